Source: an optimization exercise on an open RTL-to-GDS flow (aim: small area, a short achievable clock period and few clock cycles). Production flows keep margins and buffers that such runs may drop.
Function was checked by simulation only, so behaviour that the tests miss may differ from the original.
The runs stand in the order in which they began. Some may have run side by side, so a run need not build on the results above it, and the first need not be the original design.
Some runs may be left out. An edit can pass the tests and still lose a function that they never use.
Power and IR drop assume default switching activity.

==> design/flow/design.v <==
package tbc_pkg;
    localparam int CAPACITY    = 64;
    localparam int ADDR_W      = $clog2(CAPACITY);
    localparam int CNT_W       = $clog2(CAPACITY + 1);
    localparam int CHAR_W      = 8;
    localparam int OPCODE_W    = 3;
    localparam int COUNT_W     = 7;
    localparam int QUEUE_DEPTH = 2;
    localparam int CMD_W       = 3 + CHAR_W + COUNT_W;
    localparam logic [OPCODE_W-1:0] OP_INSERT     = 3'd0;
    localparam logic [OPCODE_W-1:0] OP_DELETE     = 3'd1;
    localparam logic [OPCODE_W-1:0] OP_MOVE_LEFT  = 3'd2;
    localparam logic [OPCODE_W-1:0] OP_MOVE_RIGHT = 3'd3;
    localparam logic [OPCODE_W-1:0] OP_SHOW_RIGHT = 3'd4;
    localparam logic [OPCODE_W-1:0] OP_FULL_TEXT  = 3'd5;
    typedef enum logic [2:0] {
        CMD_NOP,
        CMD_INSERT,
        CMD_DELETE,
        CMD_MOVE_LEFT,
        CMD_MOVE_RIGHT,
        CMD_SHOW_RIGHT,
        CMD_SHOW_ALL
    } cmd_kind_t;
    typedef struct packed {
        logic [OPCODE_W-1:0] opcode;
        logic [CHAR_W-1:0]   char_in;
        logic [COUNT_W-1:0]  count;
    } in_t;
    typedef struct packed {
        logic [CHAR_W-1:0]  char_out;
        logic               char_valid;
        logic [COUNT_W-1:0] cursor_pos;
        logic [COUNT_W-1:0] text_length;
        logic [COUNT_W-1:0] done_count;
        logic               full_error;
        logic               last;
    } out_t;
    typedef struct packed {
        cmd_kind_t          kind;
        logic [CHAR_W-1:0]  ch;
        logic [COUNT_W-1:0] count;
    } cmd_t;
    function automatic logic [CNT_W-1:0] clamp_count(input logic [COUNT_W-1:0] k,
                                                     input logic [CNT_W-1:0] avail);
        logic [COUNT_W-1:0] avail_ext;
        avail_ext = COUNT_W'(avail);
        if (k < avail_ext)
            clamp_count = CNT_W'(k);
        else
            clamp_count = avail;
    endfunction
endpackage
module tbc_front (
    input  logic           clk,
    input  logic           rst_n,
    input  logic           in_valid,
    output logic           in_ready,
    input  tbc_pkg::in_t   in_data,
    output logic           cmd_valid,
    input  logic           cmd_ready,
    output tbc_pkg::cmd_t  cmd
);
    logic          stage_valid_reg;
    tbc_pkg::cmd_t stage_reg;
    tbc_pkg::cmd_t stage_next;
    assign in_ready  = !stage_valid_reg || cmd_ready;
    assign cmd_valid = stage_valid_reg;
    assign cmd       = stage_reg;
    always_comb
    begin
        stage_next.ch    = in_data.char_in;
        stage_next.count = in_data.count;
        unique case (in_data.opcode)
            tbc_pkg::OP_INSERT:     stage_next.kind = tbc_pkg::CMD_INSERT;
            tbc_pkg::OP_DELETE:     stage_next.kind = tbc_pkg::CMD_DELETE;
            tbc_pkg::OP_MOVE_LEFT:  stage_next.kind = tbc_pkg::CMD_MOVE_LEFT;
            tbc_pkg::OP_MOVE_RIGHT: stage_next.kind = tbc_pkg::CMD_MOVE_RIGHT;
            tbc_pkg::OP_SHOW_RIGHT: stage_next.kind = tbc_pkg::CMD_SHOW_RIGHT;
            tbc_pkg::OP_FULL_TEXT:  stage_next.kind = tbc_pkg::CMD_SHOW_ALL;
            default:                stage_next.kind = tbc_pkg::CMD_NOP;
        endcase
    end
    always_ff @(posedge clk or negedge rst_n)
    begin
        if (!rst_n)
            stage_valid_reg <= 1'b0;
        else if (in_ready)
            stage_valid_reg <= in_valid;
    end
    always_ff @(posedge clk)
    begin
        if (in_valid && in_ready)
            stage_reg <= stage_next;
    end
endmodule
module tbc_queue (
    input  logic           clk,
    input  logic           rst_n,
    input  logic           push_valid,
    output logic           push_ready,
    input  tbc_pkg::cmd_t  push_cmd,
    output logic           pop_valid,
    input  logic           pop_ready,
    output tbc_pkg::cmd_t  pop_cmd
);
    localparam int PTR_W  = $clog2(tbc_pkg::QUEUE_DEPTH);
    localparam int FILL_W = $clog2(tbc_pkg::QUEUE_DEPTH + 1);
    logic [tbc_pkg::CMD_W-1:0] entries_reg [tbc_pkg::QUEUE_DEPTH];
    logic [PTR_W-1:0]  wr_ptr_reg;
    logic [PTR_W-1:0]  rd_ptr_reg;
    logic [FILL_W-1:0] fill_reg;
    logic              push;
    logic              pop;
    assign push_ready = (fill_reg != FILL_W'(tbc_pkg::QUEUE_DEPTH));
    assign pop_valid  = (fill_reg != '0);
    assign pop_cmd    = entries_reg[rd_ptr_reg];
    assign push       = push_valid && push_ready;
    assign pop        = pop_valid && pop_ready;
    always_ff @(posedge clk or negedge rst_n)
    begin
        if (!rst_n)
        begin
            wr_ptr_reg <= '0;
            rd_ptr_reg <= '0;
            fill_reg   <= '0;
        end
        else
        begin
            if (push)
                wr_ptr_reg <= wr_ptr_reg + PTR_W'(1);
            if (pop)
                rd_ptr_reg <= rd_ptr_reg + PTR_W'(1);
            if (push && !pop)
                fill_reg <= fill_reg + FILL_W'(1);
            else if (pop && !push)
                fill_reg <= fill_reg - FILL_W'(1);
        end
    end
    always_ff @(posedge clk)
    begin
        if (push)
            entries_reg[wr_ptr_reg] <= push_cmd;
    end
endmodule
module tbc_ram #(
    parameter int WIDTH = 8,
    parameter int DEPTH = 64
) (
    input  logic                     clk,
    input  logic                     we,
    input  logic [$clog2(DEPTH)-1:0] waddr,
    input  logic [WIDTH-1:0]         wdata,
    input  logic                     re,
    input  logic [$clog2(DEPTH)-1:0] raddr,
    output logic [WIDTH-1:0]         rdata
);
    logic [WIDTH-1:0] mem [DEPTH];
    always_ff @(posedge clk)
    begin
        if (we)
            mem[waddr] <= wdata;
    end
    always_ff @(posedge clk)
    begin
        if (re)
            rdata <= mem[raddr];
    end
endmodule
module tbc_back (
    input  logic           clk,
    input  logic           rst_n,
    input  logic           cmd_valid,
    output logic           cmd_ready,
    input  tbc_pkg::cmd_t  cmd,
    output logic           out_valid,
    input  logic           out_ready,
    output tbc_pkg::out_t  out_data
);
    localparam int ADDR_W = tbc_pkg::ADDR_W;
    localparam int CNT_W  = tbc_pkg::CNT_W;
    localparam int CW     = tbc_pkg::COUNT_W;
    typedef enum logic [1:0] {S_IDLE, S_MOVE, S_SHOW, S_STAT} state_t;
    state_t                       state_reg, state_next;
    logic [CNT_W-1:0]             left_reg, left_next;
    logic [CNT_W-1:0]             right_reg, right_next;
    logic [CNT_W-1:0]             rem_reg, rem_next;
    logic [CNT_W-1:0]             done_reg, done_next;
    logic                         err_reg, err_next;
    logic                         dir_right_reg, dir_right_next;
    logic [ADDR_W-1:0]            rd_addr_reg, rd_addr_next;
    logic [ADDR_W-1:0]            wr_addr_reg, wr_addr_next;
    logic [CNT_W-1:0]             idx_reg, idx_next;
    logic                         pend_reg, pend_next;
    logic                         pend_last_reg, pend_last_next;
    logic                         out_valid_reg, out_valid_next;
    tbc_pkg::out_t                out_reg, out_next;
    logic                         ram_we;
    logic [ADDR_W-1:0]            ram_waddr;
    logic [tbc_pkg::CHAR_W-1:0]   ram_wdata;
    logic                         ram_re;
    logic [ADDR_W-1:0]            ram_raddr;
    logic [tbc_pkg::CHAR_W-1:0]   ram_rdata;
    logic [CNT_W-1:0]             total;
    logic [CNT_W-1:0]             gap;
    logic                         full;
    logic [CNT_W-1:0]             d_left;
    logic [CNT_W-1:0]             d_right;
    logic [ADDR_W-1:0]            show_addr;
    logic                         out_free;
    logic                         load;
    logic                         issue;
    assign total     = left_reg + right_reg;
    assign gap       = CNT_W'(tbc_pkg::CAPACITY) - total;
    assign full      = (total == CNT_W'(tbc_pkg::CAPACITY));
    assign d_left    = tbc_pkg::clamp_count(cmd.count, left_reg);
    assign d_right   = tbc_pkg::clamp_count(cmd.count, right_reg);
    assign show_addr = (idx_reg < left_reg) ? ADDR_W'(idx_reg) : ADDR_W'(idx_reg + gap);
    assign out_free  = !out_valid_reg || out_ready;
    assign cmd_ready = (state_reg == S_IDLE);
    assign out_valid = out_valid_reg;
    assign out_data  = out_reg;
    tbc_ram #(
        .WIDTH (tbc_pkg::CHAR_W),
        .DEPTH (tbc_pkg::CAPACITY)
    ) u_store (
        .clk   (clk),
        .we    (ram_we),
        .waddr (ram_waddr),
        .wdata (ram_wdata),
        .re    (ram_re),
        .raddr (ram_raddr),
        .rdata (ram_rdata)
    );
    always_comb
    begin
        state_next     = state_reg;
        left_next      = left_reg;
        right_next     = right_reg;
        rem_next       = rem_reg;
        done_next      = done_reg;
        err_next       = err_reg;
        dir_right_next = dir_right_reg;
        rd_addr_next   = rd_addr_reg;
        wr_addr_next   = wr_addr_reg;
        idx_next       = idx_reg;
        pend_next      = pend_reg;
        pend_last_next = pend_last_reg;
        out_valid_next = out_valid_reg && !out_ready;
        out_next       = out_reg;
        ram_we         = 1'b0;
        ram_waddr      = '0;
        ram_wdata      = '0;
        ram_re         = 1'b0;
        ram_raddr      = '0;
        load           = 1'b0;
        issue          = 1'b0;
        unique case (state_reg)
            S_IDLE:
            begin
                if (cmd_valid)
                begin
                    err_next   = 1'b0;
                    done_next  = '0;
                    pend_next  = 1'b0;
                    state_next = S_STAT;
                    unique case (cmd.kind)
                        tbc_pkg::CMD_INSERT:
                        begin
                            if (full)
                                err_next = 1'b1;
                            else
                            begin
                                ram_we    = 1'b1;
                                ram_waddr = ADDR_W'(left_reg);
                                ram_wdata = cmd.ch;
                                left_next = left_reg + CNT_W'(1);
                                done_next = CNT_W'(1);
                            end
                        end
                        tbc_pkg::CMD_DELETE:
                        begin
                            left_next = left_reg - d_left;
                            done_next = d_left;
                        end
                        tbc_pkg::CMD_MOVE_LEFT:
                        begin
                            done_next      = d_left;
                            rem_next       = d_left;
                            dir_right_next = 1'b0;
                            rd_addr_next   = ADDR_W'(left_reg - CNT_W'(1));
                            wr_addr_next   = ADDR_W'(CNT_W'(tbc_pkg::CAPACITY - 1) - right_reg);
                            if (d_left != '0)
                                state_next = S_MOVE;
                        end
                        tbc_pkg::CMD_MOVE_RIGHT:
                        begin
                            done_next      = d_right;
                            rem_next       = d_right;
                            dir_right_next = 1'b1;
                            rd_addr_next   = ADDR_W'(CNT_W'(tbc_pkg::CAPACITY) - right_reg);
                            wr_addr_next   = ADDR_W'(left_reg);
                            if (d_right != '0)
                                state_next = S_MOVE;
                        end
                        tbc_pkg::CMD_SHOW_RIGHT:
                        begin
                            done_next = d_right;
                            rem_next  = d_right;
                            idx_next  = left_reg;
                            if (d_right != '0)
                                state_next = S_SHOW;
                        end
                        tbc_pkg::CMD_SHOW_ALL:
                        begin
                            done_next = total;
                            rem_next  = total;
                            idx_next  = '0;
                            if (total != '0)
                                state_next = S_SHOW;
                        end
                        default:
                        begin
                            done_next = '0;
                        end
                    endcase
                end
            end
            S_MOVE:
            begin
                if (rem_reg != '0)
                begin
                    ram_re       = 1'b1;
                    ram_raddr    = rd_addr_reg;
                    rem_next     = rem_reg - CNT_W'(1);
                    rd_addr_next = dir_right_reg ? rd_addr_reg + ADDR_W'(1)
                                                 : rd_addr_reg - ADDR_W'(1);
                end
                pend_next = (rem_reg != '0);
                if (pend_reg)
                begin
                    ram_we       = 1'b1;
                    ram_waddr    = wr_addr_reg;
                    ram_wdata    = ram_rdata;
                    wr_addr_next = dir_right_reg ? wr_addr_reg + ADDR_W'(1)
                                                 : wr_addr_reg - ADDR_W'(1);
                    if (dir_right_reg)
                    begin
                        left_next  = left_reg + CNT_W'(1);
                        right_next = right_reg - CNT_W'(1);
                    end
                    else
                    begin
                        left_next  = left_reg - CNT_W'(1);
                        right_next = right_reg + CNT_W'(1);
                    end
                end
                if (rem_reg == '0)
                    state_next = S_STAT;
            end
            S_SHOW:
            begin
                load  = pend_reg && out_free;
                issue = (rem_reg != '0) && (!pend_reg || load);
                if (load)
                begin
                    out_valid_next       = 1'b1;
                    out_next.char_out    = ram_rdata;
                    out_next.char_valid  = 1'b1;
                    out_next.cursor_pos  = CW'(left_reg);
                    out_next.text_length = CW'(total);
                    out_next.done_count  = CW'(done_reg);
                    out_next.full_error  = 1'b0;
                    out_next.last        = pend_last_reg;
                end
                if (issue)
                begin
                    ram_re         = 1'b1;
                    ram_raddr      = show_addr;
                    idx_next       = idx_reg + CNT_W'(1);
                    rem_next       = rem_reg - CNT_W'(1);
                    pend_last_next = (rem_reg == CNT_W'(1));
                end
                pend_next = issue || (pend_reg && !load);
                if ((rem_reg == '0) && !pend_next)
                    state_next = S_IDLE;
            end
            S_STAT:
            begin
                if (out_free)
                begin
                    out_valid_next       = 1'b1;
                    out_next.char_out    = '0;
                    out_next.char_valid  = 1'b0;
                    out_next.cursor_pos  = CW'(left_reg);
                    out_next.text_length = CW'(total);
                    out_next.done_count  = CW'(done_reg);
                    out_next.full_error  = err_reg;
                    out_next.last        = 1'b1;
                    state_next           = S_IDLE;
                end
            end
            default:
            begin
                state_next = S_IDLE;
            end
        endcase
    end
    always_ff @(posedge clk or negedge rst_n)
    begin
        if (!rst_n)
        begin
            state_reg     <= S_IDLE;
            left_reg      <= '0;
            right_reg     <= '0;
            rem_reg       <= '0;
            done_reg      <= '0;
            err_reg       <= 1'b0;
            dir_right_reg <= 1'b0;
            rd_addr_reg   <= '0;
            wr_addr_reg   <= '0;
            idx_reg       <= '0;
            pend_reg      <= 1'b0;
            pend_last_reg <= 1'b0;
            out_valid_reg <= 1'b0;
            out_reg       <= '0;
        end
        else
        begin
            state_reg     <= state_next;
            left_reg      <= left_next;
            right_reg     <= right_next;
            rem_reg       <= rem_next;
            done_reg      <= done_next;
            err_reg       <= err_next;
            dir_right_reg <= dir_right_next;
            rd_addr_reg   <= rd_addr_next;
            wr_addr_reg   <= wr_addr_next;
            idx_reg       <= idx_next;
            pend_reg      <= pend_next;
            pend_last_reg <= pend_last_next;
            out_valid_reg <= out_valid_next;
            out_reg       <= out_next;
        end
    end
endmodule
module text_buffer_with_cursor (
    input  logic           clk,
    input  logic           rst_n,
    input  logic           in_valid,
    output logic           in_ready,
    input  logic [17:0]    in_data,
    output logic           out_valid,
    input  logic           out_ready,
    output logic [31:0]    out_data
);
    tbc_pkg::in_t  in_rec;
    tbc_pkg::out_t out_rec;
    assign in_rec   = in_data;
    assign out_data = out_rec;
    logic          front_valid;
    logic          front_ready;
    tbc_pkg::cmd_t front_cmd;
    logic          exec_valid;
    logic          exec_ready;
    tbc_pkg::cmd_t exec_cmd;
    tbc_front u_front (
        .clk       (clk),
        .rst_n     (rst_n),
        .in_valid  (in_valid),
        .in_ready  (in_ready),
        .in_data   (in_rec),
        .cmd_valid (front_valid),
        .cmd_ready (front_ready),
        .cmd       (front_cmd)
    );
    tbc_queue u_queue (
        .clk        (clk),
        .rst_n      (rst_n),
        .push_valid (front_valid),
        .push_ready (front_ready),
        .push_cmd   (front_cmd),
        .pop_valid  (exec_valid),
        .pop_ready  (exec_ready),
        .pop_cmd    (exec_cmd)
    );
    tbc_back u_back (
        .clk       (clk),
        .rst_n     (rst_n),
        .cmd_valid (exec_valid),
        .cmd_ready (exec_ready),
        .cmd       (exec_cmd),
        .out_valid (out_valid),
        .out_ready (out_ready),
        .out_data  (out_rec)
    );
endmodule
==> design/flow/run.sh <==
#!/bin/bash
# synth_recipe.tcl (not shown) runs the flow's synth.tcl, then flattens the netlist and writes it again
# the make line also repeats each setting of config.mk as NAME=value (left out here)
make -C /OpenROAD-flow-scripts/flow DESIGN_CONFIG=/design/flow/config.mk WORK_HOME=/design/flow/orfs CLKGATE_MAP_FILE= SYNTH_SCRIPT=/design/flow/synth_recipe.tcl finish
==> design/flow/config.mk <==
export PLATFORM = sky130hd
export DESIGN_NAME = text_buffer_with_cursor
export DESIGN_NICKNAME = text_buffer_with_cursor
export VERILOG_FILES = /design/flow/design.v
export SDC_FILE = /design/flow/constraint.sdc
export NUM_CORES = 4
export LEC_CHECK = 0
export CAP_MARGIN = 20
export CORE_MARGIN = 2
export CORE_UTILIZATION = 40
export SLEW_MARGIN = 20
==> design/flow/constraint.sdc <==
create_clock -name core_clock -period 6.0 [get_ports {clk}]
set_input_delay 1.2000 -clock core_clock [delete_from_list [all_inputs] [get_ports {clk}]]
set_output_delay 1.2000 -clock core_clock [all_outputs]
set_load 0.01 [all_outputs]
==> reports/metrics.cfg, run 1 <==
[drt]
drtAntennaViolNets=0
vias=19868
routed_wl_mm=81.1
viasPerCell=5.85
dr.pass1.iters=6
wire_per_inst_um=23.9
drt_drc_violations_left=0
drt_iter0_markers=2162

[critical_path]
crit_buf_inv=2
cp_max_fo=16
max_stage_delay_ps=610
cp.depth=15
cpLargestDelayFamily=compound AO/OA/AOI/OAI gates
rr_worst_depth=15
crit_chain=ha_1 -> fa_1 -> inv_1 -> ha_1 -> nor2b_1 -> o21a_1 -> o21a_1 -> o31ai_1 -> a22o_1 -> nand2_1 -> buf_4 -> a221oi_1 -> nor4_1 -> o22ai_1 -> a31o_1
crit_type=flop to flop
r2r-start=u_back.right_reg[0]$_DFFE_PN0P_
arrival_ps=5740
critical_path_required_ps=6490
cp_slowest_cell=fa_1
timing.rr.end=u_back.u_store.rdata[3]$_DFFE_PP_
reg2reg_setup_slack_ps=750
end_kind=flop
cp-start-kind=flop

[cts]
path_clk_slew_ps=60
ctsHoldBuffers=0
root_buffer=clkbuf_16
cts_resized=0
h-tree-depth=3
cts-buffers-inserted=72
clockBufferDepth=3
numClockSinks=665
post_cts_buffers=0
insertion_delay_ps=630
cts_tree=done

[final_layout]
fin_cells=3398
finish.net_count=2469
layout-drive-gt1-share=0.100
antenna_cells=0
largest_register_ffs=512
stdcell_area_um2=34000
area_growth_pct=14.4

[timing]
hold_viol=0
tns_ps=0
tightestPinTransition_ps=988
max_freq_mhz=190
min_period_ps=5250
slew_headroom=0.340
finClkSkew_ps=46.0
setup-violations-final=0
rsz0062_at_grt=false
maxSlewViolCount=0
final_min_period_over_clock_period=0.875

[place]
place_inst=3276
gp_congestion=0.945
port_buffers=55
placed_area_um2=31800
dp_hpwl_mm=51.8

[synthesis]
netlist-cell-type-count=80
ys_warn_count=4
synthSimpleGateAreaFrac=0.0916
avgSynthCellArea_um2=12.9
synth_fa_ha_area_frac=0.0284
ys_dominant_reg_cell=edfxtp_1
synth-compound-area-share=0.131
synthXorXnorAreaFrac=0.0127
synth_comb_area_leader=compound AO/OA/AOI/OAI gates
ys_seq_area_frac=0.656
ys_ff_latch=665
syn_area_um2=29800
synth_edf_count=574
ys_async_sr_fraction=0.137
synthesis.nets=2387
synthMuxAreaShare=0.0518
syn_inst=2301

[floorplanning]
start_util=0.402
coreArea_um2=74100
die_area_um2=76600
dieWidth_um=277
ios=56
row_count=100
die_y_um=277

[power]
powerDensity_nw_per_um2=605
leakage_nw=11.8
vdd_drop_max_uv=433

[global_routing]
overflow=0
antenna_found_initial=0
met2_usage=0.334
top_usage_layer=met2
grt_usage=0.209
grt_pass1_vias=19566
grt_pass1_wl_mm=122
use_met1=0.283
grt_max_degree=80
use_met3=0.0296

[outcome]
status=complete, no violations

[hold_path]
min_path_type=input port to async pin

[flow_run]
cap_viol_max_count=0

power breakdown:
part | total (mW) | switching (mW) | internal [mW] | leakage, nW
sequential | 6.19 | 0.485 | 5.71 | 6.55
combinational | 10.2 | 6.53 | 3.66 | 4.21
clock | 4.23 | 1.82 | 2.41 | 1.07
total | 20.6 | 8.83 | 11.8 | 11.8
routing by layer:
layer  wire (um)  vias up
met2       37600      921
li1            -     8952
met4        3500        0
met5           0        -
met3        5990      181
met1       34000     9814
layout make-up:
| type | count | area (um2) |
|---|---|---|
| inverter | 49 | 184 |
| fill | 6516 | 40000 |
| clock buffer | 87 | 1880 |
| multi-input combinational | 1447 | 9510 |
| timing repair buffer | 148 | 1420 |
| clock inverter | 33 | 330 |
| tap | 969 | 1210 |
| sequential | 665 | 19500 |
cell usage after synthesis (47+ instances only):
cell	count	area [um2]
o21ai_0	92	460
dfrtp_1	91	2280
mux2i_1	126	1260
a211oi_1	56	420
buf_2	47	235
a221oi_1	80	701
edfxtp_1	574	17200
nor2_1	132	495
clkbuf_1	69	259
a21oi_1	165	826
ha_1	58	726
nand2_1	297	1110
per-stage QoR:
step                      total power [mW]  utilization  hold WS (ps)  setup WS (ps)
after floorplan                       12.9            -           421            378
after global placement                16.1        0.429           426            728
after CTS                             20.5        0.459           379            642
final                                 20.6        0.460           403            747
after detailed placement              16.3        0.429           435            683
after global routing                  21.7        0.460           401            570
placed cells by master (no fill, tap or decap), types with 16 or more instances in the layout:
cell               n
edfxtp_1         574
nand2_1          296
a21oi_1          165
nor2_1           130
mux2i_1          126
dfrtp_1           91
o21ai_0           83
a221oi_1          80
buf_4             80
clkbuf_16         72
ha_1              58
a211oi_1          56
clkdlybuf4s50_1   54
inv_1             46
nand3_1           39
and3_1            35
xnor2_1           34
nor3_1            29
a31oi_1           26
mux2_2            25
nor4_1            21
nand2b_1          16
o22ai_1           16
cell families after synthesis:
logic type               Yosys count
buffers and inverters            189
adder cells (fa/ha/maj)           64
flip-flops                       665
AO/OA/AOI/OAI                    579
AND/OR/NAND/NOR                  610
XOR/XNOR                          43
multiplexers                     151
worst register-to-register path, cell delays in order, from the launching register on:
cell	delay (ps)
dfrtp_1	480
ha_1	260
fa_1	610
inv_1	160
ha_1	310
nor2b_1	120
o21a_1	180
o21a_1	200
o31ai_1	470
a22o_1	460
nand2_1	350
buf_4	340
a221oi_1	300
nor4_1	130
o22ai_1	560
a31o_1	180
worst max-delay path by stage:
| stage | start | slack [ps] | end |
|---|---|---|---|
| 2_1_floorplan | u_back.left_reg[0]$_DFFE_PN0P_ | 380 | u_back.u_store.mem[0][0]$_DFFE_PP_ |
| 3_3_place_gp | u_back.right_reg[0]$_DFFE_PN0P_ | 730 | u_back.u_store.rdata[0]$_DFFE_PP_ |
| 3_5_place_dp | u_back.right_reg[0]$_DFFE_PN0P_ | 680 | u_back.u_store.rdata[7]$_DFFE_PP_ |
| 4_1_cts | u_back.right_reg[0]$_DFFE_PN0P_ | 640 | u_back.u_store.rdata[7]$_DFFE_PP_ |
| 5_1_grt | u_queue.rd_ptr_reg$_DFFE_PN0P_ | 570 | u_back.left_reg[6]$_DFFE_PN0P_ |
| 6_report | u_back.right_reg[0]$_DFFE_PN0P_ | 750 | u_back.u_store.rdata[3]$_DFFE_PP_ |
Testbench counts, summed over its fixed seeds: cycles 73,082.
==> inputs of run 2 (changes only) <==
==> design/flow/design.v (replaced) <==
package tbc_pkg;
    localparam int CAPACITY = 64;
    localparam int ADDR_W   = $clog2(CAPACITY);
    localparam int CNT_W    = $clog2(CAPACITY + 1);
    localparam int CHAR_W   = 8;
    localparam int OPCODE_W = 3;
    localparam int COUNT_W  = 7;
    localparam int CMD_W    = 3 + CHAR_W + COUNT_W;
    localparam logic [OPCODE_W-1:0] OP_INSERT     = 3'd0;
    localparam logic [OPCODE_W-1:0] OP_DELETE     = 3'd1;
    localparam logic [OPCODE_W-1:0] OP_MOVE_LEFT  = 3'd2;
    localparam logic [OPCODE_W-1:0] OP_MOVE_RIGHT = 3'd3;
    localparam logic [OPCODE_W-1:0] OP_SHOW_RIGHT = 3'd4;
    localparam logic [OPCODE_W-1:0] OP_FULL_TEXT  = 3'd5;
    typedef struct packed {
        logic [OPCODE_W-1:0] opcode;
        logic [CHAR_W-1:0]   char_in;
        logic [COUNT_W-1:0]  count;
    } in_t;
    typedef struct packed {
        logic [CHAR_W-1:0]  char_out;
        logic               char_valid;
        logic [COUNT_W-1:0] cursor_pos;
        logic [COUNT_W-1:0] text_length;
        logic [COUNT_W-1:0] done_count;
        logic               full_error;
        logic               last;
    } out_t;
endpackage
module tbc_front (
    input  logic          clk,
    input  logic          rst_n,
    input  logic          in_valid,
    output logic          in_ready,
    input  tbc_pkg::in_t  in_data,
    output logic          req_valid,
    input  logic          req_pop,
    output tbc_pkg::in_t  req
);
    logic         a_valid_reg;
    logic         b_valid_reg;
    tbc_pkg::in_t a_reg;
    tbc_pkg::in_t b_reg;
    logic         take;
    logic         a_load;
    assign in_ready  = !b_valid_reg;
    assign req_valid = a_valid_reg;
    assign req       = a_reg;
    assign take      = in_valid && !b_valid_reg;
    assign a_load    = !a_valid_reg || req_pop;
    always_ff @(posedge clk or negedge rst_n)
    begin
        if (!rst_n)
        begin
            a_valid_reg <= 1'b0;
            b_valid_reg <= 1'b0;
        end
        else if (a_load)
        begin
            a_valid_reg <= b_valid_reg || take;
            b_valid_reg <= 1'b0;
        end
        else if (take)
            b_valid_reg <= 1'b1;
    end
    always_ff @(posedge clk)
    begin
        if (a_load)
            a_reg <= b_valid_reg ? b_reg : in_data;
        if (!a_load && take)
            b_reg <= in_data;
    end
endmodule
module tbc_ram (
    input  logic       clk,
    input  logic [6:0] pos,       
    input  logic       ins,       
    input  logic       shr,       
    input  logic       shl,       
    input  logic [7:0] ch,
    input  logic [5:0] raddr,
    output logic [7:0] rdata
);
    logic [7:0] mem [64];
    for (genvar i = 0; i < 64; i++)
    begin : g_ent
        logic       at;
        logic       past;
        logic [7:0] lnb;
        logic [7:0] rnb;
        assign at   = (pos == 7'(i));
        assign past = (pos < 7'(i));
        if (i == 0) assign lnb = mem[0]; else assign lnb = mem[i-1];
        if (i == 63) assign rnb = mem[63]; else assign rnb = mem[i+1];
        always_ff @(posedge clk)
        begin
            if (ins && at)
                mem[i] <= ch;
            else if (shl && (at || past))
                mem[i] <= rnb;
            else if (shr && past)
                mem[i] <= lnb;
        end
    end
    assign rdata = mem[raddr];
endmodule
module tbc_back (
    input  logic          clk,
    input  logic          rst_n,
    input  logic          req_valid,
    output logic          req_pop,
    input  tbc_pkg::in_t  req,
    output logic          out_valid,
    input  logic          out_ready,
    output tbc_pkg::out_t out_data
);
    logic [6:0]    cur_reg, len_reg, rgt_reg;
    logic [6:0]    pos_reg, hole_reg;
    logic          strm_reg;
    logic [5:0]    rd_ptr_reg;
    logic [6:0]    rem_reg;
    logic          out_valid_reg;
    tbc_pkg::out_t out_reg;
    logic [6:0] cur_next, len_next, rgt_next, pos_next, hole_next;
    logic       strm_next;
    logic [5:0] rd_ptr_next;
    logic [6:0] rem_next;
    tbc_pkg::out_t out_next;
    logic       out_load;
    logic       out_free;
    logic       is_ins, is_del, is_ml, is_mr, is_sr, is_sa;
    logic       op_ok, fire;
    logic       full, aligned, hole_any, hole_one, hole_le1;
    logic [6:0] k;
    logic [7:0] cur_mk, rgt_mk, len_mk;
    logic       k_le_cur, k_le_rgt;
    logic [6:0] d_left, d_right, d_show;
    logic [6:0] hole_dec;
    logic       ins_fire, del_fire, show_fire;
    logic       ram_ins, ram_shr, ram_shl;
    logic [5:0] raddr;
    logic [7:0] rdata;
    assign k        = req.count;
    assign out_free = !out_valid_reg || out_ready;
    assign full     = len_reg[6];
    assign aligned  = (cur_reg == pos_reg);
    assign hole_any = (hole_reg != '0);
    assign hole_one = (hole_reg == 7'd1);
    assign hole_le1 = (hole_reg[6:1] == '0);
    assign is_ins = (req.opcode == tbc_pkg::OP_INSERT);
    assign is_del = (req.opcode == tbc_pkg::OP_DELETE);
    assign is_ml  = (req.opcode == tbc_pkg::OP_MOVE_LEFT);
    assign is_mr  = (req.opcode == tbc_pkg::OP_MOVE_RIGHT);
    assign is_sr  = (req.opcode == tbc_pkg::OP_SHOW_RIGHT);
    assign is_sa  = (req.opcode == tbc_pkg::OP_FULL_TEXT);
    assign op_ok = ((is_ins || is_del) ? aligned : 1'b1) &&
                   ((is_sr || is_sa) ? !hole_any : 1'b1);
    assign fire      = req_valid && !strm_reg && out_free && op_ok;
    assign req_pop   = fire;
    assign ins_fire  = fire && is_ins && !full;
    assign del_fire  = fire && is_del;
    assign show_fire = fire && (is_sr || is_sa);
    assign cur_mk   = {1'b0, cur_reg} - {1'b0, k};
    assign rgt_mk   = {1'b0, rgt_reg} - {1'b0, k};
    assign len_mk   = {1'b0, len_reg} - {1'b0, k};
    assign k_le_cur = !cur_mk[7];
    assign k_le_rgt = !rgt_mk[7];
    assign d_left   = k_le_cur ? k : cur_reg;
    assign d_right  = k_le_rgt ? k : rgt_reg;
    assign d_show   = is_sa ? len_reg : d_right;
    assign hole_dec = hole_any ? hole_reg - 7'd1 : 7'd0;
    assign ram_ins = ins_fire;
    assign ram_shr = ins_fire && !hole_any;
    assign ram_shl = hole_any && !(ins_fire && hole_one);
    assign raddr   = strm_reg ? rd_ptr_reg : (is_sa ? 6'd0 : cur_reg[5:0]);
    tbc_ram u_store (
        .clk   (clk),
        .pos   (pos_reg),
        .ins   (ram_ins),
        .shr   (ram_shr),
        .shl   (ram_shl),
        .ch    (req.char_in),
        .raddr (raddr),
        .rdata (rdata)
    );
    always_comb
    begin
        cur_next    = cur_reg;
        len_next    = len_reg;
        rgt_next    = rgt_reg;
        hole_next   = hole_dec;
        strm_next   = strm_reg;
        rd_ptr_next = rd_ptr_reg;
        rem_next    = rem_reg;
        out_next    = out_reg;
        out_load    = 1'b0;
        if (strm_reg)
        begin
            if (out_free)
            begin
                out_load          = 1'b1;
                out_next.char_out = rdata;
                out_next.last     = (rem_reg == 7'd1);
                rd_ptr_next       = rd_ptr_reg + 6'd1;
                rem_next          = rem_reg - 7'd1;
                strm_next         = (rem_reg != 7'd1);
            end
        end
        else if (fire)
        begin
            out_load            = 1'b1;
            out_next.char_out   = '0;
            out_next.char_valid = 1'b0;
            out_next.done_count = '0;
            out_next.full_error = 1'b0;
            out_next.last       = 1'b1;
            unique case (req.opcode)
                tbc_pkg::OP_INSERT:
                begin
                    if (full)
                        out_next.full_error = 1'b1;
                    else
                    begin
                        cur_next            = cur_reg + 7'd1;
                        len_next            = len_reg + 7'd1;
                        out_next.done_count = 7'd1;
                        if (hole_any && !hole_one)
                            hole_next = hole_reg - 7'd2;
                        else
                            hole_next = '0;
                    end
                end
                tbc_pkg::OP_DELETE:
                begin
                    cur_next            = k_le_cur ? cur_mk[6:0] : 7'd0;
                    len_next            = k_le_cur ? len_mk[6:0] : rgt_reg;
                    out_next.done_count = d_left;
                    hole_next           = hole_dec + d_left;
                end
                tbc_pkg::OP_MOVE_LEFT:
                begin
                    cur_next            = k_le_cur ? cur_mk[6:0] : 7'd0;
                    rgt_next            = k_le_cur ? rgt_reg + k : len_reg;
                    out_next.done_count = d_left;
                end
                tbc_pkg::OP_MOVE_RIGHT:
                begin
                    cur_next            = k_le_rgt ? cur_reg + k : len_reg;
                    rgt_next            = k_le_rgt ? rgt_mk[6:0] : 7'd0;
                    out_next.done_count = d_right;
                end
                tbc_pkg::OP_SHOW_RIGHT, tbc_pkg::OP_FULL_TEXT:
                begin
                    out_next.done_count = d_show;
                    if (d_show != '0)
                    begin
                        out_next.char_out   = rdata;
                        out_next.char_valid = 1'b1;
                        out_next.last       = (d_show == 7'd1);
                        strm_next           = (d_show != 7'd1);
                        rd_ptr_next         = raddr + 6'd1;
                        rem_next            = d_show - 7'd1;
                    end
                end
                default:
                begin
                end
            endcase
            out_next.cursor_pos  = cur_next;
            out_next.text_length = len_next;
        end
    end
    assign pos_next = (ins_fire || del_fire || hole_le1) ? cur_next : pos_reg;
    always_ff @(posedge clk or negedge rst_n)
    begin
        if (!rst_n)
        begin
            cur_reg       <= '0;
            len_reg       <= '0;
            rgt_reg       <= '0;
            pos_reg       <= '0;
            hole_reg      <= '0;
            strm_reg      <= 1'b0;
            rd_ptr_reg    <= '0;
            rem_reg       <= '0;
            out_valid_reg <= 1'b0;
            out_reg       <= '0;
        end
        else
        begin
            cur_reg       <= cur_next;
            len_reg       <= len_next;
            rgt_reg       <= rgt_next;
            pos_reg       <= pos_next;
            hole_reg      <= hole_next;
            strm_reg      <= strm_next;
            rd_ptr_reg    <= rd_ptr_next;
            rem_reg       <= rem_next;
            out_valid_reg <= out_load || (out_valid_reg && !out_ready);
            if (out_load)
                out_reg <= out_next;
        end
    end
    assign out_valid = out_valid_reg;
    assign out_data  = out_reg;
endmodule
module text_buffer_with_cursor (
    input  logic           clk,
    input  logic           rst_n,
    input  logic           in_valid,
    output logic           in_ready,
    input  logic [17:0]    in_data,
    output logic           out_valid,
    input  logic           out_ready,
    output logic [31:0]    out_data
);
    tbc_pkg::in_t  in_rec;
    tbc_pkg::out_t out_rec;
    assign in_rec   = in_data;
    assign out_data = out_rec;
    logic         req_valid;
    logic         req_pop;
    tbc_pkg::in_t req;
    tbc_front u_front (
        .clk       (clk),
        .rst_n     (rst_n),
        .in_valid  (in_valid),
        .in_ready  (in_ready),
        .in_data   (in_rec),
        .req_valid (req_valid),
        .req_pop   (req_pop),
        .req       (req)
    );
    tbc_back u_back (
        .clk       (clk),
        .rst_n     (rst_n),
        .req_valid (req_valid),
        .req_pop   (req_pop),
        .req       (req),
        .out_valid (out_valid),
        .out_ready (out_ready),
        .out_data  (out_rec)
    );
endmodule
==> run 2 against run 1 <==
Net effect: still clean; clock power up 11%; clock skew down 16 ps; non-clock buffer count up 184; combinational power up 82%; via count up 96%; synthesized area up 34%; utilization up 0.55 points.
==> reports/metrics.cfg, run 2 <==
[timing]
slew_headroom=0.187  ; was 0.340
setup-violations-final=0  ; unchanged
setup_slack_ps=683  ; was 747 ps
tightestPinTransition_ps=1220  ; was 988 ps
max_freq_mhz=188  ; was 190 MHz
tns_ps=0  ; unchanged
finClkSkew_ps=30.0  ; was 46.0 ps
min_period_ps=5320  ; was 5250 ps
final_min_period_over_clock_period=0.886  ; was 0.875
maxSlewViolCount=0  ; unchanged
rsz0062_at_grt=false  ; unchanged
hold_viol=0  ; unchanged

[hold_path]
min_path_type=input port to async pin  ; unchanged

[cts]
root_buffer=clkbuf_16  ; unchanged
insertion_delay_ps=700  ; was 630 ps
post_cts_buffers=0  ; unchanged
path_clk_slew_ps=60  ; about the same
h-tree-depth=3  ; unchanged
cts-buffers-inserted=77  ; was 72
cts_tree=done  ; unchanged
cts_resized=0  ; unchanged
clockBufferDepth=3  ; unchanged
numClockSinks=632  ; was 665
ctsHoldBuffers=0  ; unchanged

[synthesis]
yosys-top-cells-count=nand2_1 (666), o21ai_0 (563), edfxtp_1 (548)  ; was edfxtp_1 (574), nand2_1 (297), a21oi_1 (165)
yosysMostFrequentCell=nand2_1  ; was edfxtp_1
ys_async_sr_fraction=0.133  ; was 0.137
ys_seq_area_frac=0.465  ; was 0.656
synthesis.nets=4158  ; was 2387
netlist-cell-type-count=83  ; was 80
syn_inst=4080  ; was 2301
synth_top_area_share=0.412  ; was 0.579
synthTopCellsByArea=edfxtp_1 (41%), mux2i_1 (13%), o21ai_0 (7.1%)  ; was edfxtp_1 (58%), dfrtp_1 (7.7%), mux2i_1 (4.2%)
synth_edf_count=548  ; was 574
ys_warn_count=4  ; unchanged
avgSynthCellArea_um2=9.79  ; was 12.9 um2
syn_area_um2=39900  ; was 29800 um2
ys_ff_latch=632  ; was 665
ys_dominant_reg_cell=edfxtp_1  ; unchanged
synth_top_area_cell=edfxtp_1  ; unchanged

[critical_path]
arrival_ps=5890  ; was 5740 ps
critical_path_required_ps=6570  ; was 6490 ps
r2r-start=u_back.strm_reg$_DFF_PN0_  ; was u_back.right_reg[0]$_DFFE_PN0P_
reg2reg_setup_slack_ps=680  ; was 750 ps
crit_type=flop to flop  ; unchanged
startpoint=u_back.strm_reg$_DFF_PN0_  ; was u_back.right_reg[0]$_DFFE_PN0P_
timing.rr.end=u_back.out_reg[31]$_DFFE_PN0P_  ; was u_back.u_store.rdata[3]$_DFFE_PP_
cp_max_fo=23  ; was 16
rr_worst_depth=13  ; was 15
cp-start-kind=flop  ; unchanged
crit_end=u_back.out_reg[31]$_DFFE_PN0P_  ; was u_back.u_store.rdata[3]$_DFFE_PP_
end_kind=flop  ; unchanged

[drt]
vias=38842  ; was 19.9k
drt_drc_violations_left=0  ; unchanged
drt_iter0_markers=6799  ; was 2162
drtAntennaViolNets=0  ; unchanged
viasPerCell=6.93  ; was 5.85
wire_per_inst_um=43.7  ; was 23.9 um
routed_wl_mm=245  ; was 81.1 mm
dr.pass1.iters=7  ; was 6

[power]
p_clk_frac=0.127  ; was 0.205
netSwitchingPower_mw=19.7  ; was 8.83 mW
leakage_nw=17.0  ; was 11.8 nW
power.internal_mw=17.4  ; was 11.8 mW
combPwrFrac=0.501  ; was 0.495
pwr-share-seq=0.373  ; was 0.300
powerDensity_nw_per_um2=808  ; was 605 nW/um2
vdd_drop_max_uv=609  ; was 433 uV
sw_frac_of_total=0.531  ; was 0.429

[floorplanning]
die_area_um2=102000  ; was 76600 um2
coreArea_um2=98700  ; was 74100 um2
dieWidth_um=320  ; was 277 um
ios=56  ; unchanged
die_y_um=320  ; was 277 um
row_count=115  ; was 100
start_util=0.405  ; was 0.402

[place]
dp_hpwl_mm=194  ; was 51.8 mm
port_buffers=55  ; unchanged
placed_area_um2=43400  ; was 31800 um2
gp_congestion=1.16  ; was 0.945
dp_slack_ps=836  ; was 683 ps

[global_routing]
grt_pass1_wl_mm=322  ; was 122 mm
grt_max_degree=65  ; was 80
overflow=0  ; unchanged
antenna_found_initial=60  ; was 0
grt_pass1_vias=34691  ; was 19.6k
grt_usage=0.469  ; was 0.209

[final_layout]
layout_common_cells=nand2_1 (665), o21ai_0 (556), edfxtp_1 (548)  ; was edfxtp_1 (574), nand2_1 (296), a21oi_1 (165)
fillCellCount=9385  ; was 6516
seqCellArea_um2=18600  ; was 19500 um2
stdcell_area_um2=45900  ; was 34000 um2
largest_register_ffs=512  ; unchanged
layout-drive-gt1-share=0.130  ; was 0.100
mostFrequentLayoutCell=nand2_1  ; was edfxtp_1
finish.net_count=4296  ; was 2469
multi_input_area_um2=20400  ; was 9510 um2
area_growth_pct=14.9  ; was 14.4%

[outcome]
status=complete, no violations  ; unchanged

[flow_run]
cap_viol_max_count=0  ; unchanged

[run 2: worst min path at each step]
stage | cells after the start | from | end | slack (ps)
3_3_place_gp | 2 | u_back.out_reg[23]$_DFFE_PN0P_ | u_back.out_reg[23]$_DFFE_PN0P_ | 460
5_1_grt | 1 | rst_n | u_back.out_reg[1]$_DFFE_PN0P_ | 500
3_5_place_dp | 2 | u_back.out_reg[23]$_DFFE_PN0P_ | u_back.out_reg[23]$_DFFE_PN0P_ | 470
6_report | 1 | rst_n | u_back.out_reg[1]$_DFFE_PN0P_ | 470
2_1_floorplan | 1 | u_back.rd_ptr_reg[0]$_DFFE_PN0P_ | u_back.rd_ptr_reg[0]$_DFFE_PN0P_ | 500
4_1_cts | 1 | rst_n | u_front.a_valid_reg$_DFFE_PN0N_ | 460
[run 2: final cells by class]
class | count | area share
diodes | 37 | 0.00202
clock buffers | 99 | 0.0444
clock inverters | 44 | 0.00918
inverters | 51 | 0.00417
multi-input cells | 3124 | 0.443
flip-flops and latches | 632 | 0.404
well taps | 1287 | 0.0351
repair buffers | 332 | 0.0575
[run 2: kinds of logic after synthesis]
kind of cell	synth area share
and+or+nand+nor	0.163
AOI/OAI and AO/OA	0.164
DFF	0.465
muxes	0.146
buffers and inverters	0.0323
adders and majority gates	0.0187
xor gates and xnor gates	0.0116
[run 2: metrics by stage]
step	hold WS [ps]	util	total power [mW]	std cells
5_1_grt	504	0.464	37.6	5575
3_3_place_gp	457	0.439	31.0	5426
6_report	466	0.465	37.1	5606
2_1_floorplan	497	-	20.8	4080
4_1_cts	465	0.464	35.8	5569
3_5_place_dp	466	0.439	31.1	5426
[run 2: power by group through the flow]
stage / sequential, mW / combinational (mW) / clock, mW
2_1_floorplan: 9.63 / 11.2 / 0
3_3_place_gp: 13.3 / 17.7 / 0
3_5_place_dp: 13.3 / 17.8 / 0
4_1_cts: 13.2 / 17.9 / 4.72
5_1_grt: 13.4 / 19.4 / 4.87
6_report: 13.8 / 18.6 / 4.70
[run 2: worst max-delay path: stages (launching register included)]
cell       delay (ps)
dfrtp_1           960
mux2_2            470
nand2_1           170
inv_1             110
ha_1              290
and3_1            560
and4_1            470
a2111oi_0         770
buf_4             260
nand4_1           170
nor4_1            290
buf_4             200
o211ai_1          180
a22o_1            260
[run 2: routing by layer]
| metal | share of wire | GRT usage | vias up |
|---|---|---|---|
| met5 | 0.0012 | 0 | - |
| met3 | 0.13 | 0.167 | 774 |
| met2 | 0.39 | 0.628 | 3080 |
| met4 | 0.077 | 0.303 | 46 |
| met1 | 0.40 | 0.634 | 19252 |
| li1 | - | - | 15690 |
Testbench counts for the RTL of run 2, summed over its fixed seeds: cycles 29,310.
==> inputs of run 3 (changes only) <==
--- a/design/flow/design.v
+++ b/design/flow/design.v
@@ -68,5 +68,5 @@
         if (a_load)
             a_reg <= b_valid_reg ? b_reg : in_data;
-        if (!a_load && take)
+        if (!b_valid_reg)
             b_reg <= in_data;
     end
@@ -80,5 +80,6 @@
     input  logic [7:0] ch,
     input  logic [5:0] raddr,
-    output logic [7:0] rdata
+    output logic [7:0] rdata,
+    output logic [7:0] rdata0     
 );
     logic [7:0] mem [64];
@@ -87,21 +88,26 @@
         logic       at;
         logic       past;
+        logic       sel_ch;
+        logic       sel_l;
+        logic       sel_r;
+        logic       hold;
         logic [7:0] lnb;
         logic [7:0] rnb;
-        assign at   = (pos == 7'(i));
-        assign past = (pos < 7'(i));
-        if (i == 0) assign lnb = mem[0]; else assign lnb = mem[i-1];
-        if (i == 63) assign rnb = mem[63]; else assign rnb = mem[i+1];
+        assign at     = (pos == 7'(i));
+        assign past   = (pos < 7'(i));
+        assign sel_ch = ins && at;
+        assign sel_r  = shl && (at || past) && !sel_ch;
+        assign sel_l  = shr && past;
+        assign hold   = !(sel_ch || sel_l || sel_r);
+        if (i == 0) assign lnb = '0; else assign lnb = mem[i-1];
+        if (i == 63) assign rnb = '0; else assign rnb = mem[i+1];
         always_ff @(posedge clk)
         begin
-            if (ins && at)
-                mem[i] <= ch;
-            else if (shl && (at || past))
-                mem[i] <= rnb;
-            else if (shr && past)
-                mem[i] <= lnb;
+            mem[i] <= ({8{hold}} & mem[i]) | ({8{sel_ch}} & ch) |
+                      ({8{sel_l}} & lnb) | ({8{sel_r}} & rnb);
         end
     end
-    assign rdata = mem[raddr];
+    assign rdata  = mem[raddr];
+    assign rdata0 = mem[0];
 endmodule
 module tbc_back (
@@ -118,27 +124,33 @@
     logic [6:0]    pos_reg, hole_reg;
     logic          strm_reg;
+    logic          prep_reg, prep_next;
     logic [5:0]    rd_ptr_reg;
     logic [6:0]    rem_reg;
     logic          out_valid_reg;
     tbc_pkg::out_t out_reg;
-    logic [6:0] cur_next, len_next, rgt_next, pos_next, hole_next;
-    logic       strm_next;
-    logic [5:0] rd_ptr_next;
-    logic [6:0] rem_next;
+    logic [6:0]    cur_next, len_next, rgt_next, pos_next, hole_next;
+    logic          strm_next;
+    logic [5:0]    rd_ptr_next;
+    logic [6:0]    rem_next;
     tbc_pkg::out_t out_next;
-    logic       out_load;
+    logic          out_load;
     logic       out_free;
-    logic       is_ins, is_del, is_ml, is_mr, is_sr, is_sa;
+    logic       is_ins, is_del, is_ml, is_mr, is_sr, is_sa, is_show;
     logic       op_ok, fire;
     logic       full, aligned, hole_any, hole_one, hole_le1;
     logic [6:0] k;
-    logic [7:0] cur_mk, rgt_mk, len_mk;
-    logic       k_le_cur, k_le_rgt;
+    logic [7:0] cur_mk, rgt_mk;
+    logic [6:0] len_mk, cur_pk, rgt_pk, cur_p1, len_p1;
+    logic [6:0] hole_pk, hole_pc, hole_m1, hole_m2;
+    logic [6:0] k_m1, rgt_m1, len_m1;
+    logic       kc, kr;
     logic [6:0] d_left, d_right, d_show;
-    logic [6:0] hole_dec;
-    logic       ins_fire, del_fire, show_fire;
+    logic       show_zero, show_one;
+    logic       ins_fire, del_fire;
+    logic       show_head, hole_zero_next;
+    logic [5:0] rd_inc, rd_step, phys_start;
+    logic [6:0] hole_end;
     logic       ram_ins, ram_shr, ram_shl;
-    logic [5:0] raddr;
-    logic [7:0] rdata;
+    logic [7:0] rdata, rdata0;
     assign k        = req.count;
     assign out_free = !out_valid_reg || out_ready;
@@ -148,39 +160,51 @@
     assign hole_one = (hole_reg == 7'd1);
     assign hole_le1 = (hole_reg[6:1] == '0);
-    assign is_ins = (req.opcode == tbc_pkg::OP_INSERT);
-    assign is_del = (req.opcode == tbc_pkg::OP_DELETE);
-    assign is_ml  = (req.opcode == tbc_pkg::OP_MOVE_LEFT);
-    assign is_mr  = (req.opcode == tbc_pkg::OP_MOVE_RIGHT);
-    assign is_sr  = (req.opcode == tbc_pkg::OP_SHOW_RIGHT);
-    assign is_sa  = (req.opcode == tbc_pkg::OP_FULL_TEXT);
-    assign op_ok = ((is_ins || is_del) ? aligned : 1'b1) &&
-                   ((is_sr || is_sa) ? !hole_any : 1'b1);
-    assign fire      = req_valid && !strm_reg && out_free && op_ok;
-    assign req_pop   = fire;
-    assign ins_fire  = fire && is_ins && !full;
-    assign del_fire  = fire && is_del;
-    assign show_fire = fire && (is_sr || is_sa);
-    assign cur_mk   = {1'b0, cur_reg} - {1'b0, k};
-    assign rgt_mk   = {1'b0, rgt_reg} - {1'b0, k};
-    assign len_mk   = {1'b0, len_reg} - {1'b0, k};
-    assign k_le_cur = !cur_mk[7];
-    assign k_le_rgt = !rgt_mk[7];
-    assign d_left   = k_le_cur ? k : cur_reg;
-    assign d_right  = k_le_rgt ? k : rgt_reg;
-    assign d_show   = is_sa ? len_reg : d_right;
-    assign hole_dec = hole_any ? hole_reg - 7'd1 : 7'd0;
-    assign ram_ins = ins_fire;
-    assign ram_shr = ins_fire && !hole_any;
-    assign ram_shl = hole_any && !(ins_fire && hole_one);
-    assign raddr   = strm_reg ? rd_ptr_reg : (is_sa ? 6'd0 : cur_reg[5:0]);
+    assign is_ins  = (req.opcode == tbc_pkg::OP_INSERT);
+    assign is_del  = (req.opcode == tbc_pkg::OP_DELETE);
+    assign is_ml   = (req.opcode == tbc_pkg::OP_MOVE_LEFT);
+    assign is_mr   = (req.opcode == tbc_pkg::OP_MOVE_RIGHT);
+    assign is_sr   = (req.opcode == tbc_pkg::OP_SHOW_RIGHT);
+    assign is_sa   = (req.opcode == tbc_pkg::OP_FULL_TEXT);
+    assign is_show = is_sr || is_sa;
+    assign op_ok    = ((is_ins || is_del) ? aligned : 1'b1) && (is_show ? (!hole_any || prep_reg) : 1'b1);
+    assign fire     = req_valid && !strm_reg && out_free && op_ok;
+    assign req_pop  = fire;
+    assign ins_fire = fire && is_ins && !full;
+    assign del_fire = fire && is_del;
+    assign cur_mk  = {1'b0, cur_reg} - {1'b0, k};
+    assign rgt_mk  = {1'b0, rgt_reg} - {1'b0, k};
+    assign kc      = !cur_mk[7];
+    assign kr      = !rgt_mk[7];
+    assign len_mk  = len_reg - k;
+    assign cur_pk  = cur_reg + k;
+    assign rgt_pk  = rgt_reg + k;
+    assign cur_p1  = cur_reg + 7'd1;
+    assign len_p1  = len_reg + 7'd1;
+    assign hole_pk = hole_any ? hole_reg + k - 7'd1 : k;
+    assign hole_pc = hole_any ? hole_reg + cur_reg - 7'd1 : cur_reg;
+    assign hole_m1 = hole_reg - 7'd1;
+    assign hole_m2 = hole_reg - 7'd2;
+    assign k_m1    = k - 7'd1;
+    assign rgt_m1  = rgt_reg - 7'd1;
+    assign len_m1  = len_reg - 7'd1;
+    assign d_left    = kc ? k : cur_reg;
+    assign d_right   = kr ? k : rgt_reg;
+    assign d_show    = is_sa ? len_reg : d_right;
+    assign show_zero = is_sa ? (len_reg == '0) : (kr ? (k == '0) : (rgt_reg == '0));
+    assign show_one  = is_sa ? (len_reg == 7'd1) : (kr ? (k == 7'd1) : (rgt_reg == 7'd1));
+    assign show_head = req_valid && is_show && !strm_reg;
+    assign ram_ins   = ins_fire;
+    assign ram_shr   = ins_fire && !hole_any;
+    assign ram_shl   = hole_any && !(ins_fire && hole_one) && !show_head && !strm_reg;
     tbc_ram u_store (
-        .clk   (clk),
-        .pos   (pos_reg),
-        .ins   (ram_ins),
-        .shr   (ram_shr),
-        .shl   (ram_shl),
-        .ch    (req.char_in),
-        .raddr (raddr),
-        .rdata (rdata)
+        .clk    (clk),
+        .pos    (pos_reg),
+        .ins    (ram_ins),
+        .shr    (ram_shr),
+        .shl    (ram_shl),
+        .ch     (req.char_in),
+        .raddr  (rd_ptr_reg),
+        .rdata  (rdata),
+        .rdata0 (rdata0)
     );
     always_comb
@@ -189,7 +213,6 @@
         len_next    = len_reg;
         rgt_next    = rgt_reg;
-        hole_next   = hole_dec;
+        hole_next   = ram_shl ? hole_m1 : hole_reg;
         strm_next   = strm_reg;
-        rd_ptr_next = rd_ptr_reg;
         rem_next    = rem_reg;
         out_next    = out_reg;
@@ -202,5 +225,4 @@
                 out_next.char_out = rdata;
                 out_next.last     = (rem_reg == 7'd1);
-                rd_ptr_next       = rd_ptr_reg + 6'd1;
                 rem_next          = rem_reg - 7'd1;
                 strm_next         = (rem_reg != 7'd1);
@@ -222,30 +244,27 @@
                     else
                     begin
-                        cur_next            = cur_reg + 7'd1;
-                        len_next            = len_reg + 7'd1;
+                        cur_next            = cur_p1;
+                        len_next            = len_p1;
                         out_next.done_count = 7'd1;
-                        if (hole_any && !hole_one)
-                            hole_next = hole_reg - 7'd2;
-                        else
-                            hole_next = '0;
+                        hole_next           = (hole_any && !hole_one) ? hole_m2 : '0;
                     end
                 end
                 tbc_pkg::OP_DELETE:
                 begin
-                    cur_next            = k_le_cur ? cur_mk[6:0] : 7'd0;
-                    len_next            = k_le_cur ? len_mk[6:0] : rgt_reg;
+                    cur_next            = kc ? cur_mk[6:0] : 7'd0;
+                    len_next            = kc ? len_mk : rgt_reg;
                     out_next.done_count = d_left;
-                    hole_next           = hole_dec + d_left;
+                    hole_next           = kc ? hole_pk : hole_pc;
                 end
                 tbc_pkg::OP_MOVE_LEFT:
                 begin
-                    cur_next            = k_le_cur ? cur_mk[6:0] : 7'd0;
-                    rgt_next            = k_le_cur ? rgt_reg + k : len_reg;
+                    cur_next            = kc ? cur_mk[6:0] : 7'd0;
+                    rgt_next            = kc ? rgt_pk : len_reg;
                     out_next.done_count = d_left;
                 end
                 tbc_pkg::OP_MOVE_RIGHT:
                 begin
-                    cur_next            = k_le_rgt ? cur_reg + k : len_reg;
-                    rgt_next            = k_le_rgt ? rgt_mk[6:0] : 7'd0;
+                    cur_next            = kr ? cur_pk : len_reg;
+                    rgt_next            = kr ? rgt_mk[6:0] : 7'd0;
                     out_next.done_count = d_right;
                 end
@@ -253,12 +272,11 @@
                 begin
                     out_next.done_count = d_show;
-                    if (d_show != '0)
+                    if (!show_zero)
                     begin
-                        out_next.char_out   = rdata;
+                        out_next.char_out   = (is_sa && !prep_reg) ? rdata0 : rdata;
                         out_next.char_valid = 1'b1;
-                        out_next.last       = (d_show == 7'd1);
-                        strm_next           = (d_show != 7'd1);
-                        rd_ptr_next         = raddr + 6'd1;
-                        rem_next            = d_show - 7'd1;
+                        out_next.last       = show_one;
+                        strm_next           = !show_one;
+                        rem_next            = is_sa ? len_m1 : (kr ? k_m1 : rgt_m1);
                     end
                 end
@@ -271,5 +289,34 @@
         end
     end
-    assign pos_next = (ins_fire || del_fire || hole_le1) ? cur_next : pos_reg;
+    assign hole_zero_next = !hole_any || (hole_one && ram_shl);
+    assign pos_next = (ins_fire || del_fire || hole_zero_next) ? cur_next : pos_reg;
+    assign hole_end   = pos_reg + hole_reg;
+    assign rd_inc     = rd_ptr_reg + 6'd1;
+    assign rd_step    = (({1'b0, rd_ptr_reg} + 7'd1) == pos_reg) ? hole_end[5:0] : rd_inc;
+    assign phys_start = is_sa ? ((pos_reg == '0) ? hole_reg[5:0] : 6'd0)
+                              : ((cur_reg < pos_reg) ? cur_reg[5:0] : cur_reg[5:0] + hole_reg[5:0]);
+    always_comb
+    begin
+        prep_next = prep_reg;
+        if (strm_reg)
+            rd_ptr_next = out_free ? ((rem_reg == 7'd1) ? cur_reg[5:0] : rd_step) : rd_ptr_reg;
+        else if (fire)
+        begin
+            prep_next = 1'b0;
+            if (is_show && !show_zero && !show_one)
+                rd_ptr_next = prep_reg ? rd_step : (is_sa ? 6'd1 : cur_p1[5:0]);
+            else
+                rd_ptr_next = cur_next[5:0];
+        end
+        else if (prep_reg)
+            rd_ptr_next = rd_ptr_reg;
+        else if (show_head && hole_any)
+        begin
+            prep_next   = 1'b1;
+            rd_ptr_next = phys_start;
+        end
+        else
+            rd_ptr_next = cur_next[5:0];
+    end
     always_ff @(posedge clk or negedge rst_n)
     begin
@@ -282,8 +329,7 @@
             hole_reg      <= '0;
             strm_reg      <= 1'b0;
+            prep_reg      <= 1'b0;
             rd_ptr_reg    <= '0;
-            rem_reg       <= '0;
             out_valid_reg <= 1'b0;
-            out_reg       <= '0;
         end
         else
@@ -295,11 +341,15 @@
             hole_reg      <= hole_next;
             strm_reg      <= strm_next;
+            prep_reg      <= prep_next;
             rd_ptr_reg    <= rd_ptr_next;
-            rem_reg       <= rem_next;
             out_valid_reg <= out_load || (out_valid_reg && !out_ready);
-            if (out_load)
-                out_reg <= out_next;
         end
     end
+    always_ff @(posedge clk)
+    begin
+        rem_reg <= rem_next;
+        if (out_load)
+            out_reg <= out_next;
+    end
     assign out_valid = out_valid_reg;
     assign out_data  = out_reg;
--- a/design/flow/config.mk
+++ b/design/flow/config.mk
@@ -6,6 +6,9 @@
 export NUM_CORES = 4
 export LEC_CHECK = 0
+export ABC_CLOCK_PERIOD_IN_PS = 2700
 export CAP_MARGIN = 20
 export CORE_MARGIN = 2
 export CORE_UTILIZATION = 40
+export SETUP_SLACK_MARGIN = 3.3
 export SLEW_MARGIN = 20
+export TNS_END_PERCENT = 10
==> run 3 against run 2 <==
Net effect: critical path type unchanged; sequential power shrank 54%; still clean on timing, DRC and antenna; cell area shrank 0.62%; largest cell class unchanged; maximum frequency grew 44%; sequential share of layout area shrank 11 points; critical path depth shrank 3; clock power is essentially flat.
==> reports/metrics.cfg, run 3 <==
[outcome]
status=complete, no violations  ; unchanged

[drt]
dr.pass1.iters=14  ; was 7
vias=42773  ; was 38.8k
drtAntennaViolNets=0  ; unchanged
drt_iter0_markers=10479  ; was 6799
routed_wl_mm=239  ; was 245 mm
drt_drc_violations_left=0  ; unchanged
wire_per_inst_um=42.0  ; was 43.7 um
viasPerCell=7.51  ; was 6.93

[synthesis]
synthTopCellsByArea=dfxtp_1 (30%), a222oi_1 (9.3%), nand2_1 (8.8%)  ; was edfxtp_1 (41%), mux2i_1 (13%), o21ai_0 (7.1%)
avgSynthCellArea_um2=8.66  ; was 9.79 um2
synth_edf_count=57  ; was 548
ys_async_sr_fraction=0.0727  ; was 0.133
netlist-cell-type-count=95  ; was 83
yosysMostFrequentCell=nand2_1  ; unchanged
ys_seq_area_frac=0.379  ; was 0.465
synthesis.nets=4223  ; was 4158
yosys-top-cells-count=nand2_1 (836), dfxtp_1 (530), a222oi_1 (331)  ; was nand2_1 (666), o21ai_0 (563), edfxtp_1 (548)
syn_area_um2=35500  ; was 39900 um2
syn_inst=4103  ; was 4080
ys_dominant_reg_cell=dfxtp_1  ; was edfxtp_1
synth_top_area_share=0.298  ; was 0.412
synth_top_area_cell=dfxtp_1  ; was edfxtp_1
ys_ff_latch=633  ; was 632
ys_warn_count=4  ; unchanged

[floorplanning]
start_util=0.403  ; was 0.405
dieWidth_um=302  ; was 320 um
die_y_um=302  ; was 320 um
coreArea_um2=88200  ; was 98700 um2
row_count=109  ; was 115
die_area_um2=91300  ; was 102000 um2
ios=56  ; unchanged

[global_routing]
grt_pass1_vias=37388  ; was 34.7k
grt_pass1_wl_mm=320  ; was 322 mm
grt_usage=0.507  ; was 0.469
overflow=0  ; unchanged
antenna_found_initial=37  ; was 60
grt_max_degree=65  ; unchanged

[timing]
hold_viol=0  ; unchanged
rsz0062_at_grt=true  ; was false
tns_ps=0  ; unchanged
tightestPinTransition_ps=1280  ; was 1220 ps
setup-violations-final=0  ; unchanged
min_period_ps=3700  ; was 5320 ps
slew_headroom=0.150  ; was 0.187
maxSlewViolCount=0  ; unchanged
final_min_period_over_clock_period=0.617  ; was 0.886
max_freq_mhz=270  ; was 188 MHz
finClkSkew_ps=41.3  ; was 30.0 ps
holdWs_ps=470  ; was 466 ps

[critical_path]
cp-start-kind=flop  ; unchanged
cp_slowest_cell=a222oi_1  ; was dfrtp_1
crit_chain=buf_6 -> ha_4 -> nand3b_1 -> nor2_2 -> a222oi_1 -> nand3_1 -> nor3_2 -> nand2_4 -> o41ai_4 -> o21ai_0  ; was mux2_2 -> nand2_1 -> inv_1 -> ha_1 -> and3_1 -> and4_1 -> a2111oi_0 -> buf_4 -> nand4_1 -> nor4_1 -> buf_4 -> o211ai_1 -> a22o_1
critical_path_required_ps=6440  ; was 6570 ps
max_stage_delay_ps=1070  ; was 960 ps
crit_type=flop to flop  ; unchanged
rr_worst_depth=10  ; was 13
end_kind=flop  ; unchanged
cp_max_fo=5  ; was 23
arrival_ps=4140  ; was 5890 ps

[power]
vdd_drop_max_uv=494  ; was 609 uV
leakage_nw=18.2  ; was 17.0 nW
powerDensity_nw_per_um2=525  ; was 808 nW/um2

[final_layout]
largest_register_ffs=512  ; unchanged
mostFrequentLayoutCell=nand2_1  ; unchanged
fin_cells=5694  ; was 5606
finish.net_count=4568  ; was 4296
fillCellCount=8179  ; was 9385
stdcell_area_um2=45600  ; was 45900 um2
area_growth_pct=28.4  ; was 14.9%
fin_util=0.517  ; was 0.465
layout-drive-gt1-share=0.230  ; was 0.130
layout_common_cells=nand2_1 (814), dfxtp_1 (530), buf_4 (340)  ; was nand2_1 (665), o21ai_0 (556), edfxtp_1 (548)

[cts]
clockBufferDepth=3  ; unchanged
cts-buffers-inserted=76  ; was 77
h-tree-depth=3  ; unchanged
cts_tree=done  ; unchanged
path_clk_slew_ps=60  ; about the same
numClockSinks=633  ; was 632
insertion_delay_ps=700  ; about the same
root_buffer=clkbuf_16  ; unchanged

[hold_path]
min_path_type=flop to flop  ; was input port to async pin
hold_depth=1

[flow_run]
cap_viol_max_count=0  ; unchanged

[place]
placed_area_um2=38300  ; was 43400 um2
place_inst=5262  ; was 5426
port_buffers=55  ; unchanged
gp_congestion=1.15  ; was 1.16
dp_hpwl_mm=178  ; was 194 mm

[run 3: changes by cell type in the layout (fill, tap and decap cells not counted), sizes merged, moves of 95 or more]
cell    previous run  this run
nand2            684       842
o21ai            571       119
dfxtp              0       530
and4              97         2
edfxtp           548        57
a221o              4       177
a222oi             4       331
nor2             225       320
mux2i            514        16
a22o              20       169
a22oi            133       229
buf              278       405
[run 3: layer usage]
metal  global-route usage  part of all wire  up-vias
met1                0.638              0.36    20522
met5                    0           0.00062        -
met4                0.386             0.098       22
met3                0.206              0.15     1063
li1                     -                 -    16934
met2                0.685              0.39     4232
[run 3: layout make-up]
class | instances | area (um2) | area share
Multi-Input combinational cell | 3155 | 23400 | 0.513
Sequential cell | 633 | 13500 | 0.296
Timing Repair Buffer | 463 | 4210 | 0.0923
Clock buffer | 103 | 2170 | 0.0476
Tap cell | 1165 | 1460 | 0.0319
Inverter | 119 | 487 | 0.0107
Clock inverter | 30 | 317 | 0.00694
Antenna cell | 26 | 65.1 | 0.00143
[run 3: worst paths after layout]
kind / startpoint / to / slack (ps)
max in group asynchronous: rst_n / u_back.pos_reg[5]$_DFFE_PN0P_ / 4790
min: u_front.b_reg[3]$_DFF_P_ / u_front.b_reg[3]$_DFF_P_ / 470
max reg2reg: u_back.rd_ptr_reg[1]$_DFFE_PN0P_ / u_back.out_reg[30]$_DFFE_PP_ / 2300
min in group asynchronous: rst_n / u_back.rgt_reg[2]$_DFFE_PN0P_ / 630
min reg2reg: u_front.b_reg[3]$_DFF_P_ / u_front.b_reg[3]$_DFF_P_ / 470
max: u_back.rd_ptr_reg[1]$_DFFE_PN0P_ / u_back.out_reg[30]$_DFFE_PP_ / 2300
[run 3: report_power, final]
part	internal [mW]	switching [mW]
combinational	4.45	8.45
sequential	5.06	1.28
clock	2.68	2.04
[run 3: kinds of logic (layout without fill, tap and decap cells)]
kind of cell	count (synthesis)	in the layout	synth area share
xor gates and xnor gates	84	84	0.0211
and+or+nand+nor	1525	1526	0.193
adders and majority gates	98	98	0.0364
DFF	633	633	0.379
other	0	26	0
buffers and inverters	317	715	0.0360
muxes	45	45	0.0143
AOI/OAI and AO/OA	1401	1402	0.320
[run 3: what timing repair did]
action                                  CTS  global route
pin swaps                               116            89
gates resized for setup                 396           164
setup buffers                           187            76
endpoints found under the setup margin  687           662
gates cloned                              5             4
hold buffers                              0             0
[run 3: per-stage QoR]
stage / setup WS [ps] / power (mW)
4_1_cts: 2690 / 22.4
3_5_place_dp: 1120 / 15.9
6_report: 2300 / 24.0
5_1_grt: 2390 / 24.5
3_3_place_gp: 1190 / 15.8
2_1_floorplan: 3110 / 12.1
[run 3: critical path, delay by kind of cell, from the launching register on]
kind,cells,cell delay [ps]
adder cells (fa/ha/maj),1,180
AO/OA/AOI/OAI,3,1640
AND/OR/NAND/NOR,5,980
flip-flops,1,460
buffers and inverters,1,140
Testbench counts for the RTL of run 3, summed over its fixed seeds: cycles 29,211.
==> inputs of run 4 (changes only) <==
==> design/flow/design.v (replaced) <==
package tbc_pkg;
    localparam int CAPACITY = 64;
    localparam int ADDR_W   = $clog2(CAPACITY);
    localparam int CNT_W    = $clog2(CAPACITY + 1);
    localparam int CHAR_W   = 8;
    localparam int OPCODE_W = 3;
    localparam int COUNT_W  = 7;
    localparam int CMD_W    = 3 + CHAR_W + COUNT_W;
    localparam logic [OPCODE_W-1:0] OP_INSERT     = 3'd0;
    localparam logic [OPCODE_W-1:0] OP_DELETE     = 3'd1;
    localparam logic [OPCODE_W-1:0] OP_MOVE_LEFT  = 3'd2;
    localparam logic [OPCODE_W-1:0] OP_MOVE_RIGHT = 3'd3;
    localparam logic [OPCODE_W-1:0] OP_SHOW_RIGHT = 3'd4;
    localparam logic [OPCODE_W-1:0] OP_FULL_TEXT  = 3'd5;
    typedef struct packed {
        logic [OPCODE_W-1:0] opcode;
        logic [CHAR_W-1:0]   char_in;
        logic [COUNT_W-1:0]  count;
    } in_t;
    typedef struct packed {
        logic [CHAR_W-1:0]  char_out;
        logic               char_valid;
        logic [COUNT_W-1:0] cursor_pos;
        logic [COUNT_W-1:0] text_length;
        logic [COUNT_W-1:0] done_count;
        logic               full_error;
        logic               last;
    } out_t;
endpackage
module tbc_front (
    input  logic          clk,
    input  logic          rst_n,
    input  logic          in_valid,
    output logic          in_ready,
    input  tbc_pkg::in_t  in_data,
    output logic          req_valid,
    input  logic          req_pop,
    output tbc_pkg::in_t  req
);
    logic         a_valid_reg;
    logic         b_valid_reg;
    logic         in_ready_reg;      
    tbc_pkg::in_t a_reg;
    tbc_pkg::in_t b_reg;
    logic         take;
    logic         a_load;
    assign in_ready  = in_ready_reg;
    assign req_valid = a_valid_reg;
    assign req       = a_reg;
    assign take      = in_valid && !b_valid_reg;
    assign a_load    = !a_valid_reg || req_pop;
    always_ff @(posedge clk or negedge rst_n)
    begin
        if (!rst_n)
        begin
            a_valid_reg  <= 1'b0;
            b_valid_reg  <= 1'b0;
            in_ready_reg <= 1'b1;
        end
        else if (a_load)
        begin
            a_valid_reg  <= b_valid_reg || take;
            b_valid_reg  <= 1'b0;
            in_ready_reg <= 1'b1;
        end
        else if (take)
        begin
            b_valid_reg  <= 1'b1;
            in_ready_reg <= 1'b0;
        end
    end
    always_ff @(posedge clk)
    begin
        if (a_load)
            a_reg <= b_valid_reg ? b_reg : in_data;
        if (!b_valid_reg)
            b_reg <= in_data;
    end
endmodule
module tbc_ram (
    input  logic       clk,
    input  logic [6:0] pos,       
    input  logic       ins,       
    input  logic       shr,       
    input  logic       shl,       
    input  logic [7:0] ch,
    input  logic [5:0] raddr,
    output logic [7:0] rdata,
    output logic [7:0] rdata0     
);
    logic [7:0] mem [64];
    logic [7:0] hi_eq, hi_lt, lo_eq, lo_lt;
    for (genvar j = 0; j < 8; j++)
    begin : g_dec
        assign hi_eq[j] = !pos[6] && (pos[5:3] == 3'(j));
        assign hi_lt[j] = !pos[6] && (pos[5:3] < 3'(j));
        assign lo_eq[j] = (pos[2:0] == 3'(j));
        assign lo_lt[j] = (pos[2:0] < 3'(j));
    end
    for (genvar i = 0; i < 64; i++)
    begin : g_ent
        logic       at;
        logic       past;
        logic       sel_ch;
        logic       sel_l;
        logic       sel_r;
        logic       hold;
        logic [7:0] lnb;
        logic [7:0] rnb;
        assign at     = hi_eq[i/8] && lo_eq[i%8];
        assign past   = hi_lt[i/8] || (hi_eq[i/8] && lo_lt[i%8]);
        assign sel_ch = ins && at;
        assign sel_r  = shl && (past || (at && !ins));
        assign sel_l  = shr && past;
        assign hold   = !(sel_ch || sel_l || sel_r);
        if (i == 0) assign lnb = '0; else assign lnb = mem[i-1];
        if (i == 63) assign rnb = '0; else assign rnb = mem[i+1];
        always_ff @(posedge clk)
        begin
            mem[i] <= ({8{hold}} & mem[i]) | ({8{sel_ch}} & ch) |
                      ({8{sel_l}} & lnb) | ({8{sel_r}} & rnb);
        end
    end
    logic [7:0] r_lo, r_hi;
    logic [7:0] grp [8];
    for (genvar j = 0; j < 8; j++)
    begin : g_rdec
        assign r_lo[j] = (raddr[2:0] == 3'(j));
        assign r_hi[j] = (raddr[5:3] == 3'(j));
    end
    for (genvar g = 0; g < 8; g++)
    begin : g_grp
        always_comb
        begin
            grp[g] = '0;
            for (int j = 0; j < 8; j++)
                grp[g] = grp[g] | ({8{r_lo[j]}} & mem[8*g+j]);
        end
    end
    always_comb
    begin
        rdata = '0;
        for (int g = 0; g < 8; g++)
            rdata = rdata | ({8{r_hi[g]}} & grp[g]);
    end
    assign rdata0 = mem[0];
endmodule
module tbc_back (
    input  logic          clk,
    input  logic          rst_n,
    input  logic          req_valid,
    output logic          req_pop,
    input  tbc_pkg::in_t  req,
    output logic          out_valid,
    input  logic          out_ready,
    output tbc_pkg::out_t out_data
);
    logic [6:0] cur_reg, len_reg, rgt_reg;
    logic [6:0] pos_reg, hole_reg;
    logic       away_reg;
    logic       strm_reg;
    logic [5:0] rd_ptr_reg;
    logic [6:0] rem_reg;
    logic       out_valid_reg;
    logic [7:0] char_reg;
    logic       char_valid_reg;
    logic [6:0] done_reg;
    logic       err_reg;
    logic       last_reg;
    logic [6:0] cur_out_reg, len_out_reg;
    logic       rd_strm_reg;
    logic [6:0] cur_next, len_next, rgt_next, pos_next, hole_next;
    logic       away_next;
    logic       strm_next;
    logic [5:0] rd_ptr_next;
    logic [6:0] rem_next;
    logic [7:0] char_next;
    logic       char_valid_next;
    logic [6:0] done_next;
    logic       err_next;
    logic       last_next;
    logic       out_load;
    logic       out_free;
    logic       is_ins, is_del, is_ml, is_mr, is_sr, is_sa, is_show;
    logic       op_ok, fire;
    logic       full, hole_any, hole_one;
    logic [6:0] k;
    logic [7:0] cur_mk, rgt_mk;
    logic [6:0] len_mk, cur_pk, rgt_pk, cur_p1, len_p1;
    logic [6:0] hole_pk, hole_pc, hole_m1, hole_m2;
    logic [6:0] k_m1, rgt_m1, len_m1;
    logic       kc, kr;
    logic [6:0] d_left, d_right, d_show;
    logic       show_zero, show_one;
    logic       ins_fire, del_fire, move_fire;
    logic       hole_zero_next;
    logic       ram_ins, ram_shr, ram_shl;
    logic [7:0] rdata, rdata0;
    logic [5:0] raddr;
    logic [7:0] char_rd;
    logic       use_rd, use_r0;
    assign k        = req.count;
    assign out_free = !out_valid_reg || out_ready;
    assign full     = len_reg[6];
    assign hole_any = (hole_reg != '0);
    assign hole_one = (hole_reg == 7'd1);
    assign is_ins  = (req.opcode == tbc_pkg::OP_INSERT);
    assign is_del  = (req.opcode == tbc_pkg::OP_DELETE);
    assign is_ml   = (req.opcode == tbc_pkg::OP_MOVE_LEFT);
    assign is_mr   = (req.opcode == tbc_pkg::OP_MOVE_RIGHT);
    assign is_sr   = (req.opcode == tbc_pkg::OP_SHOW_RIGHT);
    assign is_sa   = (req.opcode == tbc_pkg::OP_FULL_TEXT);
    assign is_show = is_sr || is_sa;
    assign op_ok     = ((is_ins || is_del) ? !away_reg : 1'b1) && (is_show ? !hole_any : 1'b1);
    assign fire      = req_valid && !strm_reg && out_free && op_ok;
    assign req_pop   = fire;
    assign ins_fire  = fire && is_ins && !full;
    assign del_fire  = fire && is_del;
    assign move_fire = fire && (is_ml || is_mr);
    assign cur_mk  = {1'b0, cur_reg} - {1'b0, k};
    assign rgt_mk  = {1'b0, rgt_reg} - {1'b0, k};
    assign kc      = !cur_mk[7];
    assign kr      = !rgt_mk[7];
    assign len_mk  = len_reg - k;
    assign cur_pk  = cur_reg + k;
    assign rgt_pk  = rgt_reg + k;
    assign cur_p1  = cur_reg + 7'd1;
    assign len_p1  = len_reg + 7'd1;
    assign hole_pk = hole_any ? hole_reg + k - 7'd1 : k;
    assign hole_pc = hole_any ? hole_reg + cur_reg - 7'd1 : cur_reg;
    assign hole_m1 = hole_reg - 7'd1;
    assign hole_m2 = hole_reg - 7'd2;
    assign k_m1    = k - 7'd1;
    assign rgt_m1  = rgt_reg - 7'd1;
    assign len_m1  = len_reg - 7'd1;
    assign d_left    = kc ? k : cur_reg;
    assign d_right   = kr ? k : rgt_reg;
    assign d_show    = is_sa ? len_reg : d_right;
    assign show_zero = is_sa ? (len_reg == '0) : (kr ? (k == '0) : (rgt_reg == '0));
    assign show_one  = is_sa ? (len_reg == 7'd1) : (kr ? (k == 7'd1) : (rgt_reg == 7'd1));
    assign ram_ins = ins_fire;
    assign ram_shr = ins_fire && !hole_any;
    assign ram_shl = hole_any && !(ins_fire && hole_one);
    tbc_ram u_store (
        .clk    (clk),
        .pos    (pos_reg),
        .ins    (ram_ins),
        .shr    (ram_shr),
        .shl    (ram_shl),
        .ch     (req.char_in),
        .raddr  (raddr),
        .rdata  (rdata),
        .rdata0 (rdata0)
    );
    always_comb
    begin
        cur_next        = cur_reg;
        len_next        = len_reg;
        rgt_next        = rgt_reg;
        hole_next       = hole_any ? hole_m1 : '0;
        strm_next       = strm_reg;
        rem_next        = rem_reg;
        char_next       = char_reg;
        char_valid_next = char_valid_reg;
        done_next       = done_reg;
        err_next        = err_reg;
        last_next       = last_reg;
        out_load        = 1'b0;
        if (strm_reg)
        begin
            if (out_free)
            begin
                out_load  = 1'b1;
                char_next = char_rd;
                last_next = (rem_reg == 7'd1);
                rem_next  = rem_reg - 7'd1;
                strm_next = (rem_reg != 7'd1);
            end
        end
        else if (fire)
        begin
            out_load        = 1'b1;
            char_next       = '0;
            char_valid_next = 1'b0;
            done_next       = '0;
            err_next        = 1'b0;
            last_next       = 1'b1;
            unique case (req.opcode)
                tbc_pkg::OP_INSERT:
                begin
                    if (full)
                        err_next = 1'b1;
                    else
                    begin
                        cur_next  = cur_p1;
                        len_next  = len_p1;
                        done_next = 7'd1;
                        hole_next = (hole_any && !hole_one) ? hole_m2 : '0;
                    end
                end
                tbc_pkg::OP_DELETE:
                begin
                    cur_next  = kc ? cur_mk[6:0] : 7'd0;
                    len_next  = kc ? len_mk : rgt_reg;
                    done_next = d_left;
                    hole_next = kc ? hole_pk : hole_pc;
                end
                tbc_pkg::OP_MOVE_LEFT:
                begin
                    cur_next  = kc ? cur_mk[6:0] : 7'd0;
                    rgt_next  = kc ? rgt_pk : len_reg;
                    done_next = d_left;
                end
                tbc_pkg::OP_MOVE_RIGHT:
                begin
                    cur_next  = kr ? cur_pk : len_reg;
                    rgt_next  = kr ? rgt_mk[6:0] : 7'd0;
                    done_next = d_right;
                end
                tbc_pkg::OP_SHOW_RIGHT, tbc_pkg::OP_FULL_TEXT:
                begin
                    done_next = d_show;
                    if (!show_zero)
                    begin
                        char_next       = char_rd;
                        char_valid_next = 1'b1;
                        last_next       = show_one;
                        strm_next       = !show_one;
                        rem_next        = is_sa ? len_m1 : (kr ? k_m1 : rgt_m1);
                    end
                end
                default:
                begin
                end
            endcase
        end
    end
    assign hole_zero_next = !hole_any || (hole_one && ram_shl);
    assign pos_next  = (ins_fire || del_fire || hole_zero_next) ? cur_next : pos_reg;
    assign away_next = !hole_zero_next && (away_reg || move_fire);
    assign raddr = rd_strm_reg ? rd_ptr_reg : cur_reg[5:0];
    assign use_rd  = strm_reg || is_sr;
    assign use_r0  = !strm_reg && is_sa;
    assign char_rd = ({8{use_rd}} & rdata) | ({8{use_r0}} & rdata0);
    always_comb
    begin
        if (strm_reg)
            rd_ptr_next = out_free ? rd_ptr_reg + 6'd1 : rd_ptr_reg;
        else
            rd_ptr_next = is_sa ? 6'd1 : cur_p1[5:0];
    end
    always_ff @(posedge clk or negedge rst_n)
    begin
        if (!rst_n)
        begin
            cur_reg       <= '0;
            len_reg       <= '0;
            rgt_reg       <= '0;
            pos_reg       <= '0;
            hole_reg      <= '0;
            away_reg      <= 1'b0;
            strm_reg      <= 1'b0;
            out_valid_reg <= 1'b0;
        end
        else
        begin
            cur_reg       <= cur_next;
            len_reg       <= len_next;
            rgt_reg       <= rgt_next;
            pos_reg       <= pos_next;
            hole_reg      <= hole_next;
            away_reg      <= away_next;
            strm_reg      <= strm_next;
            out_valid_reg <= out_load || (out_valid_reg && !out_ready);
        end
    end
    always_ff @(posedge clk)
    begin
        rem_reg     <= rem_next;
        rd_strm_reg <= strm_next;
        cur_out_reg <= cur_next;
        len_out_reg <= len_next;
        rd_ptr_reg <= rd_ptr_next;
        if (out_load)
        begin
            char_reg       <= char_next;
            char_valid_reg <= char_valid_next;
            done_reg       <= done_next;
            err_reg        <= err_next;
            last_reg       <= last_next;
        end
    end
    assign out_valid            = out_valid_reg;
    assign out_data.char_out    = char_reg;
    assign out_data.char_valid  = char_valid_reg;
    assign out_data.cursor_pos  = cur_out_reg;
    assign out_data.text_length = len_out_reg;
    assign out_data.done_count  = done_reg;
    assign out_data.full_error  = err_reg;
    assign out_data.last        = last_reg;
endmodule
module text_buffer_with_cursor (
    input  logic           clk,
    input  logic           rst_n,
    input  logic           in_valid,
    output logic           in_ready,
    input  logic [17:0]    in_data,
    output logic           out_valid,
    input  logic           out_ready,
    output logic [31:0]    out_data
);
    tbc_pkg::in_t  in_rec;
    tbc_pkg::out_t out_rec;
    assign in_rec   = in_data;
    assign out_data = out_rec;
    logic         req_valid;
    logic         req_pop;
    tbc_pkg::in_t req;
    tbc_front u_front (
        .clk       (clk),
        .rst_n     (rst_n),
        .in_valid  (in_valid),
        .in_ready  (in_ready),
        .in_data   (in_rec),
        .req_valid (req_valid),
        .req_pop   (req_pop),
        .req       (req)
    );
    tbc_back u_back (
        .clk       (clk),
        .rst_n     (rst_n),
        .req_valid (req_valid),
        .req_pop   (req_pop),
        .req       (req),
        .out_valid (out_valid),
        .out_ready (out_ready),
        .out_data  (out_rec)
    );
endmodule
--- a/design/flow/config.mk
+++ b/design/flow/config.mk
@@ -6,5 +6,4 @@
 export NUM_CORES = 4
 export LEC_CHECK = 0
-export ABC_CLOCK_PERIOD_IN_PS = 2700
 export CAP_MARGIN = 20
 export CORE_MARGIN = 2
==> run 4 against run 3 <==
Net effect: cell count decreased by 9.2%; utilization shrank 1.1 points; wire length fell by 35%; clock power barely moved; largest power group unchanged; synthesized cell count decreased by 10%; maximum frequency grew 7.8%; critical path depth unchanged; sequential share of layout area up 1.1 points; highest routed layer unchanged; still clean on timing, DRC and antenna.
==> reports/metrics.cfg, run 4 <==
[outcome]
status=complete, no violations  ; unchanged

[critical_path]
cp_max_fo=20  ; was 5
cp_slowest_cell=o21ai_0  ; was a222oi_1
cpLargestDelayFamily=compound AO/OA/AOI/OAI gates  ; unchanged
cp_common_cell=buf_4
crit_buf_inv=2  ; was 1
max_stage_delay_ps=580  ; was 1070 ps
crit_type=flop to flop  ; unchanged
arrival_ps=3830  ; was 4140 ps
crit_chain=buf_4 -> mux2_4 -> buf_4 -> nand2_1 -> a21oi_1 -> a221o_1 -> o21ai_0 -> and2_0 -> a31oi_4 -> a21o_1  ; was buf_6 -> ha_4 -> nand3b_1 -> nor2_2 -> a222oi_1 -> nand3_1 -> nor3_2 -> nand2_4 -> o41ai_4 -> o21ai_0
critical_path_required_ps=6400  ; was 6440 ps
cp-start-kind=flop  ; unchanged
end_kind=flop  ; unchanged

[timing]
min_period_ps=3430  ; was 3700 ps
holdWs_ps=473  ; was 470 ps
tns_ps=0  ; unchanged
final_min_period_over_clock_period=0.572  ; was 0.617
slew_headroom=0.0803  ; was 0.150
finClkSkew_ps=22.8  ; was 41.3 ps
hold_viol=0  ; unchanged
setup-violations-final=0  ; unchanged
max_freq_mhz=291  ; was 270 MHz
maxSlewViolCount=0  ; unchanged
tightestPinTransition_ps=1350  ; was 1280 ps
rsz0062_at_grt=true  ; unchanged

[drt]
drt_drc_violations_left=0  ; unchanged
wire_per_inst_um=30.0  ; was 42.0 um
drtAntennaViolNets=0  ; unchanged
wl_met2_mm=65.7  ; was 92.1 mm
vias=36166  ; was 42.8k
viasPerCell=7.00  ; was 7.51
route.met3.wl_mm=19.3  ; was 36.2 mm
highest_layer=met5  ; unchanged
drt-met1-wl_mm=59.8  ; was 87.2 mm
dr.pass1.iters=15  ; was 14
routed_wl_mm=155  ; was 239 mm
drt_iter0_markers=6444  ; was 10.5k

[cts]
h-tree-depth=3  ; unchanged
insertion_delay_ps=650  ; was 700 ps
ctsHoldBuffers=0  ; unchanged
cts_tree=done  ; unchanged
path_clk_slew_ps=60  ; about the same
clockBufferDepth=3  ; unchanged
root_buffer=clkbuf_16  ; unchanged
numClockSinks=635  ; was 633
cts-buffers-inserted=75  ; was 76

[final_layout]
finish.net_count=4053  ; was 4568
largest_register_ffs=512  ; unchanged
fin_util=0.507  ; was 0.517
area_growth_pct=26.1  ; was 28.4%
layout_common_cells=dfxtp_1 (544), nand2_1 (323), a22o_1 (314)  ; was nand2_1 (814), dfxtp_1 (530), buf_4 (340)
layout-drive-gt1-share=0.232  ; was 0.230
fillCellCount=7808  ; was 8179
mostFrequentLayoutCell=dfxtp_1  ; was nand2_1

[power]
power_mw=24.9  ; was 24.0 mW
power.internal_mw=13.2  ; was 12.2 mW
leakage_nw=16.1  ; was 18.2 nW
combPwrFrac=0.517  ; was 0.538
powerDensity_nw_per_um2=569  ; was 525 nW/um2
vdd_drop_max_uv=347  ; was 494 uV
p_clk_frac=0.190  ; was 0.197
netSwitchingPower_mw=11.7  ; was 11.8 mW
sw_frac_of_total=0.471  ; was 0.491
pwr-share-seq=0.293  ; was 0.265

[synthesis]
ys_warn_count=5  ; was 4
yosys-top-cells-count=dfxtp_1 (545), nand2_1 (340), a22o_1 (315)  ; was nand2_1 (836), dfxtp_1 (530), a222oi_1 (331)
synthesis.nets=3780  ; was 4223
yosysMostFrequentCell=dfxtp_1  ; was nand2_1
syn_area_um2=34700  ; was 35500 um2
synth_edf_count=49  ; was 57
ys_async_sr_fraction=0.0646  ; was 0.0727
syn_inst=3682  ; was 4103
synth_top_area_share=0.314  ; was 0.298
synthTopCellsByArea=dfxtp_1 (31%), a221o_1 (8.8%), a22o_1 (8.0%)  ; was dfxtp_1 (30%), a222oi_1 (9.3%), nand2_1 (8.8%)
avgSynthCellArea_um2=9.42  ; was 8.66 um2
ys_seq_area_frac=0.387  ; was 0.379
synth_top_area_cell=dfxtp_1  ; unchanged
netlist-cell-type-count=96  ; was 95
ys_dominant_reg_cell=dfxtp_1  ; unchanged
ys_ff_latch=635  ; was 633

[floorplanning]
die_area_um2=89100  ; was 91300 um2
dieWidth_um=299  ; was 302 um
start_util=0.402  ; was 0.403
coreArea_um2=86300  ; was 88200 um2
row_count=108  ; was 109
ios=56  ; unchanged
die_y_um=299  ; was 302 um

[global_routing]
grt_usage=0.329  ; was 0.507
antenna_found_initial=4  ; was 37
grt_pass1_vias=33210  ; was 37.4k
grt_pass1_wl_mm=224  ; was 320 mm
grt_max_degree=65  ; unchanged
overflow=0  ; unchanged

[flow_run]
cap_viol_max_count=0  ; unchanged

[place]
port_buffers=55  ; unchanged
gp_congestion=1.06  ; was 1.15
dp_hpwl_mm=102  ; was 178 mm

[hold_path]
min_path_type=flop to flop  ; unchanged

-- run 4: changes by cell type in the layout (fill, tap and decap cells not counted), moves of 78 or more --
| cell | delta |
|---|---|
| nand2_1 | -491 |
| a22o_1 | +146 |
| a222oi_1 | -138 |
| a221o_1 | +130 |
| nor2_1 | -80 |
| inv_1 | +78 |
-- run 4: power groups by stage --
stage               sequential, mW  combinational (mW)  clock [mW]
floorplan                     6.54                7.10           0
global placement              7.37                10.0           0
detailed placement            7.35                10.1           0
CTS                           7.22                11.5        4.76
global route                  7.36                13.5        4.92
finish                        7.29                12.9        4.73
-- run 4: final timing paths --
kind	slack, ps	endpoint	start	depth (start not counted)
min in group asynchronous	550	u_back.len_reg[1]$_DFF_PN0_	rst_n	1
hold / removal	470	u_front.b_reg[8]$_DFF_P_	u_front.b_reg[8]$_DFF_P_	1
max in group asynchronous	4980	u_back.hole_reg[3]$_DFF_PN0_	rst_n	1
setup / recovery	2570	u_back.char_reg[7]$_DFFE_PP_	u_back.rd_ptr_reg[2]$_DFFE_PP_	10
hold reg to reg	470	u_front.b_reg[8]$_DFF_P_	u_front.b_reg[8]$_DFF_P_	1
setup reg to reg	2570	u_back.char_reg[7]$_DFFE_PP_	u_back.rd_ptr_reg[2]$_DFFE_PP_	10
-- run 4: area by class of cell --
type / instances / area (um2) / share of cell area
diodes: 3 / 7.51 / 0.000172
clock buffers: 108 / 2170 / 0.0497
clock inverters: 26 / 329 / 0.00752
inverters: 187 / 719 / 0.0164
multi-input cells: 2642 / 21700 / 0.495
flip-flops and latches: 635 / 13400 / 0.307
well taps: 1155 / 1450 / 0.0330
repair buffers: 414 / 3990 / 0.0911
-- run 4: kinds of logic (layout without fill, tap and decap cells) --
| kind of cell | after synthesis | in the layout | synth area share |
|---|---|---|---|
| xor+xnor | 75 | 75 | 0.0189 |
| compound gates | 1598 | 1602 | 0.376 |
| fa+ha+maj | 76 | 76 | 0.0289 |
| simple gates | 836 | 840 | 0.126 |
| other cells | 0 | 3 | 0 |
| mux | 48 | 49 | 0.0156 |
| buf+inv | 414 | 735 | 0.0483 |
| flops | 635 | 635 | 0.387 |
-- run 4: timing repair --
item / CTS / global route
pin swaps: 81 / 68
setup endpoints to repair: 653 / 643
setup buffers: 149 / 96
gates cloned: 10 / 7
resized for setup: 288 / 147
-- run 4: metal layers --
layer | track usage | vias to the layer above
li1 | - | 15405
met1 | 0.424 | 17470
met2 | 0.492 | 2601
met3 | 0.108 | 680
met4 | 0.160 | 10
met5 | 0.0169 | -
-- run 4: worst register-to-register path, stage by stage, from the launching register on --
cell      delay, ps
edfxtp_1        480
buf_4           230
mux2_4          450
buf_4           310
nand2_1         120
a21oi_1          60
a221o_1         270
o21ai_0         580
and2_0          280
a31oi_4         190
a21o_1          220
-- run 4: metrics by stage --
step | cells | setup slack (ps) | instance area, um2
after floorplan | 3682 | 2870 | 35000
after detailed placement | 4770 | 1320 | 36900
after CTS | 5063 | 2810 | 42100
after global routing | 5167 | 2650 | 43700
final | 5170 | 2570 | 43700
after global placement | 4768 | 1420 | 36900
Testbench counts for the RTL of run 4, summed over its fixed seeds: cycles 29,386.
==> inputs of run 5 (changes only) <==
--- a/design/flow/design.v
+++ b/design/flow/design.v
@@ -36,5 +36,6 @@
     output logic          req_valid,
     input  logic          req_pop,
-    output tbc_pkg::in_t  req
+    output tbc_pkg::in_t  req,
+    output logic [5:0]    req_op     
 );
     logic         a_valid_reg;
@@ -43,4 +44,6 @@
     tbc_pkg::in_t a_reg;
     tbc_pkg::in_t b_reg;
+    tbc_pkg::in_t a_in;
+    logic [5:0]   op_reg;
     logic         take;
     logic         a_load;
@@ -48,4 +51,6 @@
     assign req_valid = a_valid_reg;
     assign req       = a_reg;
+    assign req_op    = op_reg;
+    assign a_in      = b_valid_reg ? b_reg : in_data;
     assign take      = in_valid && !b_valid_reg;
     assign a_load    = !a_valid_reg || req_pop;
@@ -73,5 +78,10 @@
     begin
         if (a_load)
-            a_reg <= b_valid_reg ? b_reg : in_data;
+        begin
+            a_reg  <= a_in;
+            op_reg <= '0;
+            if (a_in.opcode < 3'd6)
+                op_reg[a_in.opcode] <= 1'b1;
+        end
         if (!b_valid_reg)
             b_reg <= in_data;
@@ -85,5 +95,7 @@
     input  logic       shl,       
     input  logic [7:0] ch,
-    input  logic [5:0] raddr,
+    input  logic [5:0] raddr,     
+    input  logic [5:0] caddr,     
+    input  logic       rsel,      
     output logic [7:0] rdata,
     output logic [7:0] rdata0     
@@ -126,6 +138,6 @@
     for (genvar j = 0; j < 8; j++)
     begin : g_rdec
-        assign r_lo[j] = (raddr[2:0] == 3'(j));
-        assign r_hi[j] = (raddr[5:3] == 3'(j));
+        assign r_lo[j] = rsel ? (raddr[2:0] == 3'(j)) : (caddr[2:0] == 3'(j));
+        assign r_hi[j] = rsel ? (raddr[5:3] == 3'(j)) : (caddr[5:3] == 3'(j));
     end
     for (genvar g = 0; g < 8; g++)
@@ -152,4 +164,5 @@
     output logic          req_pop,
     input  tbc_pkg::in_t  req,
+    input  logic [5:0]    req_op,
     output logic          out_valid,
     input  logic          out_ready,
@@ -205,10 +218,10 @@
     assign hole_any = (hole_reg != '0);
     assign hole_one = (hole_reg == 7'd1);
-    assign is_ins  = (req.opcode == tbc_pkg::OP_INSERT);
-    assign is_del  = (req.opcode == tbc_pkg::OP_DELETE);
-    assign is_ml   = (req.opcode == tbc_pkg::OP_MOVE_LEFT);
-    assign is_mr   = (req.opcode == tbc_pkg::OP_MOVE_RIGHT);
-    assign is_sr   = (req.opcode == tbc_pkg::OP_SHOW_RIGHT);
-    assign is_sa   = (req.opcode == tbc_pkg::OP_FULL_TEXT);
+    assign is_ins  = req_op[tbc_pkg::OP_INSERT];
+    assign is_del  = req_op[tbc_pkg::OP_DELETE];
+    assign is_ml   = req_op[tbc_pkg::OP_MOVE_LEFT];
+    assign is_mr   = req_op[tbc_pkg::OP_MOVE_RIGHT];
+    assign is_sr   = req_op[tbc_pkg::OP_SHOW_RIGHT];
+    assign is_sa   = req_op[tbc_pkg::OP_FULL_TEXT];
     assign is_show = is_sr || is_sa;
     assign op_ok     = ((is_ins || is_del) ? !away_reg : 1'b1) && (is_show ? !hole_any : 1'b1);
@@ -249,5 +262,7 @@
         .shl    (ram_shl),
         .ch     (req.char_in),
-        .raddr  (raddr),
+        .raddr  (rd_ptr_reg),
+        .caddr  (cur_reg[5:0]),
+        .rsel   (rd_strm_reg),
         .rdata  (rdata),
         .rdata0 (rdata0)
@@ -286,52 +301,47 @@
             err_next        = 1'b0;
             last_next       = 1'b1;
-            unique case (req.opcode)
-                tbc_pkg::OP_INSERT:
-                begin
-                    if (full)
-                        err_next = 1'b1;
-                    else
-                    begin
-                        cur_next  = cur_p1;
-                        len_next  = len_p1;
-                        done_next = 7'd1;
-                        hole_next = (hole_any && !hole_one) ? hole_m2 : '0;
-                    end
-                end
-                tbc_pkg::OP_DELETE:
-                begin
-                    cur_next  = kc ? cur_mk[6:0] : 7'd0;
-                    len_next  = kc ? len_mk : rgt_reg;
-                    done_next = d_left;
-                    hole_next = kc ? hole_pk : hole_pc;
-                end
-                tbc_pkg::OP_MOVE_LEFT:
-                begin
-                    cur_next  = kc ? cur_mk[6:0] : 7'd0;
-                    rgt_next  = kc ? rgt_pk : len_reg;
-                    done_next = d_left;
-                end
-                tbc_pkg::OP_MOVE_RIGHT:
-                begin
-                    cur_next  = kr ? cur_pk : len_reg;
-                    rgt_next  = kr ? rgt_mk[6:0] : 7'd0;
-                    done_next = d_right;
-                end
-                tbc_pkg::OP_SHOW_RIGHT, tbc_pkg::OP_FULL_TEXT:
+            if (is_ins)
+            begin
+                if (full)
+                    err_next = 1'b1;
+                else
                 begin
-                    done_next = d_show;
-                    if (!show_zero)
-                    begin
-                        char_next       = char_rd;
-                        char_valid_next = 1'b1;
-                        last_next       = show_one;
-                        strm_next       = !show_one;
-                        rem_next        = is_sa ? len_m1 : (kr ? k_m1 : rgt_m1);
-                    end
+                    cur_next  = cur_p1;
+                    len_next  = len_p1;
+                    done_next = 7'd1;
+                    hole_next = (hole_any && !hole_one) ? hole_m2 : '0;
                 end
-                default:
+            end
+            if (is_del)
+            begin
+                cur_next  = kc ? cur_mk[6:0] : 7'd0;
+                len_next  = kc ? len_mk : rgt_reg;
+                done_next = d_left;
+                hole_next = kc ? hole_pk : hole_pc;
+            end
+            if (is_ml)
+            begin
+                cur_next  = kc ? cur_mk[6:0] : 7'd0;
+                rgt_next  = kc ? rgt_pk : len_reg;
+                done_next = d_left;
+            end
+            if (is_mr)
+            begin
+                cur_next  = kr ? cur_pk : len_reg;
+                rgt_next  = kr ? rgt_mk[6:0] : 7'd0;
+                done_next = d_right;
+            end
+            if (is_show)
+            begin
+                done_next = d_show;
+                if (!show_zero)
                 begin
+                    char_next       = char_rd;
+                    char_valid_next = 1'b1;
+                    last_next       = show_one;
+                    strm_next       = !show_one;
+                    rem_next        = is_sa ? len_m1 : (kr ? k_m1 : rgt_m1);
                 end
-            endcase
+            end
         end
     end
@@ -339,5 +349,4 @@
     assign pos_next  = (ins_fire || del_fire || hole_zero_next) ? cur_next : pos_reg;
     assign away_next = !hole_zero_next && (away_reg || move_fire);
-    assign raddr = rd_strm_reg ? rd_ptr_reg : cur_reg[5:0];
     assign use_rd  = strm_reg || is_sr;
     assign use_r0  = !strm_reg && is_sa;
@@ -417,4 +426,5 @@
     logic         req_pop;
     tbc_pkg::in_t req;
+    logic [5:0]   req_op;
     tbc_front u_front (
         .clk       (clk),
@@ -425,5 +435,6 @@
         .req_valid (req_valid),
         .req_pop   (req_pop),
-        .req       (req)
+        .req       (req),
+        .req_op    (req_op)
     );
     tbc_back u_back (
@@ -433,4 +444,5 @@
         .req_pop   (req_pop),
         .req       (req),
+        .req_op    (req_op),
         .out_valid (out_valid),
         .out_ready (out_ready),
==> run 5 against run 4 <==
Net effect: first-iteration DRC count up 24%; sequential share of layout area is 0.11 points higher; die area barely moved; utilization grew 0.17 points; global-route usage rose by 1.5 points; power is 7.1% higher; worst setup slack got worse by 100 ps; flip-flop and latch count is 3 higher; clock skew up 18 ps; via count is 5.9% higher; clock-buffer cell count is 6 higher; cell area up 0.34%; critical path type unchanged; largest power group unchanged.
==> reports/metrics.cfg, run 5 <==
[outcome]
status=complete, no violations  ; unchanged

[timing]
rsz0062_at_grt=true  ; unchanged
hold_viol=0  ; unchanged
max_freq_mhz=283  ; was 291 MHz
maxSlewViolCount=0  ; unchanged
finClkSkew_ps=41.3  ; was 22.8 ps
setup-violations-final=0  ; unchanged
tightestPinTransition_ps=1030  ; was 1350 ps
final_min_period_over_clock_period=0.589  ; was 0.572
tns_ps=0  ; unchanged
slew_headroom=0.307  ; was 0.0803
min_period_ps=3530  ; was 3430 ps

[synthesis]
synthTopCellsByArea=dfxtp_1 (31%), a222oi_1 (11%), nand2_1 (7.4%)  ; was dfxtp_1 (31%), a221o_1 (8.8%), a22o_1 (8.0%)
netlist-cell-type-count=85  ; was 96
syn_area_um2=34700  ; about the same
synth_top_area_share=0.314  ; about the same
ys_seq_area_frac=0.389  ; was 0.387
ys_ff_latch=638  ; was 635
synth_edf_count=52  ; was 49
ys_warn_count=5  ; unchanged
syn_inst=3994  ; was 3682
synthesis.nets=4097  ; was 3780
ys_async_sr_fraction=0.0643  ; was 0.0646
yosysMostFrequentCell=nand2_1  ; was dfxtp_1
yosys-top-cells-count=nand2_1 (687), dfxtp_1 (545), a222oi_1 (368)  ; was dfxtp_1 (545), nand2_1 (340), a22o_1 (315)
avgSynthCellArea_um2=8.69  ; was 9.42 um2
synth_top_area_cell=dfxtp_1  ; unchanged
ys_dominant_reg_cell=dfxtp_1  ; unchanged

[drt]
dr.pass1.iters=17  ; was 15
viasPerCell=7.00  ; about the same
routed_wl_mm=163  ; was 155 mm
drtAntennaViolNets=0  ; unchanged
drt_iter0_markers=8008  ; was 6444
wire_per_inst_um=29.8  ; was 30.0 um
vias=38286  ; was 36.2k
drt_drc_violations_left=0  ; unchanged

[final_layout]
largest_register_ffs=512  ; unchanged
mostFrequentLayoutCell=nand2_1  ; was dfxtp_1
layout_common_cells=nand2_1 (675), dfxtp_1 (544), a222oi_1 (368)  ; was dfxtp_1 (544), nand2_1 (323), a22o_1 (314)
layout-drive-gt1-share=0.204  ; was 0.232
fillCellCount=7898  ; was 7808
area_growth_pct=26.5  ; was 26.1%
finish.net_count=4354  ; was 4053
fin_cells=5470  ; was 5170

[cts]
root_buffer=clkbuf_16  ; unchanged
path_clk_slew_ps=60  ; about the same
h-tree-depth=3  ; unchanged
cts-buffers-inserted=75  ; unchanged
clockBufferDepth=3  ; unchanged
insertion_delay_ps=680  ; was 650 ps
cts_tree=done  ; unchanged
numClockSinks=638  ; was 635

[floorplanning]
die_y_um=299  ; about the same
start_util=0.402  ; about the same
die_area_um2=89100  ; about the same
ios=56  ; unchanged
row_count=108  ; unchanged
coreArea_um2=86300  ; unchanged
dieWidth_um=299  ; about the same

[place]
gp_congestion=1.04  ; was 1.06
dp_hpwl_mm=107  ; was 102 mm
port_buffers=55  ; unchanged
place_inst=5093  ; was 4770

[critical_path]
arrival_ps=3920  ; was 3830 ps
crit_type=flop to flop  ; unchanged
max_stage_delay_ps=590  ; was 580 ps
critical_path_required_ps=6390  ; was 6400 ps
cp_max_fo=19  ; was 20
end_kind=flop  ; unchanged
crit_chain=buf_6 -> buf_4 -> or3b_2 -> o32ai_4 -> buf_12 -> a222oi_1 -> a31oi_2 -> or4_4 -> or4_1 -> a22o_1  ; was buf_4 -> mux2_4 -> buf_4 -> nand2_1 -> a21oi_1 -> a221o_1 -> o21ai_0 -> and2_0 -> a31oi_4 -> a21o_1
crit_buf_inv=3  ; was 2
cp_slowest_cell=or4_4  ; was o21ai_0
cp-start-kind=flop  ; unchanged
cpLargestDelayFamily=simple AND/OR/NAND/NOR gates  ; was compound AO/OA/AOI/OAI gates

[flow_run]
cap_viol_max_count=0  ; unchanged

[power]
leakage_nw=16.6  ; was 16.1 nW
powerDensity_nw_per_um2=608  ; was 569 nW/um2
vdd_drop_max_uv=367  ; was 347 uV

[global_routing]
overflow=0  ; unchanged
grt_pass1_vias=34772  ; was 33.2k
grt_pass1_wl_mm=234  ; was 224 mm
grt_usage=0.343  ; was 0.329
grt_max_degree=59  ; was 65
antenna_found_initial=4  ; unchanged

[hold_path]
min_path_type=flop to flop  ; unchanged

## run 5: per-stage QoR
stage / setup slack (ps) / hold WS (ps) / power [mW] / area, um2 / util
floorplan: 2960 / 404 / 14.1 / 35100 / -
global placement: 1190 / 454 / 18.5 / 37200 / 0.431
detailed placement: 1040 / 455 / 18.5 / 37200 / 0.431
CTS: 2560 / 472 / 24.7 / 42100 / 0.487
global route: 2450 / 488 / 27.4 / 43900 / 0.508
finish: 2470 / 468 / 26.7 / 43900 / 0.508
## run 5: worst paths after layout
kind | to | slack [ps] | from | depth (start not counted)
setup / recovery | u_back.char_reg[6]$_DFFE_PP_ | 2470 | u_back.rd_ptr_reg[1]$_DFFE_PP_ | 10
hold / removal | u_front.b_reg[1]$_DFF_P_ | 470 | u_front.b_reg[1]$_DFF_P_ | 1
setup reg to reg | u_back.char_reg[6]$_DFFE_PP_ | 2470 | u_back.rd_ptr_reg[1]$_DFFE_PP_ | 10
hold reg to reg | u_front.b_reg[1]$_DFF_P_ | 470 | u_front.b_reg[1]$_DFF_P_ | 1
max in group asynchronous | u_back.hole_reg[5]$_DFF_PN0_ | 4860 | rst_n | 2
min in group asynchronous | u_back.rgt_reg[5]$_DFFE_PN0P_ | 630 | rst_n | 2
## run 5: layout make-up
| class | count | area [um2] | area share |
|---|---|---|---|
| Multi-Input combinational cell | 2915 | 21500 | 0.490 |
| Sequential cell | 638 | 13500 | 0.308 |
| Timing Repair Buffer | 409 | 4060 | 0.0926 |
| Clock buffer | 114 | 2270 | 0.0517 |
| Tap cell | 1155 | 1450 | 0.0329 |
| Inverter | 212 | 828 | 0.0189 |
| Clock inverter | 25 | 238 | 0.00542 |
| Antenna cell | 2 | 5.00 | 0.000114 |
## run 5: cell families (layout without fill, tap and decap cells)
family / Yosys count / in the layout / share of synthesized area
buffers and inverters: 457 / 760 / 0.0522
xor gates and xnor gates: 65 / 65 / 0.0164
AOI/OAI and AO/OA: 1483 / 1488 / 0.335
and+or+nand+nor: 1181 / 1189 / 0.148
other: 0 / 2 / 0
DFF: 638 / 638 / 0.389
muxes: 89 / 92 / 0.0282
adders and majority gates: 81 / 81 / 0.0307
## run 5: report_power, final
| part | internal, mW | leakage (nW) | switching [mW] | total, mW |
|---|---|---|---|---|
| clock network | 2.75 | 1.25 | 2.00 | 4.75 |
| registers | 5.77 | 5.39 | 1.96 | 7.73 |
| logic | 5.15 | 9.93 | 9.04 | 14.2 |
## run 5: layer usage
metal  wire [um]  share of wire  up-vias  track usage
met2       67700           0.42     3185        0.504
met3       22600           0.14      763        0.102
met5          32        0.00020        -            0
met4       12600          0.077        4        0.218
met1       60000           0.37    18132        0.439
li1            -              -    16202            -
## run 5: what timing repair did
action | in CTS | in global routing
hold buffers | 0 | 0
cloned | 11 | 10
pin swaps | 73 | 115
gates resized for setup | 310 | 199
setup endpoints to repair | 663 | 661
setup buffers | 112 | 103
## run 5: worst register-to-register path, stage by stage (launching register included)
cell and delay (ps):
edfxtp_1 390, buf_6 180, buf_4 130, or3b_2 130, o32ai_4 90, buf_12 200, a222oi_1 560, a31oi_2 300
or4_4 590, or4_1 480, a22o_1 240
Testbench counts for the RTL of run 5, summed over its fixed seeds: cycles 29,386.
==> inputs of run 6 (changes only) <==
--- a/design/flow/design.v
+++ b/design/flow/design.v
@@ -36,54 +36,24 @@
     output logic          req_valid,
     input  logic          req_pop,
-    output tbc_pkg::in_t  req,
-    output logic [5:0]    req_op     
+    output tbc_pkg::in_t  req
 );
     logic         a_valid_reg;
-    logic         b_valid_reg;
-    logic         in_ready_reg;      
     tbc_pkg::in_t a_reg;
-    tbc_pkg::in_t b_reg;
-    tbc_pkg::in_t a_in;
-    logic [5:0]   op_reg;
-    logic         take;
     logic         a_load;
-    assign in_ready  = in_ready_reg;
+    assign a_load    = !a_valid_reg || req_pop;
+    assign in_ready  = a_load;
     assign req_valid = a_valid_reg;
     assign req       = a_reg;
-    assign req_op    = op_reg;
-    assign a_in      = b_valid_reg ? b_reg : in_data;
-    assign take      = in_valid && !b_valid_reg;
-    assign a_load    = !a_valid_reg || req_pop;
     always_ff @(posedge clk or negedge rst_n)
     begin
         if (!rst_n)
-        begin
-            a_valid_reg  <= 1'b0;
-            b_valid_reg  <= 1'b0;
-            in_ready_reg <= 1'b1;
-        end
+            a_valid_reg <= 1'b0;
         else if (a_load)
-        begin
-            a_valid_reg  <= b_valid_reg || take;
-            b_valid_reg  <= 1'b0;
-            in_ready_reg <= 1'b1;
-        end
-        else if (take)
-        begin
-            b_valid_reg  <= 1'b1;
-            in_ready_reg <= 1'b0;
-        end
+            a_valid_reg <= in_valid;
     end
     always_ff @(posedge clk)
     begin
         if (a_load)
-        begin
-            a_reg  <= a_in;
-            op_reg <= '0;
-            if (a_in.opcode < 3'd6)
-                op_reg[a_in.opcode] <= 1'b1;
-        end
-        if (!b_valid_reg)
-            b_reg <= in_data;
+            a_reg <= in_data;
     end
 endmodule
@@ -95,7 +65,5 @@
     input  logic       shl,       
     input  logic [7:0] ch,
-    input  logic [5:0] raddr,     
-    input  logic [5:0] caddr,     
-    input  logic       rsel,      
+    input  logic [5:0] raddr,
     output logic [7:0] rdata,
     output logic [7:0] rdata0     
@@ -138,6 +106,6 @@
     for (genvar j = 0; j < 8; j++)
     begin : g_rdec
-        assign r_lo[j] = rsel ? (raddr[2:0] == 3'(j)) : (caddr[2:0] == 3'(j));
-        assign r_hi[j] = rsel ? (raddr[5:3] == 3'(j)) : (caddr[5:3] == 3'(j));
+        assign r_lo[j] = (raddr[2:0] == 3'(j));
+        assign r_hi[j] = (raddr[5:3] == 3'(j));
     end
     for (genvar g = 0; g < 8; g++)
@@ -164,5 +132,4 @@
     output logic          req_pop,
     input  tbc_pkg::in_t  req,
-    input  logic [5:0]    req_op,
     output logic          out_valid,
     input  logic          out_ready,
@@ -181,5 +148,4 @@
     logic       err_reg;
     logic       last_reg;
-    logic [6:0] cur_out_reg, len_out_reg;
     logic       rd_strm_reg;
     logic [6:0] cur_next, len_next, rgt_next, pos_next, hole_next;
@@ -218,10 +184,10 @@
     assign hole_any = (hole_reg != '0);
     assign hole_one = (hole_reg == 7'd1);
-    assign is_ins  = req_op[tbc_pkg::OP_INSERT];
-    assign is_del  = req_op[tbc_pkg::OP_DELETE];
-    assign is_ml   = req_op[tbc_pkg::OP_MOVE_LEFT];
-    assign is_mr   = req_op[tbc_pkg::OP_MOVE_RIGHT];
-    assign is_sr   = req_op[tbc_pkg::OP_SHOW_RIGHT];
-    assign is_sa   = req_op[tbc_pkg::OP_FULL_TEXT];
+    assign is_ins  = (req.opcode == tbc_pkg::OP_INSERT);
+    assign is_del  = (req.opcode == tbc_pkg::OP_DELETE);
+    assign is_ml   = (req.opcode == tbc_pkg::OP_MOVE_LEFT);
+    assign is_mr   = (req.opcode == tbc_pkg::OP_MOVE_RIGHT);
+    assign is_sr   = (req.opcode == tbc_pkg::OP_SHOW_RIGHT);
+    assign is_sa   = (req.opcode == tbc_pkg::OP_FULL_TEXT);
     assign is_show = is_sr || is_sa;
     assign op_ok     = ((is_ins || is_del) ? !away_reg : 1'b1) && (is_show ? !hole_any : 1'b1);
@@ -262,7 +228,5 @@
         .shl    (ram_shl),
         .ch     (req.char_in),
-        .raddr  (rd_ptr_reg),
-        .caddr  (cur_reg[5:0]),
-        .rsel   (rd_strm_reg),
+        .raddr  (raddr),
         .rdata  (rdata),
         .rdata0 (rdata0)
@@ -301,47 +265,55 @@
             err_next        = 1'b0;
             last_next       = 1'b1;
-            if (is_ins)
-            begin
-                if (full)
-                    err_next = 1'b1;
-                else
+            unique case (req.opcode)
+                tbc_pkg::OP_INSERT:
                 begin
-                    cur_next  = cur_p1;
-                    len_next  = len_p1;
-                    done_next = 7'd1;
-                    hole_next = (hole_any && !hole_one) ? hole_m2 : '0;
+                    if (full)
+                        err_next = 1'b1;
+                    else
+                    begin
+                        cur_next  = cur_p1;
+                        len_next  = len_p1;
+                        done_next = 7'd1;
+                        hole_next = (hole_any && !hole_one) ? hole_m2 : '0;
+                    end
                 end
-            end
-            if (is_del)
-            begin
-                cur_next  = kc ? cur_mk[6:0] : 7'd0;
-                len_next  = kc ? len_mk : rgt_reg;
-                done_next = d_left;
-                hole_next = kc ? hole_pk : hole_pc;
-            end
-            if (is_ml)
-            begin
-                cur_next  = kc ? cur_mk[6:0] : 7'd0;
-                rgt_next  = kc ? rgt_pk : len_reg;
-                done_next = d_left;
-            end
-            if (is_mr)
-            begin
-                cur_next  = kr ? cur_pk : len_reg;
-                rgt_next  = kr ? rgt_mk[6:0] : 7'd0;
-                done_next = d_right;
-            end
-            if (is_show)
-            begin
-                done_next = d_show;
-                if (!show_zero)
+                tbc_pkg::OP_DELETE:
                 begin
-                    char_next       = char_rd;
-                    char_valid_next = 1'b1;
-                    last_next       = show_one;
-                    strm_next       = !show_one;
-                    rem_next        = is_sa ? len_m1 : (kr ? k_m1 : rgt_m1);
+                    cur_next  = kc ? cur_mk[6:0] : 7'd0;
+                    len_next  = kc ? len_mk : rgt_reg;
+                    done_next = d_left;
+                    if (rgt_reg != '0)
+                        hole_next = kc ? hole_pk : hole_pc;
+                    else
+                        hole_next = '0;
                 end
-            end
+                tbc_pkg::OP_MOVE_LEFT:
+                begin
+                    cur_next  = kc ? cur_mk[6:0] : 7'd0;
+                    rgt_next  = kc ? rgt_pk : len_reg;
+                    done_next = d_left;
+                end
+                tbc_pkg::OP_MOVE_RIGHT:
+                begin
+                    cur_next  = kr ? cur_pk : len_reg;
+                    rgt_next  = kr ? rgt_mk[6:0] : 7'd0;
+                    done_next = d_right;
+                end
+                tbc_pkg::OP_SHOW_RIGHT, tbc_pkg::OP_FULL_TEXT:
+                begin
+                    done_next = d_show;
+                    if (!show_zero)
+                    begin
+                        char_next       = char_rd;
+                        char_valid_next = 1'b1;
+                        last_next       = show_one;
+                        strm_next       = !show_one;
+                        rem_next        = is_sa ? len_m1 : (kr ? k_m1 : rgt_m1);
+                    end
+                end
+                default:
+                begin
+                end
+            endcase
         end
     end
@@ -349,4 +321,5 @@
     assign pos_next  = (ins_fire || del_fire || hole_zero_next) ? cur_next : pos_reg;
     assign away_next = !hole_zero_next && (away_reg || move_fire);
+    assign raddr = rd_strm_reg ? rd_ptr_reg : cur_reg[5:0];
     assign use_rd  = strm_reg || is_sr;
     assign use_r0  = !strm_reg && is_sa;
@@ -388,6 +361,4 @@
         rem_reg     <= rem_next;
         rd_strm_reg <= strm_next;
-        cur_out_reg <= cur_next;
-        len_out_reg <= len_next;
         rd_ptr_reg <= rd_ptr_next;
         if (out_load)
@@ -403,6 +374,6 @@
     assign out_data.char_out    = char_reg;
     assign out_data.char_valid  = char_valid_reg;
-    assign out_data.cursor_pos  = cur_out_reg;
-    assign out_data.text_length = len_out_reg;
+    assign out_data.cursor_pos  = cur_reg;
+    assign out_data.text_length = len_reg;
     assign out_data.done_count  = done_reg;
     assign out_data.full_error  = err_reg;
@@ -426,5 +397,4 @@
     logic         req_pop;
     tbc_pkg::in_t req;
-    logic [5:0]   req_op;
     tbc_front u_front (
         .clk       (clk),
@@ -435,6 +405,5 @@
         .req_valid (req_valid),
         .req_pop   (req_pop),
-        .req       (req),
-        .req_op    (req_op)
+        .req       (req)
     );
     tbc_back u_back (
@@ -444,5 +413,4 @@
         .req_pop   (req_pop),
         .req       (req),
-        .req_op    (req_op),
         .out_valid (out_valid),
         .out_ready (out_ready),
==> run 6 against run 5 <==
Net effect: still clean; clock power down 6.7%; utilization up 0.30 points; wire length down 9.3%; highest routed layer unchanged.
==> reports/metrics.cfg, run 6 <==
[floorplanning]
coreArea_um2=80300  ; was 86300 um2
start_util=0.403  ; was 0.402
row_count=104  ; was 108
die_y_um=288  ; was 299 um
ios=56  ; unchanged
dieWidth_um=288  ; was 299 um
die_area_um2=83100  ; was 89100 um2

[synthesis]
syn_inst=3805  ; was 3994
ys_dominant_reg_cell=dfxtp_1  ; unchanged
synth_top_area_cell=dfxtp_1  ; unchanged
netlist-cell-type-count=78  ; was 85
ys_ff_latch=601  ; was 638
synth_edf_count=49  ; was 52
ys_seq_area_frac=0.393  ; was 0.389
ys_async_sr_fraction=0.0649  ; was 0.0643
ys_warn_count=5  ; unchanged
synthTopCellsByArea=dfxtp_1 (32%), a222oi_1 (14%), nand2_1 (12%)  ; was dfxtp_1 (31%), a222oi_1 (11%), nand2_1 (7.4%)
avgSynthCellArea_um2=8.50  ; was 8.69 um2
synth_top_area_share=0.318  ; was 0.314
yosys-top-cells-count=nand2_1 (1035), dfxtp_1 (513), a222oi_1 (448)  ; was nand2_1 (687), dfxtp_1 (545), a222oi_1 (368)
syn_area_um2=32300  ; was 34700 um2
synthesis.nets=3903  ; was 4097
yosysMostFrequentCell=nand2_1  ; unchanged

[power]
vdd_drop_max_uv=385  ; was 367 uV
leakage_nw=16.5  ; was 16.6 nW
sw_frac_of_total=0.477  ; was 0.487
combPwrFrac=0.525  ; was 0.532
power.internal_mw=10.8  ; was 13.7 mW
p_clk_frac=0.214  ; was 0.178
pwr-share-seq=0.261  ; was 0.290
powerDensity_nw_per_um2=504  ; was 608 nW/um2
netSwitchingPower_mw=9.87  ; was 13.0 mW

[cts]
h-tree-depth=3  ; unchanged
cts_tree=done  ; unchanged
root_buffer=clkbuf_16  ; unchanged
clockBufferDepth=3  ; unchanged
cts-buffers-inserted=70  ; was 75
path_clk_slew_ps=60  ; about the same
insertion_delay_ps=640  ; was 680 ps
numClockSinks=601  ; was 638

[final_layout]
layout_common_cells=nand2_1 (1013), dfxtp_1 (512), a222oi_1 (448)  ; was nand2_1 (675), dfxtp_1 (544), a222oi_1 (368)
stdcell_area_um2=41100  ; was 43900 um2
fin_util=0.511  ; was 0.508
fillCellCount=7357  ; was 7898
seqCellArea_um2=12700  ; was 13500 um2
layout-drive-gt1-share=0.199  ; was 0.204
largest_register_ffs=512  ; unchanged
mostFrequentLayoutCell=nand2_1  ; unchanged
area_growth_pct=27.0  ; was 26.5%
finish.net_count=4172  ; was 4354
multi_input_area_um2=20600  ; was 21500 um2

[timing]
rsz0062_at_grt=true  ; unchanged
tns_ps=0  ; unchanged
setup-violations-final=0  ; unchanged
holdWs_ps=480  ; was 468 ps
tightestPinTransition_ps=1250  ; was 1030 ps
finClkSkew_ps=30.9  ; was 41.3 ps
hold_viol=0  ; unchanged
slew_headroom=0.156  ; was 0.307
max_freq_mhz=285  ; was 283 MHz
final_min_period_over_clock_period=0.585  ; was 0.589
maxSlewViolCount=0  ; unchanged
min_period_ps=3510  ; was 3530 ps

[drt]
vias=36120  ; was 38.3k
dr.pass1.iters=15  ; was 17
wire_per_inst_um=28.5  ; was 29.8 um
drtAntennaViolNets=0  ; unchanged
drt_drc_violations_left=0  ; unchanged
routed_wl_mm=148  ; was 163 mm
viasPerCell=6.96  ; was 7.00
drt_iter0_markers=7692  ; was 8008

[critical_path]
critical_path_required_ps=4800  ; was 6390 ps
max_stage_delay_ps=410  ; was 590 ps
cp_max_fo=5  ; was 19
timing.rr.end=u_back.u_store.mem[44][4]$_DFF_P_  ; was u_back.char_reg[6]$_DFFE_PP_
cp-start-kind=flop  ; unchanged
rr_worst_depth=8  ; was 10
crit_type=flop to output pin  ; was flop to flop
crit_end=in_ready  ; was u_back.char_reg[6]$_DFFE_PP_
crit_chain=nor4_4 -> buf_4 -> nand3_4 -> buf_8 -> a221o_2 -> nand2_8 -> buf_6  ; was buf_6 -> buf_4 -> or3b_2 -> o32ai_4 -> buf_12 -> a222oi_1 -> a31oi_2 -> or4_4 -> or4_1 -> a22o_1
startpoint=u_back.hole_reg[5]$_DFF_PN0_  ; was u_back.rd_ptr_reg[1]$_DFFE_PP_
r2r-start=u_back.pos_reg[1]$_DFFE_PN0P_  ; was u_back.rd_ptr_reg[1]$_DFFE_PP_
end_kind=output pin  ; was flop
cp_slowest_cell=dfrtp_1  ; was or4_4
reg2reg_setup_slack_ps=2500  ; was 2470 ps
arrival_ps=2310  ; was 3920 ps

[outcome]
status=complete, no violations  ; unchanged

[place]
gp_congestion=1.00  ; was 1.04
dp_hpwl_mm=95.9  ; was 107 mm
port_buffers=55  ; unchanged
placed_area_um2=34600  ; was 37200 um2

[hold_path]
min_path_type=flop to flop  ; unchanged
hold_depth=2  ; was 1

[global_routing]
antenna_found_initial=8  ; was 4
overflow=0  ; unchanged
grt_pass1_wl_mm=217  ; was 234 mm
grt_usage=0.339  ; was 0.343
grt_pass1_vias=32811  ; was 34.8k
grt_max_degree=65  ; was 59

[flow_run]
cap_viol_max_count=0  ; unchanged

==> run 6: cell count changes after synthesis, sizes merged, moves of 35 or more <==
cell / change
a22oi: +172
nand2: +348
o21ai: -159
inv: -134
a22o: -123
a221o: -109
mux2i: -35
a222oi: +80
a21oi: -64
==> run 6: layout make-up <==
class	instances	share of cell area
Multi-Input combinational cell	2934	0.501
Sequential cell	601	0.310
Timing Repair Buffer	387	0.0908
Clock buffer	96	0.0487
Tap cell	1060	0.0323
Clock inverter	31	0.00850
Inverter	80	0.00783
Antenna cell	4	0.000244
==> run 6: worst max-delay path: cells and delay by family (launching register included) <==
| family | cells | cell delay [ps] |
|---|---|---|
| buffers and inverters | 3 | 420 |
| flip-flops | 1 | 410 |
| AO/OA/AOI/OAI | 1 | 390 |
| AND/OR/NAND/NOR | 3 | 450 |
==> run 6: through the flow <==
step	cells	setup WS (ps)	total power, mW
CTS	5098	2480	19.5
detailed placement	4827	1270	13.7
global placement	4827	1370	13.6
floorplan	3805	2920	10.4
global route	5190	2420	21.3
finish	5193	2490	20.7
==> run 6: kinds of logic (layout without fill, tap and decap cells) <==
kind of cell	after synthesis	in the layout	share of synthesized area
other cells	0	4	0
xor+xnor	65	65	0.0176
mux	41	41	0.0140
flops	601	601	0.393
simple gates	1517	1522	0.200
buf+inv	279	594	0.0332
compound gates	1226	1230	0.311
fa+ha+maj	76	76	0.0310
==> run 6: how the worst min path moves through the flow <==
stage	start	endpoint
6_report	u_back.u_store.mem[3][5]$_DFF_P_	u_back.u_store.mem[3][5]$_DFF_P_
5_1_grt	u_back.u_store.mem[4][3]$_DFF_P_	u_back.u_store.mem[4][3]$_DFF_P_
4_1_cts	u_back.u_store.mem[48][6]$_DFF_P_	u_back.u_store.mem[48][6]$_DFF_P_
3_5_place_dp	u_back.u_store.mem[48][6]$_DFF_P_	u_back.u_store.mem[48][6]$_DFF_P_
3_3_place_gp	u_back.u_store.mem[48][6]$_DFF_P_	u_back.u_store.mem[48][6]$_DFF_P_
2_1_floorplan	u_back.u_store.mem[29][0]$_DFF_P_	u_back.u_store.mem[29][0]$_DFF_P_
==> run 6: power by group through the flow <==
stage          Clock [mW]  Combinational, mW  Sequential, mW
2_1_floorplan           0               5.30            5.08
3_3_place_gp            0               8.18            5.47
3_5_place_dp            0               8.20            5.47
4_1_cts              4.46               9.69            5.34
5_1_grt              4.60               11.3            5.43
6_report             4.43               10.9            5.39
==> run 6: what timing repair did <==
action	in CTS	in global routing
setup buffers	129	85
hold buffers	0	0
endpoints found under the setup margin	649	621
resized for setup	339	126
gates cloned	15	6
pin swaps	77	76
==> run 6: metal layers <==
| metal | GRT usage | share of wire |
|---|---|---|
| met1 | 0.448 | 0.39 |
| met2 | 0.489 | 0.41 |
| met3 | 0.0841 | 0.12 |
| met4 | 0.224 | 0.074 |
| met5 | 0.00455 | 0.00076 |
Testbench counts for the RTL of run 6, summed over its fixed seeds: cycles 29,142.
==> inputs of run 7 (changes only) <==
--- a/design/flow/design.v
+++ b/design/flow/design.v
@@ -138,4 +138,5 @@
     logic [6:0] cur_reg, len_reg, rgt_reg;
     logic [6:0] pos_reg, hole_reg;
+    logic       hole_any_reg;    
     logic       away_reg;
     logic       strm_reg;
@@ -148,4 +149,5 @@
     logic       err_reg;
     logic       last_reg;
+    logic [6:0] cur_out_reg, len_out_reg;
     logic       rd_strm_reg;
     logic [6:0] cur_next, len_next, rgt_next, pos_next, hole_next;
@@ -174,4 +176,5 @@
     logic       ins_fire, del_fire, move_fire;
     logic       hole_zero_next;
+    logic       hole_any_next, hole_ge2, hole_ge3, d_left_nz;
     logic       ram_ins, ram_shr, ram_shl;
     logic [7:0] rdata, rdata0;
@@ -182,5 +185,5 @@
     assign out_free = !out_valid_reg || out_ready;
     assign full     = len_reg[6];
-    assign hole_any = (hole_reg != '0);
+    assign hole_any = hole_any_reg;
     assign hole_one = (hole_reg == 7'd1);
     assign is_ins  = (req.opcode == tbc_pkg::OP_INSERT);
@@ -283,8 +286,8 @@
                     len_next  = kc ? len_mk : rgt_reg;
                     done_next = d_left;
-                    if (rgt_reg != '0)
-                        hole_next = kc ? hole_pk : hole_pc;
-                    else
-                        hole_next = '0;
+                if (rgt_reg != '0)
+                    hole_next = kc ? hole_pk : hole_pc;
+                else
+                    hole_next = '0;
                 end
                 tbc_pkg::OP_MOVE_LEFT:
@@ -319,4 +322,9 @@
     end
     assign hole_zero_next = !hole_any || (hole_one && ram_shl);
+    assign hole_ge2      = (hole_reg[6:1] != '0);
+    assign hole_ge3      = hole_ge2 && !(hole_reg == 7'd2);
+    assign d_left_nz     = (k != '0) && (cur_reg != '0);
+    assign hole_any_next = del_fire ? ((rgt_reg != '0) && (d_left_nz || hole_ge2))
+                                    : (ins_fire ? hole_ge3 : hole_ge2);
     assign pos_next  = (ins_fire || del_fire || hole_zero_next) ? cur_next : pos_reg;
     assign away_next = !hole_zero_next && (away_reg || move_fire);
@@ -341,4 +349,5 @@
             pos_reg       <= '0;
             hole_reg      <= '0;
+            hole_any_reg  <= 1'b0;
             away_reg      <= 1'b0;
             strm_reg      <= 1'b0;
@@ -352,4 +361,5 @@
             pos_reg       <= pos_next;
             hole_reg      <= hole_next;
+            hole_any_reg  <= hole_any_next;
             away_reg      <= away_next;
             strm_reg      <= strm_next;
@@ -361,4 +371,6 @@
         rem_reg     <= rem_next;
         rd_strm_reg <= strm_next;
+        cur_out_reg <= cur_next;
+        len_out_reg <= len_next;
         rd_ptr_reg <= rd_ptr_next;
         if (out_load)
@@ -374,6 +386,6 @@
     assign out_data.char_out    = char_reg;
     assign out_data.char_valid  = char_valid_reg;
-    assign out_data.cursor_pos  = cur_reg;
-    assign out_data.text_length = len_reg;
+    assign out_data.cursor_pos  = cur_out_reg;
+    assign out_data.text_length = len_out_reg;
     assign out_data.done_count  = done_reg;
     assign out_data.full_error  = err_reg;
==> run 7 against run 6 <==
Net effect: still clean; global-route usage is 0.70 points lower; first-iteration DRC count is 10% lower; critical path depth is 1 higher; die area is 4.1% higher; sequential power is 34% higher; register-to-register slack better by 160 ps; sequential share of layout area hardly changed; non-clock buffer count is 20 lower; via count is 0.79% higher; clock-buffer cell count is 2 higher; worst hold slack better by 6.9 ps; cell area is 2.5% higher; critical path type is now flop to flop; largest power group unchanged; highest routed layer unchanged.
==> reports/metrics.cfg, run 7 <==
[drt]
drt_iter0_markers=6919  ; was 7692
drtAntennaViolNets=0  ; unchanged
dr.pass1.iters=13  ; was 15
vias=36407  ; was 36.1k
routed_wl_mm=150  ; was 148 mm
drt_drc_violations_left=0  ; unchanged
wire_per_inst_um=28.8  ; was 28.5 um
viasPerCell=7.02  ; was 6.96

[synthesis]
ys_ff_latch=616  ; was 601
ys_async_sr_fraction=0.0649  ; about the same
ys_dominant_reg_cell=dfxtp_1  ; unchanged
avgSynthCellArea_um2=8.77  ; was 8.50 um2
ys_seq_area_frac=0.387  ; was 0.393
syn_area_um2=33700  ; was 32300 um2
syn_inst=3840  ; was 3805
synthMuxAreaShare=0.0139  ; was 0.0140
synthesis.nets=3940  ; was 3903
synthTopCellsByArea=dfxtp_1 (31%), a222oi_1 (9.5%), nand2_1 (5.8%)  ; was dfxtp_1 (32%), a222oi_1 (14%), nand2_1 (12%)
synth_top_area_share=0.313  ; was 0.318
netlist-cell-type-count=89  ; was 78
synth-compound-area-share=0.358  ; was 0.311
synthSimpleGateAreaFrac=0.138  ; was 0.200
synthXorXnorAreaFrac=0.0172  ; was 0.0176
yosys-top-cells-count=dfxtp_1 (527), nand2_1 (524), a222oi_1 (320)  ; was nand2_1 (1035), dfxtp_1 (513), a222oi_1 (448)
synth_fa_ha_area_frac=0.0305  ; was 0.0310
yosysMostFrequentCell=dfxtp_1  ; was nand2_1
ys_warn_count=5  ; unchanged
synth_comb_area_leader=compound AO/OA/AOI/OAI gates  ; unchanged
synth_edf_count=49  ; unchanged
synth_top_area_cell=dfxtp_1  ; unchanged

[final_layout]
largest_register_ffs=512  ; unchanged
layout_common_cells=dfxtp_1 (526), nand2_1 (502), a222oi_1 (320)  ; was nand2_1 (1013), dfxtp_1 (512), a222oi_1 (448)
multi_input_area_um2=20700  ; was 20600 um2
area_growth_pct=24.9  ; was 27.0%
mostFrequentLayoutCell=dfxtp_1  ; was nand2_1
seqCellArea_um2=13000  ; was 12700 um2
finish.net_count=4154  ; was 4172
fillCellCount=7728  ; was 7357
stdcell_area_um2=42100  ; was 41100 um2
layout-drive-gt1-share=0.197  ; was 0.199

[critical_path]
end_kind=flop  ; was output pin
cp_common_cell=buf_4
crit_chain=buf_4 -> or2_2 -> nor2_2 -> buf_4 -> nand2_1 -> a21oi_1 -> or3_1 -> o21ai_1  ; was nor4_4 -> buf_4 -> nand3_4 -> buf_8 -> a221o_2 -> nand2_8 -> buf_6
arrival_ps=3830  ; was 2310 ps
critical_path_required_ps=6500  ; was 4800 ps
cp-start-kind=flop  ; unchanged
cp_max_fo=12  ; was 5
cp_slowest_cell=a21oi_1  ; was dfrtp_1
max_stage_delay_ps=660  ; was 410 ps
crit_type=flop to flop  ; was flop to output pin

[flow_run]
cap_viol_max_count=0  ; unchanged

[timing]
slew_headroom=0.236  ; was 0.156
tightestPinTransition_ps=1140  ; was 1250 ps
tns_ps=0  ; unchanged
max_freq_mhz=300  ; was 285 MHz
hold_viol=0  ; unchanged
rsz0062_at_grt=true  ; unchanged
min_period_ps=3340  ; was 3510 ps
finClkSkew_ps=28.3  ; was 30.9 ps
setup-violations-final=0  ; unchanged
maxSlewViolCount=0  ; unchanged
final_min_period_over_clock_period=0.556  ; was 0.585

[cts]
cts-buffers-inserted=71  ; was 70
h-tree-depth=3  ; unchanged
numClockSinks=616  ; was 601
cts_tree=done  ; unchanged
clockBufferDepth=3  ; unchanged
insertion_delay_ps=640  ; about the same
path_clk_slew_ps=60  ; about the same
root_buffer=clkbuf_16  ; unchanged

[floorplanning]
ios=56  ; unchanged
coreArea_um2=83600  ; was 80300 um2
row_count=106  ; was 104
die_y_um=294  ; was 288 um
dieWidth_um=294  ; was 288 um
die_area_um2=86500  ; was 83100 um2
start_util=0.403  ; about the same

[place]
port_buffers=55  ; unchanged
placed_area_um2=35900  ; was 34600 um2
dp_hpwl_mm=99.4  ; was 95.9 mm
gp_congestion=1.01  ; was 1.00

[global_routing]
antenna_found_initial=2  ; was 8
overflow=0  ; unchanged
grt_usage=0.332  ; was 0.339
grt_max_degree=65  ; unchanged
grt_pass1_wl_mm=221  ; was 217 mm
grt_pass1_vias=33854  ; was 32.8k

[hold_path]
min_path_type=flop to flop  ; unchanged

[power]
netSwitchingPower_mw=12.2  ; was 9.87 mW
power_mw=25.3  ; was 20.7 mW
combPwrFrac=0.531  ; was 0.525
sw_frac_of_total=0.482  ; was 0.477
p_clk_frac=0.182  ; was 0.214
powerDensity_nw_per_um2=601  ; was 504 nW/um2
leakage_nw=15.5  ; was 16.5 nW
power.internal_mw=13.1  ; was 10.8 mW
vdd_drop_max_uv=347  ; was 385 uV
pwr-share-seq=0.287  ; was 0.261

[outcome]
status=complete, no violations  ; unchanged

## run 7: cell types whose count changed after synthesis, sizes merged, moves of 15 or more
| cell | before | now |
|---|---|---|
| a21oi | 179 | 205 |
| a221o | 66 | 163 |
| a222oi | 448 | 320 |
| a22o | 74 | 168 |
| buf | 39 | 54 |
| clkbuf | 160 | 177 |
| inv | 77 | 240 |
| nand2 | 1035 | 527 |
| nand3 | 39 | 68 |
| nor3 | 99 | 71 |
| o211ai | 6 | 22 |
| o21ai | 64 | 266 |
| or3 | 6 | 35 |
## run 7: logic make-up (layout without fill, tap and decap cells)
logic type	count (synthesis)	after routing
buf+inv	477	739
xor+xnor	66	66
flops	616	616
fa+ha+maj	78	78
simple gates	1012	1014
other cells	0	1
compound gates	1546	1548
mux	45	46
## run 7: through the flow
stage	cells	utilization	worst slack, ps	hold WS (ps)
2_1_floorplan	3840	-	2580	444
3_3_place_gp	4867	0.430	1190	467
3_5_place_dp	4867	0.430	1120	473
4_1_cts	5140	0.493	2710	481
5_1_grt	5187	0.503	2680	507
6_report	5188	0.504	2660	487
## run 7: power by group through the flow
stage / clock (mW) / combinational, mW / sequential [mW]
4_1_cts: 4.64 / 12.4 / 7.14
2_1_floorplan: 0 / 7.27 / 6.48
3_3_place_gp: 0 / 10.6 / 7.33
5_1_grt: 4.81 / 14.1 / 7.31
6_report: 4.61 / 13.4 / 7.24
3_5_place_dp: 0 / 10.7 / 7.31
## run 7: path summary, 6_finish.rpt
| check | startpoint | end | slack (ps) | cells past startpoint |
|---|---|---|---|---|
| max | u_back.pos_reg[2]$_DFFE_PN0P_ | u_back.u_store.mem[17][0]$_DFF_P_ | 2660 | 8 |
| min | u_back.u_store.mem[21][3]$_DFF_P_ | u_back.u_store.mem[21][3]$_DFF_P_ | 490 | 2 |
| max reg2reg | u_back.pos_reg[2]$_DFFE_PN0P_ | u_back.u_store.mem[17][0]$_DFF_P_ | 2660 | 8 |
| min reg2reg | u_back.u_store.mem[21][3]$_DFF_P_ | u_back.u_store.mem[21][3]$_DFF_P_ | 490 | 2 |
| max in group asynchronous | rst_n | u_back.pos_reg[2]$_DFFE_PN0P_ | 4940 | 1 |
| min in group asynchronous | rst_n | u_back.len_reg[2]$_DFF_PN0_ | 570 | 1 |
## run 7: repair_timing
action / 4_1_cts / 5_1_grt
gates cloned: 8 / 4
hold buffers: 0 / 0
pin swaps: 92 / 42
resized for setup: 355 / 115
setup endpoints to repair: 651 / 609
setup buffers: 139 / 43
## run 7: area by class of cell
class | instances | share of cell area
clock buffer | 98 | 0.0487
antenna | 1 | 0.0000595
sequential | 616 | 0.310
clock inverter | 28 | 0.00886
inverter | 246 | 0.0224
tap | 1080 | 0.0321
timing repair buffer | 367 | 0.0851
multi-input combinational | 2752 | 0.493
## run 7: per-layer routing
layer | global-route usage | share of wire | vias up | wire length [um]
met1 | 0.430 | 0.38 | 17489 | 57200
met4 | 0.191 | 0.070 | 2 | 10500
met5 | 0 | 0.00012 | - | 18
met2 | 0.511 | 0.43 | 2666 | 64600
li1 | - | - | 15628 | -
met3 | 0.0705 | 0.12 | 622 | 17300
## run 7: worst max-delay path: cells and delay by family (launching register included)
family          cells  cell delay [ps]
flops               1              610
simple gates        4             1280
buf+inv             2              520
compound gates      2              760
Testbench counts for the RTL of run 7, summed over its fixed seeds: cycles 29,142.
==> inputs of run 8 (changes only) <==
--- a/design/flow/design.v
+++ b/design/flow/design.v
@@ -149,5 +149,4 @@
     logic       err_reg;
     logic       last_reg;
-    logic [6:0] cur_out_reg, len_out_reg;
     logic       rd_strm_reg;
     logic [6:0] cur_next, len_next, rgt_next, pos_next, hole_next;
@@ -286,8 +285,8 @@
                     len_next  = kc ? len_mk : rgt_reg;
                     done_next = d_left;
-                if (rgt_reg != '0)
-                    hole_next = kc ? hole_pk : hole_pc;
-                else
-                    hole_next = '0;
+                    if (rgt_reg != '0)
+                        hole_next = kc ? hole_pk : hole_pc;
+                    else
+                        hole_next = '0;
                 end
                 tbc_pkg::OP_MOVE_LEFT:
@@ -371,6 +370,4 @@
         rem_reg     <= rem_next;
         rd_strm_reg <= strm_next;
-        cur_out_reg <= cur_next;
-        len_out_reg <= len_next;
         rd_ptr_reg <= rd_ptr_next;
         if (out_load)
@@ -386,6 +383,6 @@
     assign out_data.char_out    = char_reg;
     assign out_data.char_valid  = char_valid_reg;
-    assign out_data.cursor_pos  = cur_out_reg;
-    assign out_data.text_length = len_out_reg;
+    assign out_data.cursor_pos  = cur_reg;
+    assign out_data.text_length = len_reg;
     assign out_data.done_count  = done_reg;
     assign out_data.full_error  = err_reg;
==> run 8 against run 7 <==
Net effect: clock power about the same; synthesized area up 1.0%; sequential power rose by 7.6%; maximum frequency down 2.8%; critical endpoint is now u_back.char_reg[4]$_DFFE_PP_.
==> reports/metrics.cfg, run 8 <==
[floorplanning]
coreArea_um2=84000  ; was 83600 um2
ios=56  ; unchanged
die_area_um2=87400  ; was 86500 um2
dieWidth_um=296  ; was 294 um
die_y_um=296  ; was 294 um
row_count=106  ; unchanged
start_util=0.405  ; was 0.403

[synthesis]
synth_top_area_cell=dfxtp_1  ; unchanged
ys_dominant_reg_cell=dfxtp_1  ; unchanged
synth_top_area_share=0.302  ; was 0.313
ys_ff_latch=602  ; was 616
ys_seq_area_frac=0.375  ; was 0.387
synthesis.nets=3852  ; was 3940
syn_area_um2=34000  ; was 33700 um2
syn_inst=3752  ; was 3840
synth_edf_count=49  ; unchanged
ys_async_sr_fraction=0.0664  ; was 0.0649
ys_warn_count=5  ; unchanged
yosysMostFrequentCell=dfxtp_1  ; unchanged
yosys-top-cells-count=dfxtp_1 (513), nand2_1 (274), a22o_1 (261)  ; was dfxtp_1 (527), nand2_1 (524), a222oi_1 (320)
avgSynthCellArea_um2=9.07  ; was 8.77 um2
synthTopCellsByArea=dfxtp_1 (30%), a221o_1 (7.4%), a22o_1 (6.7%)  ; was dfxtp_1 (31%), a222oi_1 (9.5%), nand2_1 (5.8%)
netlist-cell-type-count=98  ; was 89

[critical_path]
r2r-start=u_back.cur_reg[5]$_DFF_PN0_  ; was u_back.pos_reg[2]$_DFFE_PN0P_
critical_path_required_ps=6410  ; was 6500 ps
cp-start-kind=flop  ; unchanged
end_kind=flop  ; unchanged
crit_type=flop to flop  ; unchanged
reg2reg_setup_slack_ps=2570  ; was 2660 ps
startpoint=u_back.cur_reg[5]$_DFF_PN0_  ; was u_back.pos_reg[2]$_DFFE_PN0P_
arrival_ps=3840  ; was 3830 ps
rr_worst_depth=7  ; was 8
cp_max_fo=9  ; was 12
timing.rr.end=u_back.char_reg[4]$_DFFE_PP_  ; was u_back.u_store.mem[17][0]$_DFF_P_

[power]
power.internal_mw=12.7  ; was 13.1 mW
netSwitchingPower_mw=11.6  ; was 12.2 mW
combPwrFrac=0.491  ; was 0.531
p_clk_frac=0.190  ; was 0.182
leakage_nw=15.2  ; was 15.5 nW
powerDensity_nw_per_um2=577  ; was 601 nW/um2
pwr-share-seq=0.320  ; was 0.287
sw_frac_of_total=0.478  ; was 0.482
vdd_drop_max_uv=406  ; was 347 uV
power_mw=24.4  ; was 25.3 mW

[hold_path]
hold_depth=2  ; unchanged
min_path_type=flop to flop  ; unchanged
min-delay-start=u_back.u_store.mem[12][4]$_DFF_P_  ; was u_back.u_store.mem[21][3]$_DFF_P_
holdPathEnd=u_back.u_store.mem[12][4]$_DFF_P_  ; was u_back.u_store.mem[21][3]$_DFF_P_

[cts]
root_buffer=clkbuf_16  ; unchanged
numClockSinks=602  ; was 616
clockBufferDepth=3  ; unchanged
h-tree-depth=3  ; unchanged
insertion_delay_ps=640  ; about the same
cts-buffers-inserted=71  ; unchanged
cts_tree=done  ; unchanged
path_clk_slew_ps=60  ; about the same

[timing]
tns_ps=0  ; unchanged
maxSlewViolCount=0  ; unchanged
slew_headroom=0.184  ; was 0.236
final_min_period_over_clock_period=0.572  ; was 0.556
setup-violations-final=0  ; unchanged
tightestPinTransition_ps=1220  ; was 1140 ps
hold_viol=0  ; unchanged
holdWs_ps=489  ; was 487 ps
finClkSkew_ps=35.4  ; was 28.3 ps
rsz0062_at_grt=true  ; unchanged
max_freq_mhz=291  ; was 300 MHz
min_period_ps=3430  ; was 3340 ps

[final_layout]
fin_cells=5143  ; was 5188
layout-drive-gt1-share=0.204  ; was 0.197
largest_register_ffs=512  ; unchanged
area_growth_pct=24.2  ; was 24.9%
fin_util=0.503  ; was 0.504
layout_common_cells=dfxtp_1 (512), a22o_1 (261), nand2_1 (258)  ; was dfxtp_1 (526), nand2_1 (502), a222oi_1 (320)
mostFrequentLayoutCell=dfxtp_1  ; unchanged
fillCellCount=7726  ; was 7728
finish.net_count=4052  ; was 4154

[drt]
wire_per_inst_um=30.1  ; was 28.8 um
dr.pass1.iters=15  ; was 13
vias=36268  ; was 36.4k
routed_wl_mm=155  ; was 150 mm
drt_drc_violations_left=0  ; unchanged
drt_iter0_markers=6939  ; was 6919
drtAntennaViolNets=0  ; unchanged
viasPerCell=7.05  ; was 7.02

[global_routing]
overflow=0  ; unchanged
grt_usage=0.343  ; was 0.332
grt_max_degree=65  ; unchanged
grt_pass1_vias=33226  ; was 33.9k
antenna_found_initial=4  ; was 2
grt_pass1_wl_mm=227  ; was 221 mm

[outcome]
status=complete, no violations  ; unchanged

[place]
port_buffers=55  ; unchanged
gp_congestion=1.04  ; was 1.01
dp_hpwl_mm=105  ; was 99.4 mm
place_inst=4808  ; was 4867

[flow_run]
cap_viol_max_count=0  ; unchanged

[run 8: worst max-delay path: stages, from the launching register on]
cell and delay [ps]:
dfrtp_2 560, inv_1 230, o21a_1 390, nor2_1 990
o41ai_2 290, nand4_1 250, a2111oi_4 70, o21ai_0 400
[run 8: timing repair]
action | in CTS | in global routing
hold buffers | 0 | 0
resized for setup | 286 | 121
endpoints found under the setup margin | 613 | 610
cloned | 8 | 2
pin swaps | 59 | 32
setup buffers | 144 | 51
[run 8: worst max-delay path by stage]
stage / to / slack (ps) / depth (start not counted)
after floorplan: in_ready / 2610 / 4
after global placement: u_back.u_store.mem[26][3]$_DFF_P_ / 1290 / 7
after detailed placement: u_back.u_store.mem[50][4]$_DFF_P_ / 1190 / 7
after CTS: u_back.len_reg[6]$_DFFE_PN0P_ / 2760 / 10
after global routing: u_back.char_reg[4]$_DFFE_PP_ / 2700 / 7
final: u_back.char_reg[4]$_DFFE_PP_ / 2570 / 7
[run 8: cell families (layout without fill, tap and decap cells)]
group / Yosys count / count (layout) / synth area share
simple gates: 798 / 800 / 0.120
fa+ha+maj: 78 / 78 / 0.0302
compound gates: 1656 / 1658 / 0.385
other cells: 0 / 1 / 0
buf+inv: 510 / 762 / 0.0595
flops: 602 / 602 / 0.375
xor+xnor: 59 / 59 / 0.0152
mux: 49 / 49 / 0.0156
[run 8: per-stage QoR]
stage / cell area (um2) / setup WS [ps]
finish: 42300 / 2570
global route: 42300 / 2700
CTS: 41300 / 2760
detailed placement: 36200 / 1190
global placement: 36200 / 1290
floorplan: 34200 / 2610
[run 8: cell type report]
| cell class | instances | area (um2) | area share |
|---|---|---|---|
| sequential | 602 | 12800 | 0.302 |
| clock buffer | 104 | 2210 | 0.0523 |
| multi-input combinational | 2644 | 21100 | 0.499 |
| inverter | 265 | 1030 | 0.0243 |
| antenna | 1 | 2.50 | 0.0000592 |
| timing repair buffer | 368 | 3450 | 0.0816 |
| clock inverter | 25 | 274 | 0.00648 |
| tap | 1134 | 1420 | 0.0336 |
[run 8: power groups by stage]
stage | combinational [mW] | clock, mW | sequential (mW)
4_1_cts | 10.9 | 4.65 | 7.59
3_5_place_dp | 9.46 | 0 | 7.52
5_1_grt | 12.6 | 4.80 | 7.83
6_report | 12.0 | 4.62 | 7.79
3_3_place_gp | 9.37 | 0 | 7.55
2_1_floorplan | 6.61 | 0 | 6.45
[run 8: per-layer routing]
layer,GRT usage,part of all wire,vias up
met1,0.464,0.40,17501
met2,0.486,0.41,2666
li1,-,-,15508
met4,0.194,0.065,2
met5,0,0.000084,-
met3,0.0992,0.13,591
Testbench counts for the RTL of run 8, summed over its fixed seeds: cycles 29,142.
==> inputs of run 9 (changes only) <==
--- a/design/flow/design.v
+++ b/design/flow/design.v
@@ -149,4 +149,5 @@
     logic       err_reg;
     logic       last_reg;
+    logic [6:0] cur_out_reg, len_out_reg;
     logic       rd_strm_reg;
     logic [6:0] cur_next, len_next, rgt_next, pos_next, hole_next;
@@ -285,8 +286,8 @@
                     len_next  = kc ? len_mk : rgt_reg;
                     done_next = d_left;
-                    if (rgt_reg != '0)
-                        hole_next = kc ? hole_pk : hole_pc;
-                    else
-                        hole_next = '0;
+                if (rgt_reg != '0)
+                    hole_next = kc ? hole_pk : hole_pc;
+                else
+                    hole_next = '0;
                 end
                 tbc_pkg::OP_MOVE_LEFT:
@@ -370,4 +371,6 @@
         rem_reg     <= rem_next;
         rd_strm_reg <= strm_next;
+        cur_out_reg <= cur_next;
+        len_out_reg <= len_next;
         rd_ptr_reg <= rd_ptr_next;
         if (out_load)
@@ -383,6 +386,6 @@
     assign out_data.char_out    = char_reg;
     assign out_data.char_valid  = char_valid_reg;
-    assign out_data.cursor_pos  = cur_reg;
-    assign out_data.text_length = len_reg;
+    assign out_data.cursor_pos  = cur_out_reg;
+    assign out_data.text_length = len_out_reg;
     assign out_data.done_count  = done_reg;
     assign out_data.full_error  = err_reg;
--- a/design/flow/config.mk
+++ b/design/flow/config.mk
@@ -8,5 +8,5 @@
 export CAP_MARGIN = 20
 export CORE_MARGIN = 2
-export CORE_UTILIZATION = 40
+export CORE_UTILIZATION = 50
 export SETUP_SLACK_MARGIN = 3.3
 export SLEW_MARGIN = 20
==> run 9 against run 8 <==
Net effect: still clean on timing, DRC and antenna; sequential share of layout area up 1.7 points; synthesized cell count up 2.3%; clock-buffer cell count down 6; sequential power down 6.9%; cell area down 3.3%; worst setup slack better by 19 ps; combinational power up 7%; clock power down 3%; maximum frequency up 0.55%; synthesized area down 1.0%; flip-flop and latch count up 14; global-route usage up 7.7 points; largest power group unchanged; highest routed layer unchanged.
==> reports/metrics.cfg, run 9 <==
[cts]
cts-buffers-inserted=72  ; was 71
cts_tree=done  ; unchanged
clockBufferDepth=3  ; unchanged
numClockSinks=616  ; was 602
insertion_delay_ps=650  ; was 640 ps
root_buffer=clkbuf_16  ; unchanged
ctsHoldBuffers=0  ; unchanged
h-tree-depth=3  ; unchanged
path_clk_slew_ps=60  ; about the same

[place]
gp_congestion=1.04  ; about the same
dp_slack_ps=702  ; was 1190 ps
dp_hpwl_mm=104  ; was 105 mm
placed_area_um2=35600  ; was 36200 um2
place_inst=4651  ; was 4808
port_buffers=55  ; unchanged

[timing]
setup_slack_ps=2590  ; was 2570 ps
finClkSkew_ps=29.4  ; was 35.4 ps
rsz0062_at_grt=true  ; unchanged
maxSlewViolCount=0  ; unchanged
tightestPinTransition_ps=1120  ; was 1220 ps
setup-violations-final=0  ; unchanged
final_min_period_over_clock_period=0.569  ; was 0.572
max_freq_mhz=293  ; was 291 MHz
hold_viol=0  ; unchanged
tns_ps=0  ; unchanged
slew_headroom=0.248  ; was 0.184
min_period_ps=3410  ; was 3430 ps

[drt]
viasPerCell=7.52  ; was 7.05
routed_wl_mm=154  ; was 155 mm
vias=37135  ; was 36.3k
dr.pass1.iters=14  ; was 15
drt_iter0_markers=8781  ; was 6939
drtAntennaViolNets=0  ; unchanged
drt_drc_violations_left=0  ; unchanged
wire_per_inst_um=31.1  ; was 30.1 um

[critical_path]
arrival_ps=3930  ; was 3840 ps
end_kind=flop  ; unchanged
reg2reg_setup_slack_ps=2590  ; was 2570 ps
crit_type=flop to flop  ; unchanged
critical_path_required_ps=6520  ; was 6410 ps
cp_max_fo=10  ; was 9
cp-start-kind=flop  ; unchanged

[power]
leakage_nw=15.1  ; was 15.2 nW
vdd_drop_max_uv=456  ; was 406 uV
powerDensity_nw_per_um2=601  ; was 577 nW/um2

[global_routing]
grt_usage=0.420  ; was 0.343
grt_pass1_vias=34499  ; was 33.2k
overflow=0  ; unchanged
antenna_found_initial=2  ; was 4
grt_pass1_wl_mm=225  ; was 227 mm
grt_max_degree=65  ; unchanged

[floorplanning]
die_area_um2=69400  ; was 87400 um2
start_util=0.503  ; was 0.405
coreArea_um2=66900  ; was 84000 um2
dieWidth_um=264  ; was 296 um
row_count=95  ; was 106
die_y_um=264  ; was 296 um
ios=56  ; unchanged

[synthesis]
synthesis.nets=3940  ; was 3852
synthTopCellsByArea=dfxtp_1 (31%), a222oi_1 (9.5%), nand2_1 (5.8%)  ; was dfxtp_1 (30%), a221o_1 (7.4%), a22o_1 (6.7%)
yosys-top-cells-count=dfxtp_1 (527), nand2_1 (524), a222oi_1 (320)  ; was dfxtp_1 (513), nand2_1 (274), a22o_1 (261)
yosysMostFrequentCell=dfxtp_1  ; unchanged
netlist-cell-type-count=89  ; was 98
ys_seq_area_frac=0.387  ; was 0.375
ys_warn_count=5  ; unchanged
synth_top_area_cell=dfxtp_1  ; unchanged
syn_inst=3840  ; was 3752
ys_async_sr_fraction=0.0649  ; was 0.0664
syn_area_um2=33700  ; was 34000 um2
synth_top_area_share=0.313  ; was 0.302
ys_dominant_reg_cell=dfxtp_1  ; unchanged
ys_ff_latch=616  ; was 602
synth_edf_count=49  ; unchanged
avgSynthCellArea_um2=8.77  ; was 9.07 um2

[final_layout]
stdcell_area_um2=40900  ; was 42300 um2
layout_common_cells=dfxtp_1 (526), nand2_1 (505), a222oi_1 (320)  ; was dfxtp_1 (512), a22o_1 (261), nand2_1 (258)
mostFrequentLayoutCell=dfxtp_1  ; unchanged
fin_cells=4941  ; was 5143
layout-drive-gt1-share=0.171  ; was 0.204
largest_register_ffs=512  ; unchanged
finish.net_count=4112  ; was 4052
area_growth_pct=21.3  ; was 24.2%

[flow_run]
cap_viol_max_count=0  ; unchanged

[outcome]
status=complete, no violations  ; unchanged

[hold_path]
min_path_type=flop to flop  ; unchanged

## run 9: final timing paths
kind | start | end | cells past startpoint
max | u_back.pos_reg[6]$_DFFE_PN0P_ | u_back.u_store.mem[2][3]$_DFF_P_ | 8
min | u_back.u_store.mem[20][1]$_DFF_P_ | u_back.u_store.mem[20][1]$_DFF_P_ | 2
min in group asynchronous | rst_n | u_back.rgt_reg[2]$_DFFE_PN0P_ | 1
max in group asynchronous | rst_n | u_back.cur_reg[2]$_DFF_PN0_ | 1
max reg2reg | u_back.pos_reg[6]$_DFFE_PN0P_ | u_back.u_store.mem[2][3]$_DFF_P_ | 8
min reg2reg | u_back.u_store.mem[20][1]$_DFF_P_ | u_back.u_store.mem[20][1]$_DFF_P_ | 2
## run 9: through the flow
step / power [mW] / utilization / hold slack [ps]
2_1_floorplan: 13.7 / - / 444
3_3_place_gp: 17.8 / 0.532 / 464
5_1_grt: 25.4 / 0.610 / 504
6_report: 24.5 / 0.610 / 481
4_1_cts: 23.1 / 0.593 / 483
3_5_place_dp: 18.0 / 0.532 / 474
## run 9: power breakdown
group | switching [mW] | internal, mW
logic | 8.40 | 4.41
registers | 1.80 | 5.46
clock network | 1.88 | 2.59
## run 9: cell families after synthesis
logic type,share of synthesized area
AND/OR/NAND/NOR,0.138
flip-flops,0.387
XOR/XNOR,0.0172
adder cells (fa/ha/maj),0.0305
buffers and inverters,0.0555
multiplexers,0.0139
AO/OA/AOI/OAI,0.358
## run 9: timing repair
| action | CTS | global route |
|---|---|---|
| pin swaps | 37 | 42 |
| resized for setup | 211 | 135 |
| cloned | 8 | 5 |
| endpoints found under the setup margin | 654 | 626 |
| setup buffers | 88 | 59 |
## run 9: cell type report
type                       instances  area, um2
tap                              873       1090
sequential                       616      13000
clock inverter                    31        310
antenna                            1       2.50
inverter                         246        936
multi-input combinational       2754      20400
timing repair buffer             322       3030
fill                            5766      26100
clock buffer                      98       2060
## run 9: worst max-delay path, stage by stage, from the launching register on
cell and delay [ps]:
dfrtp_1 590, or2_2 470, nor3_2 500, nand3_1 420
nor3_1 550, nor2_1 280, nand2_1 120, o21ai_0 80
a221o_1 260
## run 9: routing by layer
layer  global-route usage  vias to the layer above  share of wire
met1                0.544                    17727           0.37
met3                0.135                      723           0.14
met5                    0                        -        0.00012
met4                0.239                        2          0.069
met2                0.616                     3160           0.42
li1                     -                    15523              -
Testbench counts for the RTL of run 9, summed over its fixed seeds: cycles 29,142.

separate check: timing with driven ports:
How much do the figures lean on ideal ports? The routed layouts below were timed once more, with nothing changed but the port constraints. Step 1 sets driving cells, clkbuf_16 on the clock port and buf_2 on the other inputs (assumed; they add their load-dependent delay and slew). Step 2 times the ports against the registers' clock, not the clock port: input delays grow and output delays shrink by t, the midpoint of the rising clock arrivals with the driver on. Three values: ideal, step 1, step 2; two values: the first two.
run | shift t [ns] | setup slack, ns | worst hold slack (ns) | worst register clock-pin slew, ns | cell pins on the clock port's net
run 1 | 0.672 | 0.747 / 0.747 / 0.660 | 0.403 / 0.366 / 0.428 | 0.06 / 0.06 | 1
run 2 | 0.758 | 0.683 / 0.683 / 0.613 | 0.466 / 0.416 / 0.473 | 0.07 / 0.07 | 1
run 3 | 0.754 | 2.299 / 2.299 / 2.210 | 0.470 / 0.470 / 0.470 | 0.07 / 0.07 | 1
run 4 | 0.710 | 2.567 / 2.567 / 2.254 | 0.473 / 0.473 / 0.473 | 0.07 / 0.07 | 1
run 5 | 0.720 | 2.465 / 2.465 / 2.134 | 0.468 / 0.468 / 0.468 | 0.07 / 0.07 | 1
run 6 | 0.698 | 2.493 / 2.419 / 2.060 | 0.480 / 0.480 / 0.480 | 0.07 / 0.07 | 1
run 7 | 0.688 | 2.665 / 2.665 / 2.081 | 0.487 / 0.487 / 0.487 | 0.06 / 0.06 | 1
run 8 | 0.694 | 2.568 / 2.568 / 2.047 | 0.489 / 0.489 / 0.489 | 0.06 / 0.06 | 1
run 9 | 0.706 | 2.587 / 2.587 / 2.023 | 0.481 / 0.481 / 0.481 | 0.07 / 0.07 | 1
After both steps setup and hold are still met in every run listed. For run 7, which loses most, drivers alone change the setup slack by 0.000 ns; drivers and shift together by -0.584 ns.
